What follows belongs to an exercise in optimizing a design on an open flow for small area, a short achievable clock period and few clock cycles; a production flow would make more cautious choices.
RTL that was checked went through simulation tests only; none was proved equivalent to the original.
The runs stand in the order in which they began. Some may have run side by side, so a run need not build on the results above it, and the first need not be the original design.
The series may have gaps, and a smaller design here may also do less where the tests do not look.
Only the layout flow was run in run 2; the RTL was not checked for function there.
Power figures rest on the tool's default switching activity, not on a simulated workload.

### flow/design.v
`default_nettype none
package stt_pkg;
  typedef enum logic [2:0] {
    OP_ALLOC = 3'd0,
    OP_FREE  = 3'd1,
    OP_BIND  = 3'd2,
    OP_SET   = 3'd3,
    OP_TICK  = 3'd4
  } op_e;
  typedef enum logic [1:0] {
    KIND_GRANT = 2'd0,
    KIND_FAIL  = 2'd1,
    KIND_FIRE  = 2'd2
  } kind_e;
  typedef enum logic [1:0] {
    STATUS_FREE  = 2'd0,
    STATUS_ALLOC = 2'd1,
    STATUS_ARMED = 2'd2
  } status_e;
  typedef struct packed {
    logic [2:0]  op;
    logic [4:0]  timer_index;
    logic [3:0]  queue_id;
    logic [7:0]  payload;
    logic [31:0] delay_ticks;
  } in_req_t;
  typedef struct packed {
    logic [1:0] kind;
    logic [4:0] entry;
    logic [3:0] dest_queue;
    logic [7:0] fire_data;
    logic       last;
  } out_rsp_t;
  typedef struct packed {
    status_e     status;
    logic [31:0] deadline;
    logic [3:0]  queue;
    logic [7:0]  data;
  } entry_t;
  localparam int unsigned EntryWidth = 46;   
endpackage
`default_nettype wire
`default_nettype none
module stt_ram #(
  parameter int unsigned WIDTH = 8,
  parameter int unsigned DEPTH = 32,
  localparam int unsigned AW = (DEPTH > 1) ? $clog2(DEPTH) : 1
) (
  input  wire logic             clk_i,
  input  wire logic             we_i,
  input  wire logic [AW-1:0]    waddr_i,
  input  wire logic [WIDTH-1:0] wdata_i,
  input  wire logic             re_i,
  input  wire logic [AW-1:0]    raddr_i,
  output logic      [WIDTH-1:0] rdata_o
);
  logic [WIDTH-1:0] mem_q [DEPTH];
  always_ff @(posedge clk_i) begin
    if (we_i) begin
      mem_q[waddr_i] <= wdata_i;
    end
    if (re_i) begin
      rdata_o <= mem_q[raddr_i];
    end
  end
endmodule
`default_nettype wire
`default_nettype none
import stt_pkg::*;
module software_timer_table_unit #(
  parameter int unsigned NUM_TIMERS = 32
) (
  input  wire logic              clk_i,
  input  wire logic              rst_ni,
  input  wire logic              in_valid_i,
  output logic                   in_stall_o,
  input  wire logic [51:0]       in_req_i,
  output logic                   out_valid_o,
  input  wire logic              out_stall_i,
  output logic      [19:0]       out_rsp_o
);
  localparam int unsigned TABLE_SIZE = (NUM_TIMERS < 32) ? NUM_TIMERS : 32;
  localparam int unsigned IDX_W = (TABLE_SIZE > 1) ? $clog2(TABLE_SIZE) : 1;
  localparam logic [1:0] S_IDLE  = 2'd0;
  localparam logic [1:0] S_RMW   = 2'd1;
  localparam logic [1:0] S_SCAN  = 2'd2;
  localparam logic [1:0] S_FLUSH = 2'd3;
  localparam logic [EntryWidth-1:0] EntryReset = {STATUS_FREE, 32'd0, 4'd0, 8'd0};
  logic [1:0]            state_q, state_d;
  logic [2:0]            op_q;
  logic [IDX_W-1:0]      cur_q, cur_d;
  logic [3:0]            queue_q;
  logic [7:0]            data_q;
  logic [31:0]           delay_q;
  logic [31:0]           count_q, count_d;
  logic [TABLE_SIZE-1:0] valid_q;
  logic                  pend_valid_q, pend_valid_d;
  stt_pkg::out_rsp_t              pend_q;
  stt_pkg::out_rsp_t              pend_d;
  logic                  out_valid_q;
  stt_pkg::out_rsp_t              out_q;
  logic                  in_acc;
  logic                  out_free;
  logic                  ram_re, ram_we;
  logic [IDX_W-1:0]      ram_raddr;
  logic [EntryWidth-1:0] ram_rdata;
  stt_pkg::entry_t                ent;
  stt_pkg::entry_t                ram_wdata;
  logic                  push;
  stt_pkg::out_rsp_t              push_rsp;
  logic                  last_ent;
  logic                  hit_free, hit_fire;
  stt_pkg::in_req_t               in_req;
  stt_ram #(
    .WIDTH(EntryWidth),
    .DEPTH(TABLE_SIZE)
  ) u_ram (
    .clk_i  (clk_i),
    .we_i   (ram_we),
    .waddr_i(cur_q),
    .wdata_i(ram_wdata),
    .re_i   (ram_re),
    .raddr_i(ram_raddr),
    .rdata_o(ram_rdata)
  );
  assign in_stall_o  = (state_q != S_IDLE);
  assign in_acc      = in_valid_i && !in_stall_o;
  assign out_free    = !out_valid_q || !out_stall_i;
  assign out_valid_o = out_valid_q;
  assign out_rsp_o   = out_q;
  assign in_req      = in_req_i;
  assign ent      = valid_q[cur_q] ? ram_rdata : EntryReset;
  assign last_ent = (cur_q == IDX_W'(TABLE_SIZE - 1));
  assign hit_free = (ent.status == STATUS_FREE);
  assign hit_fire = (ent.status == STATUS_ARMED) && (ent.deadline <= count_q);
  always_comb begin
    state_d      = state_q;
    cur_d        = cur_q;
    count_d      = count_q;
    pend_valid_d = pend_valid_q;
    pend_d       = pend_q;
    ram_re       = 1'b0;
    ram_raddr    = cur_q;
    ram_we       = 1'b0;
    ram_wdata    = ent;
    push         = 1'b0;
    push_rsp     = '0;
    case (state_q)
      S_IDLE: begin
        if (in_acc) begin
          case (in_req.op)
            OP_ALLOC, OP_TICK: begin
              ram_re    = 1'b1;
              ram_raddr = '0;
              cur_d     = '0;
              state_d   = S_SCAN;
              if (in_req.op == OP_TICK) begin
                count_d = count_q + 32'd1;
              end
            end
            OP_FREE, OP_BIND, OP_SET: begin
              if ({1'b0, in_req.timer_index} < 6'(TABLE_SIZE)) begin
                ram_re    = 1'b1;
                ram_raddr = in_req.timer_index[IDX_W-1:0];
                cur_d     = in_req.timer_index[IDX_W-1:0];
                state_d   = S_RMW;
              end
            end
            default: ;
          endcase
        end
      end
      S_RMW: begin
        ram_we  = 1'b1;
        state_d = S_IDLE;
        case (op_q)
          OP_FREE: ram_wdata.status = STATUS_FREE;
          OP_BIND: begin
            ram_wdata.queue = queue_q;
            ram_wdata.data  = data_q;
          end
          OP_SET: begin
            ram_wdata.deadline = delay_q + count_q;
            ram_wdata.status   = STATUS_ARMED;
          end
          default: ram_we = 1'b0;
        endcase
      end
      S_SCAN: begin
        if (op_q == OP_ALLOC) begin
          if (hit_free) begin
            if (out_free) begin
              ram_we           = 1'b1;
              ram_wdata.status = STATUS_ALLOC;
              push             = 1'b1;
              push_rsp         = {KIND_GRANT, 5'(cur_q), 4'd0, 8'd0, 1'b1};
              state_d          = S_IDLE;
            end
          end else if (last_ent) begin
            if (out_free) begin
              push     = 1'b1;
              push_rsp = {KIND_FAIL, 5'd0, 4'd0, 8'd0, 1'b1};
              state_d  = S_IDLE;
            end
          end else begin
            ram_re    = 1'b1;
            ram_raddr = cur_q + 1'b1;
            cur_d     = cur_q + 1'b1;
          end
        end else if (!(hit_fire && pend_valid_q && !out_free)) begin
          if (hit_fire) begin
            ram_we           = 1'b1;
            ram_wdata.status = STATUS_ALLOC;
            pend_valid_d     = 1'b1;
            pend_d           = {KIND_FIRE, 5'(cur_q), ent.queue, ent.data, 1'b0};
            if (pend_valid_q) begin
              push     = 1'b1;
              push_rsp = pend_q;
            end
          end
          if (last_ent) begin
            state_d = S_FLUSH;
          end else begin
            ram_re    = 1'b1;
            ram_raddr = cur_q + 1'b1;
            cur_d     = cur_q + 1'b1;
          end
        end
      end
      S_FLUSH: begin
        if (!pend_valid_q) begin
          state_d = S_IDLE;
        end else if (out_free) begin
          push          = 1'b1;
          push_rsp      = pend_q;
          push_rsp.last = 1'b1;
          pend_valid_d  = 1'b0;
          state_d       = S_IDLE;
        end
      end
      default: state_d = S_IDLE;
    endcase
  end
  always_ff @(posedge clk_i or negedge rst_ni) begin
    if (!rst_ni) begin
      state_q      <= S_IDLE;
      count_q      <= '0;
      valid_q      <= '0;
      pend_valid_q <= 1'b0;
      out_valid_q  <= 1'b0;
      cur_q        <= '0;
    end else begin
      state_q      <= state_d;
      count_q      <= count_d;
      pend_valid_q <= pend_valid_d;
      cur_q        <= cur_d;
      if (ram_we) begin
        valid_q[cur_q] <= 1'b1;
      end
      if (push) begin
        out_valid_q <= 1'b1;
      end else if (!out_stall_i) begin
        out_valid_q <= 1'b0;
      end
    end
  end
  always_ff @(posedge clk_i) begin
    pend_q <= pend_d;
    if (push) begin
      out_q <= push_rsp;
    end
    if (in_acc) begin
      op_q    <= in_req.op;
      queue_q <= in_req.queue_id;
      data_q  <= in_req.payload;
      delay_q <= in_req.delay_ticks;
    end
  end
endmodule
`default_nettype wire
### flow/run.sh
#!/bin/bash
# synth_recipe.tcl (not shown) runs the flow's synth.tcl, then flattens the netlist and writes it again
# the make line also repeats each setting of config.mk as NAME=value (left out here)
make -C /OpenROAD-flow-scripts/flow DESIGN_CONFIG=/design/flow/config.mk WORK_HOME=/design/flow/orfs CLKGATE_MAP_FILE= SYNTH_SCRIPT=/design/flow/synth_recipe.tcl finish
### flow/config.mk
export PLATFORM = sky130hd
export DESIGN_NAME = software_timer_table_unit
export DESIGN_NICKNAME = software_timer_table_unit
export VERILOG_FILES = /design/flow/design.v
export SDC_FILE = /design/flow/constraint.sdc
export NUM_CORES = 4
export LEC_CHECK = 0
export CAP_MARGIN = 20
export CORE_MARGIN = 2
export CORE_UTILIZATION = 40
export SLEW_MARGIN = 20
### flow/constraint.sdc
create_clock -name core_clock -period 8.0 [get_ports {clk_i}]
set_input_delay 1.6000 -clock core_clock [delete_from_list [all_inputs] [get_ports {clk_i}]]
set_output_delay 1.6000 -clock core_clock [all_outputs]
set_load 0.01 [all_outputs]
==> key figures, run 1 <==
Timing
  – Final setup viols: 0
  – Peak Freq: 0.1290 GHz
  – Fin. Hold Viols: 0
  – Fin crit period: 7752 ps
  – RSZ-0062 raised after global routing: false
  – Slew @ Worst Pin: 1080 ps
  – Fin. max-slew vios: 0
  – Setup TNS Final: 0 ps
  – Layout Skew: 38.09 ps
  – Fin crit share: a little over nine tenths
  – Slew HR: 27.83%
  – Hold WS: 462.1 ps

Synthesis
  – Area fraction of the dominant cell type after synthesis: about 71%
  – Synthesized cell area: 0.06776 mm2
  – EDFF count, synth: between 1.5k and 2k
  – Sequential area share after synthesis: between 70% and 80%
  – Mapped Cells: 4583
  – Ys Warns: 2
  – Netlist cell types: between 60 and 70
  – Leading post-synthesis cells by cell area: edfxtp_1, mux2i_1, nand2_1, dfrtp_1, o2111ai_1
  – Syn Nets: 4715
  – Number of synthesized register bits: 1675
  – FFs w/ async S/R, synth: 4.358%
  – Predominant post-synthesis flop cell: edfxtp_1
  – Syn Area/Cell: 14.79 um2
  – Dominant cell type by area after synthesis: edfxtp_1

Placed design
  – Port-buffer cells: 77
  – GPL Wtd Cong: 0.8298
  – DP HPWL: 121300 um

Final layout
  – Footprint of the multi-input gates: 0.01710 mm2
  – Area growth, synth to finish: 19.94%
  – Final core occ: 48.12%
  – Fillers: approximately 14k
  – Nets@finish: ~5.1k
  – Storage element area: approximately 0.05 mm2
  – Share of cells above drive strength 1: between 10% and 20%

Power
  – Leak Pwr: 28.18 nW
  – Maximum vdd drop: between 0.3 and 0.4 mV
  – Cell Pwr Density: roughly 420 mW/mm2

Worst setup path
  – Critical path class: reg2reg
  – Cell class contributing the biggest share of worst-path delay: compound AO/OA/AOI/OAI gates
  – Crit path cell chain: mux4_2 -> a22o_1 -> a221oi_2 -> nand2_2 -> buf_12 -> and2_1 -> ha_1 -> nand4_1 -> nor4_2 -> buf_4 -> nand2_1 -> a22o_1 -> a31oi_1 -> buf_4 -> a21oi_2 -> nand2_1 -> mux2_2 -> o211ai_4 -> buf_12 -> buf_4 -> o22ai_1 -> nor4_1 -> o2111ai_1
  – WP data required: approximately 8500 ps
  – Slowest library cell on the worst path: dfrtp_1
  – Crit Path Max Fanout: 33
  – Worst path depth: 23
  – Cells on worst reg2reg path: 23
  – Critical Path Max Stage Delay: ~830 ps
  – CP bufs+invs: 5
  – WP data arrival: 8240 ps
  – Crit path top cell by count: buf_4
  – Worst Setup Start Kind: flop
  – CP endpoint kind: flop

Clock tree
  – Later-pin clock latency in the skew report: 830 ps
  – Hold buffer count at cts: 0
  – Longest Clk Path Bufs: 3
  – Root buffer cell: clkbuf_16
  – H-tree levels: 4
  – Clk sinks: roughly 1.7k
  – CTS tree: done
  – CTS Buf Count: 170
  – CTS clk-pin slew, worst paths: 60 ps

Floorplanning
  – Chip height: approximately 420 um
  – Io pins: 78
  – DIE AREA: 0.1727 mm2
  – Die width: 415.6 um
  – Core Area: approximately 0.17 mm2
  – Initial core utilization: around 40%
  – Row count: 151

Detailed routing
  – Final wirelength: about 200000 um
  – DRT Pass-1 Iters: 6
  – Post-route ant nets: 0
  – Number of remaining DRC errors: 0
  – WL/cell: ~27 um
  – Via-to-Cell Ratio: 5.692
  – Routed via count: 41.70k
  – Iter 0 DRT Violations: ~4.7k

Global routing
  – Tot GR Track Use: 22.34%
  – Pin count of the biggest net entering global routing: 118
  – First-pass GRT wire length: 283100 um
  – Number of global-route vias before repair: 40.49k
  – Initial antenna violation count: 1
  – Grt total ovfl: 0

Hold path
  – Hold Path Cell Cnt: 1
  – Worst hold path class: reg2reg

Run
  – Max-capacitance violation count: 0

Run status
  – Status: timing/DRC/antenna clean
## Yosys cell counts, types with 16 or more instances
| master | count |
|---|---|
| xor2_1 | 16 |
| o2111ai_1 | 136 |
| nand2_1 | 900 |
| inv_1 | 57 |
| a22oi_1 | 48 |
| a31o_2 | 35 |
| xnor2_1 | 45 |
| nor2_1 | 40 |
| nor4_1 | 51 |
| clkbuf_1 | 132 |
| a21oi_1 | 50 |
| nor3_1 | 16 |
| o22ai_1 | 184 |
| edfxtp_1 | 1602 |
| a31oi_1 | 95 |
| and3_1 | 37 |
| dfrtp_1 | 73 |
| buf_2 | 89 |
| nand3_1 | 207 |
| and2_1 | 65 |
| o21ai_0 | 55 |
| ha_1 | 75 |
| mux2i_1 | 382 |
## cell usage in the layout (no fill, tap or decap), types with 9 or more instances in the layout
| master | n |
|---|---|
| nor4_1 | 50 |
| clkbuf_16 | 174 |
| and2_1 | 64 |
| a21oi_1 | 48 |
| o2111ai_1 | 136 |
| and3_4 | 31 |
| o21ai_0 | 23 |
| clkdlybuf4s50_1 | 76 |
| bufinv_16 | 10 |
| xor2_1 | 16 |
| nand3_1 | 206 |
| xnor2_1 | 45 |
| nand2b_1 | 9 |
| nand2_1 | 896 |
| edfxtp_1 | 1602 |
| ha_1 | 75 |
| o21ai_4 | 18 |
| o22ai_1 | 184 |
| clkbuf_1 | 30 |
| nor2b_1 | 10 |
| buf_4 | 209 |
| dfrtp_1 | 72 |
| a22oi_1 | 48 |
| nor2_1 | 39 |
| clkinv_1 | 34 |
| buf_12 | 174 |
| nand4_1 | 14 |
| a21o_1 | 13 |
| mux2_2 | 15 |
| inv_1 | 57 |
| a31o_2 | 34 |
| a31oi_1 | 95 |
| mux2i_1 | 382 |
| nor3_1 | 13 |
| clkinv_2 | 33 |
| o21ai_1 | 10 |
## worst reg2reg max path, cell delays in order, from the launching register on
cell       delay [ps]
dfrtp_1           830
mux4_2            440
a22o_1            250
a221oi_2          280
nand2_2           140
buf_12            190
and2_1            270
ha_1              310
nand4_1           170
nor4_2            620
buf_4             240
nand2_1            90
a22o_1            290
a31oi_1           660
buf_4             280
a21oi_2            90
nand2_1           110
mux2_2            490
o211ai_4          330
buf_12            220
buf_4             180
o22ai_1           100
nor4_1            500
o2111ai_1         340
## state kept, by name, indices dropped and copies added, names as in the netlist
signal,count
count_q,32
cur_q,5
data_q,8
delay_q,32
op_q,3
out_q,20
out_valid_q,1
pend_q,17
pend_valid_q,1
queue_q,4
state_q,2
u_ram.mem_q,1472
u_ram.rdata_o,46
valid_q,32
## area by class of cell
class | count | share of cell area, %
Tap cell | 2218 | 3.415
Multi-Input combinational cell | 2605 | 21.03
Clock buffer | 212 | 5.632
Sequential cell | 1675 | 61.44
Antenna cell | 1 | 0.003079
Clock inverter | 96 | 1.027
Timing Repair Buffer | 460 | 7.167
Inverter | 59 | 0.2817
## through the flow
step                      instances  worst slack, ps  cell area (um2)  total power [mW]
after floorplan                4583            456.5            67760             19.94
after global placement         7016            2.194            75700             26.20
after detailed placement       7017           -21.84            75780             26.37
after CTS                      7325            191.8            81200             34.15
after global routing           7326            128.6            81270             35.57
final                          7326            248.1            81270             34.11
## worst paths after layout
| kind | startpoint | slack (ps) | end |
|---|---|---|---|
| max | cur_q[1]$_DFF_PN0_ | 250 | u_ram.rdata_o[14]$_DFFE_PP_ |
| min | valid_q[30]$_DFFE_PN0P_ | 460 | valid_q[30]$_DFFE_PN0P_ |
| max reg2reg | cur_q[1]$_DFF_PN0_ | 250 | u_ram.rdata_o[14]$_DFFE_PP_ |
| min reg2reg | valid_q[30]$_DFFE_PN0P_ | 460 | valid_q[30]$_DFFE_PN0P_ |
| max in group asynchronous | rst_ni | 6110 | count_q[2]$_DFFE_PN0P_ |
| min in group asynchronous | rst_ni | 730 | cur_q[1]$_DFF_PN0_ |
## layer usage
layer	wire length (um)	vias up	GRT usage, %
met5	0	-	0
met4	6101	0	7.297
met3	13060	331	3.717
met2	95210	1613	36.90
met1	82070	21302	30.08
li1	-	18453	-
## cells by family after synthesis
group                    after synthesis  share of synthesized area, %
AO/OA/AOI/OAI                        687                         7.177
XOR/XNOR                              61                        0.7884
adder cells (fa/ha/maj)               76                         1.414
buffers and inverters                303                         1.898
flip-flops                          1675                         73.69
multiplexers                         404                         6.125
AND/OR/NAND/NOR                     1377                         8.909
## power breakdown
group | switching [mW] | internal [mW]
Sequential | 0.305 | 11.5
Combinational | 9.08 | 5.39
Clock | 3.39 | 4.39
## what timing repair did
item | in CTS | in global routing
cloned | 0 | 0
endpoints found under the setup margin | 1 | 3
setup buffers | 0 | 0
hold endpoints to repair | 0 | 0
gates resized for setup | 1 | 3
Testbench counts, summed over its fixed seeds: cycles 190,526.
==> inputs of run 2 (changes only) <==
==> flow/design.v (replaced) <==
`default_nettype none
package stt_pkg;
  typedef enum logic [2:0] {
    OP_ALLOC = 3'd0,
    OP_FREE  = 3'd1,
    OP_BIND  = 3'd2,
    OP_SET   = 3'd3,
    OP_TICK  = 3'd4
  } op_e;
  typedef enum logic [1:0] {
    KIND_GRANT = 2'd0,
    KIND_FAIL  = 2'd1,
    KIND_FIRE  = 2'd2
  } kind_e;
  typedef enum logic [1:0] {
    STATUS_FREE  = 2'd0,
    STATUS_ALLOC = 2'd1,
    STATUS_ARMED = 2'd2
  } status_e;
  typedef struct packed {
    logic [2:0]  op;
    logic [4:0]  timer_index;
    logic [3:0]  queue_id;
    logic [7:0]  payload;
    logic [31:0] delay_ticks;
  } in_req_t;
  typedef struct packed {
    logic [1:0] kind;
    logic [4:0] entry;
    logic [3:0] dest_queue;
    logic [7:0] fire_data;
    logic       last;
  } out_rsp_t;
  typedef struct packed {
    status_e     status;
    logic [31:0] deadline;
    logic [3:0]  queue;
    logic [7:0]  data;
  } entry_t;
  localparam int unsigned EntryWidth = 46;   
endpackage
`default_nettype wire
`default_nettype none
import stt_pkg::*;
module software_timer_table_unit #(
  parameter int unsigned NUM_TIMERS = 32
) (
  input  wire logic              clk_i,
  input  wire logic              rst_ni,
  input  wire logic              in_valid_i,
  output logic                   in_stall_o,
  input  wire logic [51:0]       in_req_i,
  output logic                   out_valid_o,
  input  wire logic              out_stall_i,
  output logic      [19:0]       out_rsp_o
);
  localparam int N = 32;
  localparam int D = 4;        
  logic        stall_q;
  logic        a_v, b_v;
  logic [51:0] a_req, b_req;
  logic [2:0]  op;
  logic [4:0]  idx;
  logic [3:0]  qid;
  logic [7:0]  pay;
  logic [31:0] dly;
  assign op  = a_req[51:49];
  assign idx = a_req[48:44];
  assign qid = a_req[43:40];
  assign pay = a_req[39:32];
  assign dly = a_req[31:0];
  logic [31:0]  cnt_q;           
  logic [31:0]  cnt2_q;          
  logic         nz_q;            
  logic [N-1:0] free_q;          
  logic [N-1:0] armed_q;         
  logic [N-1:0] eq_q;            
  logic [N-1:0] past_q;          
  logic [N-1:0] bound_q;         
  logic [31:0]  dead_q  [N];
  logic [3:0]   queue_q [N];
  logic [7:0]   data_q  [N];
  logic [N-1:0] qm_q   [D];      
  logic [D-1:0] qf_q;            
  logic [D-1:0] qx_q;            
  logic [1:0]   rd_q, wr_q;
  logic [2:0]   qn_q;            
  logic        e_v;
  logic [1:0]  e_kind;
  logic [4:0]  e_idx;
  logic        e_last;
  logic        ov_q, sv_q;
  logic [19:0] orsp_q, srsp_q;
  logic is_alloc, is_free, is_bind, is_set, is_tick;
  assign is_alloc = (op == OP_ALLOC);
  assign is_free  = (op == OP_FREE);
  assign is_bind  = (op == OP_BIND);
  assign is_set   = (op == OP_SET);
  assign is_tick  = (op == OP_TICK);
  logic qfull;
  assign qfull = (qn_q == 3'(D));
  logic [N-1:0] pend;
  always_comb begin
    pend = '0;
    for (int k = 0; k < D; k++)
      if (qf_q[k] && (3'(k) - 3'(rd_q) & 3'(D - 1)) < qn_q) pend = pend | qm_q[k];
  end
  logic hazard;
  assign hazard = pend[idx] || (e_v && e_kind == KIND_FIRE && e_idx == idx);
  logic exec;
  always_comb begin
    exec = a_v;
    if (is_alloc || is_tick) exec = a_v && !qfull;
    if (is_bind)             exec = a_v && !hazard;
  end
  logic [N-1:0] wsel;            
  always_comb for (int i = 0; i < N; i++) wsel[i] = (idx == 5'(i));
  logic [N-1:0] fsel;
  always_comb begin
    logic any;
    any = 1'b0;
    for (int i = 0; i < N; i++) begin
      fsel[i] = free_q[i] && !any;
      any     = any || free_q[i];
    end
  end
  logic [N-1:0] fire;
  assign fire = armed_q & (eq_q | (past_q & {N{nz_q}}));
  logic fire_any;
  assign fire_any = |fire;
  logic [32:0] sum;
  assign sum = {1'b0, dly} + {1'b0, cnt_q};
  logic do_alloc, do_tick, do_set, do_bind, do_free;
  assign do_alloc = exec && is_alloc;
  assign do_tick  = exec && is_tick;
  assign do_set   = exec && is_set;
  assign do_bind  = exec && is_bind;
  assign do_free  = exec && is_free;
  logic         qpush;
  logic [N-1:0] qpush_m;
  assign qpush   = do_alloc || (do_tick && fire_any);
  assign qpush_m = is_tick ? fire : fsel;
  logic [N-1:0] hm;
  logic         hf, hx;
  assign hm = qm_q[rd_q];
  assign hf = qf_q[rd_q];
  assign hx = qx_q[rd_q];
  logic [N-1:0] hsel;
  logic [4:0]   henc;
  logic         hmore;
  always_comb begin
    logic any;
    any   = 1'b0;
    hmore = 1'b0;
    henc  = '0;
    for (int i = 0; i < N; i++) begin
      hsel[i] = hm[i] && !any;
      hmore   = hmore || (hm[i] && any);
      any     = any || hm[i];
      if (hsel[i]) henc = henc | 5'(i);
    end
  end
  logic e_adv, emit, qpop;
  assign e_adv = !e_v || !sv_q;            
  assign emit  = (qn_q != 3'd0) && e_adv;
  assign qpop  = emit && (!hf || !hmore);
  logic [3:0]  rq;
  logic [7:0]  rdat;
  assign rq   = (e_kind == KIND_FIRE && bound_q[e_idx]) ? queue_q[e_idx] : 4'd0;
  assign rdat = (e_kind == KIND_FIRE && bound_q[e_idx]) ? data_q[e_idx]  : 8'd0;
  logic [19:0] e_rsp;
  assign e_rsp = {e_kind, e_idx, rq, rdat, e_last};
  logic push;
  assign push = e_v && !sv_q;
  logic a_take, acc;
  assign a_take = !a_v || exec;
  assign acc    = in_valid_i && !stall_q;
  always_ff @(posedge clk_i or negedge rst_ni) begin
    if (!rst_ni) begin
      stall_q <= 1'b0;
      a_v     <= 1'b0;
      b_v     <= 1'b0;
      cnt_q   <= '0;
      cnt2_q  <= 32'd2;
      nz_q    <= 1'b1;
      free_q  <= '1;
      armed_q <= '0;
      bound_q <= '0;
      rd_q    <= '0;
      wr_q    <= '0;
      qn_q    <= '0;
      e_v     <= 1'b0;
      ov_q    <= 1'b0;
      sv_q    <= 1'b0;
    end else begin
      stall_q <= !a_take && (b_v || acc);
      if (a_take) begin
        a_v <= b_v || acc;
        b_v <= 1'b0;
      end else if (acc) begin
        b_v <= 1'b1;
      end
      if (do_tick) begin
        cnt_q  <= cnt_q + 32'd1;
        cnt2_q <= cnt2_q + 32'd1;
        nz_q   <= (cnt2_q != 32'd0);
      end
      for (int i = 0; i < N; i++) begin
        if (do_alloc && fsel[i]) free_q[i] <= 1'b0;
        if (do_free && wsel[i]) begin
          free_q[i]  <= 1'b1;
          armed_q[i] <= 1'b0;
        end
        if (do_set && wsel[i]) begin
          free_q[i]  <= 1'b0;
          armed_q[i] <= 1'b1;
        end
        if (do_tick && fire[i]) armed_q[i] <= 1'b0;
        if (do_bind && wsel[i]) bound_q[i] <= 1'b1;
      end
      if (qpush) wr_q <= wr_q + 2'd1;
      if (qpop)  rd_q <= rd_q + 2'd1;
      qn_q <= qn_q + 3'(qpush) - 3'(qpop);
      if (e_adv) e_v <= emit;
      if (push) begin
        if (!ov_q || !out_stall_i) ov_q <= 1'b1;
        else sv_q <= 1'b1;
      end else if (ov_q && !out_stall_i) begin
        if (sv_q) sv_q <= 1'b0;
        else ov_q <= 1'b0;
      end
    end
  end
  always_ff @(posedge clk_i) begin
    if (a_take) a_req <= b_v ? b_req : in_req_i;
    if (!a_take && acc) b_req <= in_req_i;
    for (int i = 0; i < N; i++) begin
      if (do_set && wsel[i]) begin
        dead_q[i] <= sum[31:0];
        eq_q[i]   <= (dly == 32'd1);
        past_q[i] <= sum[32] || (dly == 32'd0);
      end else if (do_tick) begin
        eq_q[i]   <= (dead_q[i] == cnt2_q);
        past_q[i] <= 1'b0;
      end
      if (do_bind && wsel[i]) begin
        queue_q[i] <= qid;
        data_q[i]  <= pay;
      end
    end
    for (int k = 0; k < D; k++) begin
      if (qpush && wr_q == 2'(k)) begin
        qm_q[k] <= qpush_m;
        qf_q[k] <= is_tick;
        qx_q[k] <= !(|free_q);
      end else if (emit && rd_q == 2'(k)) begin
        qm_q[k] <= hm & ~hsel;
      end
    end
    if (e_adv && emit) begin
      e_kind <= hf ? KIND_FIRE : (hx ? KIND_FAIL : KIND_GRANT);
      e_idx  <= henc;
      e_last <= !hf || !hmore;
    end
    if (push) begin
      if (!ov_q || !out_stall_i) begin
        if (!sv_q) orsp_q <= e_rsp;
      end else begin
        srsp_q <= e_rsp;
      end
    end
    if (ov_q && !out_stall_i && sv_q) orsp_q <= srsp_q;
  end
  assign in_stall_o  = stall_q;
  assign out_valid_o = ov_q;
  assign out_rsp_o   = orsp_q;
endmodule
`default_nettype wire
==> run 2 against run 1 <==
Effect of this change: still clean on timing, DRC and antenna; core utilization down 2.4 points; sequential share of layout area is 1.8 points lower; power is 3.0% higher; combinational power is 24% lower; first-iteration DRC count rose by 80%; synthesized area increased by 25%; setup slack improved by 930 ps; critical path depth shrank 7; synthesized cell count is 27% higher; critical path type unchanged; largest cell class unchanged; highest routed layer is now met5.
==> key figures, run 2 <==
Final layout
  – Fillers: between 15k and 20k
  – Largest Register: dead_q
  – Most frequent cells in the layout: edfxtp_1, xnor2_1, nand4_1, nand2_1, nor2_1
  – Final core occ: a little under half
  – Storage element area: 0.05733 mm2
  – Max FFs per register: around 1.0k
  – Footprint of the multi-input gates: around 0.026 mm2
  – Most common cell after layout, fill and taps aside: edfxtp_1
  – Area growth, synth to finish: 13.53%
  – Biggest regs: dead_q: 1024 flops, data_q: 256 flops
  – Finished Cell Area: just under 0.1 mm2
  – Share of cells above drive strength 1: 12.76%
  – Nets@finish: 6093

Synthesis
  – Leading post-synthesis cells by cell area: edfxtp_1, xnor2_1, dfrtp_1, nand4_1, mux2i_1
  – Area fraction of the dominant cell type after synthesis: 62.45%
  – Synthesized cell area: ~0.085 mm2
  – Ys Warns: 5
  – Dominant cell type by area after synthesis: edfxtp_1
  – Syn Area/Cell: approximately 15 um2
  – Sequential area share after synthesis: 67.65%
  – Number of synthesized register bits: 1934
  – Most frequent cell after synthesis: edfxtp_1
  – Synth top cells by count: edfxtp_1, xnor2_1, nand4_1
  – Syn Nets: 5936
  – Predominant post-synthesis flop cell: edfxtp_1
  – EDFF count, synth: about 1.8k
  – Netlist cell types: 95
  – Mapped Cells: around 5.8k
  – FFs w/ async S/R, synth: around 9.0%

Clock tree
  – Post-CTS Setup Repair Bufs: 0
  – Later-pin clock latency in the skew report: 870 ps
  – CTS clk-pin slew, worst paths: around 60 ps
  – Hold buffer count at cts: 0
  – CTS tree: done
  – Longest Clk Path Bufs: 3
  – Clk sinks: roughly 1.9k
  – # resized after CTS: 0
  – CTS Buf Count: around 190
  – H-tree levels: 4
  – Root buffer cell: clkbuf_16

Global routing
  – First-pass GRT wire length: between 400000 and 500000 um
  – Number of global-route vias before repair: between 50k and 60k
  – Grt total ovfl: 0
  – Initial antenna violation count: 17
  – Pin count of the biggest net entering global routing: 77
  – Tot GR Track Use: about a quarter

Worst setup path
  – Worst Setup Start Kind: flop
  – Crit path cell chain: inv_1 -> ha_1 -> inv_1 -> ha_1 -> nand2b_1 -> buf_4 -> o2111ai_1 -> o2111a_1 -> mux4_2 -> o211a_1 -> nor3_1 -> a21boi_4 -> buf_4 -> or3_1 -> nand2_1 -> buf_4
  – Cells on worst reg2reg path: 16
  – Critical path class: reg2reg
  – WP data arrival: about 7300 ps
  – Critical Path Max Stage Delay: approximately 770 ps
  – Crit path top cell by count: buf_4
  – WP data required: 8500 ps
  – Crit Path Max Fanout: 47
  – CP endpoint kind: flop
  – Slowest library cell on the worst path: nand2b_1

Power
  – Maximum vdd drop: ~0.5 mV
  – Cell Pwr Density: around 370 mW/mm2
  – Leak Pwr: 30.54 nW

Timing
  – Final setup viols: 0
  – Slew HR: about a fifth
  – RSZ-0062 raised after global routing: false
  – Fin. Hold Viols: 0
  – Fin. max-slew vios: 0
  – Hold WS: 451.4 ps
  – Slew @ Worst Pin: about 1200 ps
  – Fin crit period: 6821 ps
  – Fin crit share: 85.27%
  – Setup TNS Final: 0 ps
  – Layout Skew: 70.28 ps
  – Peak Freq: 0.1466 GHz

Floorplanning
  – Core Area: 0.2100 mm2
  – Initial core utilization: between 40% and 50%
  – DIE AREA: roughly 0.22 mm2
  – Row count: 168
  – Io pins: between 70 and 80
  – Die width: 464.0 um
  – Chip height: between 400 and 500 um

Detailed routing
  – WL/cell: around 32 um
  – Via-to-Cell Ratio: 6.081
  – Routed via count: between 50k and 60k
  – Post-route ant nets: 0
  – Iter 0 DRT Violations: 8358
  – DRT Pass-1 Iters: 9
  – Number of remaining DRC errors: 0
  – Final wirelength: 290900 um

Placed design
  – GPL Wtd Cong: 0.9937
  – Port-buffer cells: a little under 80
  – Placement Cell Area: about 0.090 mm2
  – DP HPWL: 169500 um

Run status
  – Status: timing/DRC/antenna clean

Hold path
  – Hold Path Cell Cnt: 0
  – Worst hold path class: reg2reg

Run
  – Max-capacitance violation count: 0
## run 2: cell types whose count changed after synthesis, moves of 96 or more
| cell | before | now |
|---|---|---|
| nand4_1 | 14 | 355 |
| nor2_1 | 40 | 273 |
| nand2_1 | 900 | 248 |
| mux2i_1 | 382 | 110 |
| o22ai_1 | 184 | 33 |
| nand3_1 | 207 | 111 |
| edfxtp_1 | 1602 | 1760 |
| xnor2_1 | 45 | 1090 |
## run 2: final cells by class
cell class	count	area share, %
Clock inverter	100	1.056
Antenna cell	3	0.007814
Multi-Input combinational cell	3447	27.07
Inverter	121	0.4753
Clock buffer	260	5.519
Sequential cell	1934	59.67
Timing Repair Buffer	288	2.547
Tap cell	2805	3.653
## run 2: critical path: cells and delay by family (launching register included)
family | cells | cell delay, ps
and+or+nand+nor | 4 | 2430
buffers and inverters | 5 | 1400
AOI/OAI and AO/OA | 4 | 860
DFF | 1 | 640
adders and majority gates | 2 | 630
muxes | 1 | 460
## run 2: cell families after synthesis
group	count (synthesis)	synth area share (%)
compound gates	767	6.962
xor+xnor	1119	11.58
fa+ha+maj	52	0.7865
buf+inv	447	2.206
flops	1934	67.65
mux	201	2.725
simple gates	1308	8.095
## run 2: path summary, 6_finish.rpt
kind | startpoint | to | slack, ps
worst min-delay path | e_last$_DFFE_PP_ | srsp_q[0]$_DFFE_PP_ | 450
worst max register to register | rd_q[0]$_DFFE_PN0P_ | qm_q[1][6]$_DFFE_PP_ | 1180
worst max-delay path | rd_q[0]$_DFFE_PN0P_ | qm_q[1][6]$_DFFE_PP_ | 1180
max in group asynchronous | rst_ni | cnt_q[0]$_DFFE_PN0P_ | 5840
min in group asynchronous | rst_ni | bound_q[20]$_DFFE_PN0P_ | 790
worst min register to register | e_last$_DFFE_PP_ | srsp_q[0]$_DFFE_PP_ | 450
## run 2: where the power goes
part           switching, mW  internal [mW]
sequential              1.16           13.9
clock                   4.03           5.04
combinational           8.16           2.84
total                   13.3           21.8
## run 2: through the flow
| step | cells | power [mW] | setup WS, ps |
|---|---|---|---|
| floorplan | 5828 | 20.31 | 1491 |
| global placement | 8583 | 25.82 | 1392 |
| detailed placement | 8586 | 25.91 | 1320 |
| CTS | 8946 | 34.89 | 1289 |
| global route | 8955 | 36.05 | 912.4 |
| finish | 8958 | 35.13 | 1179 |
## run 2: routing by layer
layer	global-route usage [%]	wire length, um	vias up
met1	35.51	113700	28032
met2	42.77	136500	3268
met3	4.440	27090	669
met4	10.47	13420	6
li1	-	-	22502
met5	0	50	-
==> inputs of run 3 (changes only) <==
==> flow/design.v (replaced) <==
`default_nettype none
package stt_pkg;
  typedef enum logic [2:0] {
    OP_ALLOC = 3'd0,
    OP_FREE  = 3'd1,
    OP_BIND  = 3'd2,
    OP_SET   = 3'd3,
    OP_TICK  = 3'd4
  } op_e;
  typedef enum logic [1:0] {
    KIND_GRANT = 2'd0,
    KIND_FAIL  = 2'd1,
    KIND_FIRE  = 2'd2
  } kind_e;
  typedef enum logic [1:0] {
    STATUS_FREE  = 2'd0,
    STATUS_ALLOC = 2'd1,
    STATUS_ARMED = 2'd2
  } status_e;
  typedef struct packed {
    logic [2:0]  op;
    logic [4:0]  timer_index;
    logic [3:0]  queue_id;
    logic [7:0]  payload;
    logic [31:0] delay_ticks;
  } in_req_t;
  typedef struct packed {
    logic [1:0] kind;
    logic [4:0] entry;
    logic [3:0] dest_queue;
    logic [7:0] fire_data;
    logic       last;
  } out_rsp_t;
  typedef struct packed {
    status_e     status;
    logic [31:0] deadline;
    logic [3:0]  queue;
    logic [7:0]  data;
  } entry_t;
  localparam int unsigned EntryWidth = 46;   
endpackage
`default_nettype wire
`default_nettype none
import stt_pkg::*;
module software_timer_table_unit #(
  parameter int unsigned NUM_TIMERS = 32
) (
  input  wire logic              clk_i,
  input  wire logic              rst_ni,
  input  wire logic              in_valid_i,
  output logic                   in_stall_o,
  input  wire logic [51:0]       in_req_i,
  output logic                   out_valid_o,
  input  wire logic              out_stall_i,
  output logic      [19:0]       out_rsp_o
);
  localparam int N = 32;
  localparam int F = 3;        
  logic        stall_q;
  logic        a_v, b_v;
  logic [51:0] a_req, b_req;
  logic [2:0]  op;
  logic [4:0]  idx;
  logic [3:0]  qid;
  logic [7:0]  pay;
  logic [31:0] dly;
  assign op  = a_req[51:49];
  assign idx = a_req[48:44];
  assign qid = a_req[43:40];
  assign pay = a_req[39:32];
  assign dly = a_req[31:0];
  logic [31:0]  cnt_q;           
  logic [31:0]  cnt2_q;          
  logic         nz_q;            
  logic [N-1:0] free_q;          
  logic [N-1:0] armed_q;         
  logic [N-1:0] eq_q;            
  logic [N-1:0] past_q;          
  logic [N-1:0] bound_q;         
  logic [31:0]  dead_q  [N];
  logic [3:0]   queue_q [N];
  logic [7:0]   data_q  [N];
  logic         w_v;
  logic [N-1:0] w_hit;           
  logic [31:0]  w_sum;           
  logic         w_eq, w_past;    
  logic [N-1:0] fm_q [F];        
  logic [F-1:0] ff_q;            
  logic [F-1:0] fx_q;            
  logic [F-1:0] fv_q;            
  logic [1:0]   rd_q, wr_q;
  logic [1:0]   fn_q;            
  logic [N-1:0] h_q;             
  logic         hv_q, hf_q, hx_q;
  logic [N-1:0] pf_q;            
  logic        e_v;
  logic [1:0]  e_kind;
  logic [4:0]  e_idx;
  logic        e_last;
  logic        ov_q, sv_q;
  logic [19:0] orsp_q, srsp_q;
  logic is_alloc, is_free, is_bind, is_set, is_tick;
  logic hz_q;                    
  logic ffull;
  assign ffull = (fn_q == 2'(F));
  logic exec;
  always_comb begin
    exec = a_v;
    if (is_alloc || is_tick) exec = a_v && !ffull;
    if (is_bind)             exec = a_v && !hz_q;
  end
  logic [N-1:0] wsel;            
  always_comb for (int i = 0; i < N; i++) wsel[i] = (idx == 5'(i));
  function automatic logic [N-1:0] below_any(input logic [N-1:0] v);
    logic [N-1:0] p;
    p = v;
    for (int s = 1; s < N; s = s * 2)
      p = p | (p << s);
    below_any = p << 1;          
  endfunction
  logic [N-1:0] fsel;
  assign fsel = free_q & ~below_any(free_q);
  logic [N-1:0] eq_e, past_e;
  assign eq_e   = w_v ? ((eq_q & ~w_hit) | (w_hit & {N{w_eq}}))   : eq_q;
  assign past_e = w_v ? ((past_q & ~w_hit) | (w_hit & {N{w_past}})) : past_q;
  logic [N-1:0] fire;
  assign fire = armed_q & (eq_e | (past_e & {N{nz_q}}));
  logic fire_any;
  assign fire_any = |fire;
  logic [N-1:0] eq_n;
  logic         w_eqn;
  assign w_eqn = (w_sum == cnt2_q);
  always_comb
    for (int i = 0; i < N; i++)
      eq_n[i] = (w_v && w_hit[i]) ? w_eqn : (dead_q[i] == cnt2_q);
  logic [32:0] sum;
  assign sum = {1'b0, dly} + {1'b0, cnt_q};
  logic do_alloc, do_tick, do_set, do_bind, do_free;
  assign do_alloc = exec && is_alloc;
  assign do_tick  = exec && is_tick;
  assign do_set   = exec && is_set;
  assign do_bind  = exec && is_bind;
  assign do_free  = exec && is_free;
  logic         fwrite, fpush;
  assign fwrite = exec && (is_alloc || is_tick);    
  assign fpush  = do_alloc || (do_tick && fire_any);
  logic [N-1:0] hbelow, hsel;
  assign hbelow = below_any(h_q);
  assign hsel   = h_q & ~hbelow;
  logic hmore;                   
  assign hmore  = |(h_q & hbelow);
  logic [4:0] henc;
  always_comb begin
    henc = '0;
    for (int b = 0; b < 5; b++)
      for (int i = 0; i < N; i++)
        if (((i >> b) & 1) == 1) henc[b] = henc[b] | hsel[i];
  end
  logic e_adv, emit, hdone, hload;
  assign e_adv = !e_v || !sv_q;            
  assign emit  = hv_q && e_adv;
  assign hdone = emit && (!hf_q || !hmore);
  assign hload = (!hv_q || hdone) && fv_q[rd_q];
  logic [N-1:0] inq;
  always_comb begin
    inq = (hv_q && hf_q) ? h_q : '0;
    for (int k = 0; k < F; k++)
      if (fv_q[k] && ff_q[k]) inq = inq | fm_q[k];
  end
  logic [3:0]  rq;
  logic [7:0]  rdat;
  logic        rb;
  assign rb   = (e_kind == KIND_FIRE) && bound_q[e_idx];
  assign rq   = rb ? queue_q[e_idx] : 4'd0;
  assign rdat = rb ? data_q[e_idx]  : 8'd0;
  logic [19:0] e_rsp;
  assign e_rsp = {e_kind, e_idx, rq, rdat, e_last};
  logic push;
  assign push = e_v && !sv_q;
  logic a_take, acc;
  assign a_take = !a_v || exec;
  assign acc    = in_valid_i && !stall_q;
  logic [51:0]  a_next;
  assign a_next = b_v ? b_req : in_req_i;
  logic [N-1:0] pf_h;            
  assign pf_h = pf_q | (do_tick ? fire : '0);
  logic hz_a, hz_n;
  assign hz_a = pf_h[idx];
  assign hz_n = pf_h[a_next[48:44]];
  always_ff @(posedge clk_i or negedge rst_ni) begin
    if (!rst_ni) begin
      stall_q <= 1'b0;
      a_v     <= 1'b0;
      b_v     <= 1'b0;
      w_v     <= 1'b0;
      cnt_q   <= '0;
      cnt2_q  <= 32'd2;
      nz_q    <= 1'b1;
      free_q  <= '1;
      armed_q <= '0;
      bound_q <= '0;
      rd_q    <= '0;
      wr_q    <= '0;
      fn_q    <= '0;
      fv_q    <= '0;
      hv_q    <= 1'b0;
      pf_q    <= '0;
      e_v     <= 1'b0;
      ov_q    <= 1'b0;
      sv_q    <= 1'b0;
    end else begin
      stall_q <= !a_take && (b_v || acc);
      if (a_take) begin
        a_v <= b_v || acc;
        b_v <= 1'b0;
      end else if (acc) begin
        b_v <= 1'b1;
      end
      w_v <= do_set;
      if (do_tick) begin
        cnt_q  <= cnt_q + 32'd1;
        cnt2_q <= cnt2_q + 32'd1;
        nz_q   <= (cnt2_q != 32'd0);
      end
      for (int i = 0; i < N; i++) begin
        if (do_alloc && fsel[i]) free_q[i] <= 1'b0;
        if (do_free && wsel[i]) begin
          free_q[i]  <= 1'b1;
          armed_q[i] <= 1'b0;
        end
        if (do_set && wsel[i]) begin
          free_q[i]  <= 1'b0;
          armed_q[i] <= 1'b1;
        end
        if (do_tick && fire[i]) armed_q[i] <= 1'b0;
        if (do_bind && wsel[i]) bound_q[i] <= 1'b1;
      end
      if (fpush) wr_q <= (wr_q == 2'(F - 1)) ? 2'd0 : wr_q + 2'd1;
      if (hload) rd_q <= (rd_q == 2'(F - 1)) ? 2'd0 : rd_q + 2'd1;
      fn_q <= fn_q + 2'(fpush) - 2'(hload);
      for (int k = 0; k < F; k++) begin
        if (fpush && wr_q == 2'(k)) fv_q[k] <= 1'b1;
        else if (hload && rd_q == 2'(k)) fv_q[k] <= 1'b0;
      end
      if (hload)      hv_q <= 1'b1;
      else if (hdone) hv_q <= 1'b0;
      for (int i = 0; i < N; i++) begin
        if (do_tick && fire[i]) pf_q[i] <= 1'b1;
        else if (push && e_kind == KIND_FIRE && e_idx == 5'(i) && !inq[i]) pf_q[i] <= 1'b0;
      end
      if (e_adv) e_v <= emit;
      if (push) begin
        if (!ov_q || !out_stall_i) ov_q <= 1'b1;
        else sv_q <= 1'b1;
      end else if (ov_q && !out_stall_i) begin
        if (sv_q) sv_q <= 1'b0;
        else ov_q <= 1'b0;
      end
    end
  end
  always_ff @(posedge clk_i) begin
    if (a_take) begin
      a_req    <= a_next;
      is_alloc <= (a_next[51:49] == OP_ALLOC);
      is_free  <= (a_next[51:49] == OP_FREE);
      is_bind  <= (a_next[51:49] == OP_BIND);
      is_set   <= (a_next[51:49] == OP_SET);
      is_tick  <= (a_next[51:49] == OP_TICK);
    end
    hz_q <= a_take ? hz_n : hz_a;
    if (!a_take && acc) b_req <= in_req_i;
    if (do_set) begin
      w_hit  <= wsel;
      w_sum  <= sum[31:0];
      w_eq   <= (dly == 32'd1);
      w_past <= sum[32] || (dly == 32'd0);
    end
    for (int i = 0; i < N; i++) begin
      if (w_v && w_hit[i]) dead_q[i] <= w_sum;
      if (do_tick) begin
        eq_q[i]   <= eq_n[i];
        past_q[i] <= 1'b0;
      end else if (w_v && w_hit[i]) begin
        eq_q[i]   <= w_eq;
        past_q[i] <= w_past;
      end
      if (do_bind && wsel[i]) begin
        queue_q[i] <= qid;
        data_q[i]  <= pay;
      end
    end
    for (int k = 0; k < F; k++) begin
      if (fwrite && wr_q == 2'(k)) begin
        fm_q[k] <= is_tick ? fire : fsel;
        ff_q[k] <= is_tick;
        fx_q[k] <= !(|free_q);
      end
    end
    if (hload) begin
      h_q  <= fm_q[rd_q];
      hf_q <= ff_q[rd_q];
      hx_q <= fx_q[rd_q];
    end else if (emit) begin
      h_q  <= h_q & hbelow;
    end
    if (emit) begin
      e_kind <= hf_q ? KIND_FIRE : (hx_q ? KIND_FAIL : KIND_GRANT);
      e_idx  <= henc;
      e_last <= !hf_q || !hmore;
    end
    if (push) begin
      if (!ov_q || !out_stall_i) begin
        if (!sv_q) orsp_q <= e_rsp;
      end else begin
        srsp_q <= e_rsp;
      end
    end
    if (ov_q && !out_stall_i && sv_q) orsp_q <= srsp_q;
  end
  assign in_stall_o  = stall_q;
  assign out_valid_o = ov_q;
  assign out_rsp_o   = orsp_q;
endmodule
`default_nettype wire
--- a/flow/config.mk
+++ b/flow/config.mk
@@ -8,4 +8,5 @@
 export CAP_MARGIN = 20
 export CORE_MARGIN = 2
 export CORE_UTILIZATION = 40
+export SETUP_SLACK_MARGIN = 4.0
 export SLEW_MARGIN = 20
==> run 3 against run 2 <==
Effect of this change: sequential share of layout area up 0.60 points; die area increased by 2.7%; first-iteration DRC count shrank 15%; critical path type unchanged; non-clock buffer count is 89 higher; still clean.
==> key figures, run 3 <==
Power
  – Maximum vdd drop: 0.2613 mV
  – Share of total power in the clock network: 30.5%
  – P_sw: ~9.9 mW
  – Cell Pwr Density: 312.3 mW/mm2
  – Combinational power share: 22.1%
  – P_int: 21.20 mW
  – Switching share of power: 31.74%
  – Register share of total power: a little under half
  – Leak Pwr: 33.03 nW

Worst setup path
  – Cells on worst reg2reg path: 9
  – CP endpoint kind: flop
  – Flop-to-flop setup slack: 4040 ps
  – Worst Setup Start Kind: flop
  – Crit Reg-Reg Endpoint: eq_q[25]$_DFFE_PP_
  – Crit Path Max Fanout: 32
  – WP data required: 8690 ps
  – WP data arrival: 4650 ps
  – CP Launch Point: cnt2_q[17]$_DFFE_PN0P_
  – Critical path class: reg2reg
  – Reg2reg start: cnt2_q[17]$_DFFE_PN0P_

Hold path
  – Worst Hold Path EP: bound_q[26]$_DFFE_PN0P_
  – Hold Path Cell Cnt: 1
  – Hold Path Origin: bound_q[26]$_DFFE_PN0P_
  – Worst hold path class: reg2reg

Final layout
  – Biggest regs: dead_q: 1024 flops, data_q: 256 flops, queue_q: 128 flops
  – Most common cell after layout, fill and taps aside: edfxtp_1
  – Largest Register: dead_q
  – Storage element area: roughly 0.06 mm2
  – Footprint of the multi-input gates: roughly 0.026 mm2
  – Share of cells above drive strength 1: 13.82%
  – Fillers: about 19k
  – Max FFs per register: roughly 1k
  – Finished Cell Area: 0.09943 mm2
  – Area growth, synth to finish: 14.36%
  – Nets@finish: 6361
  – Most frequent cells in the layout: edfxtp_1, xnor2_1, nand4_1, buf_4, nand2_1

Timing
  – Peak Freq: 0.2526 GHz
  – Slew @ Worst Pin: between 1000 and 1500 ps
  – Fin crit share: 49.48%
  – Setup TNS Final: 0 ps
  – Fin. max-slew vios: 0
  – Fin. Hold Viols: 0
  – Setup ws final: 4041 ps
  – Fin crit period: ~4000 ps
  – Slew HR: 15.47%
  – RSZ-0062 raised after global routing: false
  – Hold WS: 461.0 ps
  – Layout Skew: 63.79 ps
  – Final setup viols: 0

Clock tree
  – H-tree levels: 4
  – CTS clk-pin slew, worst paths: 70 ps
  – CTS Buf Count: 207
  – CTS tree: done
  – Hold buffer count at cts: 0
  – Later-pin clock latency in the skew report: around 870 ps
  – Clk sinks: 2039
  – Root buffer cell: clkbuf_16
  – Longest Clk Path Bufs: 3

Placed design
  – Port-buffer cells: 77
  – Placement Cell Area: 0.09233 mm2
  – Pre-CTS WS: 2961 ps
  – GPL Wtd Cong: around 0.9
  – DP HPWL: around 170000 um

Synthesis
  – Post-synthesis mux area share: approximately 2.1%
  – Syn Area/Cell: 14.51 um2
  – Leading post-synthesis cells by cell area: edfxtp_1, xnor2_1, dfrtp_1, nand4_1, xor2_1
  – Synth top cells by count: edfxtp_1, xnor2_1, nand4_1
  – Syn Nets: 6090
  – Ys Warns: 5
  – Largest family of logic cells by synthesized area: XOR/XNOR gates
  – FFs w/ async S/R, synth: 10.30%
  – Simple-Gate Fraction of Synth Area: 7.822%
  – Mapped Cells: 5991
  – Most frequent cell after synthesis: edfxtp_1
  – Post-synthesis adder-cell area fraction: 0.6519%
  – Compound-cell area share of the yosys netlist: 7.270%
  – Synthesized cell area: 0.08695 mm2
  – Predominant post-synthesis flop cell: edfxtp_1
  – Number of synthesized register bits: 2039
  – Netlist cell types: 79
  – Sequential area share after synthesis: 68.88%
  – Post-synthesis xor/xnor area fraction: 11.51%
  – EDFF count, synth: 1796
  – Dominant cell type by area after synthesis: edfxtp_1
  – Area fraction of the dominant cell type after synthesis: 62.03%

Detailed routing
  – Routed via count: 55.01k
  – Number of remaining DRC errors: 0
  – Final wirelength: roughly 290000 um
  – Iter 0 DRT Violations: 7121
  – DRT Pass-1 Iters: 6
  – WL/cell: 30.74 um
  – Post-route ant nets: 0
  – Via-to-Cell Ratio: 5.919

Global routing
  – Tot GR Track Use: 25.23%
  – Number of global-route vias before repair: 52.06k
  – Pin count of the biggest net entering global routing: 89
  – First-pass GRT wire length: 400500 um
  – Grt total ovfl: 0
  – Initial antenna violation count: 15

Floorplanning
  – Io pins: 78
  – Initial core utilization: 40.16%
  – DIE AREA: 0.2211 mm2
  – Core Area: 0.2165 mm2
  – Row count: between 150 and 200
  – Die width: 470.2 um
  – Chip height: between 400 and 500 um

Run
  – Max-capacitance violation count: 0

Run status
  – Status: timing/DRC/antenna clean
-- run 3: how the worst max path moves through the flow --
| stage | endpoint | depth (start not counted) |
|---|---|---|
| 3_3_place_gp | h_q[0]$_SDFFCE_PP0P_ | 9 |
| 6_report | eq_q[25]$_DFFE_PP_ | 9 |
| 2_1_floorplan | free_q[13]$_DFFE_PN1P_ | 8 |
| 4_1_cts | cnt2_q[29]$_DFFE_PN0P_ | 10 |
| 5_1_grt | fn_q[1]$_DFF_PN0_ | 13 |
| 3_5_place_dp | h_q[0]$_SDFFCE_PP0P_ | 9 |
-- run 3: stage by stage --
step / util, % / total power, mW / instances
floorplan: - / 18.56 / 5991
global placement: 42.64 / 21.36 / 8868
detailed placement: 42.64 / 21.43 / 8868
CTS: 45.76 / 30.90 / 9264
global route: 45.92 / 32.13 / 9291
finish: 45.92 / 31.05 / 9294
-- run 3: critical path, cell delays in order (launching register included) --
cell     delay, ps
dfrtp_2        630
buf_4          440
buf_4          500
xor2_1         130
nor4_1         450
nand4_1        230
nor2_4         110
buf_4          580
a21oi_1        400
a21oi_1        260
-- run 3: kinds of logic after synthesis --
kind of cell	Yosys count
xor gates and xnor gates	1143
and+or+nand+nor	1286
muxes	155
adders and majority gates	45
buffers and inverters	416
AOI/OAI and AO/OA	907
DFF	2039
-- run 3: power by group through the flow --
stage / Combinational (mW) / Clock (mW) / Sequential [mW]
global placement: 6.50 / 0 / 14.9
floorplan: 4.05 / 0 / 14.5
global route: 7.32 / 9.97 / 14.8
finish: 6.88 / 9.48 / 14.7
CTS: 6.64 / 9.57 / 14.7
detailed placement: 6.52 / 0 / 14.9
-- run 3: repair_timing --
action                     in CTS  in global routing
pin swaps                       4                 13
setup buffers                  12                 24
cloned                          2                  1
setup endpoints to repair     140                166
resized for setup              16                 32
-- run 3: routing by layer --
layer  share of wire (%)  GRT usage [%]  wire length [um]
met3                 9.4          4.533             26930
met5              0.0059              0                17
met4                 3.3          7.660              9323
met1                  41          34.94            115700
met2                  47          40.49            133700
-- run 3: cell type report --
class	instances	area share (%)
Clock inverter	116	1.034
Inverter	98	0.3788
Clock buffer	266	5.568
Timing Repair Buffer	377	3.131
Multi-Input combinational cell	3539	26.01
Sequential cell	2039	60.28
Antenna cell	5	0.01258
Tap cell	2854	3.591
Testbench counts for the RTL of run 3, summed over its fixed seeds: cycles 12,922.
==> inputs of run 4 (changes only) <==
--- a/flow/design.v
+++ b/flow/design.v
@@ -56,15 +56,14 @@
 );
   localparam int N = 32;
   localparam int F = 3;        
-  logic        stall_q;
-  logic        a_v, b_v;
-  logic [51:0] a_req, b_req;
-  logic [2:0]  op;
+  logic        a_v;
+  logic [51:0] a_req;
+  logic        is_alloc, is_free, is_bind, is_set, is_tick;   
+  logic        hz_q;           
   logic [4:0]  idx;
   logic [3:0]  qid;
   logic [7:0]  pay;
   logic [31:0] dly;
-  assign op  = a_req[51:49];
   assign idx = a_req[48:44];
   assign qid = a_req[43:40];
   assign pay = a_req[39:32];
@@ -74,22 +73,21 @@
   logic         nz_q;            
   logic [N-1:0] free_q;          
   logic [N-1:0] armed_q;         
-  logic [N-1:0] eq_q;            
-  logic [N-1:0] past_q;          
+  logic [N-1:0] fn_q;            
   logic [N-1:0] bound_q;         
   logic [31:0]  dead_q  [N];
   logic [3:0]   queue_q [N];
   logic [7:0]   data_q  [N];
   logic         w_v;
-  logic [N-1:0] w_hit;           
+  logic [4:0]   w_idx;
   logic [31:0]  w_sum;           
-  logic         w_eq, w_past;    
+  logic         w_fn;            
   logic [N-1:0] fm_q [F];        
   logic [F-1:0] ff_q;            
   logic [F-1:0] fx_q;            
   logic [F-1:0] fv_q;            
   logic [1:0]   rd_q, wr_q;
-  logic [1:0]   fn_q;            
+  logic [1:0]   fc_q;            
   logic [N-1:0] h_q;             
   logic         hv_q, hf_q, hx_q;
   logic [N-1:0] pf_q;            
@@ -97,44 +95,42 @@
   logic [1:0]  e_kind;
   logic [4:0]  e_idx;
   logic        e_last;
-  logic        ov_q, sv_q;
-  logic [19:0] orsp_q, srsp_q;
-  logic is_alloc, is_free, is_bind, is_set, is_tick;
-  logic hz_q;                    
+  logic        ov_q;
+  logic [19:0] orsp_q;
   logic ffull;
-  assign ffull = (fn_q == 2'(F));
-  logic exec;
-  always_comb begin
-    exec = a_v;
-    if (is_alloc || is_tick) exec = a_v && !ffull;
-    if (is_bind)             exec = a_v && !hz_q;
-  end
-  logic [N-1:0] wsel;            
-  always_comb for (int i = 0; i < N; i++) wsel[i] = (idx == 5'(i));
+  assign ffull = (fc_q == 2'(F));
+  logic blocked, exec;
+  assign blocked = ((is_alloc || is_tick) && ffull) || (is_bind && hz_q);
+  assign exec    = a_v && !blocked;
+  logic [N-1:0] wsel, whit;      
+  always_comb
+    for (int i = 0; i < N; i++) begin
+      wsel[i] = (idx == 5'(i));
+      whit[i] = w_v && (w_idx == 5'(i));
+    end
   function automatic logic [N-1:0] below_any(input logic [N-1:0] v);
     logic [N-1:0] p;
     p = v;
     for (int s = 1; s < N; s = s * 2)
       p = p | (p << s);
-    below_any = p << 1;          
+    below_any = p << 1;
   endfunction
   logic [N-1:0] fsel;
   assign fsel = free_q & ~below_any(free_q);
-  logic [N-1:0] eq_e, past_e;
-  assign eq_e   = w_v ? ((eq_q & ~w_hit) | (w_hit & {N{w_eq}}))   : eq_q;
-  assign past_e = w_v ? ((past_q & ~w_hit) | (w_hit & {N{w_past}})) : past_q;
   logic [N-1:0] fire;
-  assign fire = armed_q & (eq_e | (past_e & {N{nz_q}}));
+  assign fire = armed_q & ((fn_q & ~whit) | (whit & {N{w_fn}}));
   logic fire_any;
   assign fire_any = |fire;
-  logic [N-1:0] eq_n;
+  logic [N-1:0] fn_n;
   logic         w_eqn;
   assign w_eqn = (w_sum == cnt2_q);
   always_comb
     for (int i = 0; i < N; i++)
-      eq_n[i] = (w_v && w_hit[i]) ? w_eqn : (dead_q[i] == cnt2_q);
+      fn_n[i] = whit[i] ? w_eqn : (dead_q[i] == cnt2_q);
   logic [32:0] sum;
   assign sum = {1'b0, dly} + {1'b0, cnt_q};
+  logic set_fn;
+  assign set_fn = (dly == 32'd1) || ((sum[32] || (dly == 32'd0)) && nz_q);
   logic do_alloc, do_tick, do_set, do_bind, do_free;
   assign do_alloc = exec && is_alloc;
   assign do_tick  = exec && is_tick;
@@ -156,8 +152,9 @@
       for (int i = 0; i < N; i++)
         if (((i >> b) & 1) == 1) henc[b] = henc[b] | hsel[i];
   end
-  logic e_adv, emit, hdone, hload;
-  assign e_adv = !e_v || !sv_q;            
+  logic opop, e_adv, emit, hdone, hload;
+  assign opop  = !ov_q || !out_stall_i;    
+  assign e_adv = !e_v || opop;             
   assign emit  = hv_q && e_adv;
   assign hdone = emit && (!hf_q || !hmore);
   assign hload = (!hv_q || hdone) && fv_q[rd_q];
@@ -173,25 +170,15 @@
   assign rb   = (e_kind == KIND_FIRE) && bound_q[e_idx];
   assign rq   = rb ? queue_q[e_idx] : 4'd0;
   assign rdat = rb ? data_q[e_idx]  : 8'd0;
-  logic [19:0] e_rsp;
-  assign e_rsp = {e_kind, e_idx, rq, rdat, e_last};
   logic push;
-  assign push = e_v && !sv_q;
-  logic a_take, acc;
+  assign push = e_v && opop;
+  logic a_take;
   assign a_take = !a_v || exec;
-  assign acc    = in_valid_i && !stall_q;
-  logic [51:0]  a_next;
-  assign a_next = b_v ? b_req : in_req_i;
   logic [N-1:0] pf_h;            
   assign pf_h = pf_q | (do_tick ? fire : '0);
-  logic hz_a, hz_n;
-  assign hz_a = pf_h[idx];
-  assign hz_n = pf_h[a_next[48:44]];
   always_ff @(posedge clk_i or negedge rst_ni) begin
     if (!rst_ni) begin
-      stall_q <= 1'b0;
       a_v     <= 1'b0;
-      b_v     <= 1'b0;
       w_v     <= 1'b0;
       cnt_q   <= '0;
       cnt2_q  <= 32'd2;
@@ -201,21 +188,14 @@
       bound_q <= '0;
       rd_q    <= '0;
       wr_q    <= '0;
-      fn_q    <= '0;
+      fc_q    <= '0;
       fv_q    <= '0;
       hv_q    <= 1'b0;
       pf_q    <= '0;
       e_v     <= 1'b0;
       ov_q    <= 1'b0;
-      sv_q    <= 1'b0;
     end else begin
-      stall_q <= !a_take && (b_v || acc);
-      if (a_take) begin
-        a_v <= b_v || acc;
-        b_v <= 1'b0;
-      end else if (acc) begin
-        b_v <= 1'b1;
-      end
+      if (a_take) a_v <= in_valid_i;
       w_v <= do_set;
       if (do_tick) begin
         cnt_q  <= cnt_q + 32'd1;
@@ -237,7 +217,7 @@
       end
       if (fpush) wr_q <= (wr_q == 2'(F - 1)) ? 2'd0 : wr_q + 2'd1;
       if (hload) rd_q <= (rd_q == 2'(F - 1)) ? 2'd0 : rd_q + 2'd1;
-      fn_q <= fn_q + 2'(fpush) - 2'(hload);
+      fc_q <= fc_q + 2'(fpush) - 2'(hload);
       for (int k = 0; k < F; k++) begin
         if (fpush && wr_q == 2'(k)) fv_q[k] <= 1'b1;
         else if (hload && rd_q == 2'(k)) fv_q[k] <= 1'b0;
@@ -249,41 +229,28 @@
         else if (push && e_kind == KIND_FIRE && e_idx == 5'(i) && !inq[i]) pf_q[i] <= 1'b0;
       end
       if (e_adv) e_v <= emit;
-      if (push) begin
-        if (!ov_q || !out_stall_i) ov_q <= 1'b1;
-        else sv_q <= 1'b1;
-      end else if (ov_q && !out_stall_i) begin
-        if (sv_q) sv_q <= 1'b0;
-        else ov_q <= 1'b0;
-      end
+      if (opop)  ov_q <= e_v;
     end
   end
   always_ff @(posedge clk_i) begin
     if (a_take) begin
-      a_req    <= a_next;
-      is_alloc <= (a_next[51:49] == OP_ALLOC);
-      is_free  <= (a_next[51:49] == OP_FREE);
-      is_bind  <= (a_next[51:49] == OP_BIND);
-      is_set   <= (a_next[51:49] == OP_SET);
-      is_tick  <= (a_next[51:49] == OP_TICK);
+      a_req    <= in_req_i;
+      is_alloc <= (in_req_i[51:49] == OP_ALLOC);
+      is_free  <= (in_req_i[51:49] == OP_FREE);
+      is_bind  <= (in_req_i[51:49] == OP_BIND);
+      is_set   <= (in_req_i[51:49] == OP_SET);
+      is_tick  <= (in_req_i[51:49] == OP_TICK);
     end
-    hz_q <= a_take ? hz_n : hz_a;
-    if (!a_take && acc) b_req <= in_req_i;
+    hz_q <= a_take ? pf_h[in_req_i[48:44]] : pf_h[idx];
     if (do_set) begin
-      w_hit  <= wsel;
-      w_sum  <= sum[31:0];
-      w_eq   <= (dly == 32'd1);
-      w_past <= sum[32] || (dly == 32'd0);
+      w_idx <= idx;
+      w_sum <= sum[31:0];
+      w_fn  <= set_fn;
     end
     for (int i = 0; i < N; i++) begin
-      if (w_v && w_hit[i]) dead_q[i] <= w_sum;
-      if (do_tick) begin
-        eq_q[i]   <= eq_n[i];
-        past_q[i] <= 1'b0;
-      end else if (w_v && w_hit[i]) begin
-        eq_q[i]   <= w_eq;
-        past_q[i] <= w_past;
-      end
+      if (whit[i]) dead_q[i] <= w_sum;
+      if (do_tick)      fn_q[i] <= fn_n[i];
+      else if (whit[i]) fn_q[i] <= w_fn;
       if (do_bind && wsel[i]) begin
         queue_q[i] <= qid;
         data_q[i]  <= pay;
@@ -308,16 +275,9 @@
       e_idx  <= henc;
       e_last <= !hf_q || !hmore;
     end
-    if (push) begin
-      if (!ov_q || !out_stall_i) begin
-        if (!sv_q) orsp_q <= e_rsp;
-      end else begin
-        srsp_q <= e_rsp;
-      end
-    end
-    if (ov_q && !out_stall_i && sv_q) orsp_q <= srsp_q;
+    if (push) orsp_q <= {e_kind, e_idx, rq, rdat, e_last};
   end
-  assign in_stall_o  = stall_q;
+  assign in_stall_o  = a_v && blocked;
   assign out_valid_o = ov_q;
   assign out_rsp_o   = orsp_q;
 endmodule
--- a/flow/config.mk
+++ b/flow/config.mk
@@ -7,6 +7,6 @@
 export LEC_CHECK = 0
 export CAP_MARGIN = 20
 export CORE_MARGIN = 2
-export CORE_UTILIZATION = 40
-export SETUP_SLACK_MARGIN = 4.0
+export CORE_UTILIZATION = 65
+export SETUP_SLACK_MARGIN = 4.2
 export SLEW_MARGIN = 20
==> run 4 against run 3 <==
Effect of this change: synthesized area shrank 6.3%; first-iteration DRC count up 41%; sequential cell count shrank 135; wire length is 6.3% lower; final area shrank 7.4%; sequential power decreased by 13%; die area decreased by 42%.
==> key figures, run 4 <==
Synthesis
  – FFs w/ async S/R, synth: ~11%
  – Synth top cells by count: edfxtp_1, xor2_1, nor4_1
  – Ys Warns: 5
  – Number of synthesized register bits: 1904
  – Predominant post-synthesis flop cell: edfxtp_1
  – Dominant cell type by area after synthesis: edfxtp_1
  – Syn Nets: between 5k and 6k
  – EDFF count, synth: 1696
  – Area fraction of the dominant cell type after synthesis: 62.50%
  – Most frequent cell after synthesis: edfxtp_1
  – Syn Area/Cell: 14.42 um2
  – Netlist cell types: 86
  – Leading post-synthesis cells by cell area: edfxtp_1, xor2_1, dfrtp_1, nor4_1, a22oi_1
  – Sequential area share after synthesis: between 60% and 70%
  – Synthesized cell area: 0.08148 mm2
  – Mapped Cells: 5649

Placed design
  – Pre-CTS WS: 3219 ps
  – Placement Cell Area: 0.08492 mm2
  – Cell count after placement: 7259
  – GPL Wtd Cong: 0.9906
  – Port-buffer cells: 77
  – DP HPWL: 152600 um

Run
  – Max-capacitance violation count: 0

Worst setup path
  – Slowest library cell on the worst path: dfrtp_4
  – Crit path cell chain: buf_4 -> xor2_1 -> nor4_1 -> nand4_1 -> nor2_4 -> buf_12 -> a21oi_1 -> a21oi_1
  – Worst Setup Start Kind: flop
  – Flop-to-flop setup slack: 4010 ps
  – Crit path top cell by count: a21oi_1
  – CP Launch Point: cnt2_q[19]$_DFFE_PN0P_
  – WP data arrival: around 4600 ps
  – Critical path class: reg2reg
  – Crit Path Max Fanout: 24
  – WP data required: 8620 ps
  – Reg2reg start: cnt2_q[19]$_DFFE_PN0P_
  – Cell class contributing the biggest share of worst-path delay: simple AND/OR/NAND/NOR gates
  – Crit Reg-Reg Endpoint: fn_q[2]$_DFFE_PP_
  – Cells on worst reg2reg path: 8
  – CP endpoint kind: flop
  – CP bufs+invs: 2
  – Critical Path Max Stage Delay: 890 ps

Timing
  – Fin crit share: about half
  – Setup ws final: 4015 ps
  – Fin crit period: 3985 ps
  – Peak Freq: 0.2509 GHz
  – Fin. Hold Viols: 0
  – Hold WS: 443.7 ps
  – Final setup viols: 0
  – Slew HR: 21.68%
  – RSZ-0062 raised after global routing: true
  – Layout Skew: just over 50 ps
  – Fin. max-slew vios: 0
  – Slew @ Worst Pin: 1170 ps
  – Setup TNS Final: 0 ps

Final layout
  – Area growth, synth to finish: 13.00%
  – Largest Register: dead_q
  – Most frequent cells in the layout: edfxtp_1, xor2_1, nor4_1, buf_4, nand2_1
  – Share of cells above drive strength 1: 12.97%
  – Post-Layout Cell Count: 7695
  – Most common cell after layout, fill and taps aside: edfxtp_1
  – Max FFs per register: 1024
  – Finished Cell Area: 0.09207 mm2
  – Nets@finish: about 6k
  – Biggest regs: dead_q: 1024 flops, data_q: 256 flops, queue_q: 128 flops
  – Final core occ: roughly three quarters

Power
  – Maximum vdd drop: 0.2561 mV
  – Leak Pwr: 34.52 nW
  – Pwr Total: ~27 mW
  – Cell Pwr Density: 295.2 mW/mm2

Floorplanning
  – Io pins: 78
  – Chip height: 358.1 um
  – Initial core utilization: 65.65%
  – DIE AREA: 0.1282 mm2
  – Core Area: about 0.12 mm2
  – Row count: 129
  – Die width: 358.1 um

Run status
  – Status: timing/DRC/antenna clean

Clock tree
  – CTS tree: done
  – Later-pin clock latency in the skew report: 850 ps
  – CTS clk-pin slew, worst paths: ~60 ps
  – Clk sinks: 1904
  – CTS Buf Count: 187
  – Hold buffer count at cts: 0
  – H-tree levels: 4
  – Longest Clk Path Bufs: 3
  – Root buffer cell: clkbuf_16

Global routing
  – Tot GR Track Use: a little over two fifths
  – Grt total ovfl: 0
  – First-pass GRT wire length: 372200 um
  – Number of global-route vias before repair: approximately 50k
  – Pin count of the biggest net entering global routing: about 160
  – Initial antenna violation count: 13

Detailed routing
  – Via-to-Cell Ratio: 6.999
  – Post-route ant nets: 0
  – Routed via count: ~54k
  – Final wirelength: 267600 um
  – Iter 0 DRT Violations: 10.01k
  – DRT Pass-1 Iters: 6
  – WL/cell: 34.78 um
  – Number of remaining DRC errors: 0

Hold path
  – Worst hold path class: reg2reg
  – Hold Path Origin: e_kind[1]$_SDFFCE_PP1P_
  – Worst Hold Path EP: orsp_q[19]$_DFFE_PP_
  – Hold Path Cell Cnt: 0
-- run 4: changes by cell type in the layout (fill, tap and decap cells not counted), moves of 30 or more --
cell      before   now
nor3_1        26    77
inv_1         92    53
xor2_1       186  1078
nor4_1       131   291
xnor2_1      956    64
nand4_1      308   146
edfxtp_1    1796  1696
mux2_2        87    10
dfxtp_1       33     1
a21boi_0      51    21
-- run 4: layout make-up --
class | count | area, um2
sequential | 1904 | 56230
multi-input combinational | 3388 | 24430
timing repair buffer | 355 | 3030
inverter | 56 | 222.7
antenna | 4 | 10.01
fill | 7785 | 32050
tap | 1637 | 2048
clock buffer | 245 | 5049
clock inverter | 106 | 1055
-- run 4: power by group --
group / internal (mW) / switching, mW / total, mW
Clock: 4.93 / 3.87 / 8.80
Combinational: 1.87 / 3.70 / 5.57
Sequential: 12.0 / 0.830 / 12.8
-- run 4: worst max path at each step --
stage,endpoint,slack (ps),cells past startpoint
floorplan,fc_q[1]$_DFF_PN0_,4220,18
global placement,h_q[7]$_DFFE_PP_,3380,11
detailed placement,fc_q[1]$_DFF_PN0_,3220,12
CTS,fn_q[2]$_DFFE_PP_,4080,7
global route,fc_q[1]$_DFF_PN0_,4050,12
finish,fn_q[2]$_DFFE_PP_,4010,8
-- run 4: kinds of logic after synthesis --
kind of cell,Yosys count,share of synthesized area (%)
AOI/OAI and AO/OA,828,6.930
xor gates and xnor gates,1143,12.29
adders and majority gates,45,0.6941
buffers and inverters,366,1.755
DFF,1904,68.94
muxes,71,1.063
and+or+nand+nor,1292,8.336
-- run 4: what timing repair did --
action / 4_1_cts / 5_1_grt
setup buffers: 23 / 45
gates cloned: 9 / 3
pin swaps: 12 / 16
endpoints found under the setup margin: 234 / 156
resized for setup: 41 / 29
-- run 4: worst register-to-register path: stages, from the launching register on --
cell     delay [ps]
dfrtp_4         890
buf_4           540
xor2_1          200
nor4_1          520
nand4_1         670
nor2_4          320
buf_12          190
a21oi_1         120
a21oi_1         310
-- run 4: routing by layer --
| metal | wire, um | up-vias | global-route usage, % |
|---|---|---|---|
| met1 | 98300 | 26693 | 61.25 |
| li1 | - | 21794 | - |
| met3 | 41170 | 823 | 10.60 |
| met4 | 13710 | 10 | 17.53 |
| met5 | 70 | - | 0 |
| met2 | 114400 | 4535 | 60.12 |
Testbench counts for the RTL of run 4, summed over its fixed seeds: cycles 12,922.
==> inputs of run 5 (changes only) <==
--- a/flow/design.v
+++ b/flow/design.v
@@ -56,10 +56,13 @@
 );
   localparam int N = 32;
   localparam int F = 3;        
+  localparam int L = 6;        
+  localparam int HB = 32 - L;
   logic        a_v;
   logic [51:0] a_req;
   logic        is_alloc, is_free, is_bind, is_set, is_tick;   
   logic        hz_q;           
+  logic        blk_q;          
   logic [4:0]  idx;
   logic [3:0]  qid;
   logic [7:0]  pay;
@@ -75,13 +78,20 @@
   logic [N-1:0] armed_q;         
   logic [N-1:0] fn_q;            
   logic [N-1:0] bound_q;         
-  logic [31:0]  dead_q  [N];
+  logic [L-1:0]  dlo_q [N];      
+  logic [HB-1:0] rh_q  [N];      
+  logic [4:0]    rot_q;
+  logic [N-1:0]  hq_q;           
+  logic [N-1:0]  hn_q;           
   logic [3:0]   queue_q [N];
   logic [7:0]   data_q  [N];
   logic         w_v;
   logic [4:0]   w_idx;
   logic [31:0]  w_sum;           
   logic         w_fn;            
+  logic         w_d0, w_d1, w_c; 
+  logic [4:0]   w_slot;          
+  logic         w_hq, w_hn;      
   logic [N-1:0] fm_q [F];        
   logic [F-1:0] ff_q;            
   logic [F-1:0] fx_q;            
@@ -90,6 +100,7 @@
   logic [1:0]   fc_q;            
   logic [N-1:0] h_q;             
   logic         hv_q, hf_q, hx_q;
+  logic         h1_q;            
   logic [N-1:0] pf_q;            
   logic        e_v;
   logic [1:0]  e_kind;
@@ -99,9 +110,8 @@
   logic [19:0] orsp_q;
   logic ffull;
   assign ffull = (fc_q == 2'(F));
-  logic blocked, exec;
-  assign blocked = ((is_alloc || is_tick) && ffull) || (is_bind && hz_q);
-  assign exec    = a_v && !blocked;
+  logic exec;
+  assign exec = a_v && !blk_q;
   logic [N-1:0] wsel, whit;      
   always_comb
     for (int i = 0; i < N; i++) begin
@@ -121,16 +131,25 @@
   assign fire = armed_q & ((fn_q & ~whit) | (whit & {N{w_fn}}));
   logic fire_any;
   assign fire_any = |fire;
+  logic [HB-1:0] ht, ht1;
+  logic [HB-1:0] ht1_q;          
+  assign ht  = cnt2_q[31:L];
+  assign ht1 = ht1_q;
   logic [N-1:0] fn_n;
   logic         w_eqn;
   assign w_eqn = (w_sum == cnt2_q);
+  assign w_hq  = (w_sum[31:L] == ht);
+  assign w_hn  = (w_sum[31:L] == ht1);
   always_comb
     for (int i = 0; i < N; i++)
-      fn_n[i] = whit[i] ? w_eqn : (dead_q[i] == cnt2_q);
+      fn_n[i] = whit[i] ? w_eqn : ((dlo_q[i] == cnt2_q[L-1:0]) && hq_q[i]);
+  logic roll;                    
+  assign roll = (cnt2_q[L-1:0] == '1);
+  logic scan_n;                  
+  assign scan_n = (rh_q[0] == ht1);
   logic [32:0] sum;
   assign sum = {1'b0, dly} + {1'b0, cnt_q};
-  logic set_fn;
-  assign set_fn = (dly == 32'd1) || ((sum[32] || (dly == 32'd0)) && nz_q);
+  assign w_fn = w_d1 || ((w_c || w_d0) && nz_q);
   logic do_alloc, do_tick, do_set, do_bind, do_free;
   assign do_alloc = exec && is_alloc;
   assign do_tick  = exec && is_tick;
@@ -138,13 +157,37 @@
   assign do_bind  = exec && is_bind;
   assign do_free  = exec && is_free;
   logic         fwrite, fpush;
-  assign fwrite = exec && (is_alloc || is_tick);    
+  assign fwrite = exec && (is_alloc || is_tick);
   assign fpush  = do_alloc || (do_tick && fire_any);
   logic [N-1:0] hbelow, hsel;
   assign hbelow = below_any(h_q);
   assign hsel   = h_q & ~hbelow;
   logic hmore;                   
-  assign hmore  = |(h_q & hbelow);
+  assign hmore = !h1_q;
+  function automatic logic le1(input logic [N-1:0] v);
+    logic [N-1:0] a, m;
+    a = v;
+    m = '0;
+    for (int w = 1; w < N; w = w * 2)
+      for (int i = 0; i + w < N; i = i + 2 * w) begin
+        m[i] = m[i] | m[i + w] | (a[i] & a[i + w]);
+        a[i] = a[i] | a[i + w];
+      end
+    le1 = !m[0];
+  endfunction
+  function automatic logic le2(input logic [N-1:0] v);
+    logic [N-1:0] a, m, t;
+    a = v;
+    m = '0;
+    t = '0;
+    for (int w = 1; w < N; w = w * 2)
+      for (int i = 0; i + w < N; i = i + 2 * w) begin
+        t[i] = t[i] | t[i + w] | (m[i] & a[i + w]) | (a[i] & m[i + w]);
+        m[i] = m[i] | m[i + w] | (a[i] & a[i + w]);
+        a[i] = a[i] | a[i + w];
+      end
+    le2 = !t[0];
+  endfunction
   logic [4:0] henc;
   always_comb begin
     henc = '0;
@@ -175,13 +218,28 @@
   logic a_take;
   assign a_take = !a_v || exec;
   logic [N-1:0] pf_h;            
-  assign pf_h = pf_q | (do_tick ? fire : '0);
+  logic [N-1:0] pf_clr;
+  always_comb
+    for (int i = 0; i < N; i++)
+      pf_clr[i] = push && e_kind == KIND_FIRE && e_idx == 5'(i) && !inq[i];
+  assign pf_h = (pf_q & ~pf_clr) | (do_tick ? fire : '0);
+  logic       nx_v, nx_af, nx_b, nx_hz, nx_full;
+  logic [2:0] nx_op;
+  assign nx_op   = a_take ? in_req_i[51:49] : (is_alloc ? OP_ALLOC : (is_tick ? OP_TICK : (is_bind ? OP_BIND : OP_FREE)));
+  assign nx_v    = a_take ? in_valid_i : 1'b1;
+  assign nx_af   = (nx_op == OP_ALLOC) || (nx_op == OP_TICK);
+  assign nx_b    = (nx_op == OP_BIND);
+  assign nx_hz   = a_take ? pf_h[in_req_i[48:44]] : pf_h[idx];
+  assign nx_full = (fc_q == 2'(F) && !hload) || (fc_q == 2'(F - 1) && fwrite && !hload);
   always_ff @(posedge clk_i or negedge rst_ni) begin
     if (!rst_ni) begin
       a_v     <= 1'b0;
+      blk_q   <= 1'b0;
       w_v     <= 1'b0;
+      rot_q   <= '0;
       cnt_q   <= '0;
       cnt2_q  <= 32'd2;
+      ht1_q   <= HB'(1);
       nz_q    <= 1'b1;
       free_q  <= '1;
       armed_q <= '0;
@@ -196,11 +254,14 @@
       ov_q    <= 1'b0;
     end else begin
       if (a_take) a_v <= in_valid_i;
+      blk_q <= nx_v && ((nx_af && nx_full) || (nx_b && nx_hz));
       w_v <= do_set;
+      rot_q <= rot_q + 5'd1;
       if (do_tick) begin
         cnt_q  <= cnt_q + 32'd1;
         cnt2_q <= cnt2_q + 32'd1;
         nz_q   <= (cnt2_q != 32'd0);
+        if (roll) ht1_q <= ht1_q + HB'(1);
       end
       for (int i = 0; i < N; i++) begin
         if (do_alloc && fsel[i]) free_q[i] <= 1'b0;
@@ -241,14 +302,23 @@
       is_set   <= (in_req_i[51:49] == OP_SET);
       is_tick  <= (in_req_i[51:49] == OP_TICK);
     end
-    hz_q <= a_take ? pf_h[in_req_i[48:44]] : pf_h[idx];
+    hz_q <= nx_hz;
     if (do_set) begin
       w_idx <= idx;
       w_sum <= sum[31:0];
-      w_fn  <= set_fn;
+      w_d0  <= (dly == 32'd0);
+      w_d1  <= (dly == 32'd1);
+      w_c   <= sum[32];
+      w_slot <= idx + ~rot_q - 5'd1;
     end
+    for (int p = 0; p < N; p++)
+      rh_q[p] <= (w_v && w_slot == 5'(p)) ? w_sum[31:L] : rh_q[(p + 1) % N];
     for (int i = 0; i < N; i++) begin
-      if (whit[i]) dead_q[i] <= w_sum;
+      if (whit[i]) dlo_q[i] <= w_sum[L-1:0];
+      if (do_tick && roll) hq_q[i] <= whit[i] ? w_hn : hn_q[i];
+      else if (whit[i])    hq_q[i] <= w_hq;
+      if (whit[i])                   hn_q[i] <= w_hn;
+      else if (rot_q == 5'(i)) hn_q[i] <= scan_n;
       if (do_tick)      fn_q[i] <= fn_n[i];
       else if (whit[i]) fn_q[i] <= w_fn;
       if (do_bind && wsel[i]) begin
@@ -263,6 +333,8 @@
         fx_q[k] <= !(|free_q);
       end
     end
+    if (hload)     h1_q <= le1(fm_q[rd_q]);
+    else if (emit) h1_q <= le2(h_q);
     if (hload) begin
       h_q  <= fm_q[rd_q];
       hf_q <= ff_q[rd_q];
@@ -277,7 +349,7 @@
     end
     if (push) orsp_q <= {e_kind, e_idx, rq, rdat, e_last};
   end
-  assign in_stall_o  = a_v && blocked;
+  assign in_stall_o  = blk_q;
   assign out_valid_o = ov_q;
   assign out_rsp_o   = orsp_q;
 endmodule
--- a/flow/config.mk
+++ b/flow/config.mk
@@ -8,5 +8,5 @@
 export CAP_MARGIN = 20
 export CORE_MARGIN = 2
 export CORE_UTILIZATION = 65
-export SETUP_SLACK_MARGIN = 4.2
+export SETUP_SLACK_MARGIN = 5.0
 export SLEW_MARGIN = 20
==> run 5 against run 4 <==
Effect of this change: core utilization increased by 0.78 points; power decreased by 3.9%; wire length is 17% lower; clock skew down 9.9 ps; fmax is 16% higher; sequential cell count increased by 103; critical path type unchanged; setup slack better by 550 ps.
==> key figures, run 5 <==
Run status
  – Status: timing/DRC/antenna clean

Floorplanning
  – Row count: 128
  – Initial core utilization: between 60 and 70%
  – Chip height: 354.3 um
  – Io pins: 78
  – Core Area: 0.1217 mm2
  – Die width: roughly 350 um
  – DIE AREA: about 0.13 mm2

Clock tree
  – Root buffer cell: clkbuf_16
  – Clk sinks: around 2.0k
  – H-tree levels: 4
  – Hold buffer count at cts: 0
  – Longest Clk Path Bufs: 3
  – CTS clk-pin slew, worst paths: 60 ps
  – CTS tree: done
  – CTS Buf Count: 191
  – Later-pin clock latency in the skew report: between 800 and 900 ps

Synthesis
  – Predominant post-synthesis flop cell: edfxtp_1
  – Leading post-synthesis cells by cell area: edfxtp_1, dfxtp_1, mux2_2, dfrtp_1, xnor2_1
  – Post-synthesis xor/xnor area fraction: 4.304%
  – Post-synthesis mux area share: between 10% and 20%
  – Netlist cell types: 83
  – Syn Area/Cell: between 10 and 15 um2
  – Compound-cell area share of the yosys netlist: 8.714%
  – EDFF count, synth: between 900 and 1k
  – Simple-Gate Fraction of Synth Area: 7.089%
  – Ys Warns: 6
  – Dominant cell type by area after synthesis: edfxtp_1
  – Mapped Cells: between 6k and 7k
  – FFs w/ async S/R, synth: a little under an eighth
  – Most frequent cell after synthesis: edfxtp_1
  – Post-synthesis adder-cell area fraction: 1.038%
  – Area fraction of the dominant cell type after synthesis: 35.23%
  – Syn Nets: 6179
  – Number of synthesized register bits: 2007
  – Synthesized cell area: 0.07978 mm2
  – Largest family of logic cells by synthesized area: multiplexers
  – Synth top cells by count: edfxtp_1, mux2_2, dfxtp_1
  – Sequential area share after synthesis: between 60% and 70%

Final layout
  – Final core occ: 74.96%
  – Area growth, synth to finish: 14.37%
  – Share of cells above drive strength 1: 28.18%
  – Max FFs per register: between 800 and 900
  – Most common cell after layout, fill and taps aside: edfxtp_1
  – Most frequent cells in the layout: edfxtp_1, mux2_2, dfxtp_1, nand2_1, buf_4
  – Largest Register: rh_q
  – Biggest regs: rh_q: 832 flops, data_q: 256 flops, dlo_q: 192 flops
  – Finished Cell Area: 0.09124 mm2
  – Nets@finish: about 6.3k

Power
  – P_sw: roughly 7.3 mW
  – Switching share of power: 28.13%
  – Cell Pwr Density: 286.2 mW/mm2
  – Share of total power in the clock network: 36.0%
  – P_int: 18.77 mW
  – Leak Pwr: 35.59 nW
  – Combinational power share: 17.7%
  – Maximum vdd drop: 0.3283 mV
  – Register share of total power: 46.3%

Detailed routing
  – Via-to-Cell Ratio: between 6 and 7
  – DRT Pass-1 Iters: 7
  – Number of remaining DRC errors: 0
  – WL/cell: approximately 28 um
  – Routed via count: 52.32k
  – Final wirelength: 222200 um
  – Iter 0 DRT Violations: 6564
  – Post-route ant nets: 0

Global routing
  – Initial antenna violation count: 5
  – Tot GR Track Use: 34.95%
  – First-pass GRT wire length: about 330000 um
  – Grt total ovfl: 0
  – Number of global-route vias before repair: 50.82k
  – Pin count of the biggest net entering global routing: 147

Run
  – Max-capacitance violation count: 0

Placed design
  – GPL Wtd Cong: around 0.92
  – DP HPWL: around 130000 um
  – Port-buffer cells: slightly below 80
  – Placement Cell Area: between 0.08 and 0.09 mm2
  – Pre-CTS WS: 3614 ps

Worst setup path
  – WP data arrival: 4190 ps
  – Cells on worst reg2reg path: 16
  – WP data required: 8750 ps
  – Worst Setup Start Kind: flop
  – Critical path class: reg2reg
  – Crit Path Max Fanout: 8
  – CP endpoint kind: flop

Timing
  – Hold WS: 427.4 ps
  – Peak Freq: 0.2910 GHz
  – Setup TNS Final: 0 ps
  – Fin. max-slew vios: 0
  – Fin crit period: 3437 ps
  – Fin crit share: 42.96%
  – Fin. Hold Viols: 0
  – RSZ-0062 raised after global routing: true
  – Slew HR: 14.10%
  – Final setup viols: 0
  – Slew @ Worst Pin: between 1000 and 1500 ps
  – Setup ws final: 4563 ps
  – Layout Skew: between 40 and 50 ps

Hold path
  – Worst hold path class: reg2reg
  – Hold Path Cell Cnt: 0
run 5: changes by cell type after synthesis, moves of 35 or more:
cell / before / now
mux2_2: 10 / 837
edfxtp_1: 1696 / 936
inv_1: 54 / 109
dfxtp_1: 1 / 832
nor4_1: 295 / 42
xor2_1: 1078 / 164
o21ai_0: 176 / 243
nand2_1: 263 / 365
a22o_1: 71 / 106
clkbuf_1: 229 / 352
a21oi_1: 162 / 220
xnor2_1: 65 / 228
run 5: repair_timing:
action / CTS / global route
setup endpoints to repair: 359 / 140
resized for setup: 247 / 81
setup buffers: 66 / 55
endpoints found under the hold margin: 0 / 0
gates cloned: 5 / 3
pin swaps: 25 / 31
run 5: metrics by stage:
step | total power, mW | std cells
finish | 26.11 | 8019
global route | 26.89 | 8016
CTS | 25.80 | 7956
detailed placement | 16.20 | 7529
global placement | 16.15 | 7529
floorplan | 14.70 | 6066
run 5: cell type report:
cell class,instances,area [um2]
Multi-Input combinational cell,3532,27970
Tap cell,1625,2033
Timing Repair Buffer,379,3258
Fill cell,7796,30480
Antenna cell,3,7.507
Clock buffer,277,5614
Inverter,117,516.7
Clock inverter,79,1039
Sequential cell,2007,50800
run 5: logic make-up after synthesis:
kind of cell               Yosys count
adders and majority gates           67
xor gates and xnor gates           392
muxes                              890
DFF                               2007
and+or+nand+nor                   1142
buffers and inverters              530
AOI/OAI and AO/OA                 1038
run 5: routing by layer:
layer / vias up / GRT usage [%] / wire length [um]
li1: 22759 / - / -
met1: 25886 / 48.46 / 87430
met2: 3046 / 53.54 / 100500
met3: 621 / 8.468 / 24820
met4: 6 / 13.83 / 9443
met5: - / 0 / 34
run 5: final timing paths:
| path | startpoint | end | slack (ps) |
|---|---|---|---|
| worst max-delay path | w_idx[3]$_DFFE_PP_ | fc_q[1]$_DFF_PN0_ | 4560 |
| worst min-delay path | e_last$_DFFE_PP_ | orsp_q[0]$_DFFE_PP_ | 430 |
| worst max register to register | w_idx[3]$_DFFE_PP_ | fc_q[1]$_DFF_PN0_ | 4560 |
| worst min register to register | e_last$_DFFE_PP_ | orsp_q[0]$_DFFE_PP_ | 430 |
| max in group asynchronous | rst_ni | cnt2_q[3]$_DFFE_PN0P_ | 5730 |
| min in group asynchronous | rst_ni | rd_q[0]$_DFFE_PN0P_ | 730 |
run 5: power groups by stage:
stage	combinational, mW	sequential (mW)	clock, mW
after floorplan	2.78	11.9	0
after global placement	3.83	12.3	0
after detailed placement	3.87	12.3	0
after CTS	4.24	12.1	9.49
after global routing	4.86	12.1	9.88
final	4.61	12.1	9.40
run 5: critical path, stage by stage, from the launching register on:
cell and delay, ps:
edfxtp_1 460, buf_6 170, nor4bb_4 310, buf_6 220, nand2_8 60, inv_4 50
a211oi_2 50, buf_4 180, nor4_4 290, nand4_1 180, or4_4 640, nand2_4 110
ha_4 200, inv_4 50, ha_4 120, xnor2_2 110, xnor2_1 130
Testbench counts for the RTL of run 5, summed over its fixed seeds: cycles 12,954.
==> inputs of run 6 (changes only) <==
--- a/flow/design.v
+++ b/flow/design.v
@@ -96,6 +96,7 @@
   logic [F-1:0] ff_q;            
   logic [F-1:0] fx_q;            
   logic [F-1:0] fv_q;            
+  logic [F-1:0] f1_q;            
   logic [1:0]   rd_q, wr_q;
   logic [1:0]   fc_q;            
   logic [N-1:0] h_q;             
@@ -128,9 +129,9 @@
   logic [N-1:0] fsel;
   assign fsel = free_q & ~below_any(free_q);
   logic [N-1:0] fire;
-  assign fire = armed_q & ((fn_q & ~whit) | (whit & {N{w_fn}}));
-  logic fire_any;
-  assign fire_any = |fire;
+  assign fire = armed_q & (fn_q | (whit & {N{w_fn}}));
+  logic fire_any;                
+  assign fire_any = |(armed_q & fn_q) || (w_v && w_fn);
   logic [HB-1:0] ht, ht1;
   logic [HB-1:0] ht1_q;          
   assign ht  = cnt2_q[31:L];
@@ -312,15 +313,16 @@
       w_slot <= idx + ~rot_q - 5'd1;
     end
     for (int p = 0; p < N; p++)
-      rh_q[p] <= (w_v && w_slot == 5'(p)) ? w_sum[31:L] : rh_q[(p + 1) % N];
+      rh_q[p] <= (w_v && w_slot == 5'(p)) ? (w_sum[31:L] ^ {HB{(p % 2) == 1}}) : ~rh_q[(p + 1) % N];
     for (int i = 0; i < N; i++) begin
       if (whit[i]) dlo_q[i] <= w_sum[L-1:0];
       if (do_tick && roll) hq_q[i] <= whit[i] ? w_hn : hn_q[i];
       else if (whit[i])    hq_q[i] <= w_hq;
       if (whit[i])                   hn_q[i] <= w_hn;
       else if (rot_q == 5'(i)) hn_q[i] <= scan_n;
-      if (do_tick)      fn_q[i] <= fn_n[i];
-      else if (whit[i]) fn_q[i] <= w_fn;
+      if (do_tick)                  fn_q[i] <= fn_n[i];
+      else if (do_set && wsel[i])   fn_q[i] <= 1'b0;
+      else if (whit[i])             fn_q[i] <= w_fn;
       if (do_bind && wsel[i]) begin
         queue_q[i] <= qid;
         data_q[i]  <= pay;
@@ -331,9 +333,10 @@
         fm_q[k] <= is_tick ? fire : fsel;
         ff_q[k] <= is_tick;
         fx_q[k] <= !(|free_q);
+        f1_q[k] <= !is_tick || le1(fire);
       end
     end
-    if (hload)     h1_q <= le1(fm_q[rd_q]);
+    if (hload)     h1_q <= f1_q[rd_q];
     else if (emit) h1_q <= le2(h_q);
     if (hload) begin
       h_q  <= fm_q[rd_q];
==> run 6 against run 5 <==
Effect of this change: sequential cell count is 3 higher; sequential share of layout area grew 1.7 points; setup slack better by 310 ps; largest cell class unchanged; synthesized area fell by 1.4%; cell count rose by 5.3%; via count up 4.5%; final area down 2.7%; combinational power is 2% lower; critical endpoint is now out_rsp_o[9]; power grew 0.25%.
==> key figures, run 6 <==
Run status
  – Status: timing/DRC/antenna clean

Worst setup path
  – Crit Path Max Fanout: 1
  – Critical path class: reg2out
  – Critical Path Max Stage Delay: between 500 and 600 ps
  – Cell class contributing the biggest share of worst-path delay: flip-flops
  – CP bufs+invs: 1
  – CP endpoint kind: output pin
  – Slowest library cell on the worst path: edfxtp_1
  – WP data arrival: approximately 1500 ps
  – Crit path cell chain: buf_6
  – WP data required: 6400 ps
  – Worst Setup Start Kind: flop

Detailed routing
  – Number of remaining DRC errors: 0
  – Via-to-Cell Ratio: around 6.5
  – WL/cell: 27.01 um
  – DRT Pass-1 Iters: 6
  – Routed via count: 54.68k
  – Final wirelength: 228100 um
  – Iter 0 DRT Violations: 7019
  – Post-route ant nets: 0

Synthesis
  – Sequential area share after synthesis: between 60 and 70%
  – Syn Area/Cell: 11.86 um2
  – Post-synthesis mux area share: approximately 5.8%
  – FFs w/ async S/R, synth: a little under an eighth
  – Simple-Gate Fraction of Synth Area: 10.20%
  – Leading post-synthesis cells by cell area: edfxtp_1, dfxtp_1, dfrtp_1, mux2i_1, a21oi_1
  – Area fraction of the dominant cell type after synthesis: 35.84%
  – Syn Nets: 6747
  – Number of synthesized register bits: about 2.0k
  – Netlist cell types: 86
  – Synthesized cell area: slightly below 0.08 mm2
  – Predominant post-synthesis flop cell: edfxtp_1
  – Largest family of logic cells by synthesized area: compound AO/OA/AOI/OAI gates
  – Synth top cells by count: edfxtp_1, dfxtp_1, nor2_1
  – EDFF count, synth: 939
  – Dominant cell type by area after synthesis: edfxtp_1
  – Ys Warns: 6
  – Compound-cell area share of the yosys netlist: 11.25%
  – Post-synthesis adder-cell area fraction: 1.015%
  – Mapped Cells: 6634
  – Most frequent cell after synthesis: edfxtp_1
  – Post-synthesis xor/xnor area fraction: 4.397%

Final layout
  – Max FFs per register: 832
  – Fillers: 8036
  – Largest Register: rh_q
  – Footprint of the multi-input gates: between 0.02 and 0.03 mm2
  – Most frequent cells in the layout: edfxtp_1, dfxtp_1, nor2_1, a21oi_1, mux2i_1
  – Share of cells above drive strength 1: 11.35%
  – Post-Layout Cell Count: about 8.4k
  – Most common cell after layout, fill and taps aside: edfxtp_1
  – Nets@finish: 6780
  – Storage element area: 0.05089 mm2
  – Final core occ: between 70% and 80%
  – Biggest regs: rh_q: 832 flops, data_q: 256 flops, dlo_q: 192 flops
  – Area growth, synth to finish: 12.79%

Timing
  – Fin crit share: 39.04%
  – Fin crit period: roughly 3100 ps
  – Slew HR: 28.50%
  – Peak Freq: 0.3202 GHz
  – Slew @ Worst Pin: 1073 ps
  – Fin. max-slew vios: 0
  – Fin. Hold Viols: 0
  – Layout Skew: around 42 ps
  – Setup TNS Final: 0 ps
  – RSZ-0062 raised after global routing: true
  – Setup ws final: 4877 ps
  – Final setup viols: 0

Global routing
  – First-pass GRT wire length: 336600 um
  – Number of global-route vias before repair: 51.79k
  – Pin count of the biggest net entering global routing: 158
  – Grt total ovfl: 0
  – Tot GR Track Use: 36.18%
  – Initial antenna violation count: 6

Power
  – Pwr Total: about 26 mW
  – Register share of total power: 48.1%
  – P_sw: 7.532 mW
  – Switching share of power: between 20% and 30%
  – Share of total power in the clock network: 34.5%
  – Cell Pwr Density: 295.0 mW/mm2
  – Combinational power share: between 10% and 20%
  – Leak Pwr: approximately 35 nW
  – P_int: 18.64 mW
  – Maximum vdd drop: 0.2558 mV

Clock tree
  – CTS tree: done
  – Root buffer cell: clkbuf_16
  – Clk sinks: 2010
  – H-tree levels: 4
  – Longest Clk Path Bufs: 3
  – Hold buffer count at cts: 0
  – CTS clk-pin slew, worst paths: 60 ps
  – CTS Buf Count: 191
  – Later-pin clock latency in the skew report: 830 ps

Floorplanning
  – Row count: 127
  – Initial core utilization: 65.58%
  – Core Area: 0.1200 mm2
  – DIE AREA: 0.1238 mm2
  – Io pins: roughly 80
  – Die width: 351.9 um
  – Chip height: 351.9 um

Placed design
  – GPL Wtd Cong: 0.9857
  – Pre-CTS WS: 3389 ps
  – DP HPWL: 139600 um
  – Port-buffer cells: 77
  – Cell count after placement: approximately 8.0k

Run
  – Max-capacitance violation count: 0

Hold path
  – Worst hold path class: reg2reg
==> run 6: changes by cell type after synthesis, moves of 52 or more <==
cell     previous run  this run
nand2_1           365       417
a21oi_1           220       585
nand3_1           110       185
mux2_2            837         3
mux2i_1            41       425
nor2_1            202       663
==> run 6: worst paths after layout <==
path / startpoint / end / slack [ps] / cells after the start
max: orsp_q[9]$_SDFFCE_PN0P_ / out_rsp_o[9] / 4880 / 1
min: rh_q[9][0]$_DFF_P_ / rh_q[8][0]$_DFF_P_ / 400 / 1
max reg2reg: w_idx[1]$_DFFE_PP_ / blk_q$_DFF_PN0_ / 4960 / 8
min reg2reg: rh_q[9][0]$_DFF_P_ / rh_q[8][0]$_DFF_P_ / 400 / 1
max in group asynchronous: rst_ni / w_v$_DFF_PN0_ / 5640 / 2
min in group asynchronous: rst_ni / bound_q[17]$_DFFE_PN0P_ / 810 / 1
==> run 6: final cells by class <==
cell class,instances,share of cell area (%)
flip-flops and latches,2010,57.35
inverters,98,0.4202
multi-input cells,4062,29.89
diodes,4,0.01128
clock buffers,271,6.186
well taps,1612,2.273
clock inverters,84,0.9377
repair buffers,304,2.937
==> run 6: stage by stage <==
stage,instance area (um2),hold WS [ps]
6_report,88740,396.2
5_1_grt,88730,402.8
4_1_cts,88100,388.2
3_5_place_dp,81240,389.2
3_3_place_gp,81220,384.8
2_1_floorplan,78810,383.3
==> run 6: kinds of logic (layout without fill, tap and decap cells) <==
family / after synthesis / count (layout)
mux: 439 / 439
buf+inv: 566 / 757
compound gates: 1425 / 1425
xor+xnor: 395 / 395
fa+ha+maj: 64 / 64
flops: 2010 / 2010
simple gates: 1735 / 1739
other cells: 0 / 4
==> run 6: metal layers <==
metal / global-route usage [%] / vias to the layer above / wire [um]
met2: 53.24 / 3275 / 99460
li1: - / 24142 / -
met5: 0 / - / 66
met3: 8.876 / 564 / 27060
met4: 13.23 / 10 / 8407
met1: 52.47 / 26687 / 93140
==> run 6: power groups by stage <==
| stage | Sequential (mW) | Combinational [mW] | Clock (mW) |
|---|---|---|---|
| after detailed placement | 12.8 | 4.05 | 0 |
| after global placement | 12.8 | 3.99 | 0 |
| after global routing | 12.7 | 4.86 | 9.49 |
| after CTS | 12.6 | 4.28 | 9.09 |
| after floorplan | 12.4 | 2.93 | 0 |
| final | 12.6 | 4.54 | 9.04 |
==> run 6: repair_timing <==
action,in CTS,in global routing
endpoints found under the hold margin,0,0
resized for setup,171,68
setup endpoints to repair,235,132
setup buffers,28,27
pin swaps,6,23
cloned,3,5
Testbench counts for the RTL of run 6, summed over its fixed seeds: cycles 12,954.
==> inputs of run 7 (changes only) <==
--- a/flow/config.mk
+++ b/flow/config.mk
@@ -8,5 +8,7 @@
 export CAP_MARGIN = 20
 export CORE_MARGIN = 2
 export CORE_UTILIZATION = 65
+export CTS_CLUSTER_DIAMETER = 60
+export CTS_CLUSTER_SIZE = 30
 export SETUP_SLACK_MARGIN = 5.0
 export SLEW_MARGIN = 20
==> run 7 against run 6 <==
Effect of this change: clock skew grew 3.4 ps; wire length shrank 1.0%; core utilization shrank 1.2 points; setup slack gained 29 ps; via count shrank 0.62%; sequential cell count is the same; count of clock-buffer cells in the layout shrank 115; power shrank 5.7%; worst hold slack lost 1.5 ps; combinational power is essentially flat; clock power shrank 16%.
==> key figures, run 7 <==
Run status
  – Status: timing/DRC/antenna clean

Final layout
  – Post-Layout Cell Count: 8338
  – Biggest regs: rh_q: 832 flops, data_q: 256 flops, dlo_q: 192 flops
  – Area growth, synth to finish: 10.96%
  – Most common cell after layout, fill and taps aside: edfxtp_1
  – Largest Register: rh_q
  – Max FFs per register: 832
  – Most frequent cells in the layout: edfxtp_1, dfxtp_1, nor2_1, a21oi_1, mux2i_1
  – Share of cells above drive strength 1: 10.80%
  – Nets@finish: 6725
  – Final core occ: 72.76%
  – Finished Cell Area: 0.08730 mm2

Worst setup path
  – WP data required: 6400 ps
  – WP data arrival: 1490 ps
  – Critical Path Max Stage Delay: 530 ps
  – Crit Path Max Fanout: 1
  – Cell class contributing the biggest share of worst-path delay: flip-flops
  – CP endpoint kind: output pin
  – Flop-to-flop setup slack: 5020 ps
  – Critical path class: reg2out
  – Slowest library cell on the worst path: edfxtp_1
  – CP Launch Point: orsp_q[9]$_SDFFCE_PN0P_
  – Crit path cell chain: buf_6
  – Cells on worst reg2reg path: 5
  – Worst Setup Start Kind: flop
  – Crit Reg-Reg Endpoint: data_q[23][0]$_DFFE_PP_
  – CP bufs+invs: 1
  – Reg2reg start: a_req[45]$_DFFE_PN_

Global routing
  – Number of global-route vias before repair: around 51k
  – Pin count of the biggest net entering global routing: 158
  – Grt total ovfl: 0
  – Initial antenna violation count: 10
  – First-pass GRT wire length: 334100 um
  – Tot GR Track Use: 35.90%

Detailed routing
  – WL/cell: 27.08 um
  – Final wirelength: 225800 um
  – DRT Pass-1 Iters: 6
  – Via-to-Cell Ratio: 6.517
  – Routed via count: 54.34k
  – Number of remaining DRC errors: 0
  – Post-route ant nets: 0
  – Iter 0 DRT Violations: 7418

Synthesis
  – Most frequent cell after synthesis: edfxtp_1
  – Sequential area share after synthesis: 64.67%
  – Synth top cells by count: edfxtp_1, dfxtp_1, nor2_1
  – Syn Nets: 6747
  – EDFF count, synth: roughly 940
  – Syn Area/Cell: 11.86 um2
  – Synthesized cell area: roughly 0.08 mm2
  – Dominant cell type by area after synthesis: edfxtp_1
  – Mapped Cells: 6634
  – Netlist cell types: 86
  – Ys Warns: 6
  – FFs w/ async S/R, synth: 11.89%
  – Area fraction of the dominant cell type after synthesis: 35.84%
  – Leading post-synthesis cells by cell area: edfxtp_1, dfxtp_1, dfrtp_1, mux2i_1, a21oi_1
  – Number of synthesized register bits: 2010
  – Predominant post-synthesis flop cell: edfxtp_1

Power
  – Combinational power share: 18.3%
  – Cell Pwr Density: approximately 280 mW/mm2
  – Leak Pwr: between 30 and 40 nW
  – P_sw: between 7 and 8 mW
  – Switching share of power: between 30 and 40%
  – Register share of total power: 51.0%
  – Maximum vdd drop: approximately 0.3 mV
  – Pwr Total: 24.68 mW
  – P_int: 17.22 mW
  – Share of total power in the clock network: between 30% and 40%

Timing
  – RSZ-0062 raised after global routing: true
  – Layout Skew: 45.30 ps
  – Slew @ Worst Pin: 1147 ps
  – Setup TNS Final: 0 ps
  – Final setup viols: 0
  – Setup ws final: 4906 ps
  – Fin crit period: around 3100 ps
  – Slew HR: around a quarter
  – Fin crit share: about two fifths
  – Peak Freq: 0.3232 GHz
  – Hold WS: 394.7 ps
  – Fin. Hold Viols: 0
  – Fin. max-slew vios: 0

Clock tree
  – CTS clk-pin slew, worst paths: 100 ps
  – H-tree levels: 4
  – CTS tree: done
  – Longest Clk Path Bufs: 3
  – Hold buffer count at cts: 0
  – Later-pin clock latency in the skew report: around 800 ps
  – Root buffer cell: clkbuf_16
  – Clk sinks: around 2k
  – CTS Buf Count: 138

Hold path
  – Hold Path Origin: rh_q[17][24]$_DFF_P_
  – Hold Path Cell Cnt: 1
  – Worst hold path class: reg2reg
  – Worst Hold Path EP: rh_q[16][24]$_DFF_P_

Floorplanning
  – Core Area: 0.1200 mm2
  – Initial core utilization: 65.58%
  – Row count: 127
  – DIE AREA: 0.1238 mm2
  – Chip height: 351.9 um
  – Io pins: 78
  – Die width: 351.9 um

Placed design
  – GPL Wtd Cong: approximately 0.99
  – Port-buffer cells: 77
  – DP HPWL: 139600 um
  – Placement Cell Area: around 0.081 mm2
  – Pre-CTS WS: 3389 ps
  – Cell count after placement: 8021

Run
  – Max-capacitance violation count: 0
==> run 7: cell types whose count changed in the layout (fill, tap and decap cells not counted), moves of 8 or more <==
cell and change:
clkbuf_1 -42, clkbuf_8 -21, inv_12 +8, clkbuf_16 -52, clkinv_1 -19, clkinv_4 +10
clkinv_2 -23, inv_6 +10, inv_8 +14
==> run 7: final cells by class <==
type	count	area [um2]
inverters	98	372.9
repair buffers	303	2649
clock inverters	92	1099
fillers	8260	32680
well taps	1612	2017
diodes	6	15.01
flip-flops and latches	2010	50890
multi-input cells	4061	26510
clock buffers	156	3741
==> run 7: routing by layer <==
layer / GRT usage (%) / up-vias / wire length, um
met4: 12.36 / 6 / 8470
met1: 52.95 / 26543 / 92040
met3: 7.788 / 536 / 27100
met5: 0 / - / 37
li1: - / 24003 / -
met2: 52.96 / 3249 / 98150
==> run 7: worst max-delay path by stage <==
stage,slack [ps],cells after the start,end
2_1_floorplan,4520,10,blk_q$_DFF_PN0_
3_3_place_gp,3470,10,blk_q$_DFF_PN0_
3_5_place_dp,3390,10,blk_q$_DFF_PN0_
4_1_cts,4890,1,out_rsp_o[9]
5_1_grt,4900,1,out_rsp_o[9]
6_report,4910,1,out_rsp_o[9]
==> run 7: kinds of logic after synthesis <==
| kind of cell | Yosys count | share of synthesized area, % |
|---|---|---|
| muxes | 439 | 5.765 |
| and+or+nand+nor | 1735 | 10.20 |
| buffers and inverters | 566 | 2.708 |
| adders and majority gates | 64 | 1.015 |
| AOI/OAI and AO/OA | 1425 | 11.25 |
| xor gates and xnor gates | 395 | 4.397 |
| DFF | 2010 | 64.67 |
==> run 7: power groups by stage <==
stage          sequential [mW]  combinational [mW]  clock (mW)
2_1_floorplan             12.4                2.93           0
3_3_place_gp              12.8                3.99           0
3_5_place_dp              12.8                4.05           0
4_1_cts                   12.6                4.29        7.63
5_1_grt                   12.7                4.84        8.02
6_report                  12.6                4.51        7.58
==> run 7: repair_timing <==
| action | CTS | global route |
|---|---|---|
| cloned | 3 | 3 |
| gates resized for setup | 162 | 73 |
| setup buffers | 28 | 27 |
| pin swaps | 7 | 23 |
| setup endpoints to repair | 232 | 130 |
==> inputs of run 8 (changes only) <==
--- a/flow/design.v
+++ b/flow/design.v
@@ -138,7 +138,7 @@
   assign ht1 = ht1_q;
   logic [N-1:0] fn_n;
   logic         w_eqn;
-  assign w_eqn = (w_sum == cnt2_q);
+  assign w_eqn = (w_sum[L-1:0] == cnt2_q[L-1:0]) && w_hq;
   assign w_hq  = (w_sum[31:L] == ht);
   assign w_hn  = (w_sum[31:L] == ht1);
   always_comb
@@ -158,7 +158,7 @@
   assign do_bind  = exec && is_bind;
   assign do_free  = exec && is_free;
   logic         fwrite, fpush;
-  assign fwrite = exec && (is_alloc || is_tick);
+  assign fwrite = exec && (is_alloc || is_tick) && (fc_q != 2'(F));
   assign fpush  = do_alloc || (do_tick && fire_any);
   logic [N-1:0] hbelow, hsel;
   assign hbelow = below_any(h_q);
@@ -224,7 +224,7 @@
     for (int i = 0; i < N; i++)
       pf_clr[i] = push && e_kind == KIND_FIRE && e_idx == 5'(i) && !inq[i];
   assign pf_h = (pf_q & ~pf_clr) | (do_tick ? fire : '0);
-  logic       nx_v, nx_af, nx_b, nx_hz, nx_full;
+  logic       nx_v, nx_af, nx_b, nx_hz, nx_full, nx_nofire;
   logic [2:0] nx_op;
   assign nx_op   = a_take ? in_req_i[51:49] : (is_alloc ? OP_ALLOC : (is_tick ? OP_TICK : (is_bind ? OP_BIND : OP_FREE)));
   assign nx_v    = a_take ? in_valid_i : 1'b1;
@@ -232,6 +232,8 @@
   assign nx_b    = (nx_op == OP_BIND);
   assign nx_hz   = a_take ? pf_h[in_req_i[48:44]] : pf_h[idx];
   assign nx_full = (fc_q == 2'(F) && !hload) || (fc_q == 2'(F - 1) && fwrite && !hload);
+  assign nx_nofire = do_tick ? !(|(armed_q & ~fire & fn_n))
+                             : (!(|(armed_q & fn_q)) && !(w_v && w_fn) && !do_set);
   always_ff @(posedge clk_i or negedge rst_ni) begin
     if (!rst_ni) begin
       a_v     <= 1'b0;
@@ -255,7 +257,7 @@
       ov_q    <= 1'b0;
     end else begin
       if (a_take) a_v <= in_valid_i;
-      blk_q <= nx_v && ((nx_af && nx_full) || (nx_b && nx_hz));
+      blk_q <= nx_v && ((nx_af && nx_full && !(nx_op == OP_TICK && nx_nofire)) || (nx_b && nx_hz));
       w_v <= do_set;
       rot_q <= rot_q + 5'd1;
       if (do_tick) begin
==> run 8 against run 7 <==
Effect of this change: clock power is 3.4% higher; critical endpoint is now blk_q$_DFF_PN0_; clock skew is 3.3 ps higher; core utilization is 0.24 points higher; die area is 0.88% higher; critical path type is now reg2reg; final area is 1.7% higher.
==> key figures, run 8 <==
Timing
  – Layout Skew: 48.59 ps
  – Peak Freq: between 0.3 and 0.4 GHz
  – Fin crit period: 3178 ps
  – Fin. Hold Viols: 0
  – Setup TNS Final: 0 ps
  – Final setup viols: 0
  – Fin. max-slew vios: 0
  – Hold WS: approximately 380 ps
  – Slew @ Worst Pin: 1203 ps
  – RSZ-0062 raised after global routing: true
  – Slew HR: 19.62%
  – Fin crit share: 39.73%

Detailed routing
  – Via-to-Cell Ratio: approximately 6.6
  – WL/cell: 28.58 um
  – Number of remaining DRC errors: 0
  – DRT Pass-1 Iters: 10
  – Final wirelength: ~240000 um
  – Routed via count: approximately 56k
  – Post-route ant nets: 0
  – Iter 0 DRT Violations: 7267

Worst setup path
  – WP data required: 8670 ps
  – Crit path cell chain: and2_1 -> nand2_1 -> inv_1 -> a221oi_1 -> nand3_1 -> o211ai_1 -> nand4_1 -> a21oi_1 -> o211ai_1
  – Crit Path Max Fanout: 10
  – Worst Setup Start Kind: flop
  – Cell class contributing the biggest share of worst-path delay: compound AO/OA/AOI/OAI gates
  – Slowest library cell on the worst path: edfxtp_1
  – CP bufs+invs: 1
  – Critical Path Max Stage Delay: 540 ps
  – Flop-to-flop setup slack: 4820 ps
  – CP endpoint kind: flop
  – Crit path top cell by count: o211ai_1
  – WP data arrival: 3840 ps
  – Critical path class: reg2reg

Clock tree
  – Later-pin clock latency in the skew report: 830 ps
  – Clk sinks: 2010
  – CTS tree: done
  – Hold buffer count at cts: 0
  – CTS clk-pin slew, worst paths: 100 ps
  – Root buffer cell: clkbuf_16
  – H-tree levels: 4
  – CTS Buf Count: 138
  – Longest Clk Path Bufs: 3

Placed design
  – Placement Cell Area: 0.08191 mm2
  – DP HPWL: about 160000 um
  – Port-buffer cells: 77
  – Cell count after placement: 8128
  – GPL Wtd Cong: 1.007

Synthesis
  – Area fraction of the dominant cell type after synthesis: 35.52%
  – Number of synthesized register bits: around 2.0k
  – Syn Area/Cell: around 12 um2
  – FFs w/ async S/R, synth: a little under an eighth
  – Sequential area share after synthesis: 64.10%
  – Predominant post-synthesis flop cell: edfxtp_1
  – Dominant cell type by area after synthesis: edfxtp_1
  – Mapped Cells: 6723
  – Syn Nets: 6836
  – Ys Warns: 6
  – Synthesized cell area: about 0.079 mm2
  – EDFF count, synth: 939
  – Synth top cells by count: edfxtp_1, dfxtp_1, nor2_1
  – Most frequent cell after synthesis: edfxtp_1
  – Leading post-synthesis cells by cell area: edfxtp_1, dfxtp_1, dfrtp_1, mux2i_1, a21oi_1
  – Netlist cell types: 97

Floorplanning
  – Io pins: 78
  – Core Area: approximately 0.12 mm2
  – Initial core utilization: between 60% and 70%
  – Chip height: between 300 and 400 um
  – Row count: 128
  – DIE AREA: 0.1249 mm2
  – Die width: 353.5 um

Final layout
  – Largest Register: rh_q
  – Most common cell after layout, fill and taps aside: edfxtp_1
  – Area growth, synth to finish: 11.81%
  – Most frequent cells in the layout: edfxtp_1, dfxtp_1, nor2_1, a21oi_1, mux2i_1
  – Nets@finish: between 6k and 7k
  – Finished Cell Area: 0.08875 mm2
  – Post-Layout Cell Count: between 8k and 9k
  – Biggest regs: rh_q: 832 flops, data_q: 256 flops, dlo_q: 192 flops
  – Share of cells above drive strength 1: between 10% and 20%
  – Max FFs per register: 832

Global routing
  – Pin count of the biggest net entering global routing: 125
  – Grt total ovfl: 0
  – Tot GR Track Use: 38.19%
  – Initial antenna violation count: 10
  – Number of global-route vias before repair: roughly 53k
  – First-pass GRT wire length: 351600 um

Power
  – Switching share of power: 31.05%
  – Combinational power share: 19.3%
  – Register share of total power: approximately half
  – Maximum vdd drop: 0.2854 mV
  – Share of total power in the clock network: between 30% and 40%
  – P_int: 17.43 mW
  – Leak Pwr: 34.92 nW
  – P_sw: 7.847 mW
  – Cell Pwr Density: 284.8 mW/mm2

Run
  – Max-capacitance violation count: 0

Hold path
  – Worst hold path class: reg2reg

Run status
  – Status: timing/DRC/antenna clean
## run 8: kinds of logic (layout without fill, tap and decap cells)
logic type	count (synthesis)	after routing	synth area share [%]
and+or+nand+nor	1815	1818	10.84
DFF	2010	2010	64.10
AOI/OAI and AO/OA	1402	1402	10.79
xor gates and xnor gates	394	394	4.347
other	0	11	0
buffers and inverters	562	703	2.719
muxes	471	471	6.132
adders and majority gates	69	69	1.069
## run 8: routing by layer
metal	track usage, %	up-vias	part of all wire (%)
met5	0	-	0.0095
met4	20.41	4	6.2
met3	8.469	816	10
met2	61.17	3271	47
met1	48.91	27467	37
li1	-	24433	-
## run 8: worst register-to-register path: cells and delay by family (launching register included)
kind	cells	cell delay, ps
AND/OR/NAND/NOR	4	1080
flip-flops	1	540
AO/OA/AOI/OAI	4	1110
buffers and inverters	1	320
## run 8: timing repair
action / 4_1_cts / 5_1_grt
gates cloned: 3 / 3
setup buffers: 40 / 55
pin swaps: 23 / 26
endpoints found under the setup margin: 202 / 148
gates resized for setup: 235 / 95
## run 8: final timing paths
kind                                       from                     to  depth (start not counted)
hold reg to reg            rh_q[19][24]$_DFF_P_   rh_q[18][24]$_DFF_P_                          1
hold / removal             rh_q[19][24]$_DFF_P_   rh_q[18][24]$_DFF_P_                          1
setup reg to reg             w_idx[3]$_DFFE_PP_        blk_q$_DFF_PN0_                          9
min in group asynchronous                rst_ni  cnt_q[30]$_DFFE_PN0P_                          1
max in group asynchronous                rst_ni        blk_q$_DFF_PN0_                          2
setup / recovery             w_idx[3]$_DFFE_PP_        blk_q$_DFF_PN0_                          9
## run 8: final cells by class
type                       instances  area (um2)
sequential                      2010       50890
fill                            8378       32810
multi-input combinational       4154       27290
clock buffer                     154        3672
timing repair buffer             355        3127
tap                             1625        2033
clock inverter                   104        1335
inverter                          90       370.4
antenna                           11       27.53
## run 8: power groups by stage
stage | clock (mW) | sequential [mW] | combinational [mW]
after global placement | 0 | 12.8 | 4.05
after floorplan | 0 | 12.3 | 2.88
after CTS | 7.88 | 12.5 | 4.50
after global routing | 8.26 | 12.6 | 5.14
after detailed placement | 0 | 12.8 | 4.13
final | 7.84 | 12.6 | 4.88
## run 8: through the flow
step | setup slack, ps | util [%] | total power, mW
2_1_floorplan | 4774 | - | 15.21
3_3_place_gp | 3670 | 67.33 | 16.87
3_5_place_dp | 3714 | 67.38 | 16.95
4_1_cts | 4863 | 72.16 | 24.89
5_1_grt | 4821 | 73.00 | 26.03
6_report | 4822 | 73.01 | 25.27
Testbench counts for the RTL of run 8, summed over its fixed seeds: cycles 12,772.
==> inputs of run 9 (changes only) <==
--- a/flow/design.v
+++ b/flow/design.v
@@ -232,8 +232,7 @@
   assign nx_b    = (nx_op == OP_BIND);
   assign nx_hz   = a_take ? pf_h[in_req_i[48:44]] : pf_h[idx];
   assign nx_full = (fc_q == 2'(F) && !hload) || (fc_q == 2'(F - 1) && fwrite && !hload);
-  assign nx_nofire = do_tick ? !(|(armed_q & ~fire & fn_n))
-                             : (!(|(armed_q & fn_q)) && !(w_v && w_fn) && !do_set);
+  assign nx_nofire = !fire_any && !do_tick && !do_set;
   always_ff @(posedge clk_i or negedge rst_ni) begin
     if (!rst_ni) begin
       a_v     <= 1'b0;
==> run 9 against run 8 <==
Effect of this change: via count is 3.5% lower; final area is 1.3% lower; count of clock-buffer cells in the layout down 1; non-clock buffer count shrank 51; setup slack worse by 30 ps.
==> key figures, run 9 <==
Run status
  – Status: timing/DRC/antenna clean

Final layout
  – Share of cells above drive strength 1: 11.44%
  – Finished Cell Area: 0.08756 mm2
  – Most common cell after layout, fill and taps aside: edfxtp_1
  – Biggest regs: rh_q: 832 flops, data_q: 256 flops, dlo_q: 192 flops
  – Largest Register: rh_q
  – Nets@finish: approximately 6.7k
  – Max FFs per register: approximately 830
  – Final core occ: between 70% and 80%
  – Most frequent cells in the layout: edfxtp_1, dfxtp_1, nor2_1, a21oi_1, mux2i_1
  – Area growth, synth to finish: 11.16%
  – Post-Layout Cell Count: 8338

Synthesis
  – Leading post-synthesis cells by cell area: edfxtp_1, dfxtp_1, dfrtp_1, mux2i_1, a21oi_1
  – Dominant cell type by area after synthesis: edfxtp_1
  – Compound-cell area share of the yosys netlist: 10.80%
  – Sequential area share after synthesis: between 60% and 70%
  – Synth top cells by count: edfxtp_1, dfxtp_1, nor2_1
  – FFs w/ async S/R, synth: 11.89%
  – Synthesized cell area: 0.07877 mm2
  – Post-synthesis adder-cell area fraction: 1.039%
  – Simple-Gate Fraction of Synth Area: 10.52%
  – Area fraction of the dominant cell type after synthesis: 35.80%
  – EDFF count, synth: approximately 940
  – Post-synthesis mux area share: about 6%
  – Mapped Cells: 6642
  – Syn Area/Cell: about 12 um2
  – Largest family of logic cells by synthesized area: compound AO/OA/AOI/OAI gates
  – Post-synthesis xor/xnor area fraction: under 10%
  – Number of synthesized register bits: about 2k
  – Syn Nets: a little under 7k
  – Ys Warns: 6
  – Most frequent cell after synthesis: edfxtp_1
  – Predominant post-synthesis flop cell: edfxtp_1
  – Netlist cell types: 85

Global routing
  – Initial antenna violation count: 5
  – Pin count of the biggest net entering global routing: 146
  – Grt total ovfl: 0
  – Busiest layer in global routing: met1
  – Tot GR Track Use: 35.30%
  – Number of global-route vias before repair: 50.69k
  – Global Route met3 Usage: 9.485%
  – Routing usage on met2: 50.96%
  – First-pass GRT wire length: 328900 um
  – Met1 usage: between 50% and 60%

Worst setup path
  – Critical Path Max Stage Delay: about 600 ps
  – Crit Path Max Fanout: 1
  – Critical path class: reg2out
  – WP data arrival: 1610 ps
  – Crit path cell chain: buf_2
  – CP bufs+invs: 1
  – WP data required: between 6000 and 7000 ps
  – Slowest library cell on the worst path: edfxtp_1
  – Cell class contributing the biggest share of worst-path delay: flip-flops
  – CP endpoint kind: output pin
  – Worst Setup Start Kind: flop

Detailed routing
  – WL/cell: around 27 um
  – Final wirelength: 222900 um
  – Post-route ant nets: 0
  – DRT Pass-1 Iters: 7
  – Iter 0 DRT Violations: around 7.3k
  – Routed via count: between 50k and 60k
  – Via-to-Cell Ratio: 6.482
  – Number of remaining DRC errors: 0

Floorplanning
  – Chip height: 352.1 um
  – Io pins: 78
  – Row count: 127
  – Core Area: between 0.1 and 0.15 mm2
  – DIE AREA: about 0.12 mm2
  – Die width: around 350 um
  – Initial core utilization: 65.57%

Run
  – Max-capacitance violation count: 0

Power
  – P_sw: 5.683 mW
  – Cell Pwr Density: 249.4 mW/mm2
  – Share of total power in the clock network: 34.7%
  – Leak Pwr: approximately 34 nW
  – Maximum vdd drop: 0.2457 mV
  – Switching share of power: 26.03%
  – Pwr Total: about 22 mW
  – Register share of total power: 54.8%
  – Combinational power share: 10.4%
  – P_int: 16.15 mW

Hold path
  – Worst hold path class: reg2reg

Timing
  – Fin. Hold Viols: 0
  – Slew @ Worst Pin: 1134 ps
  – Layout Skew: 41.29 ps
  – Fin. max-slew vios: 0
  – Hold WS: between 300 and 400 ps
  – Fin crit share: 40.11%
  – Final setup viols: 0
  – Fin crit period: 3209 ps
  – Slew HR: 24.23%
  – Peak Freq: ~0.31 GHz
  – RSZ-0062 raised after global routing: true
  – Setup TNS Final: 0 ps
  – Setup ws final: 4791 ps

Placed design
  – GPL Wtd Cong: 0.9959
  – Placement Cell Area: 0.08119 mm2
  – Port-buffer cells: 77
  – Cell count after placement: 8012
  – Pre-CTS WS: 3282 ps
  – DP HPWL: roughly 140000 um

Clock tree
  – Root buffer cell: clkbuf_16
  – CTS Buf Count: 136
  – H-tree levels: 4
  – Hold buffer count at cts: 0
  – CTS clk-pin slew, worst paths: about 90 ps
  – CTS tree: done
  – Later-pin clock latency in the skew report: 810 ps
  – Clk sinks: 2010
  – Longest Clk Path Bufs: 3
run 9: cell count changes after synthesis, sizes merged, moves of 22 or more:
cell,change
nand4,-47
nand3,+25
a32oi,+23
a22oi,+40
xor2,-25
clkbuf,+29
xnor2,+22
a221oi,-23
mux2i,-27
nor2,-22
buf,-26
o21ai,-54
run 9: layer usage:
layer	wire length, um	share of wire, %	vias to the layer above
met5	36	0.016	-
met4	9208	4.1	6
met3	26900	12	588
met2	95610	43	3058
met1	91180	41	26418
li1	-	-	23980
run 9: path summary, 6_finish.rpt:
path                            depth (start not counted)  slack (ps)                  from                 endpoint
min in group asynchronous                               1         820                rst_ni       rot_q[2]$_DFF_PN0_
worst min register to register                          1         390   rh_q[27][4]$_DFF_P_      rh_q[26][4]$_DFF_P_
worst max-delay path                                    1        4790  orsp_q[13]$_DFFE_PP_            out_rsp_o[13]
max in group asynchronous                               2        5780                rst_ni     cnt_q[0]$_DFFE_PN0P_
worst max register to register                          9        4960    e_idx[1]$_DFFE_PP_  orsp_q[2]$_SDFFCE_PN0P_
worst min-delay path                                    1         390   rh_q[27][4]$_DFF_P_      rh_q[26][4]$_DFF_P_
run 9: timing repair:
item                       4_1_cts  5_1_grt
setup buffers                   36       32
pin swaps                       17       22
setup endpoints to repair      314      272
resized for setup              218       73
cloned                           3        2
run 9: area by class of cell:
type                            count  area [um2]
Clock buffer                      153        3593
Fill cell                        8244       32570
Tap cell                         1612        2017
Antenna cell                        2       5.005
Sequential cell                  2010       50890
Multi-Input combinational cell   4063       26880
Timing Repair Buffer              304        2599
Clock inverter                     96        1204
Inverter                           98       367.9
run 9: power by group through the flow:
stage	logic [mW]	clock network, mW	registers (mW)
floorplan	1.45	0	12.0
global placement	2.06	0	12.2
detailed placement	2.10	0	12.2
CTS	2.20	7.64	11.9
global route	2.46	8.02	12.0
finish	2.28	7.59	12.0
run 9: logic make-up (layout without fill, tap and decap cells):
| group | count (synthesis) | after routing |
|---|---|---|
| AO/OA/AOI/OAI | 1375 | 1375 |
| XOR/XNOR | 391 | 391 |
| adder cells (fa/ha/maj) | 66 | 66 |
| buffers and inverters | 573 | 651 |
| flip-flops | 2010 | 2010 |
| multiplexers | 450 | 450 |
| other | 0 | 2 |
| AND/OR/NAND/NOR | 1777 | 1781 |
Testbench counts for the RTL of run 9, summed over its fixed seeds: cycles 12,859.
==> inputs of run 10 (changes only) <==
--- a/flow/design.v
+++ b/flow/design.v
@@ -138,7 +138,7 @@
   assign ht1 = ht1_q;
   logic [N-1:0] fn_n;
   logic         w_eqn;
-  assign w_eqn = (w_sum[L-1:0] == cnt2_q[L-1:0]) && w_hq;
+  assign w_eqn = (w_sum == cnt2_q);
   assign w_hq  = (w_sum[31:L] == ht);
   assign w_hn  = (w_sum[31:L] == ht1);
   always_comb
@@ -158,7 +158,7 @@
   assign do_bind  = exec && is_bind;
   assign do_free  = exec && is_free;
   logic         fwrite, fpush;
-  assign fwrite = exec && (is_alloc || is_tick) && (fc_q != 2'(F));
+  assign fwrite = exec && (is_alloc || is_tick);
   assign fpush  = do_alloc || (do_tick && fire_any);
   logic [N-1:0] hbelow, hsel;
   assign hbelow = below_any(h_q);
@@ -224,7 +224,7 @@
     for (int i = 0; i < N; i++)
       pf_clr[i] = push && e_kind == KIND_FIRE && e_idx == 5'(i) && !inq[i];
   assign pf_h = (pf_q & ~pf_clr) | (do_tick ? fire : '0);
-  logic       nx_v, nx_af, nx_b, nx_hz, nx_full, nx_nofire;
+  logic       nx_v, nx_af, nx_b, nx_hz, nx_full;
   logic [2:0] nx_op;
   assign nx_op   = a_take ? in_req_i[51:49] : (is_alloc ? OP_ALLOC : (is_tick ? OP_TICK : (is_bind ? OP_BIND : OP_FREE)));
   assign nx_v    = a_take ? in_valid_i : 1'b1;
@@ -232,7 +232,6 @@
   assign nx_b    = (nx_op == OP_BIND);
   assign nx_hz   = a_take ? pf_h[in_req_i[48:44]] : pf_h[idx];
   assign nx_full = (fc_q == 2'(F) && !hload) || (fc_q == 2'(F - 1) && fwrite && !hload);
-  assign nx_nofire = !fire_any && !do_tick && !do_set;
   always_ff @(posedge clk_i or negedge rst_ni) begin
     if (!rst_ni) begin
       a_v     <= 1'b0;
@@ -256,7 +255,7 @@
       ov_q    <= 1'b0;
     end else begin
       if (a_take) a_v <= in_valid_i;
-      blk_q <= nx_v && ((nx_af && nx_full && !(nx_op == OP_TICK && nx_nofire)) || (nx_b && nx_hz));
+      blk_q <= nx_v && ((nx_af && nx_full) || (nx_b && nx_hz));
       w_v <= do_set;
       rot_q <= rot_q + 5'd1;
       if (do_tick) begin
--- a/flow/config.mk
+++ b/flow/config.mk
@@ -7,7 +7,7 @@
 export LEC_CHECK = 0
 export CAP_MARGIN = 20
 export CORE_MARGIN = 2
-export CORE_UTILIZATION = 65
+export CORE_UTILIZATION = 75
 export CTS_CLUSTER_DIAMETER = 60
 export CTS_CLUSTER_SIZE = 30
 export SETUP_SLACK_MARGIN = 5.0
==> run 10 against run 9 <==
Effect of this change: clock power shrank 2%; count of clock-buffer cells in the layout shrank 7; sequential power grew 6%; non-clock buffer count grew 13; worst hold slack lost 3.1 ps; wire length grew 8.9%; combinational power grew 110%; register-to-register slack lost 110 ps; global-route usage grew 9.0 points; core utilization grew 11 points; via count grew 6.7%; critical endpoint is now fn_q[6]$_DFFE_PP_.
==> key figures, run 10 <==
Power
  – Maximum vdd drop: 0.3680 mV
  – Cell Pwr Density: approximately 290 mW/mm2
  – Leak Pwr: 33.73 nW
  – Pwr Total: 24.88 mW

Final layout
  – Share of cells above drive strength 1: 10.98%
  – Most common cell after layout, fill and taps aside: edfxtp_1
  – Largest Register: rh_q
  – Post-Layout Cell Count: 8108
  – Max FFs per register: 832
  – Fillers: 5121
  – Area growth, synth to finish: 10.40%
  – Most frequent cells in the layout: edfxtp_1, dfxtp_1, nor2_1, a21oi_1, mux2i_1
  – Biggest regs: rh_q: 832 flops, data_q: 256 flops, dlo_q: 192 flops
  – Nets@finish: 6732
  – Final core occ: 83.68%

Global routing
  – First-pass GRT wire length: 352700 um
  – Number of global-route vias before repair: 55.22k
  – Grt total ovfl: 0
  – Tot GR Track Use: 44.29%
  – Pin count of the biggest net entering global routing: 146
  – Initial antenna violation count: 13

Synthesis
  – Number of synthesized register bits: 2010
  – EDFF count, synth: 939
  – Netlist cell types: 86
  – Area fraction of the dominant cell type after synthesis: 35.84%
  – Predominant post-synthesis flop cell: edfxtp_1
  – Synth top cells by count: edfxtp_1, dfxtp_1, nor2_1
  – Leading post-synthesis cells by cell area: edfxtp_1, dfxtp_1, dfrtp_1, mux2i_1, a21oi_1
  – Ys Warns: 6
  – Syn Area/Cell: 11.86 um2
  – Most frequent cell after synthesis: edfxtp_1
  – Dominant cell type by area after synthesis: edfxtp_1
  – Sequential area share after synthesis: 64.67%
  – Synthesized cell area: 0.07867 mm2
  – Syn Nets: 6747
  – FFs w/ async S/R, synth: 11.89%
  – Mapped Cells: 6634

Placed design
  – Port-buffer cells: 77
  – DP HPWL: between 100000 and 150000 um
  – Cell count after placement: 7796
  – GPL Wtd Cong: 0.9825

Timing
  – Fin. max-slew vios: 0
  – Fin crit share: 39.31%
  – Peak Freq: 0.3180 GHz
  – Setup TNS Final: 0 ps
  – Fin. Hold Viols: 0
  – Layout Skew: 61.00 ps
  – Final setup viols: 0
  – Slew @ Worst Pin: 1162 ps
  – Fin crit period: about 3100 ps
  – RSZ-0062 raised after global routing: true
  – Slew HR: 22.53%

Detailed routing
  – Iter 0 DRT Violations: 9621
  – Routed via count: 57.66k
  – WL/cell: 29.95 um
  – Via-to-Cell Ratio: 7.112
  – Number of remaining DRC errors: 0
  – Post-route ant nets: 0
  – DRT Pass-1 Iters: 6
  – Final wirelength: 242800 um

Worst setup path
  – Crit Path Max Fanout: 9
  – Crit path cell chain: clkinv_1 -> nor2_2 -> buf_4 -> nand2_1 -> nor2_1 -> o22ai_1
  – Worst Setup Start Kind: flop
  – Cell class contributing the biggest share of worst-path delay: simple AND/OR/NAND/NOR gates
  – Slowest library cell on the worst path: edfxtp_1
  – CP endpoint kind: flop
  – Critical path class: reg2reg
  – WP data arrival: 3610 ps
  – WP data required: 8470 ps
  – CP bufs+invs: 2
  – Critical Path Max Stage Delay: ~640 ps

Floorplanning
  – Chip height: 327.9 um
  – Initial core utilization: 75.80%
  – Core Area: 0.1038 mm2
  – Io pins: 78
  – Die width: 327.9 um
  – DIE AREA: 0.1075 mm2
  – Row count: between 100 and 150

Clock tree
  – CTS clk-pin slew, worst paths: ~90 ps
  – CTS Buf Count: approximately 130
  – Longest Clk Path Bufs: 3
  – CTS tree: done
  – Clk sinks: between 2k and 2.5k
  – H-tree levels: 4
  – Root buffer cell: clkbuf_16
  – Later-pin clock latency in the skew report: 810 ps
  – Hold buffer count at cts: 0

Run status
  – Status: timing/DRC/antenna clean

Run
  – Max-capacitance violation count: 0

Hold path
  – Worst hold path class: reg2reg
run 10: cells by family (layout without fill, tap and decap cells):
logic type	count (synthesis)	count (layout)	share of synthesized area (%)
and+or+nand+nor	1735	1737	10.20
adders and majority gates	64	64	1.015
DFF	2010	2010	64.67
buffers and inverters	566	651	2.708
AOI/OAI and AO/OA	1425	1426	11.25
xor gates and xnor gates	395	395	4.397
muxes	439	439	5.765
other	0	6	0
run 10: worst reg2reg max path: stages (launching register included):
cell	delay, ps
edfxtp_1	640
clkinv_1	520
nor2_2	560
buf_4	300
nand2_1	150
nor2_1	470
o22ai_1	200
run 10: final cells by class:
class	count	area [um2]	area share, %
repair buffers	317	2680	3.086
clock buffers	146	3545	4.081
clock inverters	90	1059	1.219
flip-flops and latches	2010	50890	58.60
multi-input cells	4061	26550	30.57
well taps	1380	1727	1.988
diodes	6	15.01	0.01729
inverters	98	384.1	0.4423
run 10: worst paths after layout:
check / startpoint / to / slack, ps / cells past startpoint
min in group asynchronous: rst_ni / ov_q$_DFFE_PN0P_ / 820 / 1
min: rh_q[24][24]$_DFF_P_ / rh_q[23][24]$_DFF_P_ / 390 / 1
max reg2reg: a_req[45]$_DFFE_PN_ / fn_q[6]$_DFFE_PP_ / 4850 / 6
max in group asynchronous: rst_ni / w_v$_DFF_PN0_ / 5600 / 2
min reg2reg: rh_q[24][24]$_DFF_P_ / rh_q[23][24]$_DFF_P_ / 390 / 1
max: a_req[45]$_DFFE_PN_ / fn_q[6]$_DFFE_PP_ / 4850 / 6
run 10: repair_timing:
| action | 4_1_cts | 5_1_grt |
|---|---|---|
| setup buffers | 41 | 21 |
| setup endpoints to repair | 205 | 135 |
| gates resized for setup | 158 | 78 |
| cloned | 4 | 0 |
| pin swaps | 10 | 14 |
run 10: power breakdown:
group	leakage [nW]	total (mW)	switching (mW)	internal [mW]
Clock	2.22	7.47	3.88	3.59
Sequential	18.7	12.7	0.794	11.9
Combinational	12.8	4.75	3.06	1.69
run 10: per-stage QoR:
| step | hold WS [ps] | worst slack, ps | instance area [um2] |
|---|---|---|---|
| detailed placement | 389.8 | 3148 | 81000 |
| finish | 385.7 | 4855 | 86850 |
| floorplan | 383.3 | 4522 | 78810 |
| CTS | 388.9 | 4864 | 86250 |
| global route | 401.6 | 4880 | 86840 |
| global placement | 384.6 | 3273 | 80990 |
run 10: per-layer routing:
layer	track usage (%)	up-vias	share of wire [%]
met1	59.95	27556	35
li1	-	23962	-
met5	0	-	0.053
met2	66.82	5008	44
met4	21.12	14	6.0
met3	12.53	1122	14
Testbench counts for the RTL of run 10, summed over its fixed seeds: cycles 12,954.
==> inputs of run 11 (changes only) <==
--- a/flow/design.v
+++ b/flow/design.v
@@ -108,7 +108,8 @@
   logic [4:0]  e_idx;
   logic        e_last;
   logic        ov_q;
-  logic [19:0] orsp_q;
+  logic [19:0] orsp_q;          
+  logic [19:0] ohold_q;         
   logic ffull;
   assign ffull = (fc_q == 2'(F));
   logic exec;
@@ -253,6 +254,7 @@
       pf_q    <= '0;
       e_v     <= 1'b0;
       ov_q    <= 1'b0;
+      ohold_q <= '0;
     end else begin
       if (a_take) a_v <= in_valid_i;
       blk_q <= nx_v && ((nx_af && nx_full) || (nx_b && nx_hz));
@@ -292,6 +294,7 @@
       end
       if (e_adv) e_v <= emit;
       if (opop)  ov_q <= e_v;
+      if (push)  ohold_q <= {e_kind, e_idx, rq, rdat, e_last};
     end
   end
   always_ff @(posedge clk_i) begin
@@ -350,7 +353,7 @@
       e_idx  <= henc;
       e_last <= !hf_q || !hmore;
     end
-    if (push) orsp_q <= {e_kind, e_idx, rq, rdat, e_last};
+    orsp_q <= push ? {e_kind, e_idx, rq, rdat, e_last} : ohold_q;
   end
   assign in_stall_o  = blk_q;
   assign out_valid_o = ov_q;
--- a/flow/config.mk
+++ b/flow/config.mk
@@ -7,7 +7,7 @@
 export LEC_CHECK = 0
 export CAP_MARGIN = 20
 export CORE_MARGIN = 2
-export CORE_UTILIZATION = 75
+export CORE_UTILIZATION = 65
 export CTS_CLUSTER_DIAMETER = 60
 export CTS_CLUSTER_SIZE = 30
 export SETUP_SLACK_MARGIN = 5.0
==> run 11 against run 10 <==
Effect of this change: still clean; worst hold slack got worse by 14 ps; wire length decreased by 7.6%; first-iteration DRC count shrank 27%; power decreased by 0.18%; via count shrank 5.7%; clock power is 0.5% lower; largest power group unchanged; highest routed layer is now met4.
==> key figures, run 11 <==
Placed design
  – Port-buffer cells: 77
  – Pre-CTS WS: 3468 ps
  – GPL Wtd Cong: 0.9631
  – Cell count after placement: 8068
  – DP HPWL: 145500 um
  – Placement Cell Area: 0.08174 mm2

Timing
  – Layout Skew: 43.31 ps
  – Final setup viols: 0
  – Slew HR: 25.88%
  – Fin crit period: 3145 ps
  – Setup TNS Final: 0 ps
  – Fin crit share: between 30% and 40%
  – Slew @ Worst Pin: 1112 ps
  – Fin. Hold Viols: 0
  – Fin. max-slew vios: 0
  – Peak Freq: 0.3180 GHz
  – Setup ws final: 4855 ps
  – RSZ-0062 raised after global routing: true

Worst setup path
  – Critical Path Max Stage Delay: 600 ps
  – CP bufs+invs: 1
  – Critical path class: reg2reg
  – Worst Setup Start Kind: flop
  – Crit path cell chain: nand2_1 -> nor2_1 -> buf_4 -> nand4_1 -> o2bb2ai_1 -> a21oi_1 -> a21oi_1 -> o41ai_2 -> o211ai_1
  – Cell class contributing the biggest share of worst-path delay: simple AND/OR/NAND/NOR gates
  – Slowest library cell on the worst path: edfxtp_1
  – WP data arrival: 3760 ps
  – Crit Path Max Fanout: 10
  – Crit path top cell by count: a21oi_1
  – WP data required: ~8600 ps
  – CP endpoint kind: flop

Synthesis
  – Most frequent cell after synthesis: edfxtp_1
  – EDFF count, synth: a little over 900
  – Syn Area/Cell: between 10 and 15 um2
  – Synth top cells by count: edfxtp_1, dfxtp_1, nor2_1
  – Netlist cell types: 85
  – Leading post-synthesis cells by cell area: edfxtp_1, dfxtp_1, dfrtp_1, mux2i_1, a21oi_1
  – Number of synthesized register bits: slightly above 2k
  – Syn Nets: about 6.8k
  – Mapped Cells: 6669
  – Dominant cell type by area after synthesis: edfxtp_1
  – Synthesized cell area: 0.07930 mm2
  – Ys Warns: 6
  – Area fraction of the dominant cell type after synthesis: 34.80%
  – Sequential area share after synthesis: 64.54%
  – FFs w/ async S/R, synth: 12.76%
  – Predominant post-synthesis flop cell: edfxtp_1

Final layout
  – Most frequent cells in the layout: edfxtp_1, dfxtp_1, nor2_1, a21oi_1, mux2i_1
  – Most common cell after layout, fill and taps aside: edfxtp_1
  – Fillers: 8313
  – Biggest regs: rh_q: 832 flops, data_q: 256 flops, dlo_q: 192 flops
  – Largest Register: rh_q
  – Finished Cell Area: 0.08803 mm2
  – Storage element area: between 0.05 and 0.06 mm2
  – Footprint of the multi-input gates: 0.02682 mm2
  – Post-Layout Cell Count: between 8k and 9k
  – Share of cells above drive strength 1: 11.61%
  – Nets@finish: just under 7k
  – Area growth, synth to finish: 11.02%
  – Max FFs per register: 832

Power
  – P_sw: between 7 and 8 mW
  – Leak Pwr: 34.70 nW
  – Cell Pwr Density: 282.1 mW/mm2
  – Share of total power in the clock network: roughly 30%
  – Switching share of power: between 30% and 40%
  – P_int: between 15 and 20 mW
  – Combinational power share: 19.1%
  – Maximum vdd drop: roughly 0.26 mV
  – Register share of total power: between 50% and 60%

Clock tree
  – Hold buffer count at cts: 0
  – Clk sinks: 2030
  – CTS clk-pin slew, worst paths: roughly 90 ps
  – H-tree levels: 4
  – Later-pin clock latency in the skew report: 790 ps
  – CTS tree: done
  – Longest Clk Path Bufs: 3
  – CTS Buf Count: 136
  – Root buffer cell: clkbuf_16

Detailed routing
  – Routed via count: 54.38k
  – Via-to-Cell Ratio: 6.469
  – Final wirelength: approximately 220000 um
  – Post-route ant nets: 0
  – WL/cell: 26.67 um
  – Iter 0 DRT Violations: 6981
  – DRT Pass-1 Iters: 7
  – Number of remaining DRC errors: 0

Floorplanning
  – Die width: between 300 and 400 um
  – Core Area: 0.1214 mm2
  – Chip height: roughly 350 um
  – Io pins: 78
  – Row count: between 100 and 150
  – Initial core utilization: 65.32%
  – DIE AREA: roughly 0.12 mm2

Global routing
  – First-pass GRT wire length: between 300000 and 400000 um
  – Grt total ovfl: 0
  – Number of global-route vias before repair: 51.26k
  – Pin count of the biggest net entering global routing: 118
  – Tot GR Track Use: 35.36%
  – Initial antenna violation count: 2

Hold path
  – Worst hold path class: reg2reg

Run
  – Max-capacitance violation count: 0

Run status
  – Status: timing/DRC/antenna clean
-- run 11: cell types whose count changed in the layout (fill, tap and decap cells not counted), sizes merged, moves of 14 or more --
cell	delta
a22oi	-23
o21ai	-49
xor2	-14
o22ai	+26
nand2	-15
xnor2	+18
or2	+16
edfxtp	-20
dfxtp	+20
o211ai	-16
dfrtp	+20
-- run 11: stage by stage --
stage	hold slack, ps	power (mW)	utilization (%)
detailed placement	388.7	16.97	67.33
global placement	384.7	16.89	67.33
CTS	376.1	24.51	71.77
floorplan	383.3	15.36	-
global route	377.5	25.65	72.51
finish	371.4	24.83	72.52
-- run 11: kinds of logic after synthesis --
group,count (synthesis),share of synthesized area (%)
buf+inv,561,2.709
flops,2030,64.54
compound gates,1402,11.14
mux,439,5.718
xor+xnor,399,4.407
simple gates,1773,10.47
fa+ha+maj,65,1.019
-- run 11: final cells by class --
cell class	instances	share of cell area [%]
Multi-Input combinational cell	4081	30.46
Timing Repair Buffer	335	3.357
Inverter	88	0.4008
Sequential cell	2030	58.16
Clock buffer	152	4.139
Tap cell	1625	2.310
Clock inverter	94	1.171
Antenna cell	2	0.005685
-- run 11: power by group through the flow --
stage | clock [mW] | sequential (mW) | combinational, mW
after floorplan | 0 | 12.4 | 2.93
after global placement | 0 | 12.9 | 4.02
after detailed placement | 0 | 12.9 | 4.07
after CTS | 7.49 | 12.6 | 4.39
after global routing | 7.86 | 12.7 | 5.05
final | 7.43 | 12.7 | 4.74
-- run 11: layer usage --
metal	vias up	GRT usage, %	wire length (um)
li1	24165	-	-
met1	26568	49.77	89800
met2	3082	53.90	100400
met3	567	7.535	23680
met4	0	14.53	10430
met5	-	0	0
-- run 11: repair_timing --
action	4_1_cts	5_1_grt
cloned	4	2
setup buffers	36	46
endpoints found under the setup margin	409	145
pin swaps	7	18
gates resized for setup	151	114
-- run 11: path summary, 6_finish.rpt --
path / endpoint / from / slack, ps / cells after the start
max: blk_q$_DFF_PN0_ / e_idx[4]$_DFFE_PP_ / 4860 / 9
min: rh_q[0][9]$_DFF_P_ / rh_q[1][9]$_DFF_P_ / 370 / 1
max reg2reg: blk_q$_DFF_PN0_ / e_idx[4]$_DFFE_PP_ / 4860 / 9
min reg2reg: rh_q[0][9]$_DFF_P_ / rh_q[1][9]$_DFF_P_ / 370 / 1
max in group asynchronous: cnt_q[21]$_DFFE_PN0P_ / rst_ni / 5810 / 3
min in group asynchronous: fc_q[0]$_DFF_PN0_ / rst_ni / 710 / 1
Testbench counts for the RTL of run 11, summed over its fixed seeds: cycles 12,954.
==> inputs of run 12 (changes only) <==
--- a/flow/design.v
+++ b/flow/design.v
@@ -139,7 +139,7 @@
   assign ht1 = ht1_q;
   logic [N-1:0] fn_n;
   logic         w_eqn;
-  assign w_eqn = (w_sum == cnt2_q);
+  assign w_eqn = (w_sum[L-1:0] == cnt2_q[L-1:0]) && w_hq;
   assign w_hq  = (w_sum[31:L] == ht);
   assign w_hn  = (w_sum[31:L] == ht1);
   always_comb
@@ -159,7 +159,7 @@
   assign do_bind  = exec && is_bind;
   assign do_free  = exec && is_free;
   logic         fwrite, fpush;
-  assign fwrite = exec && (is_alloc || is_tick);
+  assign fwrite = exec && (is_alloc || is_tick) && (fc_q != 2'(F));
   assign fpush  = do_alloc || (do_tick && fire_any);
   logic [N-1:0] hbelow, hsel;
   assign hbelow = below_any(h_q);
@@ -225,7 +225,7 @@
     for (int i = 0; i < N; i++)
       pf_clr[i] = push && e_kind == KIND_FIRE && e_idx == 5'(i) && !inq[i];
   assign pf_h = (pf_q & ~pf_clr) | (do_tick ? fire : '0);
-  logic       nx_v, nx_af, nx_b, nx_hz, nx_full;
+  logic       nx_v, nx_af, nx_b, nx_hz, nx_full, nx_nofire;
   logic [2:0] nx_op;
   assign nx_op   = a_take ? in_req_i[51:49] : (is_alloc ? OP_ALLOC : (is_tick ? OP_TICK : (is_bind ? OP_BIND : OP_FREE)));
   assign nx_v    = a_take ? in_valid_i : 1'b1;
@@ -233,6 +233,7 @@
   assign nx_b    = (nx_op == OP_BIND);
   assign nx_hz   = a_take ? pf_h[in_req_i[48:44]] : pf_h[idx];
   assign nx_full = (fc_q == 2'(F) && !hload) || (fc_q == 2'(F - 1) && fwrite && !hload);
+  assign nx_nofire = !fire_any && !do_tick && !do_set;
   always_ff @(posedge clk_i or negedge rst_ni) begin
     if (!rst_ni) begin
       a_v     <= 1'b0;
@@ -257,7 +258,7 @@
       ohold_q <= '0;
     end else begin
       if (a_take) a_v <= in_valid_i;
-      blk_q <= nx_v && ((nx_af && nx_full) || (nx_b && nx_hz));
+      blk_q <= nx_v && ((nx_af && nx_full && !(nx_op == OP_TICK && nx_nofire)) || (nx_b && nx_hz));
       w_v <= do_set;
       rot_q <= rot_q + 5'd1;
       if (do_tick) begin
==> run 12 against run 11 <==
Effect of this change: sequential power is essentially flat; wire length is essentially flat; setup slack lost 21 ps; clock power grew 2%; largest power group unchanged; power grew 0.51%; cell count shrank 0.24%; global-route usage grew 0.23 points; core utilization grew 0.39 points; synthesized area shrank 0.52%; die area shrank 0.51%; clock skew shrank 5.1 ps.
==> key figures, run 12 <==
Final layout
  – Footprint of the multi-input gates: 0.02643 mm2
  – Share of cells above drive strength 1: 11.59%
  – Biggest regs: rh_q: 832 flops, data_q: 256 flops, dlo_q: 192 flops
  – Most common cell after layout, fill and taps aside: edfxtp_1
  – Fillers: 8290
  – Nets@finish: 6778
  – Area growth, synth to finish: 11.03%
  – Largest Register: rh_q
  – Storage element area: 0.05121 mm2
  – Finished Cell Area: approximately 0.09 mm2
  – Final core occ: 72.91%
  – Max FFs per register: 832
  – Most frequent cells in the layout: edfxtp_1, dfxtp_1, nor2_1, a21oi_1, mux2i_1

Power
  – Leak Pwr: between 30 and 40 nW
  – Maximum vdd drop: 0.2675 mV
  – Cell Pwr Density: 284.9 mW/mm2

Clock tree
  – Later-pin clock latency in the skew report: 810 ps
  – CTS tree: done
  – Clk sinks: 2030
  – H-tree levels: 4
  – Longest Clk Path Bufs: 3
  – CTS Buf Count: about 140
  – CTS clk-pin slew, worst paths: 100 ps
  – Hold buffer count at cts: 0
  – Root buffer cell: clkbuf_16

Detailed routing
  – WL/cell: approximately 27 um
  – Post-route ant nets: 0
  – DRT Pass-1 Iters: 6
  – Routed via count: ~54k
  – Number of remaining DRC errors: 0
  – Iter 0 DRT Violations: 7478
  – Final wirelength: roughly 220000 um
  – Via-to-Cell Ratio: 6.450

Placed design
  – Port-buffer cells: 77
  – DP HPWL: 139000 um
  – Placement Cell Area: approximately 0.081 mm2
  – Pre-CTS WS: 3360 ps
  – GPL Wtd Cong: 0.9675

Worst setup path
  – Worst path depth: 8
  – Crit Path Max Fanout: 3
  – Flop-to-flop setup slack: between 4000 and 5000 ps
  – Critical path class: reg2reg
  – CP endpoint kind: flop
  – Slowest library cell on the worst path: or4_4
  – Cell class contributing the biggest share of worst-path delay: simple AND/OR/NAND/NOR gates
  – Critical Path Max Stage Delay: 510 ps
  – WP data required: 8600 ps
  – Worst Setup Start Kind: flop
  – Crit path top cell by count: or3_4
  – Cells on worst reg2reg path: 8
  – Crit path cell chain: or3_4 -> or4_4 -> or3_4 -> or4_4 -> nor2_4 -> nand2_2 -> or3_4 -> nor4b_4
  – WP data arrival: 3760 ps
  – CP bufs+invs: 0

Global routing
  – Met1 usage: 52.19%
  – Routing usage on met2: a little over half
  – First-pass GRT wire length: 331100 um
  – Number of global-route vias before repair: 50.97k
  – Grt total ovfl: 0
  – Busiest layer in global routing: met2
  – Initial antenna violation count: 7
  – Global Route met3 Usage: 7.653%
  – Tot GR Track Use: 35.60%
  – Pin count of the biggest net entering global routing: 151

Timing
  – Fin crit share: between 30% and 40%
  – Setup TNS Final: 0 ps
  – Fin. max-slew vios: 0
  – Peak Freq: roughly 0.32 GHz
  – Hold WS: ~380 ps
  – Fin. Hold Viols: 0
  – Layout Skew: 38.22 ps
  – Slew HR: 25.64%
  – Final setup viols: 0
  – Setup ws final: 4835 ps
  – Fin crit period: ~3200 ps
  – Slew @ Worst Pin: approximately 1100 ps
  – RSZ-0062 raised after global routing: true

Synthesis
  – Dominant cell type by area after synthesis: edfxtp_1
  – EDFF count, synth: 919
  – Predominant post-synthesis flop cell: edfxtp_1
  – Syn Nets: slightly below 7k
  – Mapped Cells: 6662
  – Sequential area share after synthesis: around two thirds
  – FFs w/ async S/R, synth: 12.76%
  – Netlist cell types: 84
  – Ys Warns: 6
  – Leading post-synthesis cells by cell area: edfxtp_1, dfxtp_1, dfrtp_1, mux2i_1, a21oi_1
  – Synthesized cell area: 0.07889 mm2
  – Syn Area/Cell: between 10 and 15 um2
  – Number of synthesized register bits: 2030
  – Synth top cells by count: edfxtp_1, dfxtp_1, nor2_1
  – Most frequent cell after synthesis: edfxtp_1
  – Area fraction of the dominant cell type after synthesis: around a third

Run
  – Max-capacitance violation count: 0

Floorplanning
  – Chip height: 352.4 um
  – Core Area: 0.1201 mm2
  – Initial core utilization: 65.67%
  – DIE AREA: between 0.1 and 0.15 mm2
  – Row count: 127
  – Io pins: around 80
  – Die width: 352.4 um

Hold path
  – Worst hold path class: reg2reg
  – Hold Path Cell Cnt: 1

Run status
  – Status: timing/DRC/antenna clean
-- run 12: metal layers --
metal  wire (um)  up-vias
met5          44        -
met4        7583        6
met3       25390      485
met2       98920     3102
met1       92350    26483
li1            -    24021
-- run 12: report_power, final --
part,internal (mW),switching [mW],leakage (nW)
Combinational,1.77,2.97,12.8
Sequential,11.9,0.762,18.8
Clock,3.76,3.79,2.30
-- run 12: area by class of cell --
type,instances,area share [%]
diodes,4,0.01143
inverters,92,0.3943
clock buffers,152,4.145
multi-input cells,4073,30.17
flip-flops and latches,2030,58.47
repair buffers,332,3.273
clock inverters,92,1.231
well taps,1612,2.303
-- run 12: repair_timing --
| item | 4_1_cts | 5_1_grt |
|---|---|---|
| setup buffers | 30 | 47 |
| gates cloned | 2 | 1 |
| resized for setup | 161 | 122 |
| pin swaps | 6 | 31 |
| setup endpoints to repair | 466 | 291 |
-- run 12: logic make-up (layout without fill, tap and decap cells) --
| logic type | Yosys count | in the layout | synth area share, % |
|---|---|---|---|
| flip-flops | 2030 | 2030 | 64.87 |
| buffers and inverters | 561 | 668 | 2.685 |
| AND/OR/NAND/NOR | 1740 | 1741 | 10.04 |
| adder cells (fa/ha/maj) | 66 | 66 | 1.037 |
| AO/OA/AOI/OAI | 1419 | 1420 | 11.07 |
| XOR/XNOR | 394 | 394 | 4.374 |
| other | 0 | 4 | 0 |
| multiplexers | 452 | 452 | 5.910 |
-- run 12: final timing paths --
| kind | from | end |
|---|---|---|
| min reg2reg | rh_q[20][16]$_DFF_P_ | rh_q[19][16]$_DFF_P_ |
| max reg2reg | free_q[5]$_DFFE_PN1P_ | fx_q[1]$_DFFE_PP_ |
| min in group asynchronous | rst_ni | hv_q$_DFFE_PN0P_ |
| max in group asynchronous | rst_ni | cnt2_q[4]$_DFFE_PN0P_ |
| min | rh_q[20][16]$_DFF_P_ | rh_q[19][16]$_DFF_P_ |
| max | free_q[5]$_DFFE_PN1P_ | fx_q[1]$_DFFE_PP_ |
-- run 12: metrics by stage --
stage,power (mW),cells
floorplan,15.39,6662
CTS,24.63,8333
finish,24.96,8387
global route,25.77,8384
global placement,16.96,8056
detailed placement,17.04,8057
Testbench counts for the RTL of run 12, summed over its fixed seeds: cycles 12,859.
==> inputs of run 13 (changes only) <==
--- a/flow/design.v
+++ b/flow/design.v
@@ -128,7 +128,18 @@
     below_any = p << 1;
   endfunction
   logic [N-1:0] fsel;
-  assign fsel = free_q & ~below_any(free_q);
+  logic [3:0]   fgrp;
+  always_comb begin
+    for (int j = 0; j < 4; j++) fgrp[j] = |free_q[8*j +: 8];
+    for (int j = 0; j < 4; j++)
+      for (int b = 0; b < 8; b++) begin
+        logic lower;
+        lower = 1'b0;
+        for (int c = 0; c < b; c++) lower = lower | free_q[8*j + c];
+        for (int g = 0; g < j; g++) lower = lower | fgrp[g];
+        fsel[8*j + b] = free_q[8*j + b] && !lower;
+      end
+  end
   logic [N-1:0] fire;
   assign fire = armed_q & (fn_q | (whit & {N{w_fn}}));
   logic fire_any;                
@@ -336,7 +347,7 @@
       if (fwrite && wr_q == 2'(k)) begin
         fm_q[k] <= is_tick ? fire : fsel;
         ff_q[k] <= is_tick;
-        fx_q[k] <= !(|free_q);
+        fx_q[k] <= !(|fgrp);
         f1_q[k] <= !is_tick || le1(fire);
       end
     end
==> run 13 against run 12 <==
Effect of this change: still clean on timing, DRC and antenna; sequential cell count stayed put; sequential power about the same; wire length rose by 2.5%; count of clock-buffer cells in the layout is 4 higher; core utilization down 0.47 points; clock power hardly changed; synthesized area increased by 0.43%; worst hold slack better by 9.7 ps; critical path depth is 2 higher; power rose by 0.72%; highest routed layer unchanged.
==> key figures, run 13 <==
Placed design
  – Port-buffer cells: 77
  – GPL Wtd Cong: about 1
  – Cell count after placement: between 8k and 9k
  – Pre-CTS WS: about 3500 ps
  – DP HPWL: 143200 um

Floorplanning
  – Chip height: ~350 um
  – Core Area: about 0.12 mm2
  – DIE AREA: 0.1247 mm2
  – Io pins: 78
  – Initial core utilization: around 65%
  – Die width: 353.1 um
  – Row count: 128

Final layout
  – Area growth, synth to finish: 11.00%
  – Largest Register: rh_q
  – Nets@finish: 6772
  – Max FFs per register: approximately 830
  – Post-Layout Cell Count: 8395
  – Final core occ: 72.44%
  – Most common cell after layout, fill and taps aside: edfxtp_1
  – Most frequent cells in the layout: edfxtp_1, dfxtp_1, nor2_1, a21oi_1, mux2i_1
  – Footprint of the multi-input gates: roughly 0.027 mm2
  – Share of cells above drive strength 1: 11.60%
  – Fillers: 8356
  – Biggest regs: rh_q: 832 flops, data_q: 256 flops, dlo_q: 192 flops
  – Storage element area: 0.05121 mm2

Timing
  – Peak Freq: 0.3278 GHz
  – Slew HR: 24.60%
  – RSZ-0062 raised after global routing: true
  – Setup TNS Final: 0 ps
  – Setup ws final: between 4000 and 5000 ps
  – Hold WS: 390.8 ps
  – Fin. Hold Viols: 0
  – Layout Skew: 47.91 ps
  – Fin. max-slew vios: 0
  – Fin crit share: 38.14%
  – Fin crit period: 3051 ps
  – Slew @ Worst Pin: 1130 ps
  – Final setup viols: 0

Synthesis
  – Ys Warns: 6
  – Predominant post-synthesis flop cell: edfxtp_1
  – Dominant cell type by area after synthesis: edfxtp_1
  – Number of synthesized register bits: 2030
  – Synth top cells by count: edfxtp_1, dfxtp_1, nor2_1
  – EDFF count, synth: 919
  – Netlist cell types: 85
  – Synthesized cell area: 0.07923 mm2
  – Sequential area share after synthesis: 64.60%
  – Syn Nets: roughly 7k
  – FFs w/ async S/R, synth: 12.76%
  – Most frequent cell after synthesis: edfxtp_1
  – Leading post-synthesis cells by cell area: edfxtp_1, dfxtp_1, dfrtp_1, mux2i_1, a21oi_1
  – Syn Area/Cell: 11.83 um2
  – Area fraction of the dominant cell type after synthesis: 34.83%
  – Mapped Cells: 6698

Worst setup path
  – CP endpoint kind: flop
  – Flop-to-flop setup slack: 4950 ps
  – WP data arrival: ~3800 ps
  – Worst Setup Start Kind: flop
  – Cells on worst reg2reg path: 10
  – WP data required: 8700 ps
  – Critical path class: reg2reg
  – Crit Path Max Fanout: 7
  – Reg2reg start: w_idx[3]$_DFFE_PP_
  – Crit Reg-Reg Endpoint: blk_q$_DFF_PN0_

Detailed routing
  – WL/cell: 27.39 um
  – Routed via count: roughly 55k
  – DRT Pass-1 Iters: 6
  – Via-to-Cell Ratio: 6.511
  – Post-route ant nets: 0
  – Iter 0 DRT Violations: around 7.3k
  – Final wirelength: 229900 um
  – Number of remaining DRC errors: 0

Global routing
  – Initial antenna violation count: 8
  – Pin count of the biggest net entering global routing: 146
  – First-pass GRT wire length: 338200 um
  – Number of global-route vias before repair: 51.64k
  – Tot GR Track Use: a little over a third
  – Grt total ovfl: 0

Run
  – Max-capacitance violation count: 0

Power
  – Combinational power share: 18.8%
  – P_sw: 7.691 mW
  – Register share of total power: slightly above 50%
  – Leak Pwr: about 34 nW
  – Switching share of power: 30.60%
  – Maximum vdd drop: 0.2981 mV
  – P_int: 17.45 mW
  – Share of total power in the clock network: 30.1%
  – Cell Pwr Density: 285.8 mW/mm2

Clock tree
  – CTS tree: done
  – Longest Clk Path Bufs: 3
  – CTS Buf Count: 135
  – Later-pin clock latency in the skew report: 810 ps
  – CTS clk-pin slew, worst paths: 90 ps
  – Root buffer cell: clkbuf_16
  – Clk sinks: 2030
  – H-tree levels: 4

Hold path
  – Worst Hold Path EP: rh_q[30][17]$_DFF_P_
  – Hold Path Origin: rh_q[31][17]$_DFF_P_
  – Hold Path Cell Cnt: 1
  – Worst hold path class: reg2reg

Run status
  – Status: timing/DRC/antenna clean
run 13: cell count changes in the layout (fill, tap and decap cells not counted), moves of 23 or more:
cell      change
buf_4        -34
a221oi_1     +36
xor2_1       -38
a32oi_1      +25
a22oi_1      -37
a21oi_1      -23
xnor2_1      +36
run 13: cells by family after synthesis:
logic type | share of synthesized area, %
AO/OA/AOI/OAI | 11.23
XOR/XNOR | 4.334
adder cells (fa/ha/maj) | 0.9823
buffers and inverters | 2.720
flip-flops | 64.60
multiplexers | 5.826
AND/OR/NAND/NOR | 10.32
run 13: layout make-up:
| type | count | area share, % |
|---|---|---|
| Antenna cell | 2 | 0.005691 |
| Clock buffer | 156 | 4.206 |
| Clock inverter | 90 | 1.212 |
| Inverter | 91 | 0.4069 |
| Multi-Input combinational cell | 4098 | 30.60 |
| Sequential cell | 2030 | 58.23 |
| Tap cell | 1625 | 2.312 |
| Timing Repair Buffer | 303 | 3.026 |
run 13: critical path, stage by stage, from the launching register on:
cell and delay, ps:
edfxtp_1 540, clkbuf_2 270, nand4bb_1 200, nor4_1 250, o21ai_0 110, buf_4 200, o2bb2ai_2 180, o32ai_2 100
or4_1 520, or4_1 520, nand4_1 90
run 13: metrics by stage:
step / total power, mW / cell area, um2
global route: 25.96 / 87940
CTS: 24.85 / 87080
global placement: 17.16 / 81690
finish: 25.14 / 87940
floorplan: 15.53 / 79260
detailed placement: 17.26 / 81690
run 13: how the worst max path moves through the flow:
stage / startpoint / end / slack, ps / depth (start not counted)
final: w_idx[3]$_DFFE_PP_ / blk_q$_DFF_PN0_ / 4950 / 10
after CTS: free_q[2]$_DFFE_PN1P_ / fx_q[0]$_DFFE_PP_ / 4910 / 7
after global routing: w_idx[3]$_DFFE_PP_ / blk_q$_DFF_PN0_ / 4840 / 9
after detailed placement: out_stall_i / blk_q$_DFF_PN0_ / 3470 / 10
after global placement: out_stall_i / blk_q$_DFF_PN0_ / 3500 / 10
after floorplan: out_stall_i / blk_q$_DFF_PN0_ / 4720 / 9
run 13: timing repair:
action	4_1_cts	5_1_grt
setup buffers	21	36
endpoints found under the setup margin	358	179
pin swaps	16	30
gates resized for setup	170	121
gates cloned	2	3
hold buffers	0	0
run 13: metal layers:
layer  vias up  global-route usage, %  share of wire [%]
li1      24175                      -                  -
met2      2968                  55.42                 45
met3       572                  7.390                 11
met5         -                      0              0.023
met4         8                  14.78                4.4
met1     26941                  51.43                 40
run 13: power groups by stage:
stage / Combinational, mW / Clock [mW] / Sequential (mW)
after floorplan: 3.00 / 0 / 12.5
after global placement: 4.19 / 0 / 13.0
after detailed placement: 4.27 / 0 / 13.0
after CTS: 4.45 / 7.62 / 12.8
after global routing: 5.05 / 8.00 / 12.9
final: 4.74 / 7.58 / 12.8
Testbench counts for the RTL of run 13, summed over its fixed seeds: cycles 12,859.
==> inputs of run 14 (changes only) <==
--- a/flow/design.v
+++ b/flow/design.v
@@ -108,8 +108,7 @@
   logic [4:0]  e_idx;
   logic        e_last;
   logic        ov_q;
-  logic [19:0] orsp_q;          
-  logic [19:0] ohold_q;         
+  logic [19:0] orsp_q;
   logic ffull;
   assign ffull = (fc_q == 2'(F));
   logic exec;
@@ -150,7 +149,7 @@
   assign ht1 = ht1_q;
   logic [N-1:0] fn_n;
   logic         w_eqn;
-  assign w_eqn = (w_sum[L-1:0] == cnt2_q[L-1:0]) && w_hq;
+  assign w_eqn = (w_sum == cnt2_q);
   assign w_hq  = (w_sum[31:L] == ht);
   assign w_hn  = (w_sum[31:L] == ht1);
   always_comb
@@ -170,7 +169,7 @@
   assign do_bind  = exec && is_bind;
   assign do_free  = exec && is_free;
   logic         fwrite, fpush;
-  assign fwrite = exec && (is_alloc || is_tick) && (fc_q != 2'(F));
+  assign fwrite = exec && (is_alloc || is_tick);
   assign fpush  = do_alloc || (do_tick && fire_any);
   logic [N-1:0] hbelow, hsel;
   assign hbelow = below_any(h_q);
@@ -236,7 +235,7 @@
     for (int i = 0; i < N; i++)
       pf_clr[i] = push && e_kind == KIND_FIRE && e_idx == 5'(i) && !inq[i];
   assign pf_h = (pf_q & ~pf_clr) | (do_tick ? fire : '0);
-  logic       nx_v, nx_af, nx_b, nx_hz, nx_full, nx_nofire;
+  logic       nx_v, nx_af, nx_b, nx_hz, nx_full;
   logic [2:0] nx_op;
   assign nx_op   = a_take ? in_req_i[51:49] : (is_alloc ? OP_ALLOC : (is_tick ? OP_TICK : (is_bind ? OP_BIND : OP_FREE)));
   assign nx_v    = a_take ? in_valid_i : 1'b1;
@@ -244,7 +243,6 @@
   assign nx_b    = (nx_op == OP_BIND);
   assign nx_hz   = a_take ? pf_h[in_req_i[48:44]] : pf_h[idx];
   assign nx_full = (fc_q == 2'(F) && !hload) || (fc_q == 2'(F - 1) && fwrite && !hload);
-  assign nx_nofire = !fire_any && !do_tick && !do_set;
   always_ff @(posedge clk_i or negedge rst_ni) begin
     if (!rst_ni) begin
       a_v     <= 1'b0;
@@ -266,10 +264,9 @@
       pf_q    <= '0;
       e_v     <= 1'b0;
       ov_q    <= 1'b0;
-      ohold_q <= '0;
     end else begin
       if (a_take) a_v <= in_valid_i;
-      blk_q <= nx_v && ((nx_af && nx_full && !(nx_op == OP_TICK && nx_nofire)) || (nx_b && nx_hz));
+      blk_q <= nx_v && ((nx_af && nx_full) || (nx_b && nx_hz));
       w_v <= do_set;
       rot_q <= rot_q + 5'd1;
       if (do_tick) begin
@@ -306,7 +303,6 @@
       end
       if (e_adv) e_v <= emit;
       if (opop)  ov_q <= e_v;
-      if (push)  ohold_q <= {e_kind, e_idx, rq, rdat, e_last};
     end
   end
   always_ff @(posedge clk_i) begin
@@ -365,7 +361,7 @@
       e_idx  <= henc;
       e_last <= !hf_q || !hmore;
     end
-    orsp_q <= push ? {e_kind, e_idx, rq, rdat, e_last} : ohold_q;
+    if (push) orsp_q <= {e_kind, e_idx, rq, rdat, e_last};
   end
   assign in_stall_o  = blk_q;
   assign out_valid_o = ov_q;
==> run 14 against run 13 <==
Effect of this change: clock skew grew 2.2 ps; global-route usage decreased by 1.0 points; sequential power about the same; first-iteration DRC count down 11%; synthesized cell count is 1.0% lower; sequential share of layout area up 0.40 points; setup slack improved by 5.5 ps; synthesized area decreased by 0.67%; critical path type unchanged; largest cell class unchanged; highest routed layer unchanged.
==> key figures, run 14 <==
Clock tree
  – Longest Clk Path Bufs: 3
  – H-tree levels: 4
  – Clk sinks: between 2k and 2.5k
  – CTS tree: done
  – Hold buffer count at cts: 0
  – CTS Buf Count: 133
  – CTS clk-pin slew, worst paths: approximately 110 ps
  – Root buffer cell: clkbuf_16
  – Later-pin clock latency in the skew report: 820 ps

Power
  – P_sw: 7.304 mW
  – Switching share of power: 30.01%
  – Leak Pwr: 34.17 nW
  – Combinational power share: a little under a fifth
  – Share of total power in the clock network: 30.1%
  – Register share of total power: 51.6%
  – Maximum vdd drop: between 0.2 and 0.3 mV
  – P_int: 17.04 mW
  – Cell Pwr Density: 280.5 mW/mm2

Floorplanning
  – Chip height: 352.0 um
  – Die width: between 300 and 400 um
  – Io pins: 78
  – DIE AREA: roughly 0.12 mm2
  – Initial core utilization: 65.59%
  – Core Area: 0.1200 mm2
  – Row count: approximately 130

Global routing
  – Initial antenna violation count: 5
  – Grt total ovfl: 0
  – Tot GR Track Use: approximately a third
  – First-pass GRT wire length: around 330000 um
  – Pin count of the biggest net entering global routing: 166
  – Number of global-route vias before repair: 51.09k

Timing
  – Fin crit period: just over 3000 ps
  – Peak Freq: ~0.33 GHz
  – Setup TNS Final: 0 ps
  – Fin. max-slew vios: 0
  – Setup ws final: a little under 5000 ps
  – Final setup viols: 0
  – Fin crit share: about two fifths
  – Hold WS: 361.4 ps
  – RSZ-0062 raised after global routing: true
  – Slew @ Worst Pin: 1202 ps
  – Layout Skew: between 50 and 60 ps
  – Fin. Hold Viols: 0
  – Slew HR: 19.86%

Run status
  – Status: timing/DRC/antenna clean

Worst setup path
  – Flop-to-flop setup slack: 4950 ps
  – WP data required: 8660 ps
  – Critical path class: reg2reg
  – CP bufs+invs: 1
  – Cell class contributing the biggest share of worst-path delay: simple AND/OR/NAND/NOR gates
  – WP data arrival: 3710 ps
  – Slowest library cell on the worst path: dfrtp_1
  – Worst Setup Start Kind: flop
  – CP endpoint kind: flop
  – Crit Path Max Fanout: 12
  – Crit path cell chain: nand2b_1 -> nor2_2 -> a41oi_1 -> buf_4 -> o2bb2ai_1 -> mux2_2 -> o21ai_0 -> or3_1 -> o311ai_1
  – Critical Path Max Stage Delay: around 700 ps

Placed design
  – GPL Wtd Cong: 0.9549
  – DP HPWL: 138900 um
  – Port-buffer cells: 77
  – Cell count after placement: between 8k and 9k
  – Pre-CTS WS: 3786 ps

Detailed routing
  – Via-to-Cell Ratio: 6.449
  – Routed via count: 53.67k
  – Iter 0 DRT Violations: 6448
  – Final wirelength: around 220000 um
  – WL/cell: 26.69 um
  – Post-route ant nets: 0
  – Number of remaining DRC errors: 0
  – DRT Pass-1 Iters: 6

Synthesis
  – Dominant cell type by area after synthesis: edfxtp_1
  – Most frequent cell after synthesis: edfxtp_1
  – Predominant post-synthesis flop cell: edfxtp_1
  – Area fraction of the dominant cell type after synthesis: 35.83%
  – Sequential area share after synthesis: about 65%
  – Netlist cell types: about 90
  – FFs w/ async S/R, synth: 11.89%
  – Synthesized cell area: 0.07869 mm2
  – Ys Warns: 6
  – Syn Area/Cell: 11.87 um2
  – Leading post-synthesis cells by cell area: edfxtp_1, dfxtp_1, dfrtp_1, mux2i_1, a21oi_1
  – Syn Nets: slightly below 7k
  – Mapped Cells: 6631
  – Synth top cells by count: edfxtp_1, dfxtp_1, nor2_1
  – Number of synthesized register bits: ~2.0k
  – EDFF count, synth: 939

Final layout
  – Most common cell after layout, fill and taps aside: edfxtp_1
  – Post-Layout Cell Count: 8323
  – Max FFs per register: 832
  – Final core occ: 72.34%
  – Share of cells above drive strength 1: around 11%
  – Biggest regs: rh_q: 832 flops, data_q: 256 flops, dlo_q: 192 flops
  – Area growth, synth to finish: 10.28%
  – Nets@finish: 6717
  – Most frequent cells in the layout: edfxtp_1, dfxtp_1, nor2_1, a21oi_1, mux2i_1
  – Largest Register: rh_q

Hold path
  – Worst hold path class: reg2reg

Run
  – Max-capacitance violation count: 0
run 14: cell types whose count changed after synthesis, sizes merged, moves of 33 or more:
cell	previous run	this run
nand2	428	362
a22oi	123	179
clkbuf	392	353
nand4	115	149
a221oi	95	62
run 14: cell type report:
class | instances | area, um2
clock buffer | 149 | 3512
fill | 8311 | 33190
multi-input combinational | 4051 | 26290
tap | 1612 | 2017
clock inverter | 90 | 1056
antenna | 3 | 7.507
sequential | 2010 | 50890
timing repair buffer | 302 | 2620
inverter | 106 | 399.1
run 14: layer usage:
| metal | GRT usage [%] | vias to the layer above | share of wire [%] |
|---|---|---|---|
| li1 | - | 23914 | - |
| met4 | 13.75 | 4 | 4.2 |
| met3 | 6.601 | 530 | 10 |
| met2 | 55.04 | 2880 | 46 |
| met1 | 49.49 | 26345 | 40 |
| met5 | 0 | - | 0.011 |
run 14: worst paths after layout:
path                                  endpoint  cells after the start                 from
max in group asynchronous      blk_q$_DFF_PN0_                      2               rst_ni
min in group asynchronous   rot_q[4]$_DFF_PN0_                      1               rst_ni
max reg2reg                    blk_q$_DFF_PN0_                      9        w_v$_DFF_PN0_
max                            blk_q$_DFF_PN0_                      9        w_v$_DFF_PN0_
min reg2reg                rh_q[30][1]$_DFF_P_                      1  rh_q[31][1]$_DFF_P_
min                        rh_q[30][1]$_DFF_P_                      1  rh_q[31][1]$_DFF_P_
run 14: what timing repair did:
action,in CTS,in global routing
setup endpoints to repair,237,142
gates cloned,0,4
hold endpoints to repair,0,0
resized for setup,147,64
pin swaps,6,25
setup buffers,15,39
run 14: power by group through the flow:
| stage | clock (mW) | sequential (mW) | combinational, mW |
|---|---|---|---|
| 3_3_place_gp | 0 | 12.8 | 4.01 |
| 2_1_floorplan | 0 | 12.4 | 2.91 |
| 5_1_grt | 7.77 | 12.7 | 4.76 |
| 3_5_place_dp | 0 | 12.8 | 4.08 |
| 6_report | 7.33 | 12.6 | 4.44 |
| 4_1_cts | 7.39 | 12.5 | 4.20 |
run 14: cell families after synthesis:
kind of cell | synth area share, %
DFF | 64.65
buffers and inverters | 2.759
adders and majority gates | 1.040
xor gates and xnor gates | 4.407
muxes | 5.834
and+or+nand+nor | 10.10
AOI/OAI and AO/OA | 11.21
run 14: through the flow:
step                      total power [mW]  area (um2)
after floorplan                      15.29       78750
after global placement               16.79       81110
after detailed placement             16.88       81200
after CTS                            24.12       86040
after global routing                 25.19       86780
final                                24.34       86790
run 14: worst reg2reg max path, delay by kind of cell, from the launching register on:
family | cells | cell delay, ps
simple gates | 3 | 1220
compound gates | 4 | 600
flops | 1 | 710
mux | 1 | 180
buf+inv | 1 | 230
Testbench counts for the RTL of run 14, summed over its fixed seeds: cycles 12,954.

[port drivers added, routing unchanged]
No port has a modelled driver above. Below, the same layouts with a new extraction and two added sets of constraints.
Step 1: set_driving_cell puts a clkbuf_16 on clk_i and a buf_2 on each other input, an assumption about the parent block.
Step 2, shift: input delay + t, output delay - t, t = (earliest + latest rising clock arrival at the registers) / 2. This alone moves slack from input paths to output paths.
a / b / c = ideal ports / drivers / drivers and shift; a / b = the first two.
run	shift t [ns]	setup slack, ns	latest minus earliest clock arrival (ns)	worst register clock-pin slew, ns	worst data-port slew with drivers (ns)
run 1	0.900	0.248 / 0.248 / 0.248	0.038 / 0.038	0.06 / 0.06	0.07
run 2	0.915	1.179 / 1.179 / 1.179	0.070 / 0.070	0.07 / 0.07	0.06
run 3	0.928	4.041 / 4.041 / 3.358	0.068 / 0.069	0.07 / 0.07	0.11
run 4	0.903	4.015 / 4.015 / 3.897	0.052 / 0.052	0.07 / 0.07	0.13
run 5	0.895	4.563 / 4.563 / 4.088	0.046 / 0.046	0.07 / 0.07	0.05
run 6	0.889	4.877 / 4.797 / 4.071	0.042 / 0.042	0.07 / 0.07	0.18
run 7	0.849	4.906 / 4.823 / 4.151	0.046 / 0.046	0.11 / 0.11	0.18
run 8	0.895	4.822 / 4.822 / 4.026	0.048 / 0.048	0.11 / 0.11	0.18
run 9	0.873	4.791 / 4.706 / 4.256	0.045 / 0.045	0.10 / 0.10	0.18
run 10	0.860	4.855 / 4.788 / 4.074	0.061 / 0.062	0.11 / 0.11	0.15
run 11	0.847	4.855 / 4.855 / 4.063	0.060 / 0.061	0.10 / 0.10	0.18
run 12	0.859	4.835 / 4.835 / 4.144	0.045 / 0.045	0.10 / 0.10	0.17
run 13	0.866	4.949 / 4.947 / 4.090	0.051 / 0.052	0.11 / 0.11	0.12
run 14	0.867	4.955 / 4.946 / 4.243	0.056 / 0.056	0.11 / 0.11	0.13
After both steps every run listed still meets setup and hold. For run 13, which loses most, drivers alone change the setup slack by -0.002 ns; drivers and shift together by -0.859 ns.
